This is an optimization exercise on Yosys and OpenROAD, whose aim is small area, not a production implementation.
Where RTL was checked, it was by simulation tests only, not by an equivalence proof against the original.
The runs stand in the order in which they began. Some may have run side by side, so a run need not build on the results above it, and the first need not be the original design.
Some runs may be left out. An edit can pass the tests and still lose a function that they never use.
For runs 5 and 6, only the layout was checked, not whether the RTL still works.

## flow/config.mk

```make
export PLATFORM = sky130hd
export DESIGN_NAME = lane_bank_top
export DESIGN_NICKNAME = lane_bank_top
export VERILOG_FILES = /design/flow/design.v
export SDC_FILE = /design/flow/constraint.sdc
export NUM_CORES = 4
export LEC_CHECK = 0
export CAP_MARGIN = 20
export CORE_MARGIN = 2
export CORE_UTILIZATION = 40
export SLEW_MARGIN = 20
```

## flow/constraint.sdc

```tcl
create_clock -name core_clock -period 5.0 [get_ports {clk}]
set_input_delay 1.0000 -clock core_clock [delete_from_list [all_inputs] [get_ports {clk}]]
set_output_delay 1.0000 -clock core_clock [all_outputs]
set_load 0.01 [all_outputs]
```

## flow/design.v

```verilog
package lane_buf_pkg;
  localparam int DATA_W = 32;
  localparam int APB_AW = 4;
  typedef logic [DATA_W-1:0] lane_data_t;
  typedef enum logic [1:0] {
    MODE_K3    = 2'd0,
    MODE_K5    = 2'd1,
    MODE_CHAIN = 2'd2
  } k_mode_t;
  typedef enum logic [3:0] {
    REG_KSIZE  = 4'h0,
    REG_STATUS = 4'h4
  } reg_addr_t;
endpackage
module lane_fifo #(
  parameter int DATA_W     = lane_buf_pkg::DATA_W,
  parameter int LANE_DEPTH = 4
) (
  input  logic                    clk,
  input  logic                    reset,
  input  logic                    in_vld,
  output logic                    in_rdy,
  input  lane_buf_pkg::lane_data_t in_data,
  output logic                    out_vld,
  input  logic                    out_rdy,
  output lane_buf_pkg::lane_data_t out_data,
  output logic                    empty
);
  localparam int PTR_W = $clog2(LANE_DEPTH);
  localparam int CNT_W = $clog2(LANE_DEPTH + 1);
  logic [DATA_W-1:0] mem [LANE_DEPTH];
  logic [PTR_W-1:0] wr_ptr;
  logic [PTR_W-1:0] rd_ptr;
  logic [CNT_W-1:0] count;
  logic push;
  logic pop;
  assign in_rdy   = (count != CNT_W'(LANE_DEPTH));
  assign out_vld  = (count != '0);
  assign empty    = (count == '0);
  assign out_data = mem[rd_ptr];
  assign push = in_vld & in_rdy;
  assign pop  = out_vld & out_rdy;
  always_ff @(posedge clk) begin
    if (push) begin
      mem[wr_ptr] <= in_data;
    end
  end
  always_ff @(posedge clk) begin
    if (reset) begin
      wr_ptr <= '0;
      rd_ptr <= '0;
      count  <= '0;
    end else begin
      if (push) begin
        wr_ptr <= wr_ptr + 1'b1;
      end
      if (pop) begin
        rd_ptr <= rd_ptr + 1'b1;
      end
      if (push && !pop) begin
        count <= count + 1'b1;
      end else if (pop && !push) begin
        count <= count - 1'b1;
      end
    end
  end
endmodule
module lane_router #(
  parameter int NUM_LANES = 8
) (
  input  lane_buf_pkg::k_mode_t    k_mode,
  input  logic [NUM_LANES-1:0]     in_vld,
  output logic [NUM_LANES-1:0]     in_rdy,
  input  logic [NUM_LANES-1:0][lane_buf_pkg::DATA_W-1:0] in_data,
  output logic [NUM_LANES-1:0]     out_vld,
  input  logic [NUM_LANES-1:0]     out_rdy,
  output logic [NUM_LANES-1:0][lane_buf_pkg::DATA_W-1:0] out_data,
  output logic [NUM_LANES-1:0]     lane_in_vld,
  input  logic [NUM_LANES-1:0]     lane_in_rdy,
  output logic [NUM_LANES-1:0][lane_buf_pkg::DATA_W-1:0] lane_in_data,
  input  logic [NUM_LANES-1:0]     lane_out_vld,
  output logic [NUM_LANES-1:0]     lane_out_rdy,
  input  logic [NUM_LANES-1:0][lane_buf_pkg::DATA_W-1:0] lane_out_data
);
  localparam int HALF = NUM_LANES / 2;
  logic [NUM_LANES-1:0] port_used;
  always_comb begin
    in_rdy       = '0;
    out_vld      = '0;
    lane_in_vld  = '0;
    lane_out_rdy = '0;
    for (int j = 0; j < NUM_LANES; j++) begin
      out_data[j]     = '0;
      lane_in_data[j] = '0;
    end
    case (k_mode)
      lane_buf_pkg::MODE_K3: begin
        for (int j = 0; j < NUM_LANES; j++) begin
          lane_in_vld[j]  = in_vld[j];
          lane_in_data[j] = in_data[j];
          in_rdy[j]       = lane_in_rdy[j];
          out_vld[j]      = lane_out_vld[j];
          out_data[j]     = lane_out_data[j];
          lane_out_rdy[j] = out_rdy[j];
        end
      end
      lane_buf_pkg::MODE_K5: begin
        for (int j = 0; j < HALF; j++) begin
          lane_in_vld[j+HALF]  = in_vld[j];
          lane_in_data[j+HALF] = in_data[j];
          in_rdy[j]            = lane_in_rdy[j+HALF];
          lane_in_vld[j]       = lane_out_vld[j+HALF];
          lane_in_data[j]      = lane_out_data[j+HALF];
          lane_out_rdy[j+HALF] = lane_in_rdy[j];
          out_vld[j]           = lane_out_vld[j];
          out_data[j]          = lane_out_data[j];
          lane_out_rdy[j]      = out_rdy[j];
        end
      end
      default: begin
        lane_in_vld[NUM_LANES-1]  = in_vld[0];
        lane_in_data[NUM_LANES-1] = in_data[0];
        in_rdy[0]                 = lane_in_rdy[NUM_LANES-1];
        for (int j = 0; j < NUM_LANES - 1; j++) begin
          lane_in_vld[j]    = lane_out_vld[j+1];
          lane_in_data[j]   = lane_out_data[j+1];
          lane_out_rdy[j+1] = lane_in_rdy[j];
        end
        out_vld[0]      = lane_out_vld[0];
        out_data[0]     = lane_out_data[0];
        lane_out_rdy[0] = out_rdy[0];
      end
    endcase
  end
  always_comb begin
    case (k_mode)
      lane_buf_pkg::MODE_K3: port_used = '1;
      lane_buf_pkg::MODE_K5: port_used = {{HALF{1'b0}}, {HALF{1'b1}}};
      default:               port_used = NUM_LANES'(1);
    endcase
  end
endmodule
module kernel_cfg_apb #(
  parameter int NUM_LANES = 8
) (
  input  logic                            clk,
  input  logic                            reset,
  input  logic                            psel,
  input  logic                            penable,
  input  logic                            pwrite,
  input  logic [lane_buf_pkg::APB_AW-1:0] paddr,
  input  logic [31:0]                     pwdata,
  output logic [31:0]                     prdata,
  output logic                            pready,
  output logic                            pslverr,
  input  logic [NUM_LANES-1:0]            lane_empty,
  output lane_buf_pkg::k_mode_t           k_mode
);
  logic                  access;
  logic                  addr_ok;
  logic                  all_empty;
  logic                  ksize_wr;
  logic [3:0]            ksize_rd;
  lane_buf_pkg::k_mode_t wr_mode;
  assign pready = 1'b1;
  assign access    = psel & penable;
  assign all_empty = &lane_empty;
  assign addr_ok   = (paddr == lane_buf_pkg::REG_KSIZE) ||
                     (paddr == lane_buf_pkg::REG_STATUS);
  assign ksize_wr  = access & pwrite & (paddr == lane_buf_pkg::REG_KSIZE);
  assign pslverr = access & (!addr_ok | (ksize_wr & !all_empty));
  always_comb begin
    case (pwdata[3:0])
      4'd3:    wr_mode = lane_buf_pkg::MODE_K3;
      4'd5:    wr_mode = lane_buf_pkg::MODE_K5;
      default: wr_mode = lane_buf_pkg::MODE_CHAIN;
    endcase
  end
  always_ff @(posedge clk) begin
    if (reset) begin
      k_mode <= lane_buf_pkg::MODE_K3;
    end else if (ksize_wr && all_empty) begin
      k_mode <= wr_mode;
    end
  end
  always_comb begin
    case (k_mode)
      lane_buf_pkg::MODE_K3: ksize_rd = 4'd3;
      lane_buf_pkg::MODE_K5: ksize_rd = 4'd5;
      default:               ksize_rd = 4'd7;
    endcase
  end
  always_comb begin
    case (paddr)
      lane_buf_pkg::REG_KSIZE:  prdata = {28'd0, ksize_rd};
      lane_buf_pkg::REG_STATUS: prdata = 32'(lane_empty);
      default:                  prdata = '0;
    endcase
  end
endmodule
module output_lane_bank #(
  parameter int NUM_LANES  = 8,
  parameter int LANE_DEPTH = 4
) (
  input  logic                            clk,
  input  logic                            reset,
  input  logic [NUM_LANES-1:0]            in_vld,
  output logic [NUM_LANES-1:0]            in_rdy,
  input  logic [NUM_LANES-1:0][lane_buf_pkg::DATA_W-1:0] in_data,
  output logic [NUM_LANES-1:0]            out_vld,
  input  logic [NUM_LANES-1:0]            out_rdy,
  output logic [NUM_LANES-1:0][lane_buf_pkg::DATA_W-1:0] out_data,
  input  logic                            psel,
  input  logic                            penable,
  input  logic                            pwrite,
  input  logic [lane_buf_pkg::APB_AW-1:0] paddr,
  input  logic [31:0]                     pwdata,
  output logic [31:0]                     prdata,
  output logic                            pready,
  output logic                            pslverr
);
  lane_buf_pkg::k_mode_t    k_mode;
  logic [NUM_LANES-1:0]     lane_empty;
  logic [NUM_LANES-1:0]     lane_in_vld;
  logic [NUM_LANES-1:0]     lane_in_rdy;
  logic [NUM_LANES-1:0][lane_buf_pkg::DATA_W-1:0] lane_in_data;
  logic [NUM_LANES-1:0]     lane_out_vld;
  logic [NUM_LANES-1:0]     lane_out_rdy;
  logic [NUM_LANES-1:0][lane_buf_pkg::DATA_W-1:0] lane_out_data;
  kernel_cfg_apb #(
    .NUM_LANES (NUM_LANES)
  ) u_cfg (
    .clk        (clk),
    .reset      (reset),
    .psel       (psel),
    .penable    (penable),
    .pwrite     (pwrite),
    .paddr      (paddr),
    .pwdata     (pwdata),
    .prdata     (prdata),
    .pready     (pready),
    .pslverr    (pslverr),
    .lane_empty (lane_empty),
    .k_mode     (k_mode)
  );
  lane_router #(
    .NUM_LANES (NUM_LANES)
  ) u_router (
    .k_mode        (k_mode),
    .in_vld        (in_vld),
    .in_rdy        (in_rdy),
    .in_data       (in_data),
    .out_vld       (out_vld),
    .out_rdy       (out_rdy),
    .out_data      (out_data),
    .lane_in_vld   (lane_in_vld),
    .lane_in_rdy   (lane_in_rdy),
    .lane_in_data  (lane_in_data),
    .lane_out_vld  (lane_out_vld),
    .lane_out_rdy  (lane_out_rdy),
    .lane_out_data (lane_out_data)
  );
  for (genvar i = 0; i < NUM_LANES; i++) begin : g_lane
    lane_fifo #(
      .DATA_W     (lane_buf_pkg::DATA_W),
      .LANE_DEPTH (LANE_DEPTH)
    ) u_fifo (
      .clk      (clk),
      .reset    (reset),
      .in_vld   (lane_in_vld[i]),
      .in_rdy   (lane_in_rdy[i]),
      .in_data  (lane_in_data[i]),
      .out_vld  (lane_out_vld[i]),
      .out_rdy  (lane_out_rdy[i]),
      .out_data (lane_out_data[i]),
      .empty    (lane_empty[i])
    );
  end
endmodule
module lane_bank_top (
  input  logic         clk,
  input  logic         reset,
  input  logic [7:0]   in_vld,
  output logic [7:0]   in_rdy,
  input  logic [255:0] in_data,
  output logic [7:0]   out_vld,
  input  logic [7:0]   out_rdy,
  output logic [255:0] out_data,
  input  logic         psel,
  input  logic         penable,
  input  logic         pwrite,
  input  logic [3:0]   paddr,
  input  logic [31:0]  pwdata,
  output logic [31:0]  prdata,
  output logic         pready,
  output logic         pslverr
);
  output_lane_bank #(
    .NUM_LANES  (8),
    .LANE_DEPTH (4)
  ) u_bank (
    .clk      (clk),
    .reset    (reset),
    .in_vld   (in_vld),
    .in_rdy   (in_rdy),
    .in_data  (in_data),
    .out_vld  (out_vld),
    .out_rdy  (out_rdy),
    .out_data (out_data),
    .psel     (psel),
    .penable  (penable),
    .pwrite   (pwrite),
    .paddr    (paddr),
    .pwdata   (pwdata),
    .prdata   (prdata),
    .pready   (pready),
    .pslverr  (pslverr)
  );
endmodule
```

## flow/run.sh

```bash
#!/bin/bash
# synth_recipe.tcl (not shown) runs the flow's synth.tcl, then flattens the netlist and writes it again
# the make line also repeats each setting of config.mk as NAME=value (left out here)
make -C /OpenROAD-flow-scripts/flow DESIGN_CONFIG=/design/flow/config.mk WORK_HOME=/design/flow/orfs CLKGATE_MAP_FILE= SYNTH_SCRIPT=/design/flow/synth_recipe.tcl finish
```

==> results of run 1 <==
metrics by stage:
step	setup slack, ns	area [sq um]	std cells	utilization	hold WS [ns]
floorplan	2.192	48210	2979	-	0.4591
global placement	1.293	55550	5024	0.4642	0.4746
detailed placement	1.316	55550	5024	0.4642	0.4835
CTS	0.6161	59270	5238	0.4953	0.4992
global route	0.5223	59270	5240	0.4954	0.5219
finish	0.6988	59270	5240	0.4954	0.4966
registers in the layout, summed over array words and instances, names as in the netlist, named ones only:
name,flops
u_bank.g_lane.u_fifo.rd_ptr,16
u_bank.g_lane.u_fifo.wr_ptr,16
u_bank.g_lane.u_fifo.mem,1024
u_bank.g_lane.u_fifo.count,24
u_bank.u_cfg.k_mode,2
path summary, 6_finish.rpt:
check	endpoint	slack, ns	depth (start not counted)
hold / removal	u_bank.g_lane[7].u_fifo.rd_ptr[1]$_SDFFE_PP0P_	0.50	2
setup / recovery	out_data[190]	0.70	4
hold reg to reg	u_bank.g_lane[7].u_fifo.rd_ptr[1]$_SDFFE_PP0P_	0.50	2
setup reg to reg	u_bank.g_lane[4].u_fifo.count[2]$_SDFFE_PP0P_	1.48	10
synthesized netlist by cell type, types with 6 or more instances:
cell type and instances:
xor2_1 18, buf_4 46, or3_1 21, nand2_1 283, xnor2_1 11, nor3_1 9
clkbuf_1 77, dfxtp_1 74, a21oi_1 26, mux4_2 256, inv_1 28, mux2i_1 270
buf_1 23, fa_1 8, nor2_1 69, a211oi_1 6, buf_2 60, ha_1 40
edfxtp_1 1024, and2_1 258, mux2_2 7, o21ai_0 272
cells by family (layout without fill, tap and decap cells):
logic type      count (synthesis)  after routing
compound gates                334            334
xor+xnor                       29             29
fa+ha+maj                      48             48
buf+inv                       240            887
flops                        1098           1098
mux                           533            533
other cells                     2             27
simple gates                  672            672
layer usage:
metal  up-vias  share of wire  GRT usage
met3       182          0.090    0.05732
met4         6          0.033    0.08820
met2      1384           0.48     0.4235
met5         -        0.00022          0
li1      12490              -          -
met1     15050           0.40     0.3597
worst reg2reg max path: stages (launching register included):
cell and delay, ns:
dfxtp_4 0.61, buf_4 0.67, nor4bb_1 0.36, a2bb2oi_1 0.41, or2_2 0.18, ha_1 0.18
inv_1 0.06, fa_1 0.37, xor2_1 0.17, or3_1 0.30, a21oi_1 0.13
final cells by class:
class | count | share of cell area
clock buffers | 150 | 0.05178
multi-input cells | 1641 | 0.2502
inverters | 33 | 0.002090
diodes | 2 | 0.00008444
clock inverters | 64 | 0.01096
flip-flops and latches | 1098 | 0.5441
repair buffers | 640 | 0.1067
well taps | 1612 | 0.03403
==> key figures, run 1 <==
Outcome
  – Status: finished clean

Worst hold path
  – Min-delay src: u_bank.g_lane[7].u_fifo.rd_ptr[1]$_SDFFE_PP0P_
  – Min-delay worst type: reg2reg

Clock network
  – Worst skew pair latency: 0.70 ns
  – CTS tree: done
  – Post-CTS setup buffer count: 0
  – Clk sinks: 1,098
  – Cts hold-fix bufs: 0
  – Total CTS buffers: 114
  – PostCTS Resize Cnt: 0
  – Clock tree root driver cell: clkbuf_16
  – Max clock buf depth: 3
  – H-Tree Depth: 3
  – Clock slew at reported path FFs: 0.06 ns

Setup path
  – Arrival time at the worst endpoint: 3.30 ns
  – CP max stage delay: just over 0.8 ns
  – Req. time, crit path: about 4.0 ns
  – WP buf/inv: 2
  – Peak fanout along the critical path: 19
  – CP max stage cell: dfxtp_2
  – Crit end category: output pin
  – Kind of critical path: reg2out
  – RR Startpoint: u_bank.u_cfg.k_mode[0]$_SDFFE_PP0P_
  – Crit path cell chain: buf_4 -> mux4_2 -> and2_1 -> clkdlybuf4s50_1
  – Worst path top cell family by delay: buffers and inverters
  – Crit path launch type: flop

Floorplan
  – DIE WIDTH: 350.9 microns
  – Core area: 119,700 sq um
  – I/O pin count: 619
  – Die Ht: 350.9 microns
  – Initial core utilization: 0.4022
  – Site row count: about 130
  – DIE AREA: 123,100 sq um

Global routing
  – Initial antenna violation count: 27
  – GRT overflow: 0
  – Vias in the first global route: 28,700
  – GRT Util Overall: 0.2647
  – First-pass GRT wire length: approximately 220,000 microns
  – Largest net degree at the start of global routing: 186

Yosys
  – Post-synthesis xor/xnor area fraction: 0.005278
  – Top post-synthesis cells by area: edfxtp_1 64%, mux4_2 12%, mux2i_1 5.6%, and2_1 3.4%, dfxtp_1 3.1%
  – Synthesized instance count: 2,956
  – Largest family of logic cells by synthesized area: multiplexers
  – Synthesized-area fraction occupied by ao, oa, aoi and oai cells: 0.03843
  – Syn. warnings: 3
  – Post-synth top area share: 0.6390
  – Fraction of registers with async set/reset: 0
  – Post-synth EDFFs: slightly above 1,000
  – Netlist cell types: 57
  – Yosys reg bits: approximately 1,100
  – Syn Area/Cell: 16.28 sq um
  – Simple-gate area share of the yosys netlist: 0.07106
  – Sequential area share after synthesis: 0.6697
  – Post-synth top area cell: edfxtp_1
  – Adder-Cell Fraction of Synth Area: 0.01373
  – Post-synth top flop: edfxtp_1
  – Mux cell area share after synthesis: 0.1776
  – Synthesized cell area: 48,120 sq um

Timing
  – Setup TNS: 0 ns
  – Final hold violation count: 0
  – F_max: 232.5 MHz
  – Transition time at the pin with the least slew margin: 1.221 ns
  – Final setup fails: 0
  – Unrepaired setup endpoints after global routing: no
  – Post-layout min period: 4.301 ns
  – Clock skew: approximately 0.033 ns
  – Relative slew slack: 0.1771
  – Final period util: 0.8602
  – Max Transition Viols Final: 0

Drt
  – Detailed-route vias per instance: roughly 5.6
  – Initial drt markers: 3,476
  – Final ANT Viol Nets: 0
  – DRC: 0
  – TritonRoute pass-1 iters: 5
  – DRT Wirelength: between 150,000 and 200,000 microns
  – Routed WL per cell: 31.61 microns
  – Vias: 29,120

Placement
  – PortBufs: roughly 570
  – Gpl congestion: between 0.8 and 0.9
  – DP HPWL: 122,100 microns

Flow run
  – Max-Cap Viols: 0

Final layout
  – Most frequent cells in the layout: 1,024 x edfxtp_1, 564 x clkdlybuf4s50_1, 283 x nand2_1
  – Fraction of layout cells with a size suffix above 1: 0.1500
  – Multi-input combinational cell area: 14,830 sq um
  – Register Area: 32,250 sq um
  – NumNets Final: 3,889
  – Area growth, synth to finish: 23.16%
  – Most common cell after layout, fill and taps aside: edfxtp_1
  – Fill cells: 10,160
Power of run 1 is not shown: the default activity estimate is doubtful for this run.
==> run 2: changes to the inputs <==
==> flow/design.v (replaced) <==
package lane_buf_pkg;
  localparam int DATA_W = 32;
  localparam int APB_AW = 4;
  typedef logic [DATA_W-1:0] lane_data_t;
  localparam logic [3:0] REG_KSIZE  = 4'h0;
  localparam logic [3:0] REG_STATUS = 4'h4;
endpackage
module lane_fifo #(
  parameter int DATA_W = lane_buf_pkg::DATA_W
) (
  input  logic              clk,
  input  logic              reset,
  input  logic              push,
  input  logic              pop,
  input  logic [2:0]        in_sel,
  input  logic [DATA_W-1:0] in_a,
  input  logic [DATA_W-1:0] in_b,
  input  logic [DATA_W-1:0] in_c,
  output logic [DATA_W-1:0] out_data,
  output logic              rdy,
  output logic              vld
);
  logic [DATA_W-1:0] mem_n [4];
  logic [DATA_W-1:0] wr_data_n;
  logic [1:0] wr_ptr;
  logic [1:0] rd_ptr;
  logic       full;
  logic       nempty;
  logic [3:0] rd_sel;
  assign rdy = ~full;
  assign vld = nempty;
  assign wr_data_n = ~(({DATA_W{in_sel[0]}} & in_a) |
                       ({DATA_W{in_sel[1]}} & in_b) |
                       ({DATA_W{in_sel[2]}} & in_c));
  always_comb begin
    for (int i = 0; i < 4; i++) begin
      rd_sel[i] = (rd_ptr == 2'(i));
    end
  end
  assign out_data = ~(({DATA_W{rd_sel[0]}} & mem_n[0]) |
                      ({DATA_W{rd_sel[1]}} & mem_n[1]) |
                      ({DATA_W{rd_sel[2]}} & mem_n[2]) |
                      ({DATA_W{rd_sel[3]}} & mem_n[3]));
  always_ff @(posedge clk) begin
    if (push) begin
      mem_n[wr_ptr] <= wr_data_n;
    end
  end
  always_ff @(posedge clk) begin
    if (reset) begin
      wr_ptr <= '0;
      rd_ptr <= '0;
      full   <= 1'b0;
      nempty <= 1'b0;
    end else begin
      if (push) begin
        wr_ptr <= wr_ptr + 1'b1;
      end
      if (pop) begin
        rd_ptr <= rd_ptr + 1'b1;
      end
      full   <= ~pop & (full | (push & (wr_ptr + 2'd1 == rd_ptr)));
      nempty <= push | (nempty & ~(pop & (rd_ptr + 2'd1 == wr_ptr)));
    end
  end
endmodule
module lane_router (
  input  logic             m_k5,
  input  logic             m_ch,
  input  logic [7:0]       in_vld,
  output logic [7:0]       in_rdy,
  output logic [7:0]       out_vld,
  input  logic [7:0]       out_rdy,
  output logic [7:0]       lane_push,
  output logic [7:0]       lane_pop,
  output logic [7:0][2:0]  lane_in_sel,
  input  logic [7:0]       lane_rdy,
  input  logic [7:0]       lane_vld,
  output logic [7:0]       lane_empty
);
  logic       m_k3;
  logic [7:0] lane_in_vld;
  logic [7:0] lane_out_rdy;
  assign m_k3 = ~m_k5 & ~m_ch;
  always_comb begin
    for (int j = 0; j < 8; j++) begin
      lane_in_sel[j] = {m_ch, m_k5, m_k3};
    end
    for (int j = 0; j < 4; j++) begin
      lane_in_vld[j]  = (m_k3 & in_vld[j]) | (m_k5 & lane_vld[j+4]) | (m_ch & lane_vld[j+1]);
      lane_out_rdy[j] = (j == 0) ? out_rdy[0] : (m_ch ? lane_rdy[j-1] : out_rdy[j]);
      if (j == 3) lane_in_vld[j+4] = (m_k3 & in_vld[7]) | (m_k5 & in_vld[3]) | (m_ch & in_vld[0]);
      else        lane_in_vld[j+4] = (m_k3 & in_vld[j+4]) | (m_k5 & in_vld[j]) | (m_ch & lane_vld[j+5]);
      lane_out_rdy[j+4] = m_k3 ? out_rdy[j+4] : (m_k5 ? lane_rdy[j] : lane_rdy[j+3]);
      out_vld[j]   = lane_vld[j] & ((j == 0) | ~m_ch);
      out_vld[j+4] = lane_vld[j+4] & m_k3;
      if (j == 0) in_rdy[j] = m_k3 ? lane_rdy[0] : (m_k5 ? lane_rdy[4] : lane_rdy[7]);
      else        in_rdy[j] = m_k3 ? lane_rdy[j] : (m_k5 & lane_rdy[j+4]);
      in_rdy[j+4] = m_k3 & lane_rdy[j+4];
    end
    lane_empty = ~lane_vld;
    lane_push  = lane_in_vld & lane_rdy;
    lane_pop   = lane_vld & lane_out_rdy;
  end
endmodule
module kernel_cfg_apb #(
  parameter int NUM_LANES = 8
) (
  input  logic                            clk,
  input  logic                            reset,
  input  logic                            psel,
  input  logic                            penable,
  input  logic                            pwrite,
  input  logic [lane_buf_pkg::APB_AW-1:0] paddr,
  input  logic [31:0]                     pwdata,
  output logic [31:0]                     prdata,
  output logic                            pready,
  output logic                            pslverr,
  input  logic [NUM_LANES-1:0]            lane_empty,
  output logic                            m_k5,
  output logic                            m_ch
);
  logic access;
  logic addr_ok;
  logic all_empty;
  logic ksize_wr;
  logic is_k3;
  logic is_k5;
  assign pready = 1'b1;
  assign access    = psel & penable;
  assign all_empty = &lane_empty;
  assign addr_ok   = (paddr == lane_buf_pkg::REG_KSIZE) ||
                     (paddr == lane_buf_pkg::REG_STATUS);
  assign ksize_wr  = access & pwrite & (paddr == lane_buf_pkg::REG_KSIZE);
  assign pslverr = access & (!addr_ok | (ksize_wr & !all_empty));
  assign is_k3 = (pwdata[3:0] == 4'd3);
  assign is_k5 = (pwdata[3:0] == 4'd5);
  always_ff @(posedge clk) begin
    if (reset) begin
      m_k5 <= 1'b0;
      m_ch <= 1'b0;
    end else if (ksize_wr && all_empty) begin
      m_k5 <= is_k5;
      m_ch <= ~is_k3 & ~is_k5;
    end
  end
  always_comb begin
    case (paddr)
      lane_buf_pkg::REG_KSIZE:  prdata = {28'd0, 1'b0, m_k5 | m_ch, ~m_k5, 1'b1};
      lane_buf_pkg::REG_STATUS: prdata = 32'(lane_empty);
      default:                  prdata = '0;
    endcase
  end
endmodule
module output_lane_bank (
  input  logic                            clk,
  input  logic                            reset,
  input  logic [7:0]                      in_vld,
  output logic [7:0]                      in_rdy,
  input  logic [7:0][31:0]                in_data,
  output logic [7:0]                      out_vld,
  input  logic [7:0]                      out_rdy,
  output logic [7:0][31:0]                out_data,
  input  logic                            psel,
  input  logic                            penable,
  input  logic                            pwrite,
  input  logic [lane_buf_pkg::APB_AW-1:0] paddr,
  input  logic [31:0]                     pwdata,
  output logic [31:0]                     prdata,
  output logic                            pready,
  output logic                            pslverr
);
  logic             m_k5;
  logic             m_ch;
  logic [7:0]       lane_empty;
  logic [7:0]       lane_push;
  logic [7:0]       lane_pop;
  logic [7:0][2:0]  lane_in_sel;
  logic [7:0][31:0] src_b;
  logic [7:0][31:0] src_c;
  logic [7:0]       lane_rdy;
  logic [7:0]       lane_vld;
  logic [7:0][31:0] lane_out_data;
  kernel_cfg_apb #(
    .NUM_LANES (8)
  ) u_cfg (
    .clk        (clk),
    .reset      (reset),
    .psel       (psel),
    .penable    (penable),
    .pwrite     (pwrite),
    .paddr      (paddr),
    .pwdata     (pwdata),
    .prdata     (prdata),
    .pready     (pready),
    .pslverr    (pslverr),
    .lane_empty (lane_empty),
    .m_k5       (m_k5),
    .m_ch       (m_ch)
  );
  lane_router u_router (
    .m_k5          (m_k5),
    .m_ch          (m_ch),
    .in_vld        (in_vld),
    .in_rdy        (in_rdy),
    .out_vld       (out_vld),
    .out_rdy       (out_rdy),
    .lane_push     (lane_push),
    .lane_pop      (lane_pop),
    .lane_in_sel   (lane_in_sel),
    .lane_rdy      (lane_rdy),
    .lane_vld      (lane_vld),
    .lane_empty    (lane_empty)
  );
  always_comb begin
    for (int j = 0; j < 4; j++) begin
      src_b[j]   = lane_out_data[j+4];
      src_c[j]   = lane_out_data[j+1];
      src_b[j+4] = in_data[j];
      src_c[j+4] = (j == 3) ? in_data[0] : lane_out_data[j+5];
    end
  end
  assign out_data = lane_out_data;
  for (genvar i = 0; i < 8; i++) begin : g_lane
    lane_fifo #(
      .DATA_W (32)
    ) u_fifo (
      .clk      (clk),
      .reset    (reset),
      .push     (lane_push[i]),
      .pop      (lane_pop[i]),
      .in_sel   (lane_in_sel[i]),
      .in_a     (in_data[i]),
      .in_b     (src_b[i]),
      .in_c     (src_c[i]),
      .out_data (lane_out_data[i]),
      .rdy      (lane_rdy[i]),
      .vld      (lane_vld[i])
    );
  end
endmodule
module lane_bank_top (
  input  logic         clk,
  input  logic         reset,
  input  logic [7:0]   in_vld,
  output logic [7:0]   in_rdy,
  input  logic [255:0] in_data,
  output logic [7:0]   out_vld,
  input  logic [7:0]   out_rdy,
  output logic [255:0] out_data,
  input  logic         psel,
  input  logic         penable,
  input  logic         pwrite,
  input  logic [3:0]   paddr,
  input  logic [31:0]  pwdata,
  output logic [31:0]  prdata,
  output logic         pready,
  output logic         pslverr
);
  output_lane_bank u_bank (
    .clk      (clk),
    .reset    (reset),
    .in_vld   (in_vld),
    .in_rdy   (in_rdy),
    .in_data  (in_data),
    .out_vld  (out_vld),
    .out_rdy  (out_rdy),
    .out_data (out_data),
    .psel     (psel),
    .penable  (penable),
    .pwrite   (pwrite),
    .paddr    (paddr),
    .pwdata   (pwdata),
    .prdata   (prdata),
    .pready   (pready),
    .pslverr  (pslverr)
  );
endmodule
==> key figures, run 2 <==
Final layout
  – Most common cell after layout, fill and taps aside: edfxtp_1
  – Top Registers: u_bank.g_lane.u_fifo.mem_n x1024, u_bank.g_lane.u_fifo.rd_ptr x16, u_bank.g_lane.u_fifo.wr_ptr x16
  – Register Area: 31,760 sq um (-1.5%)
  – NumNets Final: 3,695 (-5.0%)
  – Fill cells: 8,814 (-13%)
  – Area growth, synth to finish: 25.62%
  – Largest Register: u_bank.g_lane.u_fifo.mem_n
  – Multi-input combinational cell area: 10,760 sq um (-27%)
  – Fraction of layout cells with a size suffix above 1: 0.1018 (-0.04827)
  – Most frequent cells in the layout: 1,024 x edfxtp_1, 565 x clkdlybuf4s50_1, 512 x a22o_1
  – Max reg flops: 1,024 (unchanged)

Timing
  – Max Transition Viols Final: 0 (unchanged)
  – Final setup fails: 0 (unchanged)
  – Setup TNS: 0 ns (unchanged)
  – Final period util: 0.9262 (+0.06594)
  – Post-layout min period: 4.631 ns (+0.3297 ns)
  – Final hold violation count: 0 (unchanged)
  – Clock skew: 0.02552 ns (-0.007740 ns)
  – Relative slew slack: 0.2928 (+0.1157)
  – Unrepaired setup endpoints after global routing: no
  – Transition time at the pin with the least slew margin: 1.061 ns (-0.1607 ns)
  – F_max: 215.9 MHz (-7.1%)

Yosys
  – Syn Area/Cell: 16.13 sq um (-0.91%)
  – Most numerous cell in the Yosys netlist: edfxtp_1
  – Sequential area share after synthesis: 0.7298 (+0.06003)
  – Synthesized cell area: 43,510 sq um (-9.6%)
  – Yosys reg bits: 1,074 (-2.2%)
  – Post-synth top flop: edfxtp_1
  – Post-synth top area cell: edfxtp_1
  – Netlist cell types: 46 (-19%)
  – Syn. warnings: 4 (+1)
  – Fraction of registers with async set/reset: 0 (unchanged)
  – Post-synth top area share: 0.7068 (+0.06780)
  – Top post-synthesis cells by area: edfxtp_1 71%, a22o_1 10%, a221oi_1 5.2%, a21oi_1 3.1%, dfxtp_1 2.3%
  – Post-synth EDFFs: 1,024 (unchanged)
  – Synthesized instance count: 2,697 (-8.8%)
  – Top cells by count, synth: 1,024 x edfxtp_1, 512 x a22o_1, 267 x a21oi_1

Floorplan
  – I/O pin count: 619 (unchanged)
  – DIE AREA: 111,400 sq um (-9.5%)
  – Initial core utilization: 0.4047 (+0.002511)
  – DIE WIDTH: 333.8 microns (-4.9%)
  – Core area: 107,500 sq um (-10%)
  – Site row count: 120 (-5.5%)
  – Die Ht: 333.8 microns (-4.9%)

Clock network
  – Clock tree root driver cell: clkbuf_16
  – Post-CTS setup buffer count: 0 (unchanged)
  – Cts hold-fix bufs: 0 (unchanged)
  – Max clock buf depth: 3 (unchanged)
  – Total CTS buffers: 109 (-4.4%)
  – H-Tree Depth: 3 (unchanged)
  – Clock slew at reported path FFs: 0.06 ns (about the same)
  – Worst skew pair latency: 0.69 ns (about the same)
  – Clk sinks: 1,074 (-2.2%)
  – PostCTS Resize Cnt: 0 (unchanged)
  – CTS tree: done

Placement
  – Gpl congestion: 0.9215 (+9.8%)
  – DP HPWL: 105,600 microns (-14%)
  – PortBufs: 565 (unchanged)

Flow run
  – Max-Cap Viols: 0 (unchanged)

Global routing
  – Vias in the first global route: 28,490 (-0.72%)
  – Largest net degree at the start of global routing: 153 (-18%)
  – GRT overflow: 0 (unchanged)
  – Met2 Use GR: 0.3994 (-0.02411)
  – First-pass GRT wire length: 205,000 microns (-8.5%)
  – Busiest layer in global routing: met2
  – Initial antenna violation count: 6 (-78%)
  – Met3 Resource Use GR: 0.05810 (+0.0007793)
  – GRT Util Overall: 0.2555 (-0.009173)
  – GR Util met1: 0.3559 (-0.003769)

Setup path
  – WP buf/inv: 3 (+1)
  – Crit path launch type: flop
  – Peak fanout along the critical path: 14 (-5)
  – CP max stage cell: a221oi_1
  – Req. time, crit path: 4.00 ns (about the same)
  – Crit end category: output pin
  – Arrival time at the worst endpoint: 3.63 ns (+0.33 ns)
  – Worst path top cell family by delay: buffers and inverters
  – CP max stage delay: 0.71 ns (-0.10 ns)
  – Crit path cell chain: inv_1 -> ha_1 -> buf_4 -> a22o_1 -> a221oi_1 -> clkdlybuf4s50_1
  – Kind of critical path: reg2out

Drt
  – Vias: 29,190 (+0.24%)
  – Detailed-route vias per instance: 6.060 (+9.0%)
  – DRT Wirelength: 147,400 microns (-11%)
  – Initial drt markers: 3,303 (-5.0%)
  – Final ANT Viol Nets: 0 (unchanged)
  – TritonRoute pass-1 iters: 6 (+1)
  – DRC: 0 (unchanged)
  – Routed WL per cell: 30.59 microns (-3.2%)

Outcome
  – Status: finished clean

Worst hold path
  – Min-delay worst type: reg2reg
[run 2: cell families after synthesis]
logic type | after synthesis | share of synthesized area
compound gates | 1085 | 0.1952
xor+xnor | 41 | 0.008254
fa+ha+maj | 64 | 0.01841
buf+inv | 263 | 0.02623
flops | 1074 | 0.7298
mux | 17 | 0.003911
other cells | 2 | 0.0001726
simple gates | 151 | 0.01809
[run 2: final timing paths]
check | from | end | slack (ns) | depth (start not counted)
worst max-delay path | u_bank.g_lane[4].u_fifo.rd_ptr[0]$_SDFFE_PP0P_ | out_data[148] | 0.37 | 6
worst min-delay path | u_bank.g_lane[0].u_fifo.rd_ptr[1]$_SDFFE_PP0P_ | u_bank.g_lane[0].u_fifo.rd_ptr[1]$_SDFFE_PP0P_ | 0.54 | 2
worst max register to register | u_bank.u_cfg.m_k5$_SDFFE_PP0P_ | u_bank.g_lane[3].u_fifo.mem_n[2][17]$_DFFE_PP_ | 1.80 | 4
worst min register to register | u_bank.g_lane[0].u_fifo.rd_ptr[1]$_SDFFE_PP0P_ | u_bank.g_lane[0].u_fifo.rd_ptr[1]$_SDFFE_PP0P_ | 0.54 | 2
[run 2: metal layers]
| metal | share of wire | wire length, microns | vias to the layer above |
|---|---|---|---|
| li1 | - | - | 12450 |
| met1 | 0.42 | 62110 | 15020 |
| met2 | 0.46 | 67770 | 1482 |
| met3 | 0.088 | 12960 | 234 |
| met4 | 0.031 | 4512 | 0 |
| met5 | 0 | 0 | - |
[run 2: cell type report]
type / count / area share
flip-flops and latches: 1074 / 0.5811
multi-input cells: 1383 / 0.1968
repair buffers: 707 / 0.1238
clock buffers: 138 / 0.05403
well taps: 1403 / 0.03212
clock inverters: 65 / 0.009088
inverters: 43 / 0.002953
diodes: 4 / 0.0001831
[run 2: stage by stage]
| step | cells | util | hold slack, ns | area, sq um | worst slack, ns |
|---|---|---|---|---|---|
| finish | 4817 | 0.5084 | 0.5416 | 54660 | 0.3691 |
| global route | 4816 | 0.5084 | 0.5956 | 54650 | 0.2209 |
| CTS | 4813 | 0.5083 | 0.5462 | 54650 | 0.3177 |
| detailed placement | 4610 | 0.4762 | 0.5364 | 51200 | 1.072 |
| global placement | 4609 | 0.4760 | 0.5157 | 51170 | 0.9926 |
| floorplan | 2720 | - | 0.4926 | 43590 | 2.128 |
[run 2: worst reg2reg max path: cells and delay by family, from the launching register on]
family | cells | cell delay, ns
AO/OA/AOI/OAI | 2 | 0.73
AND/OR/NAND/NOR | 1 | 0.92
flip-flops | 1 | 0.54
buffers and inverters | 1 | 0.60
Power of run 2 is not shown: the default activity estimate is doubtful for this run.
==> run 3: changes to the inputs <==
==> flow/flow/run.sh (new file) <==
#!/bin/bash
# Standard layout with smaller port buffers and no CTS dummy loads.
set -euo pipefail
export BUFFER_PORTS_ARGS="-buffer_cell sky130_fd_sc_hd__buf_1"
export CTS_ARGS="-sink_clustering_enable -repair_clock_nets -dont_use_dummy_load"
bash standard.sh > standard_make.log 2>&1
==> flow/standard.sh (new file) <==
#!/bin/bash
# synth_recipe.tcl (not shown) runs the flow's synth.tcl, then flattens the netlist and writes it again
# the make line also repeats each setting of config.mk as NAME=value (left out here)
make -C /OpenROAD-flow-scripts/flow DESIGN_CONFIG=/design/flow/config.mk WORK_HOME=/design/flow/orfs CLKGATE_MAP_FILE= SYNTH_SCRIPT=/design/flow/synth_recipe.tcl "${@:-finish}"
removed: flow/run.sh
==> key figures, run 3 <==
Clock network
  – Cts hold-fix bufs: 0 (unchanged)
  – Worst skew pair latency: 0.68 ns (about the same)
  – Total CTS buffers: 109 (unchanged)
  – PostCTS Resize Cnt: 0 (unchanged)
  – H-Tree Depth: 3 (unchanged)
  – Clock tree root driver cell: clkbuf_16
  – Clock slew at reported path FFs: 0.06 ns (about the same)
  – Post-CTS setup buffer count: 0 (unchanged)
  – Max clock buf depth: 3 (unchanged)
  – Clk sinks: 1,074 (unchanged)
  – CTS tree: done

Setup path
  – Crit end category: output pin
  – Worst path top cell family by delay: compound AO/OA/AOI/OAI gates
  – WP buf/inv: 3 (unchanged)
  – CP max stage cell: a221oi_1
  – Peak fanout along the critical path: 14 (unchanged)
  – Crit path cell chain: inv_1 -> ha_1 -> buf_4 -> a22o_1 -> a221oi_1 -> buf_1
  – Crit path launch type: flop
  – Kind of critical path: reg2out
  – Req. time, crit path: 4.00 ns (about the same)
  – Arrival time at the worst endpoint: 3.32 ns (-0.31 ns)
  – CP max stage delay: 0.84 ns (+0.13 ns)

Final layout
  – Max reg flops: 1,024 (unchanged)
  – Largest Register: u_bank.g_lane.u_fifo.mem_n
  – Most frequent cells in the layout: 1,024 x edfxtp_1, 564 x buf_1, 512 x a22o_1
  – NumNets Final: 3,673 (-0.60%)
  – Top Registers: u_bank.g_lane.u_fifo.mem_n x1024, u_bank.g_lane.u_fifo.rd_ptr x16, u_bank.g_lane.u_fifo.wr_ptr x16
  – Area growth, synth to finish: 15.44%
  – Most common cell after layout, fill and taps aside: edfxtp_1
  – Fraction of layout cells with a size suffix above 1: 0.08379 (-0.01797)

Global routing
  – GRT overflow: 0 (unchanged)
  – GRT Util Overall: 0.2482 (-0.007273)
  – Largest net degree at the start of global routing: 159 (+3.9%)
  – Vias in the first global route: 26,980 (-5.3%)
  – Initial antenna violation count: 6 (unchanged)
  – First-pass GRT wire length: 197,600 microns (-3.6%)

Timing
  – Clock skew: 0.02750 ns (+0.001979 ns)
  – Post-layout min period: 4.321 ns (-0.3100 ns)
  – Final hold violation count: 0 (unchanged)
  – F_max: 231.4 MHz (+7.2%)
  – Final period util: 0.8642 (-0.06199)
  – Relative slew slack: 0.2256 (-0.06720)
  – Transition time at the pin with the least slew margin: 1.162 ns (+0.1008 ns)
  – Setup TNS: 0 ns (unchanged)
  – Unrepaired setup endpoints after global routing: no
  – Final setup fails: 0 (unchanged)
  – Max Transition Viols Final: 0 (unchanged)

Floorplan
  – Die Ht: 333.8 microns (unchanged)
  – DIE WIDTH: 333.8 microns (unchanged)
  – DIE AREA: 111,400 sq um (unchanged)
  – Core area: 107,500 sq um (unchanged)
  – Site row count: 120 (unchanged)
  – Initial core utilization: 0.4047 (unchanged)
  – I/O pin count: 619 (unchanged)

Yosys
  – Fraction of registers with async set/reset: 0 (unchanged)
  – Sequential area share after synthesis: 0.7298 (unchanged)
  – Post-synth top flop: edfxtp_1
  – Synthesized instance count: 2,697 (unchanged)
  – Synthesized cell area: 43,510 sq um (unchanged)
  – Syn Area/Cell: 16.13 sq um (unchanged)
  – Top cells by count, synth: 1,024 x edfxtp_1, 512 x a22o_1, 267 x a21oi_1
  – Post-synth top area cell: edfxtp_1
  – Most numerous cell in the Yosys netlist: edfxtp_1
  – Post-synth top area share: 0.7068 (unchanged)
  – Netlist cell types: 46 (unchanged)
  – Syn. warnings: 4 (unchanged)
  – Yosys reg bits: 1,074 (unchanged)
  – Top post-synthesis cells by area: edfxtp_1 71%, a22o_1 10%, a221oi_1 5.2%, a21oi_1 3.1%, dfxtp_1 2.3%
  – Post-synth EDFFs: 1,024 (unchanged)

Flow run
  – Max-Cap Viols: 0 (unchanged)

Outcome
  – Status: finished clean

Placement
  – DP HPWL: 101,900 microns (-3.6%)
  – PortBufs: 565 (unchanged)
  – Gpl congestion: 0.9705 (+5.3%)

Drt
  – TritonRoute pass-1 iters: 6 (unchanged)
  – DRC: 0 (unchanged)
  – Initial drt markers: 3,453 (+4.5%)
  – Vias: 28,550 (-2.2%)
  – DRT Wirelength: 143,700 microns (-2.5%)
  – Routed WL per cell: 30.57 microns (about the same)
  – Detailed-route vias per instance: 6.074 (+0.25%)
  – Final ANT Viol Nets: 0 (unchanged)

Worst hold path
  – Min-delay worst type: reg2reg
## run 3: cell count changes in the layout (fill, tap and decap cells not counted), sizes merged
| cell | change |
|---|---|
| inv | -2 |
| clkinvlp | -7 |
| clkbuf | -27 |
| bufinv | -6 |
| clkinv | -50 |
| diode | -1 |
| clkdlybuf4s50 | -565 |
| buf | +541 |
## run 3: layout make-up
| cell class | instances | area, sq um |
|---|---|---|
| fillers | 9464 | 57280 |
| flip-flops and latches | 1074 | 31760 |
| multi-input cells | 1383 | 10750 |
| repair buffers | 685 | 3070 |
| clock buffers | 109 | 2728 |
| well taps | 1403 | 1755 |
| inverters | 43 | 161.4 |
| diodes | 3 | 7.507 |
## run 3: path summary, 6_finish.rpt
path / from / endpoint / slack (ns) / depth (start not counted)
setup / recovery: u_bank.g_lane[7].u_fifo.rd_ptr[0]$_SDFFE_PP0P_ / out_data[245] / 0.68 / 6
hold reg to reg: u_bank.g_lane[0].u_fifo.rd_ptr[1]$_SDFFE_PP0P_ / u_bank.g_lane[0].u_fifo.rd_ptr[1]$_SDFFE_PP0P_ / 0.55 / 2
setup reg to reg: u_bank.g_lane[5].u_fifo.rd_ptr[1]$_SDFFE_PP0P_ / u_bank.g_lane[4].u_fifo.mem_n[1][11]$_DFFE_PP_ / 1.84 / 7
hold / removal: u_bank.g_lane[0].u_fifo.rd_ptr[1]$_SDFFE_PP0P_ / u_bank.g_lane[0].u_fifo.rd_ptr[1]$_SDFFE_PP0P_ / 0.55 / 2
## run 3: logic make-up after synthesis
logic type / Yosys count / share of synthesized area
compound gates: 1085 / 0.1952
flops: 1074 / 0.7298
buf+inv: 263 / 0.02623
simple gates: 151 / 0.01809
fa+ha+maj: 64 / 0.01841
xor+xnor: 41 / 0.008254
mux: 17 / 0.003911
other cells: 2 / 0.0001726
## run 3: routing by layer
layer | global-route usage | up-vias | wire (microns)
li1 | - | 12340 | -
met1 | 0.3542 | 14570 | 62130
met2 | 0.3739 | 1436 | 63840
met3 | 0.05984 | 197 | 13500
met4 | 0.07974 | 0 | 4206
met5 | 0 | - | 0
## run 3: stage by stage
| stage | util | setup WS, ns | std cells | hold WS, ns | area (sq um) |
|---|---|---|---|---|---|
| 2_1_floorplan | - | 2.128 | 2720 | 0.4926 | 43590 |
| 3_3_place_gp | 0.4416 | 1.377 | 4586 | 0.5387 | 47480 |
| 3_5_place_dp | 0.4416 | 1.399 | 4586 | 0.5436 | 47480 |
| 4_1_cts | 0.4670 | 0.6722 | 4695 | 0.5519 | 50210 |
| 5_1_grt | 0.4672 | 0.5668 | 4698 | 0.5862 | 50220 |
| 6_report | 0.4672 | 0.6791 | 4700 | 0.5548 | 50230 |
## run 3: worst reg2reg max path, stage by stage (launching register included)
cell      delay, ns
dfxtp_1        0.44
inv_1          0.09
ha_1           0.46
buf_4          0.34
a22o_1         0.25
a221oi_1       0.80
buf_4          0.30
a21oi_1        0.16
Power of run 3 is not shown: the default activity estimate is doubtful for this run.
==> run 4: changes to the inputs <==
==> flow/flow/run.sh (replaced) <==
#!/bin/bash
# Standard layout with smaller port buffers and a leaner clock tree.
set -euo pipefail
export BUFFER_PORTS_ARGS="-buffer_cell sky130_fd_sc_hd__buf_1"
export CTS_ARGS="-sink_clustering_enable -repair_clock_nets -dont_use_dummy_load -buf_list sky130_fd_sc_hd__clkbuf_8 -sink_clustering_size 20 -sink_clustering_max_diameter 60"
bash standard.sh > standard_make.log 2>&1
==> key figures, run 4 <==
Global routing
  – Initial antenna violation count: 9 (+3)
  – Vias in the first global route: 26,640 (-1.3%)
  – GRT overflow: 0 (unchanged)
  – First-pass GRT wire length: 197,500 microns (about the same)
  – GRT Util Overall: 0.2472 (-0.001081)
  – Largest net degree at the start of global routing: 159 (unchanged)

Setup path
  – Crit path launch type: flop
  – Kind of critical path: reg2out
  – CP max stage cell: a221oi_1
  – Minimum setup slack among reg-to-reg paths: 1.80 ns (-0.04 ns)
  – R2R depth: 6 (-1)
  – Worst r2r dst: u_bank.g_lane[6].u_fifo.mem_n[3][19]$_DFFE_PP_
  – WP buf/inv: 3 (unchanged)
  – Worst path top cell family by delay: compound AO/OA/AOI/OAI gates
  – CP max stage delay: 0.87 ns (+0.03 ns)
  – Peak fanout along the critical path: 14 (unchanged)
  – RR Startpoint: u_bank.g_lane[7].u_fifo.rd_ptr[0]$_SDFFE_PP0P_
  – Crit path cell chain: inv_1 -> ha_1 -> buf_4 -> a22o_1 -> a221oi_1 -> buf_1
  – Crit end category: output pin
  – Setup crit end: out_data[245]
  – Worst path depth: 6 (unchanged)
  – Req. time, crit path: 4.00 ns (about the same)
  – Arrival time at the worst endpoint: 3.45 ns (+0.13 ns)
  – Critical Path Start: u_bank.g_lane[7].u_fifo.rd_ptr[0]$_SDFFE_PP0P_

Final layout
  – Fraction of layout cells with a size suffix above 1: 0.07791 (-0.005879)
  – Most common cell after layout, fill and taps aside: edfxtp_1
  – Largest Register: u_bank.g_lane.u_fifo.mem_n
  – Max reg flops: 1,024 (unchanged)
  – Area growth, synth to finish: 12.00%
  – Design Area, Final: 48,730 sq um (-3.0%)
  – Most frequent cells in the layout: 1,024 x edfxtp_1, 564 x buf_1, 512 x a22o_1
  – Top Registers: u_bank.g_lane.u_fifo.mem_n x1024, u_bank.g_lane.u_fifo.rd_ptr x16, u_bank.g_lane.u_fifo.wr_ptr x16
  – NumNets Final: 3,652 (-0.57%)

Clock network
  – Cts hold-fix bufs: 0 (unchanged)
  – Max clock buf depth: 3 (unchanged)
  – Worst skew pair latency: 0.74 ns (+0.06 ns)
  – CTS tree: done
  – Clock slew at reported path FFs: 0.10 ns (+0.04 ns)
  – Total CTS buffers: 89 (-18%)
  – Clk sinks: 1,074 (unchanged)
  – Clock tree root driver cell: clkbuf_8
  – PostCTS Resize Cnt: 0 (unchanged)
  – H-Tree Depth: 3 (unchanged)
  – Post-CTS setup buffer count: 0 (unchanged)

Floorplan
  – DIE WIDTH: 333.8 microns (unchanged)
  – Initial core utilization: 0.4047 (unchanged)
  – Core area: 107,500 sq um (unchanged)
  – DIE AREA: 111,400 sq um (unchanged)
  – I/O pin count: 619 (unchanged)
  – Die Ht: 333.8 microns (unchanged)
  – Site row count: 120 (unchanged)

Yosys
  – Fraction of registers with async set/reset: 0 (unchanged)
  – Post-synth top area share: 0.7068 (unchanged)
  – Syn. warnings: 4 (unchanged)
  – Post-synth EDFFs: 1,024 (unchanged)
  – Syn Area/Cell: 16.13 sq um (unchanged)
  – Synthesized cell area: 43,510 sq um (unchanged)
  – Synthesized instance count: 2,697 (unchanged)
  – Yosys reg bits: 1,074 (unchanged)
  – Sequential area share after synthesis: 0.7298 (unchanged)
  – Netlist cell types: 46 (unchanged)
  – Top post-synthesis cells by area: edfxtp_1 71%, a22o_1 10%, a221oi_1 5.2%, a21oi_1 3.1%, dfxtp_1 2.3%
  – Most numerous cell in the Yosys netlist: edfxtp_1
  – Post-synth top area cell: edfxtp_1
  – Top cells by count, synth: 1,024 x edfxtp_1, 512 x a22o_1, 267 x a21oi_1
  – Post-synth top flop: edfxtp_1

Timing
  – F_max: 224.6 MHz (-2.9%)
  – Post-layout min period: 4.452 ns (+0.1307 ns)
  – Relative slew slack: 0.1789 (-0.04670)
  – Setup TNS: 0 ns (unchanged)
  – Max Transition Viols Final: 0 (unchanged)
  – Final hold violation count: 0 (unchanged)
  – Unrepaired setup endpoints after global routing: no
  – Clock skew: 0.08315 ns (+0.05565 ns)
  – Hold WS: 0.5632 ns (+0.008388 ns)
  – Final period util: 0.8903 (+0.02614)
  – Final setup fails: 0 (unchanged)
  – Transition time at the pin with the least slew margin: 1.232 ns (+0.07004 ns)

Drt
  – Routed WL per cell: 30.62 microns (+0.17%)
  – Initial drt markers: 3,790 (+9.8%)
  – Vias: 28,470 (-0.27%)
  – Detailed-route vias per instance: 6.079 (about the same)
  – Final ANT Viol Nets: 0 (unchanged)
  – DRT Wirelength: 143,400 microns (-0.17%)
  – DRC: 0 (unchanged)
  – TritonRoute pass-1 iters: 6 (unchanged)

Placement
  – PortBufs: 565 (unchanged)
  – Gpl congestion: 0.9705 (unchanged)
  – Post-DP Area: 47,480 sq um (unchanged)
  – DP HPWL: 101,900 microns (unchanged)

Outcome
  – Status: finished clean

Worst hold path
  – Hold path depth: 2 (unchanged)
  – Min-delay worst type: reg2reg

Flow run
  – Max-Cap Viols: 0 (unchanged)
## run 4: cell counts after synthesis
No cell type changed its count.
## run 4: logic make-up after synthesis
group	share of synthesized area
AOI/OAI and AO/OA	0.1952
DFF	0.7298
buffers and inverters	0.02623
and+or+nand+nor	0.01809
adders and majority gates	0.01841
xor gates and xnor gates	0.008254
muxes	0.003911
other	0.0001726
## run 4: worst min-delay path by stage
stage,start,to
detailed placement,u_bank.g_lane[0].u_fifo.rd_ptr[1]$_SDFFE_PP0P_,u_bank.g_lane[0].u_fifo.rd_ptr[1]$_SDFFE_PP0P_
global placement,u_bank.g_lane[0].u_fifo.rd_ptr[1]$_SDFFE_PP0P_,u_bank.g_lane[0].u_fifo.rd_ptr[1]$_SDFFE_PP0P_
CTS,in_data[237],u_bank.g_lane[7].u_fifo.mem_n[2][13]$_DFFE_PP_
floorplan,u_bank.g_lane[0].u_fifo.rd_ptr[1]$_SDFFE_PP0P_,u_bank.g_lane[0].u_fifo.rd_ptr[1]$_SDFFE_PP0P_
global route,in_data[238],u_bank.g_lane[7].u_fifo.mem_n[2][14]$_DFFE_PP_
finish,u_bank.g_lane[0].u_fifo.rd_ptr[1]$_SDFFE_PP0P_,u_bank.g_lane[0].u_fifo.rd_ptr[1]$_SDFFE_PP0P_
## run 4: worst register-to-register path: stages, from the launching register on
cell and delay, ns:
dfxtp_1 0.46, inv_1 0.10, ha_1 0.48, buf_4 0.34
a22o_1 0.23, a221oi_1 0.79, a21oi_1 0.41
## run 4: through the flow
stage	utilization	setup WS (ns)	std cells
after floorplan	-	2.128	2720
after global placement	0.4416	1.377	4586
after detailed placement	0.4416	1.399	4586
after CTS	0.4530	0.5495	4675
after global routing	0.4532	0.4345	4679
final	0.4533	0.5484	4684
## run 4: cell type report
type	instances	area, sq um
well taps	1403	1755
flip-flops and latches	1074	31760
repair buffers	684	3063
multi-input cells	1383	10750
fillers	9613	58780
inverters	43	161.4
clock buffers	89	1225
diodes	8	20.02
## run 4: metal layers
layer,GRT usage,part of all wire,wire length [microns],vias up
li1,-,-,-,12250
met1,0.3632,0.44,62900,14560
met2,0.3784,0.45,64570,1485
met3,0.04627,0.087,12460,177
met4,0.06230,0.024,3484,2
met5,0,0.000091,13,-
Power of run 4 is not shown: the default activity estimate is doubtful for this run.
==> run 5: changes to the inputs <==
--- a/flow/design.v
+++ b/flow/design.v
@@ -26,7 +26,13 @@
   logic [1:0] rd_ptr;
+  logic [1:0] wr_inc;
+  logic [1:0] rd_inc;
   logic       full;
-  logic       nempty;
+  logic       same;
   logic [3:0] rd_sel;
+  logic [3:0] wr_sel;
   assign rdy = ~full;
-  assign vld = nempty;
+  assign wr_inc = {wr_ptr[1] ^ wr_ptr[0], ~wr_ptr[0]};
+  assign rd_inc = {rd_ptr[1] ^ rd_ptr[0], ~rd_ptr[0]};
+  assign same = (wr_ptr == rd_ptr);
+  assign vld  = ~same | full;
   assign wr_data_n = ~(({DATA_W{in_sel[0]}} & in_a) |
@@ -34,7 +40,6 @@
                        ({DATA_W{in_sel[2]}} & in_c));
-  always_comb begin
-    for (int i = 0; i < 4; i++) begin
-      rd_sel[i] = (rd_ptr == 2'(i));
-    end
-  end
+  assign wr_sel = {wr_ptr[1] & wr_ptr[0], wr_ptr[1] & ~wr_ptr[0],
+                   ~wr_ptr[1] & wr_ptr[0], ~wr_ptr[1] & ~wr_ptr[0]};
+  assign rd_sel = {rd_ptr[1] & rd_ptr[0], rd_ptr[1] & ~rd_ptr[0],
+                   ~rd_ptr[1] & rd_ptr[0], ~rd_ptr[1] & ~rd_ptr[0]};
   assign out_data = ~(({DATA_W{rd_sel[0]}} & mem_n[0]) |
@@ -44,4 +49,6 @@
   always_ff @(posedge clk) begin
-    if (push) begin
-      mem_n[wr_ptr] <= wr_data_n;
+    for (int i = 0; i < 4; i++) begin
+      if (push & wr_sel[i]) begin
+        mem_n[i] <= wr_data_n;
+      end
     end
@@ -53,12 +60,10 @@
       full   <= 1'b0;
-      nempty <= 1'b0;
     end else begin
       if (push) begin
-        wr_ptr <= wr_ptr + 1'b1;
+        wr_ptr <= wr_inc;
       end
       if (pop) begin
-        rd_ptr <= rd_ptr + 1'b1;
+        rd_ptr <= rd_inc;
       end
-      full   <= ~pop & (full | (push & (wr_ptr + 2'd1 == rd_ptr)));
-      nempty <= push | (nempty & ~(pop & (rd_ptr + 2'd1 == wr_ptr)));
+      full   <= ~pop & (full | (push & (wr_inc == rd_ptr)));
     end
==> flow/flow/run.sh (replaced) <==
#!/bin/bash
# Standard layout with smaller port buffers and a leaner clock tree.
set -euo pipefail
export BUFFER_PORTS_ARGS="-buffer_cell sky130_fd_sc_hd__buf_1"
export CTS_ARGS="-sink_clustering_enable -repair_clock_nets -dont_use_dummy_load -buf_list sky130_fd_sc_hd__clkbuf_8 -sink_clustering_size 16 -sink_clustering_max_diameter 50"
bash standard.sh > standard_make.log 2>&1
--- a/flow/config.mk
+++ b/flow/config.mk
@@ -10,2 +10,3 @@
 export CORE_UTILIZATION = 40
+export GPL_TIMING_DRIVEN = 0
 export SLEW_MARGIN = 20
==> key figures, run 5 <==
Worst hold path
  – Hold Path Sink: u_bank.g_lane[0].u_fifo.full$_SDFF_PP0_
  – Hold path depth: 2 (unchanged)
  – Min-delay src: out_rdy[0]
  – Min-delay worst type: in2reg

Final layout
  – Most common cell after layout, fill and taps aside: edfxtp_1
  – Top Registers: u_bank.g_lane.u_fifo.mem_n x1024, u_bank.g_lane.u_fifo.rd_ptr x16, u_bank.g_lane.u_fifo.wr_ptr x16
  – Area growth, synth to finish: 14.60%
  – Multi-input combinational cell area: 10,620 sq um (-1.1%)
  – NumNets Final: 3,797 (+4.0%)
  – Max reg flops: 1,024 (unchanged)
  – Register Area: 31,590 sq um (-0.53%)
  – Most frequent cells in the layout: 1,024 x edfxtp_1, 572 x buf_1, 512 x a22o_1
  – Fraction of layout cells with a size suffix above 1: 0.06963 (-0.008279)
  – Largest Register: u_bank.g_lane.u_fifo.mem_n
  – Fill cells: 9,524 (-0.93%)

Clock network
  – CTS tree: done
  – Max clock buf depth: 3 (unchanged)
  – H-Tree Depth: 3 (unchanged)
  – Clock slew at reported path FFs: 0.09 ns (about the same)
  – Post-CTS setup buffer count: 0 (unchanged)
  – Clock tree root driver cell: clkbuf_8
  – Worst skew pair latency: 0.80 ns (+0.06 ns)
  – Clk sinks: 1,066 (-0.74%)
  – PostCTS Resize Cnt: 0 (unchanged)
  – Total CTS buffers: 100 (+12%)
  – Cts hold-fix bufs: 0 (unchanged)

Setup path
  – Cell mode on critical path: clkbuf_1
  – Crit path launch type: flop
  – Kind of critical path: reg2out
  – RR Startpoint: u_bank.u_cfg.m_ch$_SDFFE_PP0P_
  – R2R depth: 5 (-1)
  – CP max stage cell: clkbuf_1
  – Peak fanout along the critical path: 10 (-4)
  – Crit path cell chain: clkbuf_1 -> clkbuf_1 -> clkbuf_1 -> clkbuf_1 -> nor2_1 -> a21oi_1 -> buf_1
  – Crit end category: output pin
  – Minimum setup slack among reg-to-reg paths: 0.91 ns (-0.89 ns)
  – Arrival time at the worst endpoint: 3.91 ns (+0.46 ns)
  – Worst r2r dst: u_bank.g_lane[2].u_fifo.mem_n[2][26]$_DFFE_PP_
  – Req. time, crit path: 4.00 ns (about the same)
  – CP max stage delay: 0.73 ns (-0.14 ns)

Yosys
  – Synthesized instance count: 2,667 (-1.1%)
  – Yosys reg bits: 1,066 (-0.74%)
  – Top post-synthesis cells by area: edfxtp_1 71%, a22o_1 10%, a221oi_1 5.2%, a21oi_1 3.1%, dfxtp_1 2.0%
  – Top cells by count, synth: 1,024 x edfxtp_1, 512 x a22o_1, 266 x a21oi_1
  – Post-synth top area cell: edfxtp_1
  – Syn Area/Cell: 16.15 sq um (+0.13%)
  – Post-synth top flop: edfxtp_1
  – Most numerous cell in the Yosys netlist: edfxtp_1
  – Synthesized-area fraction occupied by ao, oa, aoi and oai cells: 0.1947 (-0.0004485)
  – Mux cell area share after synthesis: 0.003950 (+0.00003873)
  – Post-synth top area share: 0.7138 (+0.006999)
  – Post-synth EDFFs: 1,024 (unchanged)
  – Post-synthesis xor/xnor area fraction: 0.008335 (+0.00008174)
  – Simple-gate area share of the yosys netlist: 0.01644 (-0.001651)
  – Netlist cell types: 37 (-20%)
  – Largest family of logic cells by synthesized area: compound AO/OA/AOI/OAI gates
  – Sequential area share after synthesis: 0.7333 (+0.003510)
  – Adder-Cell Fraction of Synth Area: 0.01859 (+0.0001823)
  – Synthesized cell area: 43,080 sq um (-0.98%)
  – Syn. warnings: 5 (+1)
  – Fraction of registers with async set/reset: 0 (unchanged)

Timing
  – F_max: 203.7 MHz (-9.3%)
  – Max Transition Viols Final: 0 (unchanged)
  – Relative slew slack: 0.07181 (-0.1071)
  – Final setup fails: 0 (unchanged)
  – Transition time at the pin with the least slew margin: 1.392 ns (+0.1607 ns)
  – Unrepaired setup endpoints after global routing: no
  – Final hold violation count: 0 (unchanged)
  – Post-layout min period: 4.910 ns (+0.4583 ns)
  – Clock skew: 0.1463 ns (+0.06312 ns)
  – Final period util: 0.9820 (+0.09166)
  – Setup TNS: 0 ns (unchanged)

Floorplan
  – Core area: 106,900 sq um (-0.56%)
  – DIE AREA: 110,300 sq um (-0.97%)
  – Initial core utilization: 0.4030 (-0.001717)
  – Die Ht: 332.2 microns (-0.49%)
  – Site row count: 120 (unchanged)
  – I/O pin count: 619 (unchanged)
  – DIE WIDTH: 332.2 microns (-0.49%)

Drt
  – Detailed-route vias per instance: 6.228 (+2.5%)
  – Final ANT Viol Nets: 0 (unchanged)
  – Initial drt markers: 3,703 (-2.3%)
  – DRT Wirelength: 164,500 microns (+15%)
  – Vias: 30,040 (+5.5%)
  – TritonRoute pass-1 iters: 6 (unchanged)
  – DRC: 0 (unchanged)
  – Routed WL per cell: 34.11 microns (+11%)

Placement
  – PortBufs: 564 (-0.18%)
  – DP HPWL: 128,000 microns (+26%)
  – Gpl congestion: 0.9546 (-1.6%)

Global routing
  – GRT overflow: 0 (unchanged)
  – Initial antenna violation count: 4 (-5)
  – Vias in the first global route: 28,570 (+7.3%)
  – GRT Util Overall: 0.2885 (+0.04137)
  – First-pass GRT wire length: 222,700 microns (+13%)
  – Largest net degree at the start of global routing: 27 (-83%)

Outcome
  – Status: finished clean

Flow run
  – Max-Cap Viols: 0 (unchanged)
run 5: cell families (layout without fill, tap and decap cells):
logic type	after synthesis	after routing
AOI/OAI and AO/OA	1082	1082
DFF	1066	1066
buffers and inverters	255	983
and+or+nand+nor	140	140
adders and majority gates	64	64
xor gates and xnor gates	41	41
muxes	17	17
other	2	27
run 5: cell type report:
type	count	area share
Timing Repair Buffer	628	0.05999
Buffer	220	0.01875
Inverter	35	0.002661
Multi-Input combinational cell	1369	0.2152
Sequential cell	1066	0.6399
Tap cell	1403	0.03556
Clock buffer	100	0.02788
Antenna cell	2	0.0001014
run 5: per-stage QoR:
step           instances  hold WS [ns]  worst slack (ns)  cell area (sq um)  utilization
4_1_cts             4814        0.4659            0.1441              49320       0.4614
2_1_floorplan       2690        0.5146             2.238              43170            -
5_1_grt             4822        0.5341           0.03048              49370       0.4618
3_3_place_gp        4657        0.5457            0.5619              47040       0.4400
3_5_place_dp        4714        0.5641            0.9630              47950       0.4485
6_report            4823        0.5169           0.09011              49370       0.4618
run 5: metal layers:
metal  part of all wire  GRT usage
met1               0.39     0.3875
met2               0.47     0.4645
met3              0.098    0.05406
met4              0.042     0.1134
met5           0.000079          0
run 5: how the worst max path moves through the flow:
| stage | start | endpoint | slack (ns) | cells past startpoint |
|---|---|---|---|---|
| 4_1_cts | u_bank.u_cfg.m_k5$_SDFFE_PP0P_ | in_rdy[0] | 0.14 | 7 |
| 3_3_place_gp | u_bank.u_cfg.m_ch$_SDFFE_PP0P_ | out_vld[1] | 0.56 | 6 |
| 3_5_place_dp | u_bank.u_cfg.m_k5$_SDFFE_PP0P_ | in_rdy[0] | 0.96 | 7 |
| 5_1_grt | u_bank.u_cfg.m_ch$_SDFFE_PP0P_ | out_vld[1] | 0.03 | 6 |
| 6_report | u_bank.u_cfg.m_k5$_SDFFE_PP0P_ | in_rdy[0] | 0.09 | 7 |
| 2_1_floorplan | u_bank.g_lane[0].u_fifo.wr_ptr[0]$_SDFFE_PP0P_ | pslverr | 2.24 | 6 |
run 5: critical path: cells and delay by family, from the launching register on:
| family | cells | cell delay, ns |
|---|---|---|
| flops | 1 | 0.32 |
| simple gates | 1 | 0.11 |
| compound gates | 1 | 0.32 |
| buf+inv | 5 | 2.41 |
Power of run 5 is not shown: the default activity estimate is doubtful for this run.
==> run 6: changes to the inputs <==
--- a/flow/config.mk
+++ b/flow/config.mk
@@ -10,3 +10,2 @@
 export CORE_UTILIZATION = 40
-export GPL_TIMING_DRIVEN = 0
 export SLEW_MARGIN = 20
==> key figures, run 6 <==
Setup path
  – R2R depth: 4 (-1)
  – Peak fanout along the critical path: 18 (+8)
  – Crit path cell chain: inv_1 -> ha_1 -> buf_4 -> a22o_1 -> a221oi_1 -> buf_1
  – Arrival time at the worst endpoint: 3.47 ns (-0.44 ns)
  – Req. time, crit path: 4.00 ns (about the same)
  – Crit end category: output pin
  – CP max stage cell: a221oi_1
  – Kind of critical path: reg2out
  – Crit path launch type: flop
  – Minimum setup slack among reg-to-reg paths: 1.52 ns (+0.61 ns)
  – Worst r2r dst: u_bank.g_lane[7].u_fifo.mem_n[2][13]$_DFFE_PP_
  – CP max stage delay: 0.79 ns (+0.06 ns)
  – RR Startpoint: u_bank.u_cfg.m_ch$_SDFFE_PP0P_

Clock network
  – Clock tree root driver cell: clkbuf_8
  – Cts hold-fix bufs: 0 (unchanged)
  – Total CTS buffers: 98 (-2.0%)
  – Clk sinks: 1,066 (unchanged)
  – Post-CTS setup buffer count: 0 (unchanged)
  – Worst skew pair latency: 0.76 ns (-0.04 ns)
  – PostCTS Resize Cnt: 0 (unchanged)
  – CTS tree: done
  – H-Tree Depth: 3 (unchanged)
  – Max clock buf depth: 3 (unchanged)
  – Clock slew at reported path FFs: 0.08 ns (about the same)

Worst hold path
  – Min-delay worst type: in2reg
  – Hold path depth: 2 (unchanged)
  – Hold Path Sink: u_bank.g_lane[0].u_fifo.full$_SDFF_PP0_
  – Min-delay src: out_rdy[0]

Yosys
  – Post-synth top area cell: edfxtp_1
  – Post-synth top flop: edfxtp_1
  – Synthesized cell area: 43,080 sq um (unchanged)
  – Post-synth top area share: 0.7138 (unchanged)
  – Post-synth EDFFs: 1,024 (unchanged)
  – Most numerous cell in the Yosys netlist: edfxtp_1
  – Sequential area share after synthesis: 0.7333 (unchanged)
  – Netlist cell types: 37 (unchanged)
  – Yosys reg bits: 1,066 (unchanged)
  – Syn Area/Cell: 16.15 sq um (unchanged)
  – Synthesized instance count: 2,667 (unchanged)
  – Top post-synthesis cells by area: edfxtp_1 71%, a22o_1 10%, a221oi_1 5.2%, a21oi_1 3.1%, dfxtp_1 2.0%
  – Fraction of registers with async set/reset: 0 (unchanged)
  – Syn. warnings: 5 (unchanged)
  – Top cells by count, synth: 1,024 x edfxtp_1, 512 x a22o_1, 266 x a21oi_1

Final layout
  – Design Area, Final: 48,480 sq um (-1.8%)
  – Area growth, synth to finish: 12.53%
  – Top Registers: u_bank.g_lane.u_fifo.mem_n x1024, u_bank.g_lane.u_fifo.rd_ptr x16, u_bank.g_lane.u_fifo.wr_ptr x16
  – Most frequent cells in the layout: 1,024 x edfxtp_1, 564 x buf_1, 512 x a22o_1
  – Fraction of layout cells with a size suffix above 1: 0.07962 (+0.009987)
  – NumNets Final: 3,632 (-4.3%)
  – Largest Register: u_bank.g_lane.u_fifo.mem_n
  – Most common cell after layout, fill and taps aside: edfxtp_1
  – Max reg flops: 1,024 (unchanged)

Floorplan
  – Initial core utilization: 0.4030 (unchanged)
  – I/O pin count: 619 (unchanged)
  – DIE AREA: 110,300 sq um (unchanged)
  – DIE WIDTH: 332.2 microns (unchanged)
  – Site row count: 120 (unchanged)
  – Die Ht: 332.2 microns (unchanged)
  – Core area: 106,900 sq um (unchanged)

Placement
  – Post-DP Area: 47,110 sq um (-1.7%)
  – DP HPWL: 106,800 microns (-17%)
  – PortBufs: 565 (+0.18%)
  – Dpl ws: 1.351 ns (+0.3878 ns)
  – Gpl congestion: 0.9482 (-0.67%)

Drt
  – DRT Wirelength: 146,700 microns (-11%)
  – Vias: 28,480 (-5.2%)
  – Routed WL per cell: 31.46 microns (-7.8%)
  – Final ANT Viol Nets: 0 (unchanged)
  – Initial drt markers: 3,090 (-17%)
  – DRC: 0 (unchanged)
  – TritonRoute pass-1 iters: 5 (-1)
  – Detailed-route vias per instance: 6.106 (-2.0%)

Timing
  – Hold WS: 0.5720 ns (+0.05505 ns)
  – Relative slew slack: 0.1885 (+0.1167)
  – Clock skew: 0.1053 ns (-0.04095 ns)
  – Final period util: 0.8942 (-0.08773)
  – Final hold violation count: 0 (unchanged)
  – Transition time at the pin with the least slew margin: 1.217 ns (-0.1750 ns)
  – Final worst setup slack: 0.5288 ns (+0.4387 ns)
  – Post-layout min period: 4.471 ns (-0.4387 ns)
  – Max Transition Viols Final: 0 (unchanged)
  – Final setup fails: 0 (unchanged)
  – F_max: 223.7 MHz (+9.8%)
  – Setup TNS: 0 ns (unchanged)
  – Unrepaired setup endpoints after global routing: no

Global routing
  – Vias in the first global route: 26,650 (-6.7%)
  – Initial antenna violation count: 17 (+13)
  – First-pass GRT wire length: 201,000 microns (-9.8%)
  – GRT Util Overall: 0.2553 (-0.03326)
  – Largest net degree at the start of global routing: 105 (+290%)
  – GRT overflow: 0 (unchanged)

Flow run
  – Max-Cap Viols: 0 (unchanged)

Outcome
  – Status: finished clean
==> run 6: area by class of cell <==
class	count	area, sq um
Antenna cell	8	20.02
Sequential cell	1066	31600
Multi-Input combinational cell	1369	10580
Fill cell	9561	58420
Clock buffer	98	1349
Tap cell	1403	1755
Inverter	35	131.4
Timing Repair Buffer	685	3048
==> run 6: layer usage <==
layer | vias up | global-route usage | wire (microns)
li1 | 12190 | - | -
met1 | 14580 | 0.3544 | 60110
met2 | 1492 | 0.4021 | 67500
met3 | 202 | 0.05657 | 14640
met4 | 6 | 0.07621 | 4435
met5 | - | 0 | 34
==> run 6: logic make-up (layout without fill, tap and decap cells) <==
| kind of cell | after synthesis | count (layout) | synth area share |
|---|---|---|---|
| fa+ha+maj | 64 | 64 | 0.01859 |
| simple gates | 140 | 140 | 0.01644 |
| xor+xnor | 41 | 41 | 0.008335 |
| buf+inv | 255 | 818 | 0.02451 |
| mux | 17 | 17 | 0.003950 |
| flops | 1066 | 1066 | 0.7333 |
| compound gates | 1082 | 1082 | 0.1947 |
| other cells | 2 | 33 | 0.0001743 |
==> run 6: how the worst max path moves through the flow <==
stage	startpoint	to	slack (ns)	depth (start not counted)
after floorplan	u_bank.g_lane[0].u_fifo.wr_ptr[0]$_SDFFE_PP0P_	pslverr	2.24	6
after detailed placement	u_bank.g_lane[4].u_fifo.rd_ptr[1]$_SDFFE_PP0P_	out_data[129]	1.35	6
final	u_bank.g_lane[4].u_fifo.rd_ptr[1]$_SDFFE_PP0P_	out_data[129]	0.53	6
after global placement	u_bank.g_lane[3].u_fifo.rd_ptr[0]$_SDFFE_PP0P_	out_data[114]	1.37	5
after global routing	u_bank.g_lane[4].u_fifo.rd_ptr[1]$_SDFFE_PP0P_	out_data[129]	0.43	6
after CTS	u_bank.g_lane[4].u_fifo.rd_ptr[1]$_SDFFE_PP0P_	out_data[129]	0.51	6
==> run 6: worst max-delay path: cells and delay by family (launching register included) <==
family | cells | cell delay [ns]
buf+inv | 3 | 0.71
flops | 1 | 0.46
fa+ha+maj | 1 | 0.51
compound gates | 2 | 1.04
==> run 6: metrics by stage <==
| step | cells | util |
|---|---|---|
| after detailed placement | 4558 | 0.4407 |
| after global placement | 4558 | 0.4407 |
| after global routing | 4659 | 0.4534 |
| after CTS | 4656 | 0.4533 |
| final | 4664 | 0.4535 |
| after floorplan | 2690 | - |
Power of run 6 is not shown: the default activity estimate is doubtful for this run.
==> run 7: changes to the inputs <==
--- a/flow/design.v
+++ b/flow/design.v
@@ -72,2 +72,3 @@
 module lane_router (
+  input  logic             m_k3,
   input  logic             m_k5,
@@ -85,6 +86,4 @@
 );
-  logic       m_k3;
   logic [7:0] lane_in_vld;
   logic [7:0] lane_out_rdy;
-  assign m_k3 = ~m_k5 & ~m_ch;
   always_comb begin
@@ -124,2 +123,3 @@
   input  logic [NUM_LANES-1:0]            lane_empty,
+  output logic                            m_k3,
   output logic                            m_k5,
@@ -144,2 +144,3 @@
     if (reset) begin
+      m_k3 <= 1'b1;
       m_k5 <= 1'b0;
@@ -147,2 +148,3 @@
     end else if (ksize_wr && all_empty) begin
+      m_k3 <= is_k3;
       m_k5 <= is_k5;
@@ -153,3 +155,3 @@
     case (paddr)
-      lane_buf_pkg::REG_KSIZE:  prdata = {28'd0, 1'b0, m_k5 | m_ch, ~m_k5, 1'b1};
+      lane_buf_pkg::REG_KSIZE:  prdata = {28'd0, 1'b0, ~m_k3, ~m_k5, 1'b1};
       lane_buf_pkg::REG_STATUS: prdata = 32'(lane_empty);
@@ -177,2 +179,3 @@
 );
+  logic             m_k3;
   logic             m_k5;
@@ -202,2 +205,3 @@
     .lane_empty (lane_empty),
+    .m_k3       (m_k3),
     .m_k5       (m_k5),
@@ -206,2 +210,3 @@
   lane_router u_router (
+    .m_k3          (m_k3),
     .m_k5          (m_k5),
==> key figures, run 7 <==
Drt
  – Initial drt markers: 6,100 (+97%)
  – Final ANT Viol Nets: 0 (unchanged)
  – DRC: 0 (unchanged)
  – Routed WL per cell: 36.74 microns (+17%)
  – TritonRoute pass-1 iters: 13 (+8)
  – DRT Wirelength: 165,700 microns (+13%)
  – Vias: 29,960 (+5.2%)
  – Detailed-route vias per instance: 6.643 (+8.8%)

Global routing
  – GRT overflow: 0 (unchanged)
  – Largest net degree at the start of global routing: 160 (+52%)
  – First-pass GRT wire length: 220,500 microns (+9.7%)
  – GRT Util Overall: 0.2953 (+0.04000)
  – Initial antenna violation count: 12 (-5)
  – Vias in the first global route: 28,060 (+5.3%)

Floorplan
  – Die Ht: 328.7 microns (-1.0%)
  – Site row count: 119 (-0.83%)
  – DIE WIDTH: 328.7 microns (-1.0%)
  – DIE AREA: 108,100 sq um (-2.1%)
  – Initial core utilization: 0.4018 (-0.001196)
  – Core area: 105,000 sq um (-1.8%)
  – I/O pin count: 619 (unchanged)

Setup path
  – Crit end category: output pin
  – Kind of critical path: reg2out
  – Peak fanout along the critical path: 21 (+3)
  – Arrival time at the worst endpoint: 3.51 ns (+0.04 ns)
  – Req. time, crit path: 4.00 ns (about the same)
  – Crit path launch type: flop

Yosys
  – Most numerous cell in the Yosys netlist: edfxtp_1
  – Post-synth top area share: 0.7291 (+0.01531)
  – Post-synth top flop: edfxtp_1
  – Adder-Cell Fraction of Synth Area: 0.01899 (+0.0003987)
  – Synthesized instance count: 2,421 (-9.2%)
  – Largest family of logic cells by synthesized area: compound AO/OA/AOI/OAI gates
  – Fraction of registers with async set/reset: 0 (unchanged)
  – Yosys reg bits: 1,067 (+0.094%)
  – Simple-gate area share of the yosys netlist: 0.01691 (+0.0004712)
  – Netlist cell types: 38 (+2.7%)
  – Syn. warnings: 5 (unchanged)
  – Top cells by count, synth: 1,024 x edfxtp_1, 257 x a222oi_1, 256 x a221oi_1, 256 x a22o_1, 195 x clkbuf_1
  – Syn Area/Cell: 17.42 sq um (+7.8%)
  – Post-synth EDFFs: 1,024 (unchanged)
  – Top post-synthesis cells by area: edfxtp_1 73%, a222oi_1 6.1%, a221oi_1 5.3%, a22o_1 5.3%, dfxtp_1 2.0%
  – Mux cell area share after synthesis: 0.005013 (+0.001064)
  – Synthesized cell area: 42,180 sq um (-2.1%)
  – Post-synthesis xor/xnor area fraction: 0.008514 (+0.0001788)
  – Post-synth top area cell: edfxtp_1
  – Synthesized-area fraction occupied by ao, oa, aoi and oai cells: 0.1755 (-0.01920)
  – Sequential area share after synthesis: 0.7495 (+0.01620)

Clock network
  – Clock tree root driver cell: clkbuf_8
  – H-Tree Depth: 3 (unchanged)
  – CTS tree: done
  – Clk sinks: 1,067 (+0.094%)
  – Max clock buf depth: 3 (unchanged)
  – Worst skew pair latency: 0.79 ns (+0.03 ns)
  – Cts hold-fix bufs: 0 (unchanged)
  – PostCTS Resize Cnt: 0 (unchanged)
  – Post-CTS setup buffer count: 0 (unchanged)
  – Total CTS buffers: 107 (+9.2%)
  – Clock slew at reported path FFs: 0.07 ns (about the same)

Timing
  – Setup TNS: 0 ns (unchanged)
  – Final hold violation count: 0 (unchanged)
  – Final setup fails: 0 (unchanged)
  – Clock skew: 0.1468 ns (+0.04153 ns)
  – Hold WS: 0.5719 ns (-0.0001300 ns)
  – Post-layout min period: 4.510 ns (+0.03924 ns)
  – F_max: 221.7 MHz (-0.87%)
  – Relative slew slack: 0.1457 (-0.04282)
  – Final period util: 0.9021 (+0.007848)
  – Transition time at the pin with the least slew margin: 1.281 ns (+0.06423 ns)
  – Unrepaired setup endpoints after global routing: no
  – Max Transition Viols Final: 0 (unchanged)

Outcome
  – Status: finished clean

Flow run
  – Max-Cap Viols: 0 (unchanged)

Final layout
  – Largest Register: u_bank.g_lane.u_fifo.mem_n
  – Area growth, synth to finish: 14.65%
  – Fraction of layout cells with a size suffix above 1: 0.1099 (+0.03024)
  – Final design utilization: 0.4607 (+0.007183)
  – NumNets Final: 3,492 (-3.9%)
  – Max reg flops: 1,024 (unchanged)
  – Most frequent cells in the layout: 1,024 x edfxtp_1, 564 x buf_1, 257 x a222oi_1
  – Fill cells: 9,068 (-5.2%)
  – Most common cell after layout, fill and taps aside: edfxtp_1
  – Top Registers: u_bank.g_lane.u_fifo.mem_n x1024, u_bank.g_lane.u_fifo.rd_ptr x16, u_bank.g_lane.u_fifo.wr_ptr x16

Placement
  – DP HPWL: 117,600 microns (+10%)
  – Gpl congestion: 0.9220 (-2.8%)
  – PortBufs: 565 (unchanged)

Worst hold path
  – Min-delay worst type: reg2reg
-- run 7: changes by cell type in the layout (fill, tap and decap cells not counted), moves of 27 or more --
| cell | change |
|---|---|
| a222oi_1 | +257 |
| a22o_1 | -256 |
| a21oi_1 | -252 |
| buf_4 | +80 |
| and2_2 | -28 |
| and2_1 | +27 |
-- run 7: cells by family after synthesis --
group | after synthesis
flops | 1067
compound gates | 823
buf+inv | 259
simple gates | 144
fa+ha+maj | 64
xor+xnor | 41
mux | 21
other cells | 2
-- run 7: worst paths after layout --
kind | start | end | slack [ns] | cells after the start
setup reg to reg | u_bank.g_lane[5].u_fifo.rd_ptr[1]$_SDFFE_PP0P_ | u_bank.g_lane[1].u_fifo.mem_n[3][18]$_DFFE_PP_ | 1.55 | 7
hold / removal | u_bank.g_lane[0].u_fifo.rd_ptr[1]$_SDFFE_PP0P_ | u_bank.g_lane[0].u_fifo.rd_ptr[1]$_SDFFE_PP0P_ | 0.57 | 2
setup / recovery | u_bank.g_lane[7].u_fifo.rd_ptr[1]$_SDFFE_PP0P_ | out_data[249] | 0.49 | 6
hold reg to reg | u_bank.g_lane[0].u_fifo.rd_ptr[1]$_SDFFE_PP0P_ | u_bank.g_lane[0].u_fifo.rd_ptr[1]$_SDFFE_PP0P_ | 0.57 | 2
-- run 7: area by class of cell --
cell class | instances | area, sq um | area share
Inverter | 36 | 135.1 | 0.002795
Tap cell | 1391 | 1740 | 0.03599
Multi-Input combinational cell | 1118 | 9599 | 0.1985
Clock buffer | 107 | 1473 | 0.03046
Sequential cell | 1067 | 31620 | 0.6539
Timing Repair Buffer | 785 | 3771 | 0.07799
Antenna cell | 6 | 15.01 | 0.0003105
-- run 7: critical path, cell delays in order, from the launching register on --
cell and delay [ns]:
dfxtp_1 0.47, inv_1 0.11, ha_1 0.42, buf_4 0.34, a22o_1 0.24, a221oi_1 0.89
buf_1 0.23
-- run 7: per-stage QoR --
stage,setup WS (ns),instance area [sq um],cells
after floorplan,2.234,42260,2444
after global placement,1.330,46740,4377
after detailed placement,1.328,46760,4381
after CTS,0.4589,48240,4488
after global routing,0.4226,48350,4507
final,0.4895,48360,4510
-- run 7: layer usage --
| layer | up-vias | track usage | share of wire |
|---|---|---|---|
| met5 | - | 0 | 0.00021 |
| met4 | 4 | 0.1092 | 0.042 |
| met3 | 310 | 0.09124 | 0.14 |
| met2 | 2578 | 0.4563 | 0.45 |
| met1 | 15150 | 0.3925 | 0.36 |
| li1 | 11920 | - | - |
Power of run 7 is not shown: the default activity estimate is doubtful for this run.
==> run 8: changes to the inputs <==
--- a/flow/design.v
+++ b/flow/design.v
@@ -25,13 +25,14 @@
   logic [1:0] wr_ptr;
-  logic [1:0] rd_ptr;
   logic [1:0] wr_inc;
-  logic [1:0] rd_inc;
+  logic [3:0] wr_sel;
+  logic [3:0] wr_sel_inc;
+  logic [3:0] rd_sel;
   logic       full;
   logic       same;
-  logic [3:0] rd_sel;
-  logic [3:0] wr_sel;
+  assign wr_inc = {wr_ptr[0], ~wr_ptr[1]};
+  assign wr_sel = {wr_ptr[1] & ~wr_ptr[0], wr_ptr[1] & wr_ptr[0],
+                   ~wr_ptr[1] & wr_ptr[0], ~wr_ptr[1] & ~wr_ptr[0]};
+  assign wr_sel_inc = {wr_sel[2:0], wr_sel[3]};
   assign rdy = ~full;
-  assign wr_inc = {wr_ptr[1] ^ wr_ptr[0], ~wr_ptr[0]};
-  assign rd_inc = {rd_ptr[1] ^ rd_ptr[0], ~rd_ptr[0]};
-  assign same = (wr_ptr == rd_ptr);
+  assign same = |(wr_sel & rd_sel);
   assign vld  = ~same | full;
@@ -40,6 +41,2 @@
                        ({DATA_W{in_sel[2]}} & in_c));
-  assign wr_sel = {wr_ptr[1] & wr_ptr[0], wr_ptr[1] & ~wr_ptr[0],
-                   ~wr_ptr[1] & wr_ptr[0], ~wr_ptr[1] & ~wr_ptr[0]};
-  assign rd_sel = {rd_ptr[1] & rd_ptr[0], rd_ptr[1] & ~rd_ptr[0],
-                   ~rd_ptr[1] & rd_ptr[0], ~rd_ptr[1] & ~rd_ptr[0]};
   assign out_data = ~(({DATA_W{rd_sel[0]}} & mem_n[0]) |
@@ -58,3 +55,3 @@
       wr_ptr <= '0;
-      rd_ptr <= '0;
+      rd_sel <= 4'b0001;
       full   <= 1'b0;
@@ -65,5 +62,5 @@
       if (pop) begin
-        rd_ptr <= rd_inc;
+        rd_sel <= {rd_sel[2:0], rd_sel[3]};
       end
-      full   <= ~pop & (full | (push & (wr_inc == rd_ptr)));
+      full   <= ~pop & (full | (push & (|(wr_sel_inc & rd_sel))));
     end
==> key figures, run 8 <==
Clock network
  – Max clock buf depth: 3 (unchanged)
  – Cts hold-fix bufs: 0 (unchanged)
  – Post-CTS setup buffer count: 0 (unchanged)
  – Clock tree root driver cell: clkbuf_8
  – CTS tree: done
  – Worst skew pair latency: 0.78 ns (about the same)
  – Clk sinks: 1,083 (+1.5%)
  – PostCTS Resize Cnt: 0 (unchanged)
  – Total CTS buffers: 108 (+0.93%)
  – Clock slew at reported path FFs: 0.06 ns (about the same)
  – H-Tree Depth: 3 (unchanged)

Floorplan
  – Initial core utilization: 0.4023 (+0.0005497)
  – Core area: 105,100 sq um (+0.14%)
  – DIE WIDTH: 329.2 microns (+0.14%)
  – Site row count: 119 (unchanged)
  – DIE AREA: 108,400 sq um (+0.28%)
  – I/O pin count: 619 (unchanged)
  – Die Ht: 329.2 microns (+0.14%)

Yosys
  – Largest family of logic cells by synthesized area: compound AO/OA/AOI/OAI gates
  – Most numerous cell in the Yosys netlist: edfxtp_1
  – Post-synth EDFFs: 1,024 (unchanged)
  – Top post-synthesis cells by area: edfxtp_1 73%, a222oi_1 6.1%, a221oi_1 5.3%, a22o_1 5.3%, dfxtp_1 2.8%
  – Post-synth top area cell: edfxtp_1
  – Fraction of registers with async set/reset: 0 (unchanged)
  – Post-synth top flop: edfxtp_1
  – Netlist cell types: 54 (+42%)
  – Top cells by count, synth: 1,024 x edfxtp_1, 257 x a222oi_1, 256 x a221oi_1, 256 x a22o_1, 219 x clkbuf_1
  – Sequential area share after synthesis: 0.7550 (+0.005489)
  – Simple-gate area share of the yosys netlist: 0.02171 (+0.004805)
  – Syn. warnings: 5 (unchanged)
  – Post-synth top area share: 0.7270 (-0.002027)
  – Synthesized cell area: 42,290 sq um (+0.28%)
  – Post-synthesis xor/xnor area fraction: 0.0002071 (-0.008307)
  – Synthesized instance count: 2,454 (+1.4%)
  – Syn Area/Cell: 17.23 sq um (-1.1%)
  – Mux cell area share after synthesis: 0.01506 (+0.01004)
  – Synthesized-area fraction occupied by ao, oa, aoi and oai cells: 0.1806 (+0.005103)
  – Yosys reg bits: 1,083 (+1.5%)
  – Adder-Cell Fraction of Synth Area: 0 (-0.01899)

Global routing
  – Largest net degree at the start of global routing: 82 (-49%)
  – Vias in the first global route: 27,420 (-2.3%)
  – GRT overflow: 0 (unchanged)
  – Initial antenna violation count: 16 (+4)
  – GRT Util Overall: 0.2648 (-0.03046)
  – First-pass GRT wire length: 202,300 microns (-8.3%)

Setup path
  – Req. time, crit path: 4.00 ns (about the same)
  – Kind of critical path: reg2out
  – Arrival time at the worst endpoint: 3.19 ns (-0.32 ns)
  – Crit path launch type: flop
  – Peak fanout along the critical path: 15 (-29%)
  – Crit end category: output pin

Timing
  – Final hold violation count: 0 (unchanged)
  – Post-layout min period: 4.195 ns (-0.3157 ns)
  – F_max: 238.4 MHz (+7.5%)
  – Transition time at the pin with the least slew margin: 1.316 ns (+0.03449 ns)
  – Setup TNS: 0 ns (unchanged)
  – Final setup fails: 0 (unchanged)
  – Final period util: 0.8390 (-0.06313)
  – Relative slew slack: 0.1227 (-0.02299)
  – Clock skew: 0.09124 ns (-0.05560 ns)
  – Unrepaired setup endpoints after global routing: no
  – Max Transition Viols Final: 0 (unchanged)

Final layout
  – Max reg flops: 1,024 (unchanged)
  – Most frequent cells in the layout: 1,024 x edfxtp_1, 564 x buf_1, 257 x a222oi_1
  – Final design utilization: 0.4569 (-0.003711)
  – Largest Register: u_bank.g_lane.u_fifo.mem_n
  – Top Registers: u_bank.g_lane.u_fifo.mem_n x1024, u_bank.g_lane.u_fifo.rd_sel x32, u_bank.g_lane.u_fifo.wr_ptr x16
  – Most common cell after layout, fill and taps aside: edfxtp_1
  – Multi-input combinational cell area: 9480 sq um (-1.2%)
  – Fill cells: 9,216 (+1.6%)
  – Register Area: 31,940 sq um (+1.0%)
  – Area growth, synth to finish: 13.57%
  – Fraction of layout cells with a size suffix above 1: 0.1063 (-0.003612)
  – NumNets Final: 3,355 (-3.9%)

Drt
  – Final ANT Viol Nets: 0 (unchanged)
  – DRC: 0 (unchanged)
  – DRT Wirelength: 149,900 microns (-9.6%)
  – Routed WL per cell: 33.74 microns (-8.2%)
  – Detailed-route vias per instance: 6.529 (-1.7%)
  – Vias: 29,000 (-3.2%)
  – TritonRoute pass-1 iters: 14 (+1)
  – Initial drt markers: 5,342 (-12%)

Flow run
  – Max-Cap Viols: 0 (unchanged)

Worst hold path
  – Min-delay worst type: reg2reg

Outcome
  – Status: finished clean

Placement
  – DP HPWL: 106,700 microns (-9.3%)
  – PortBufs: 565 (unchanged)
  – Gpl congestion: 0.9716 (+5.4%)
run 8: path summary, 6_finish.rpt:
check	slack, ns	cells past startpoint	start	to
max	0.81	6	u_bank.g_lane[5].u_fifo.rd_sel[2]$_SDFFE_PP0P_	pslverr
min	0.60	2	u_bank.g_lane[6].u_fifo.full$_SDFF_PP0_	u_bank.g_lane[6].u_fifo.full$_SDFF_PP0_
max reg2reg	1.60	3	u_bank.u_cfg.m_k3$_SDFFE_PP1P_	u_bank.g_lane[1].u_fifo.mem_n[3][5]$_DFFE_PP_
min reg2reg	0.60	2	u_bank.g_lane[6].u_fifo.full$_SDFF_PP0_	u_bank.g_lane[6].u_fifo.full$_SDFF_PP0_
run 8: kinds of logic after synthesis:
logic type / count (synthesis)
xor gates and xnor gates: 1
and+or+nand+nor: 188
muxes: 53
DFF: 1083
other: 2
AOI/OAI and AO/OA: 854
buffers and inverters: 273
run 8: critical path, cell delays in order, from the launching register on:
cell,delay (ns)
dfxtp_1,0.78
mux2i_1,0.24
o22a_1,0.35
or4_4,0.54
o21ai_0,0.25
a21oi_1,0.13
buf_1,0.15
run 8: per-layer routing:
layer	wire (microns)	track usage	up-vias
li1	-	-	11910
met2	68130	0.4035	1907
met4	5310	0.09921	6
met1	57770	0.3577	14910
met3	18640	0.08112	267
met5	41	0	-
run 8: stage by stage:
step / instance area (sq um) / hold slack (ns) / std cells / setup slack (ns)
2_1_floorplan: 42390 / 0.5241 / 2477 / 0.2532
3_3_place_gp: 46330 / 0.5452 / 4302 / 1.588
3_5_place_dp: 46380 / 0.5552 / 4307 / 1.537
4_1_cts: 47860 / 0.5295 / 4415 / 0.7856
5_1_grt: 48020 / 0.5968 / 4436 / 0.6889
6_report: 48030 / 0.5954 / 4442 / 0.8052
run 8: area by class of cell:
type / count / share of cell area
Tap cell: 1391 / 0.03623
Sequential cell: 1083 / 0.6650
Antenna cell: 11 / 0.0005731
Inverter: 9 / 0.0007033
Clock buffer: 108 / 0.03095
Timing Repair Buffer: 719 / 0.06918
Multi-Input combinational cell: 1121 / 0.1974
Power of run 8 is not shown: the default activity estimate is doubtful for this run.
==> run 9: changes to the inputs <==
--- a/flow/design.v
+++ b/flow/design.v
@@ -25,14 +25,13 @@
   logic [1:0] wr_ptr;
+  logic [1:0] rd_ptr;
   logic [1:0] wr_inc;
-  logic [3:0] wr_sel;
-  logic [3:0] wr_sel_inc;
-  logic [3:0] rd_sel;
+  logic [1:0] rd_inc;
   logic       full;
   logic       same;
-  assign wr_inc = {wr_ptr[0], ~wr_ptr[1]};
-  assign wr_sel = {wr_ptr[1] & ~wr_ptr[0], wr_ptr[1] & wr_ptr[0],
-                   ~wr_ptr[1] & wr_ptr[0], ~wr_ptr[1] & ~wr_ptr[0]};
-  assign wr_sel_inc = {wr_sel[2:0], wr_sel[3]};
+  logic [3:0] rd_sel;
+  logic [3:0] wr_sel;
   assign rdy = ~full;
-  assign same = |(wr_sel & rd_sel);
+  assign wr_inc = {wr_ptr[1] ^ wr_ptr[0], ~wr_ptr[0]};
+  assign rd_inc = {rd_ptr[1] ^ rd_ptr[0], ~rd_ptr[0]};
+  assign same = (wr_ptr == rd_ptr);
   assign vld  = ~same | full;
@@ -41,2 +40,6 @@
                        ({DATA_W{in_sel[2]}} & in_c));
+  assign wr_sel = {wr_ptr[1] & wr_ptr[0], wr_ptr[1] & ~wr_ptr[0],
+                   ~wr_ptr[1] & wr_ptr[0], ~wr_ptr[1] & ~wr_ptr[0]};
+  assign rd_sel = {rd_ptr[1] & rd_ptr[0], rd_ptr[1] & ~rd_ptr[0],
+                   ~rd_ptr[1] & rd_ptr[0], ~rd_ptr[1] & ~rd_ptr[0]};
   assign out_data = ~(({DATA_W{rd_sel[0]}} & mem_n[0]) |
@@ -55,3 +58,3 @@
       wr_ptr <= '0;
-      rd_sel <= 4'b0001;
+      rd_ptr <= '0;
       full   <= 1'b0;
@@ -62,5 +65,5 @@
       if (pop) begin
-        rd_sel <= {rd_sel[2:0], rd_sel[3]};
+        rd_ptr <= rd_inc;
       end
-      full   <= ~pop & (full | (push & (|(wr_sel_inc & rd_sel))));
+      full   <= ~pop & (full | (push & (wr_inc == rd_ptr)));
     end
--- a/flow/config.mk
+++ b/flow/config.mk
@@ -9,3 +9,3 @@
 export CORE_MARGIN = 2
-export CORE_UTILIZATION = 40
+export CORE_UTILIZATION = 65
 export SLEW_MARGIN = 20
==> key figures, run 9 <==
Final layout
  – Fraction of layout cells with a size suffix above 1: 0.09490 (-0.01135)
  – Max reg flops: 1,024 (unchanged)
  – Top Registers: u_bank.g_lane.u_fifo.mem_n x1024, u_bank.g_lane.u_fifo.rd_ptr x16, u_bank.g_lane.u_fifo.wr_ptr x16
  – Area growth, synth to finish: 11.97%
  – Most frequent cells in the layout: 1,024 x edfxtp_1, 564 x buf_1, 257 x a222oi_1
  – Multi-input combinational cell area: 9612 sq um (+1.4%)
  – NumNets Final: 3,435 (+2.4%)
  – Fill cells: 4,077 (-56%)
  – Register Area: 31,620 sq um (-1.0%)
  – Final design utilization: 0.7339 (+0.2770)
  – Largest Register: u_bank.g_lane.u_fifo.mem_n
  – Most common cell after layout, fill and taps aside: edfxtp_1

Floorplan
  – Core area: 64,350 sq um (-39%)
  – Initial core utilization: 0.6554 (+0.2531)
  – I/O pin count: 619 (unchanged)
  – DIE AREA: 66,940 sq um (-38%)
  – DIE WIDTH: 258.7 microns (-21%)
  – Site row count: 93 (-22%)
  – Die Ht: 258.7 microns (-21%)

Yosys
  – Post-synth EDFFs: 1,024 (unchanged)
  – Yosys reg bits: 1,067 (-1.5%)
  – Fraction of registers with async set/reset: 0 (unchanged)
  – Most numerous cell in the Yosys netlist: edfxtp_1
  – Synthesized cell area: 42,180 sq um (-0.28%)
  – Post-synth top area share: 0.7291 (+0.002027)
  – Post-synth top flop: edfxtp_1
  – Top cells by count, synth: 1,024 x edfxtp_1, 257 x a222oi_1, 256 x a221oi_1, 256 x a22o_1, 195 x clkbuf_1
  – Netlist cell types: 38 (-30%)
  – Top post-synthesis cells by area: edfxtp_1 73%, a222oi_1 6.1%, a221oi_1 5.3%, a22o_1 5.3%, dfxtp_1 2.0%
  – Syn. warnings: 5 (unchanged)
  – Post-synth top area cell: edfxtp_1
  – Syn Area/Cell: 17.42 sq um (+1.1%)
  – Sequential area share after synthesis: 0.7495 (-0.005489)
  – Synthesized instance count: 2,421 (-1.3%)

Setup path
  – Worst path top cell family by delay: compound AO/OA/AOI/OAI gates
  – CP max stage delay: 0.93 ns (+0.15 ns)
  – Crit path cell chain: inv_1 -> ha_1 -> buf_4 -> a22o_1 -> a221oi_1 -> buf_1
  – WP buf/inv: 3 (+2)
  – CP max stage cell: a221oi_1
  – Arrival time at the worst endpoint: 3.51 ns (+0.32 ns)
  – Crit end category: output pin
  – Req. time, crit path: 4.00 ns (about the same)
  – Kind of critical path: reg2out
  – Crit path launch type: flop
  – Peak fanout along the critical path: 16 (+1)

Timing
  – Max Transition Viols Final: 0 (unchanged)
  – Final hold violation count: 0 (unchanged)
  – Clock skew: 0.07188 ns (-0.01936 ns)
  – Setup TNS: 0 ns (unchanged)
  – Relative slew slack: 0.1433 (+0.02059)
  – Hold WS: 0.5822 ns (-0.01317 ns)
  – Post-layout min period: 4.512 ns (+0.3171 ns)
  – Transition time at the pin with the least slew margin: 1.285 ns (-0.03089 ns)
  – F_max: 221.6 MHz (-7.0%)
  – Final period util: 0.9024 (+0.06341)
  – Unrepaired setup endpoints after global routing: no
  – Final setup fails: 0 (unchanged)

Placement
  – Gpl congestion: 1.076 (+11%)
  – DP HPWL: 101,300 microns (-5.1%)
  – PortBufs: 565 (unchanged)

Drt
  – Vias: 29,580 (+2.0%)
  – Final ANT Viol Nets: 0 (unchanged)
  – TritonRoute pass-1 iters: 15 (+1)
  – Routed WL per cell: 36.64 microns (+8.6%)
  – Detailed-route vias per instance: 7.532 (+15%)
  – Initial drt markers: 7,241 (+36%)
  – DRC: 0 (unchanged)
  – DRT Wirelength: 143,900 microns (-4.0%)

Global routing
  – First-pass GRT wire length: 195,000 microns (-3.6%)
  – Largest net degree at the start of global routing: 91 (+11%)
  – GRT overflow: 0 (unchanged)
  – Vias in the first global route: 27,280 (-0.52%)
  – GRT Util Overall: 0.4183 (+0.1534)
  – Initial antenna violation count: 20 (+4)

Clock network
  – Clk sinks: 1,067 (-1.5%)
  – Worst skew pair latency: 0.73 ns (-0.05 ns)
  – H-Tree Depth: 3 (unchanged)
  – Clock tree root driver cell: clkbuf_8
  – CTS tree: done
  – Cts hold-fix bufs: 0 (unchanged)
  – Clock slew at reported path FFs: 0.09 ns (+0.03 ns)
  – Max clock buf depth: 3 (unchanged)
  – Post-CTS setup buffer count: 0 (unchanged)
  – PostCTS Resize Cnt: 0 (unchanged)
  – Total CTS buffers: 92 (-15%)

Worst hold path
  – Min-delay worst type: reg2reg

Outcome
  – Status: finished clean

Flow run
  – Max-Cap Viols: 0 (unchanged)
run 9: cell count changes in the layout (fill, tap and decap cells not counted), moves of 21 or more:
| cell | delta |
|---|---|
| a21oi_1 | -21 |
| inv_1 | +27 |
| ha_1 | +52 |
| buf_4 | +36 |
| and2_1 | +33 |
| mux2i_1 | -23 |
| xnor2_1 | +25 |
| nand2_1 | -29 |
run 9: per-layer routing:
metal  vias up  wire (microns)  part of all wire  global-route usage
met5         -              48           0.00033                   0
met4         8            9465             0.066              0.2452
met3       399           22610              0.16              0.1257
met2      2731           64360              0.45              0.6109
met1     14620           47410              0.33              0.5638
li1      11820               -                 -                   -
run 9: worst reg2reg max path, delay by kind of cell, from the launching register on:
| kind | cells | cell delay, ns |
|---|---|---|
| buffers and inverters | 2 | 0.44 |
| adder cells (fa/ha/maj) | 1 | 0.47 |
| AO/OA/AOI/OAI | 3 | 1.65 |
| flip-flops | 1 | 0.49 |
run 9: final cells by class:
| cell class | instances | area share |
|---|---|---|
| Multi-Input combinational cell | 1118 | 0.2035 |
| Antenna cell | 16 | 0.0008478 |
| Sequential cell | 1067 | 0.6696 |
| Timing Repair Buffer | 743 | 0.07371 |
| Tap cell | 855 | 0.02265 |
| Inverter | 36 | 0.002861 |
| Clock buffer | 92 | 0.02681 |
run 9: logic make-up after synthesis:
kind of cell	share of synthesized area
and+or+nand+nor	0.01691
muxes	0.005013
xor gates and xnor gates	0.008514
other	0.0001781
adders and majority gates	0.01899
DFF	0.7495
AOI/OAI and AO/OA	0.1755
buffers and inverters	0.02539
run 9: path summary, 6_finish.rpt:
kind / cells past startpoint / from / endpoint / slack, ns
setup / recovery: 6 / u_bank.g_lane[6].u_fifo.rd_ptr[1]$_SDFFE_PP0P_ / out_data[206] / 0.49
setup reg to reg: 6 / u_bank.g_lane[6].u_fifo.rd_ptr[1]$_SDFFE_PP0P_ / u_bank.g_lane[2].u_fifo.mem_n[1][14]$_DFFE_PP_ / 1.56
hold / removal: 2 / u_bank.g_lane[0].u_fifo.rd_ptr[1]$_SDFFE_PP0P_ / u_bank.g_lane[0].u_fifo.rd_ptr[1]$_SDFFE_PP0P_ / 0.58
hold reg to reg: 2 / u_bank.g_lane[0].u_fifo.rd_ptr[1]$_SDFFE_PP0P_ / u_bank.g_lane[0].u_fifo.rd_ptr[1]$_SDFFE_PP0P_ / 0.58
run 9: stage by stage:
stage | area (sq um) | cells | worst slack (ns)
global route | 47210 | 3922 | 0.4091
global placement | 45890 | 3813 | 1.373
CTS | 47160 | 3905 | 0.5340
finish | 47230 | 3927 | 0.4881
detailed placement | 45890 | 3813 | 1.321
floorplan | 42260 | 2444 | 2.234
Power of run 9 is not shown: the default activity estimate is doubtful for this run.
==> run 10: changes to the inputs <==
--- a/flow/flow/run.sh
+++ b/flow/flow/run.sh
@@ -4,2 +4,3 @@
 export BUFFER_PORTS_ARGS="-buffer_cell sky130_fd_sc_hd__buf_1"
+export REMOVE_ABC_BUFFERS=1
 export CTS_ARGS="-sink_clustering_enable -repair_clock_nets -dont_use_dummy_load -buf_list sky130_fd_sc_hd__clkbuf_8 -sink_clustering_size 16 -sink_clustering_max_diameter 50"
--- a/flow/config.mk
+++ b/flow/config.mk
@@ -9,3 +9,4 @@
 export CORE_MARGIN = 2
-export CORE_UTILIZATION = 65
+export CORE_UTILIZATION = 40
+export GPL_TIMING_DRIVEN = 0
 export SLEW_MARGIN = 20
==> key figures, run 10 <==
Outcome
  – Status: finished clean

Timing
  – Transition time at the pin with the least slew margin: 1.368 ns (+0.08282 ns)
  – Unrepaired setup endpoints after global routing: no
  – Relative slew slack: 0.08807 (-0.05521)
  – Clock skew: 0.07206 ns (+0.0001859 ns)
  – F_max: 226.3 MHz (+2.1%)
  – Post-layout min period: 4.420 ns (-0.09214 ns)
  – Final setup fails: 0 (unchanged)
  – Max Transition Viols Final: 0 (unchanged)
  – Final hold violation count: 0 (unchanged)
  – Final period util: 0.8839 (-0.01843)
  – Setup TNS: 0 ns (unchanged)

Clock network
  – Total CTS buffers: 103 (+12%)
  – Clock slew at reported path FFs: 0.09 ns (about the same)
  – Clk sinks: 1,067 (unchanged)
  – Worst skew pair latency: 0.77 ns (+0.04 ns)
  – CTS tree: done
  – Max clock buf depth: 3 (unchanged)
  – Post-CTS setup buffer count: 0 (unchanged)
  – Cts hold-fix bufs: 0 (unchanged)
  – Clock tree root driver cell: clkbuf_8
  – H-Tree Depth: 3 (unchanged)
  – PostCTS Resize Cnt: 0 (unchanged)

Setup path
  – Req. time, crit path: 4.00 ns (about the same)
  – CP max stage cell: a221oi_1
  – Crit path cell chain: inv_1 -> ha_2 -> buf_16 -> a22o_1 -> a221oi_1 -> buf_1
  – Crit end category: output pin
  – Kind of critical path: reg2out
  – Peak fanout along the critical path: 17 (+1)
  – Arrival time at the worst endpoint: 3.42 ns (-0.09 ns)
  – Crit path launch type: flop
  – Worst path top cell family by delay: compound AO/OA/AOI/OAI gates
  – CP max stage delay: 0.98 ns (+0.05 ns)
  – WP buf/inv: 3 (unchanged)

Drt
  – Max Used Layer: met5
  – Detailed-route vias per instance: 6.388 (-15%)
  – DRT Wirelength: 145,100 microns (+0.84%)
  – DRC: 0 (unchanged)
  – Vias: 28,410 (-4.0%)
  – Routed WL per cell: 32.63 microns (-11%)
  – Final ANT Viol Nets: 0 (unchanged)
  – Initial drt markers: 5,397 (-25%)
  – Met3 wire len: 15,480 microns (-32%)
  – Met1 WL: 56,910 microns (+20%)
  – TritonRoute pass-1 iters: 17 (+2)
  – WL met2: 67,660 microns (+5.1%)

Final layout
  – Max reg flops: 1,024 (unchanged)
  – Fraction of layout cells with a size suffix above 1: 0.1152 (+0.02030)
  – Area growth, synth to finish: 16.22%
  – Most frequent cells in the layout: 1,024 x edfxtp_1, 564 x buf_1, 257 x a222oi_1
  – Largest Register: u_bank.g_lane.u_fifo.mem_n
  – NumNets Final: 3,426 (-0.26%)
  – Most common cell after layout, fill and taps aside: edfxtp_1
  – Final design utilization: 0.4670 (-0.2669)
  – Design Area, Final: 49,020 sq um (+3.8%)
  – Fill cells: 8,959 (+120%)
  – Top Registers: u_bank.g_lane.u_fifo.mem_n x1024, u_bank.g_lane.u_fifo.rd_ptr x16, u_bank.g_lane.u_fifo.wr_ptr x16

Floorplan
  – DIE AREA: 108,100 sq um (+61%)
  – Core area: 105,000 sq um (+63%)
  – I/O pin count: 619 (unchanged)
  – Initial core utilization: 0.4018 (-0.2536)
  – DIE WIDTH: 328.7 microns (+27%)
  – Site row count: 119 (+28%)
  – Die Ht: 328.7 microns (+27%)

Yosys
  – Adder-Cell Fraction of Synth Area: 0.01899 (unchanged)
  – Simple-gate area share of the yosys netlist: 0.01691 (unchanged)
  – Synthesized cell area: 42,180 sq um (unchanged)
  – Top post-synthesis cells by area: edfxtp_1 73%, a222oi_1 6.1%, a221oi_1 5.3%, a22o_1 5.3%, dfxtp_1 2.0%
  – Post-synthesis xor/xnor area fraction: 0.008514 (unchanged)
  – Mux cell area share after synthesis: 0.005013 (unchanged)
  – Syn Area/Cell: 17.42 sq um (unchanged)
  – Synthesized instance count: 2,421 (unchanged)
  – Post-synth top area cell: edfxtp_1
  – Yosys reg bits: 1,067 (unchanged)
  – Top cells by count, synth: 1,024 x edfxtp_1, 257 x a222oi_1, 256 x a221oi_1, 256 x a22o_1, 195 x clkbuf_1
  – Netlist cell types: 38 (unchanged)
  – Fraction of registers with async set/reset: 0 (unchanged)
  – Most numerous cell in the Yosys netlist: edfxtp_1
  – Syn. warnings: 5 (unchanged)
  – Post-synth top area share: 0.7291 (unchanged)
  – Synthesized-area fraction occupied by ao, oa, aoi and oai cells: 0.1755 (unchanged)
  – Post-synth top flop: edfxtp_1
  – Post-synth EDFFs: 1,024 (unchanged)
  – Largest family of logic cells by synthesized area: compound AO/OA/AOI/OAI gates
  – Sequential area share after synthesis: 0.7495 (unchanged)

Global routing
  – Vias in the first global route: 26,760 (-1.9%)
  – GRT overflow: 0 (unchanged)
  – Largest net degree at the start of global routing: 79 (-13%)
  – GRT Util Overall: 0.2579 (-0.1603)
  – First-pass GRT wire length: 197,400 microns (+1.2%)
  – Initial antenna violation count: 15 (-25%)

Worst hold path
  – Min-delay worst type: in2reg

Placement
  – DP HPWL: 107,000 microns (+5.7%)
  – PortBufs: 565 (unchanged)
  – Post-DP Area: 47,500 sq um (+3.5%)
  – Gpl congestion: 0.9260 (-14%)

Flow run
  – Max-Cap Viols: 0 (unchanged)
## run 10: cell counts after synthesis
Identical to the previous run, type by type.
## run 10: cells by family after synthesis
group / Yosys count
AO/OA/AOI/OAI: 823
XOR/XNOR: 41
adder cells (fa/ha/maj): 64
buffers and inverters: 259
flip-flops: 1067
multiplexers: 21
other: 2
AND/OR/NAND/NOR: 144
## run 10: layout make-up
type	instances	area, sq um	area share
Sequential cell	1067	31620	0.6451
Timing Repair Buffer	723	4267	0.08704
Antenna cell	9	22.52	0.0004595
Inverter	36	135.1	0.002757
Tap cell	1391	1740	0.03551
Multi-Input combinational cell	1118	9814	0.2002
Clock buffer	103	1418	0.02892
## run 10: per-layer routing
metal / GRT usage / up-vias
met2: 0.4073 / 1812
met4: 0.08984 / 6
li1: - / 11780
met3: 0.06416 / 275
met5: 0 / -
met1: 0.3478 / 14540
## run 10: worst paths after layout
path	startpoint	to	slack, ns	cells past startpoint
worst min-delay path	out_rdy[0]	u_bank.g_lane[0].u_fifo.rd_ptr[1]$_SDFFE_PP0P_	0.52	3
worst max register to register	u_bank.g_lane[5].u_fifo.rd_ptr[0]$_SDFFE_PP0P_	u_bank.g_lane[1].u_fifo.mem_n[1][0]$_DFFE_PP_	1.71	7
worst min register to register	u_bank.g_lane[0].u_fifo.rd_ptr[1]$_SDFFE_PP0P_	u_bank.g_lane[0].u_fifo.rd_ptr[1]$_SDFFE_PP0P_	0.58	2
worst max-delay path	u_bank.g_lane[5].u_fifo.rd_ptr[0]$_SDFFE_PP0P_	out_data[160]	0.58	6
## run 10: stage by stage
stage	hold WS, ns	std cells	worst slack (ns)
floorplan	0.5093	2221	-2.095
global placement	0.5533	4177	-6.505
detailed placement	0.5657	4323	1.449
CTS	0.4503	4426	0.5684
global route	0.5030	4442	0.4987
finish	0.5195	4447	0.5803
## run 10: worst register-to-register path, cell delays in order (launching register included)
cell      delay [ns]
dfxtp_1         0.47
inv_1           0.12
ha_2            0.39
buf_16          0.25
a22o_1          0.24
a221oi_1        0.98
a222oi_1        0.31
clkbuf_2        0.27
Power of run 10 is not shown: the default activity estimate is doubtful for this run.
==> run 11: changes to the inputs <==
--- a/flow/design.v
+++ b/flow/design.v
@@ -25,13 +25,14 @@
   logic [1:0] wr_ptr;
-  logic [1:0] rd_ptr;
   logic [1:0] wr_inc;
-  logic [1:0] rd_inc;
+  logic [3:0] wr_sel;
+  logic [3:0] wr_sel_inc;
+  logic [3:0] rd_sel;
   logic       full;
   logic       same;
-  logic [3:0] rd_sel;
-  logic [3:0] wr_sel;
+  assign wr_inc = {wr_ptr[0], ~wr_ptr[1]};
+  assign wr_sel = {wr_ptr[1] & ~wr_ptr[0], wr_ptr[1] & wr_ptr[0],
+                   ~wr_ptr[1] & wr_ptr[0], ~wr_ptr[1] & ~wr_ptr[0]};
+  assign wr_sel_inc = {wr_sel[2:0], wr_sel[3]};
   assign rdy = ~full;
-  assign wr_inc = {wr_ptr[1] ^ wr_ptr[0], ~wr_ptr[0]};
-  assign rd_inc = {rd_ptr[1] ^ rd_ptr[0], ~rd_ptr[0]};
-  assign same = (wr_ptr == rd_ptr);
+  assign same = |(wr_sel & rd_sel);
   assign vld  = ~same | full;
@@ -40,6 +41,2 @@
                        ({DATA_W{in_sel[2]}} & in_c));
-  assign wr_sel = {wr_ptr[1] & wr_ptr[0], wr_ptr[1] & ~wr_ptr[0],
-                   ~wr_ptr[1] & wr_ptr[0], ~wr_ptr[1] & ~wr_ptr[0]};
-  assign rd_sel = {rd_ptr[1] & rd_ptr[0], rd_ptr[1] & ~rd_ptr[0],
-                   ~rd_ptr[1] & rd_ptr[0], ~rd_ptr[1] & ~rd_ptr[0]};
   assign out_data = ~(({DATA_W{rd_sel[0]}} & mem_n[0]) |
@@ -58,3 +55,3 @@
       wr_ptr <= '0;
-      rd_ptr <= '0;
+      rd_sel <= 4'b0001;
       full   <= 1'b0;
@@ -65,5 +62,5 @@
       if (pop) begin
-        rd_ptr <= rd_inc;
+        rd_sel <= {rd_sel[2:0], rd_sel[3]};
       end
-      full   <= ~pop & (full | (push & (wr_inc == rd_ptr)));
+      full   <= ~pop & (full | (push & (|(wr_sel_inc & rd_sel))));
     end
==> flow/flow/run.sh (replaced) <==
#!/bin/bash
# Standard layout with smaller port buffers and a leaner clock tree.
set -euo pipefail
export BUFFER_PORTS_ARGS="-buffer_cell sky130_fd_sc_hd__buf_1"
export CTS_ARGS="-sink_clustering_enable -repair_clock_nets -dont_use_dummy_load -buf_list sky130_fd_sc_hd__clkbuf_4 -sink_clustering_size 10 -sink_clustering_max_diameter 40"
bash standard.sh > standard_make.log 2>&1
--- a/flow/config.mk
+++ b/flow/config.mk
@@ -10,3 +10,2 @@
 export CORE_UTILIZATION = 40
-export GPL_TIMING_DRIVEN = 0
 export SLEW_MARGIN = 20
==> key figures, run 11 <==
Global routing
  – GRT Util Overall: 0.2666 (+0.008694)
  – GR Util met1: 0.3554 (+0.007564)
  – GRT overflow: 0 (unchanged)
  – First-pass GRT wire length: 202,900 microns (+2.8%)
  – Busiest layer in global routing: met2
  – Met3 Resource Use GR: 0.08924 (+0.02508)
  – Initial antenna violation count: 18 (+3)
  – Met2 Use GR: 0.4013 (-0.006062)
  – Largest net degree at the start of global routing: 82 (+3.8%)
  – Vias in the first global route: 27,640 (+3.3%)

Clock network
  – H-Tree Depth: 4 (+1)
  – Cts hold-fix bufs: 0 (unchanged)
  – Clock tree root driver cell: clkbuf_4
  – Max clock buf depth: 3 (unchanged)
  – CTS tree: done
  – Post-CTS setup buffer count: 0 (unchanged)
  – Total CTS buffers: 150 (+46%)
  – Worst skew pair latency: 1.06 ns (+0.29 ns)
  – Clock slew at reported path FFs: 0.11 ns (+0.02 ns)
  – Clk sinks: 1,083 (+1.5%)
  – PostCTS Resize Cnt: 0 (unchanged)

Setup path
  – R2R depth: 3 (-4)
  – Kind of critical path: reg2out
  – Minimum setup slack among reg-to-reg paths: 1.53 ns (-0.18 ns)
  – RR Startpoint: u_bank.u_cfg.m_k3$_SDFFE_PP1P_
  – Peak fanout along the critical path: 15 (-2)
  – Worst r2r dst: u_bank.g_lane[1].u_fifo.mem_n[0][4]$_DFFE_PP_
  – Req. time, crit path: 4.00 ns (about the same)
  – Crit path launch type: flop
  – Crit end category: output pin
  – Arrival time at the worst endpoint: 3.53 ns (+0.11 ns)

Outcome
  – Status: finished clean

Placement
  – Gpl congestion: 0.9716 (+4.9%)
  – Dpl ws: 1.537 ns (+0.08729 ns)
  – PortBufs: 565 (unchanged)
  – DP HPWL: 106,700 microns (-0.23%)

Final layout
  – NumNets Final: 3,396 (-0.88%)
  – Fill cells: 9,258 (+3.3%)
  – Fraction of layout cells with a size suffix above 1: 0.1181 (+0.002948)
  – Most common cell after layout, fill and taps aside: edfxtp_1
  – Most frequent cells in the layout: 1,024 x edfxtp_1, 564 x buf_1, 257 x a222oi_1
  – Area growth, synth to finish: 12.71%
  – Top Registers: u_bank.g_lane.u_fifo.mem_n x1024, u_bank.g_lane.u_fifo.rd_sel x32, u_bank.g_lane.u_fifo.wr_ptr x16
  – Largest Register: u_bank.g_lane.u_fifo.mem_n
  – Max reg flops: 1,024 (unchanged)

Timing
  – Final period util: 0.9052 (+0.02122)
  – Final setup fails: 0 (unchanged)
  – Transition time at the pin with the least slew margin: 1.289 ns (-0.07872 ns)
  – Final worst setup slack: 0.4742 ns (-0.1061 ns)
  – Clock skew: 0.1069 ns (+0.03481 ns)
  – Post-layout min period: 4.526 ns (+0.1061 ns)
  – Relative slew slack: 0.1405 (+0.05248)
  – Setup TNS: 0 ns (unchanged)
  – Final hold violation count: 0 (unchanged)
  – F_max: 221.0 MHz (-2.3%)
  – Unrepaired setup endpoints after global routing: no
  – Max Transition Viols Final: 0 (unchanged)

Flow run
  – Max-Cap Viols: 0 (unchanged)

Yosys
  – Top post-synthesis cells by area: edfxtp_1 73%, a222oi_1 6.1%, a221oi_1 5.3%, a22o_1 5.3%, dfxtp_1 2.8%
  – Netlist cell types: 54 (+42%)
  – Syn. warnings: 5 (unchanged)
  – Synthesized instance count: 2,454 (+1.4%)
  – Synthesized cell area: 42,290 sq um (+0.28%)
  – Most numerous cell in the Yosys netlist: edfxtp_1
  – Post-synth top area cell: edfxtp_1
  – Fraction of registers with async set/reset: 0 (unchanged)
  – Sequential area share after synthesis: 0.7550 (+0.005489)
  – Top cells by count, synth: 1,024 x edfxtp_1, 257 x a222oi_1, 256 x a221oi_1, 256 x a22o_1, 219 x clkbuf_1
  – Post-synth EDFFs: 1,024 (unchanged)
  – Syn Area/Cell: 17.23 sq um (-1.1%)
  – Yosys reg bits: 1,083 (+1.5%)
  – Post-synth top area share: 0.7270 (-0.002027)
  – Post-synth top flop: edfxtp_1

Drt
  – DRT Wirelength: 150,200 microns (+3.5%)
  – Final ANT Viol Nets: 0 (unchanged)
  – DRC: 0 (unchanged)
  – Routed WL per cell: 33.49 microns (+2.6%)
  – Vias: 29,310 (+3.2%)
  – Initial drt markers: 5,529 (+2.4%)
  – Detailed-route vias per instance: 6.537 (+2.3%)
  – TritonRoute pass-1 iters: 17 (unchanged)

Floorplan
  – DIE AREA: 108,400 sq um (+0.28%)
  – I/O pin count: 619 (unchanged)
  – Site row count: 119 (unchanged)
  – Initial core utilization: 0.4023 (+0.0005497)
  – Core area: 105,100 sq um (+0.14%)
  – DIE WIDTH: 329.2 microns (+0.14%)
  – Die Ht: 329.2 microns (+0.14%)

Worst hold path
  – Hold path depth: 2 (-1)
  – Hold Path Sink: u_bank.g_lane[6].u_fifo.mem_n[0][20]$_DFFE_PP_
  – Min-delay worst type: in2reg
  – Min-delay src: in_data[212]
run 11: cell count changes in the layout (fill, tap and decap cells not counted), sizes merged, moves of 11 or more:
cell	previous run	this run
o221ai	0	11
and2	35	3
nand2	25	54
xor2	16	1
xnor2	25	0
nand2b	5	16
a21oi	14	35
mux2i	20	43
nand3	2	16
o31ai	12	1
clkbuf	111	157
inv	36	9
ha	64	0
dfxtp	43	59
run 11: worst max-delay path by stage:
stage / to / start
after floorplan: u_bank.g_lane[7].u_fifo.mem_n[0][0]$_DFFE_PP_ / in_vld[0]
after global placement: pslverr / u_bank.g_lane[5].u_fifo.rd_sel[2]$_SDFFE_PP0P_
after CTS: pslverr / u_bank.g_lane[5].u_fifo.rd_sel[2]$_SDFFE_PP0P_
after global routing: pslverr / u_bank.g_lane[5].u_fifo.rd_sel[2]$_SDFFE_PP0P_
after detailed placement: u_bank.g_lane[0].u_fifo.mem_n[1][6]$_DFFE_PP_ / in_vld[0]
final: pslverr / u_bank.g_lane[5].u_fifo.rd_sel[2]$_SDFFE_PP0P_
run 11: per-layer routing:
metal	vias to the layer above	wire, microns
met2	1888	67630
met5	-	60
met4	10	6108
met3	320	19210
li1	12050	-
met1	15040	57150
run 11: cells by family after synthesis:
group,after synthesis,share of synthesized area
AOI/OAI and AO/OA,854,0.1806
xor gates and xnor gates,1,0.0002071
buffers and inverters,273,0.02725
DFF,1083,0.7550
muxes,53,0.01506
other,2,0.0001776
and+or+nand+nor,188,0.02171
run 11: through the flow:
stage          instance area [sq um]    util  std cells  hold slack, ns
3_3_place_gp                   46330  0.4407       4302          0.5452
6_report                       47670  0.4535       4483          0.3294
5_1_grt                        47650  0.4533       4477          0.2354
2_1_floorplan                  42390       -       2477          0.5241
3_5_place_dp                   46380  0.4412       4307          0.5552
4_1_cts                        47500  0.4519       4457          0.1502
run 11: layout make-up:
cell class                      instances  area (sq um)  area share
Antenna cell                           11         27.53   0.0005775
Clock buffer                          150          1126     0.02362
Inverter                                9         33.78   0.0007087
Multi-Input combinational cell       1121          9480      0.1989
Sequential cell                      1083         31940      0.6701
Tap cell                             1391          1740     0.03651
Timing Repair Buffer                  718          3318     0.06961
run 11: worst max-delay path, cell delays in order, from the launching register on:
cell and delay, ns:
dfxtp_1 0.80, mux2i_1 0.25, o22a_1 0.35, or4_4 0.54
o21ai_0 0.25, a21oi_1 0.12, buf_1 0.15
Power of run 11 is not shown: the default activity estimate is doubtful for this run.
==> run 12: changes to the inputs <==
--- a/flow/config.mk
+++ b/flow/config.mk
@@ -9,3 +9,3 @@
 export CORE_MARGIN = 2
-export CORE_UTILIZATION = 40
+export CORE_UTILIZATION = 50
 export SLEW_MARGIN = 20
==> key figures, run 12 <==
Clock network
  – Clk sinks: 1,083 (unchanged)
  – Max clock buf depth: 3 (unchanged)
  – H-Tree Depth: 4 (unchanged)
  – Post-CTS setup buffer count: 0 (unchanged)
  – Clock tree root driver cell: clkbuf_4
  – Cts hold-fix bufs: 0 (unchanged)
  – CTS tree: done
  – PostCTS Resize Cnt: 0 (unchanged)
  – Total CTS buffers: 146 (-2.7%)
  – Worst skew pair latency: 1.06 ns (about the same)
  – Clock slew at reported path FFs: 0.11 ns (about the same)

Timing
  – Hold WS: 0.3307 ns (+0.001273 ns)
  – Post-layout min period: 4.536 ns (+0.01062 ns)
  – Max Transition Viols Final: 0 (unchanged)
  – Final hold violation count: 0 (unchanged)
  – Final setup fails: 0 (unchanged)
  – Unrepaired setup endpoints after global routing: no
  – Final period util: 0.9073 (+0.002123)
  – F_max: 220.4 MHz (-0.23%)
  – Relative slew slack: 0.1112 (-0.02932)
  – Clock skew: 0.1436 ns (+0.03673 ns)
  – Setup TNS: 0 ns (unchanged)
  – Transition time at the pin with the least slew margin: 1.333 ns (+0.04398 ns)

Placement
  – Placed cells: 4,040 (-6.2%)
  – PortBufs: 565 (unchanged)
  – DP HPWL: 99,980 microns (-6.3%)
  – Gpl congestion: 1.031 (+6.1%)
  – Post-DP Area: 46,040 sq um (-0.73%)

Final layout
  – Most frequent cells in the layout: 1,024 x edfxtp_1, 564 x buf_1, 257 x a222oi_1
  – Area growth, synth to finish: 11.86%
  – Largest Register: u_bank.g_lane.u_fifo.mem_n
  – Max reg flops: 1,024 (unchanged)
  – Fraction of layout cells with a size suffix above 1: 0.1122 (-0.005909)
  – Design Area, Final: 47,310 sq um (-0.75%)
  – Fill cells: 6,734 (-27%)
  – NumNets Final: 3,380 (-0.47%)
  – Top Registers: u_bank.g_lane.u_fifo.mem_n x1024, u_bank.g_lane.u_fifo.rd_sel x32, u_bank.g_lane.u_fifo.wr_ptr x16
  – Most common cell after layout, fill and taps aside: edfxtp_1
  – Cell Count, Final, Fillers Out: 4,209 (-6.1%)

Global routing
  – GRT overflow: 0 (unchanged)
  – GRT Util Overall: 0.3231 (+0.05649)
  – First-pass GRT wire length: 197,900 microns (-2.4%)
  – Initial antenna violation count: 15 (-3)
  – Largest net degree at the start of global routing: 86 (+4.9%)
  – Vias in the first global route: 27,390 (-0.90%)

Yosys
  – Post-synthesis xor/xnor area fraction: 0.0002071 (unchanged)
  – Sequential area share after synthesis: 0.7550 (unchanged)
  – Adder-Cell Fraction of Synth Area: 0 (unchanged)
  – Top cells by count, synth: 1,024 x edfxtp_1, 257 x a222oi_1, 256 x a221oi_1, 256 x a22o_1, 219 x clkbuf_1
  – Netlist cell types: 54 (unchanged)
  – Synthesized cell area: 42,290 sq um (unchanged)
  – Yosys reg bits: 1,083 (unchanged)
  – Post-synth EDFFs: 1,024 (unchanged)
  – Post-synth top area cell: edfxtp_1
  – Most numerous cell in the Yosys netlist: edfxtp_1
  – Syn. warnings: 5 (unchanged)
  – Syn Area/Cell: 17.23 sq um (unchanged)
  – Mux cell area share after synthesis: 0.01506 (unchanged)
  – Fraction of registers with async set/reset: 0 (unchanged)
  – Post-synth top area share: 0.7270 (unchanged)
  – Synthesized-area fraction occupied by ao, oa, aoi and oai cells: 0.1806 (unchanged)
  – Top post-synthesis cells by area: edfxtp_1 73%, a222oi_1 6.1%, a221oi_1 5.3%, a22o_1 5.3%, dfxtp_1 2.8%
  – Synthesized instance count: 2,454 (unchanged)
  – Post-synth top flop: edfxtp_1
  – Largest family of logic cells by synthesized area: compound AO/OA/AOI/OAI gates
  – Simple-gate area share of the yosys netlist: 0.02171 (unchanged)

Setup path
  – CP max stage delay: 0.85 ns (+0.05 ns)
  – Req. time, crit path: 4.00 ns (about the same)
  – Worst path top cell family by delay: flip-flops
  – WP buf/inv: 1 (unchanged)
  – Crit end category: output pin
  – Kind of critical path: reg2out
  – CP max stage cell: dfxtp_1
  – Crit path launch type: flop
  – Peak fanout along the critical path: 16 (+1)
  – Crit path cell chain: mux2i_1 -> o22a_1 -> or4_4 -> o21ai_0 -> a21oi_1 -> buf_1
  – Arrival time at the worst endpoint: 3.54 ns (about the same)

Floorplan
  – DIE AREA: 86,930 sq um (-20%)
  – I/O pin count: 619 (unchanged)
  – DIE WIDTH: 294.8 microns (-10%)
  – Initial core utilization: 0.5054 (+0.1030)
  – Die Ht: 294.8 microns (-10%)
  – Core area: 83,690 sq um (-20%)
  – Site row count: 106 (-11%)

Drt
  – Final ANT Viol Nets: 0 (unchanged)
  – Detailed-route vias per instance: 6.958 (+6.4%)
  – Initial drt markers: 5,433 (-1.7%)
  – TritonRoute pass-1 iters: 17 (unchanged)
  – DRC: 0 (unchanged)
  – DRT Wirelength: 144,700 microns (-3.6%)
  – Routed WL per cell: 34.38 microns (+2.7%)
  – Vias: 29,290 (-0.075%)

Flow run
  – Max-Cap Viols: 0 (unchanged)

Outcome
  – Status: finished clean

Worst hold path
  – Min-delay worst type: in2reg
[run 12: cell counts after synthesis]
Identical to the previous run, type by type.
[run 12: worst paths after layout]
check	from	to	slack (ns)	cells past startpoint
setup reg to reg	u_bank.u_cfg.m_k5$_SDFFE_PP0P_	u_bank.g_lane[6].u_fifo.mem_n[3][28]$_DFFE_PP_	1.27	6
hold / removal	in_data[209]	u_bank.g_lane[6].u_fifo.mem_n[0][17]$_DFFE_PP_	0.33	2
setup / recovery	u_bank.g_lane[6].u_fifo.rd_sel[1]$_SDFFE_PP0P_	pslverr	0.46	6
hold reg to reg	u_bank.g_lane[6].u_fifo.full$_SDFF_PP0_	u_bank.g_lane[6].u_fifo.full$_SDFF_PP0_	0.60	2
[run 12: area by class of cell]
type                       count  area, sq um  area share
sequential                  1083        31940      0.6751
multi-input combinational   1121         9485      0.2005
timing repair buffer         706         3311     0.06998
tap                         1134         1419     0.02999
clock buffer                 146         1096     0.02317
inverter                       9        33.78   0.0007140
antenna                       10        25.02   0.0005289
[run 12: worst reg2reg max path: cells and delay by family (launching register included)]
| kind | cells | cell delay, ns |
|---|---|---|
| buffers and inverters | 2 | 1.35 |
| AOI/OAI and AO/OA | 2 | 0.72 |
| DFF | 1 | 0.98 |
| and+or+nand+nor | 2 | 0.33 |
[run 12: kinds of logic (layout without fill, tap and decap cells)]
group	Yosys count	count (layout)
compound gates	854	854
buf+inv	273	861
flops	1083	1083
xor+xnor	1	1
other cells	2	35
mux	53	53
simple gates	188	188
[run 12: metal layers]
metal,vias to the layer above,part of all wire,global-route usage
met5,-,0.00016,0
met4,2,0.029,0.1029
met3,251,0.13,0.1011
met2,2054,0.46,0.4892
met1,14950,0.38,0.4472
li1,12030,-,-
[run 12: per-stage QoR]
step | setup slack (ns) | util
floorplan | 0.2532 | -
global placement | 1.424 | 0.5485
detailed placement | 1.339 | 0.5501
CTS | 0.4167 | 0.5632
global route | 0.3402 | 0.5652
finish | 0.4635 | 0.5653
Power of run 12 is not shown: the default activity estimate is doubtful for this run.
==> run 13: changes to the inputs <==
--- a/flow/config.mk
+++ b/flow/config.mk
@@ -9,3 +9,3 @@
 export CORE_MARGIN = 2
-export CORE_UTILIZATION = 50
+export CORE_UTILIZATION = 60
 export SLEW_MARGIN = 20
==> key figures, run 13 <==
Outcome
  – Status: finished clean

Yosys
  – Yosys reg bits: 1,083 (unchanged)
  – Sequential area share after synthesis: 0.7550 (unchanged)
  – Post-synth top flop: edfxtp_1
  – Most numerous cell in the Yosys netlist: edfxtp_1
  – Synthesized cell area: 42,290 sq um (unchanged)
  – Syn Area/Cell: 17.23 sq um (unchanged)
  – Post-synth top area share: 0.7270 (unchanged)
  – Netlist cell types: 54 (unchanged)
  – Syn. warnings: 5 (unchanged)
  – Top post-synthesis cells by area: edfxtp_1 73%, a222oi_1 6.1%, a221oi_1 5.3%, a22o_1 5.3%, dfxtp_1 2.8%
  – Synthesized instance count: 2,454 (unchanged)
  – Top cells by count, synth: 1,024 x edfxtp_1, 257 x a222oi_1, 256 x a221oi_1, 256 x a22o_1, 219 x clkbuf_1
  – Fraction of registers with async set/reset: 0 (unchanged)
  – Post-synth top area cell: edfxtp_1
  – Post-synth EDFFs: 1,024 (unchanged)

Floorplan
  – Core area: 69,910 sq um (-16%)
  – DIE WIDTH: 269.5 microns (-8.6%)
  – I/O pin count: 619 (unchanged)
  – Initial core utilization: 0.6050 (+0.09963)
  – DIE AREA: 72,630 sq um (-16%)
  – Site row count: 97 (-8.5%)
  – Die Ht: 269.5 microns (-8.6%)

Global routing
  – GRT overflow: 0 (unchanged)
  – First-pass GRT wire length: 189,500 microns (-4.3%)
  – Initial antenna violation count: 16 (+1)
  – Vias in the first global route: 27,270 (-0.44%)
  – GRT Util Overall: 0.3658 (+0.04263)
  – Largest net degree at the start of global routing: 142 (+65%)

Setup path
  – CP max stage delay: 0.98 ns (+0.13 ns)
  – R2R depth: 4 (-2)
  – Peak fanout along the critical path: 22 (+6)
  – CP max stage cell: dfxtp_1
  – Crit end category: output pin
  – Crit path cell chain: mux2i_1 -> o22a_1 -> or4_4 -> o21ai_0 -> a21oi_1 -> buf_1
  – Kind of critical path: reg2out
  – Arrival time at the worst endpoint: 3.54 ns (about the same)
  – Crit path launch type: flop
  – Req. time, crit path: 4.00 ns (about the same)

Final layout
  – Area growth, synth to finish: 10.59%
  – Max reg flops: 1,024 (unchanged)
  – Most common cell after layout, fill and taps aside: edfxtp_1
  – Top Registers: u_bank.g_lane.u_fifo.mem_n x1024, u_bank.g_lane.u_fifo.rd_sel x32, u_bank.g_lane.u_fifo.wr_ptr x16
  – Most frequent cells in the layout: 1,024 x edfxtp_1, 564 x buf_1, 257 x a222oi_1
  – Fraction of layout cells with a size suffix above 1: 0.1064 (-0.005866)
  – NumNets Final: 3,361 (-0.56%)
  – Largest Register: u_bank.g_lane.u_fifo.mem_n
  – Cell Count, Final, Fillers Out: 4,005 (-4.8%)

Clock network
  – Total CTS buffers: 135 (-7.5%)
  – Clk sinks: 1,083 (unchanged)
  – Worst skew pair latency: 1.02 ns (-0.04 ns)
  – CTS tree: done
  – Max clock buf depth: 3 (unchanged)
  – Post-CTS setup buffer count: 0 (unchanged)
  – H-Tree Depth: 4 (unchanged)
  – Clock tree root driver cell: clkbuf_4
  – PostCTS Resize Cnt: 0 (unchanged)
  – Clock slew at reported path FFs: 0.10 ns (about the same)
  – Cts hold-fix bufs: 0 (unchanged)

Timing
  – Relative slew slack: 0.1605 (+0.04926)
  – F_max: 220.3 MHz (about the same)
  – Max Transition Viols Final: 0 (unchanged)
  – Clock skew: 0.1015 ns (-0.04208 ns)
  – Final period util: 0.9079 (about the same)
  – Final worst setup slack: 0.4605 ns (-0.003079 ns)
  – Final hold violation count: 0 (unchanged)
  – Unrepaired setup endpoints after global routing: no
  – Post-layout min period: 4.540 ns (+0.003079 ns)
  – Final setup fails: 0 (unchanged)
  – Transition time at the pin with the least slew margin: 1.259 ns (-0.07389 ns)
  – Setup TNS: 0 ns (unchanged)

Drt
  – DRT Wirelength: 137,900 microns (-4.7%)
  – Final ANT Viol Nets: 0 (unchanged)
  – Vias: 29,470 (+0.64%)
  – Initial drt markers: 5,945 (+9.4%)
  – Detailed-route vias per instance: 7.359 (+5.8%)
  – TritonRoute pass-1 iters: 17 (unchanged)
  – Routed WL per cell: 34.44 microns (+0.18%)
  – DRC: 0 (unchanged)

Worst hold path
  – Min-delay worst type: in2reg
  – Hold path depth: 2 (unchanged)

Placement
  – Placed cells: 3,841 (-4.9%)
  – PortBufs: 565 (unchanged)
  – Dpl ws: 1.530 ns (+0.1911 ns)
  – Gpl congestion: 1.088 (+5.5%)
  – DP HPWL: 94,500 microns (-5.5%)

Flow run
  – Max-Cap Viols: 0 (unchanged)
-- run 13: path summary, 6_finish.rpt --
check                                                 startpoint                                             end  slack, ns
setup / recovery  u_bank.g_lane[5].u_fifo.rd_sel[0]$_SDFFE_PP1P_                                         pslverr       0.46
hold / removal                                      in_data[239]  u_bank.g_lane[7].u_fifo.mem_n[3][15]$_DFFE_PP_       0.34
setup reg to reg                  u_bank.u_cfg.m_ch$_SDFFE_PP0P_  u_bank.g_lane[5].u_fifo.mem_n[1][12]$_DFFE_PP_       1.58
hold reg to reg   u_bank.g_lane[4].u_fifo.wr_ptr[1]$_SDFFE_PP0P_  u_bank.g_lane[4].u_fifo.wr_ptr[1]$_SDFFE_PP0P_       0.60
-- run 13: critical path, delay by kind of cell (launching register included) --
family | cells | cell delay, ns
simple gates | 1 | 0.54
buf+inv | 1 | 0.15
compound gates | 3 | 0.63
mux | 1 | 0.26
flops | 1 | 0.98
-- run 13: kinds of logic (layout without fill, tap and decap cells) --
family,after synthesis,count (layout),synth area share
buffers and inverters,273,842,0.02725
other,2,44,0.0001776
muxes,53,53,0.01506
DFF,1083,1083,0.7550
and+or+nand+nor,188,188,0.02171
xor gates and xnor gates,1,1,0.0002071
AOI/OAI and AO/OA,854,854,0.1806
-- run 13: metal layers --
| layer | global-route usage | share of wire | vias to the layer above | routed length, microns |
|---|---|---|---|---|
| li1 | - | - | 11970 | - |
| met1 | 0.5171 | 0.37 | 14920 | 50490 |
| met2 | 0.5502 | 0.46 | 2325 | 64060 |
| met3 | 0.1078 | 0.14 | 257 | 19570 |
| met4 | 0.1240 | 0.028 | 2 | 3820 |
| met5 | 0 | 0.000094 | - | 13 |
-- run 13: cell type report --
class	instances	area, sq um
sequential	1083	31950
fill	5027	23130
multi-input combinational	1121	9404
timing repair buffer	698	3153
tap	940	1176
clock buffer	135	1013
antenna	19	47.55
inverter	9	33.78
-- run 13: stage by stage --
step / area, sq um / util / hold slack [ns]
3_5_place_dp: 45650 / 0.6530 / 0.5755
6_report: 46770 / 0.6691 / 0.3377
4_1_cts: 46660 / 0.6675 / 0.2386
2_1_floorplan: 42390 / - / 0.5241
3_3_place_gp: 45610 / 0.6524 / 0.5623
5_1_grt: 46750 / 0.6688 / 0.2893
Power of run 13 is not shown: the default activity estimate is doubtful for this run.
==> run 14: changes to the inputs <==
--- a/flow/design.v
+++ b/flow/design.v
@@ -24,16 +24,6 @@
   logic [DATA_W-1:0] wr_data_n;
-  logic [1:0] wr_ptr;
-  logic [1:0] wr_inc;
-  logic [3:0] wr_sel;
-  logic [3:0] wr_sel_inc;
   logic [3:0] rd_sel;
-  logic       full;
-  logic       same;
-  assign wr_inc = {wr_ptr[0], ~wr_ptr[1]};
-  assign wr_sel = {wr_ptr[1] & ~wr_ptr[0], wr_ptr[1] & wr_ptr[0],
-                   ~wr_ptr[1] & wr_ptr[0], ~wr_ptr[1] & ~wr_ptr[0]};
-  assign wr_sel_inc = {wr_sel[2:0], wr_sel[3]};
-  assign rdy = ~full;
-  assign same = |(wr_sel & rd_sel);
-  assign vld  = ~same | full;
+  logic       nempty;
+  assign vld = nempty;
+  assign rdy = ~(nempty & rd_sel[3]);
   assign wr_data_n = ~(({DATA_W{in_sel[0]}} & in_a) |
@@ -46,6 +36,7 @@
   always_ff @(posedge clk) begin
-    for (int i = 0; i < 4; i++) begin
-      if (push & wr_sel[i]) begin
-        mem_n[i] <= wr_data_n;
-      end
+    if (push) begin
+      mem_n[0] <= wr_data_n;
+      mem_n[1] <= mem_n[0];
+      mem_n[2] <= mem_n[1];
+      mem_n[3] <= mem_n[2];
     end
@@ -54,13 +45,11 @@
     if (reset) begin
-      wr_ptr <= '0;
       rd_sel <= 4'b0001;
-      full   <= 1'b0;
+      nempty <= 1'b0;
     end else begin
-      if (push) begin
-        wr_ptr <= wr_inc;
+      if (push && !pop && nempty) begin
+        rd_sel <= {rd_sel[2:0], 1'b0};
+      end else if (pop && !push && !rd_sel[0]) begin
+        rd_sel <= {1'b0, rd_sel[3:1]};
       end
-      if (pop) begin
-        rd_sel <= {rd_sel[2:0], rd_sel[3]};
-      end
-      full   <= ~pop & (full | (push & (|(wr_sel_inc & rd_sel))));
+      nempty <= push | (nempty & ~(pop & rd_sel[0]));
     end
==> key figures, run 14 <==
Flow run
  – Max-Cap Viols: 0 (unchanged)

Final layout
  – Fraction of layout cells with a size suffix above 1: 0.1004 (-0.005929)
  – Max reg flops: 1,024 (unchanged)
  – NumNets Final: 3,272 (-2.6%)
  – Multi-input combinational cell area: 8736 sq um (-7.1%)
  – Register Area: 31,620 sq um (-1.0%)
  – Largest Register: u_bank.g_lane.u_fifo.mem_n
  – Most frequent cells in the layout: 1,024 x edfxtp_1, 565 x buf_1, 264 x a222oi_1
  – Final design utilization: 0.6692 (about the same)
  – Fill cells: 4,863 (-3.3%)
  – Top Registers: u_bank.g_lane.u_fifo.mem_n x1024, u_bank.g_lane.u_fifo.rd_sel x32, u_bank.g_lane.u_fifo.nempty x8
  – Most common cell after layout, fill and taps aside: edfxtp_1
  – Area growth, synth to finish: 10.73%

Clock network
  – CTS tree: done
  – Post-CTS setup buffer count: 0 (unchanged)
  – PostCTS Resize Cnt: 0 (unchanged)
  – Worst skew pair latency: 1.01 ns (about the same)
  – Clock slew at reported path FFs: 0.10 ns (about the same)
  – H-Tree Depth: 4 (unchanged)
  – Cts hold-fix bufs: 0 (unchanged)
  – Clk sinks: 1,067 (-1.5%)
  – Max clock buf depth: 3 (unchanged)
  – Total CTS buffers: 141 (+4.4%)
  – Clock tree root driver cell: clkbuf_4

Drt
  – Initial drt markers: 6,052 (+1.8%)
  – Routed WL per cell: 33.21 microns (-3.6%)
  – Detailed-route vias per instance: 7.428 (+0.94%)
  – TritonRoute pass-1 iters: 15 (-2)
  – Final ANT Viol Nets: 0 (unchanged)
  – DRT Wirelength: 128,000 microns (-7.2%)
  – Vias: 28,640 (-2.8%)
  – DRC: 0 (unchanged)

Global routing
  – GRT Util Overall: 0.3484 (-0.01740)
  – GRT overflow: 0 (unchanged)
  – First-pass GRT wire length: 178,500 microns (-5.8%)
  – Initial antenna violation count: 20 (+4)
  – Vias in the first global route: 26,210 (-3.9%)
  – Largest net degree at the start of global routing: 169 (+19%)

Yosys
  – Yosys reg bits: 1,067 (-1.5%)
  – Netlist cell types: 60 (+11%)
  – Top post-synthesis cells by area: edfxtp_1 74%, a222oi_1 6.4%, a221oi_1 5.5%, a22o_1 5.5%, dfxtp_1 2.1%
  – Post-synth top area cell: edfxtp_1
  – Fraction of registers with async set/reset: 0 (unchanged)
  – Post-synth top area share: 0.7431 (+0.01609)
  – Synthesized instance count: 2,361 (-3.8%)
  – Sequential area share after synthesis: 0.7639 (+0.008970)
  – Top cells by count, synth: 1,024 x edfxtp_1, 264 x a222oi_1, 260 x a221oi_1
  – Syn Area/Cell: 17.53 sq um (+1.7%)
  – Most numerous cell in the Yosys netlist: edfxtp_1
  – Post-synth top flop: edfxtp_1
  – Post-synth EDFFs: 1,024 (unchanged)
  – Synthesized cell area: 41,380 sq um (-2.2%)
  – Syn. warnings: 5 (unchanged)

Floorplan
  – I/O pin count: 619 (unchanged)
  – DIE AREA: 71,080 sq um (-2.1%)
  – Site row count: 96 (-1.0%)
  – Die Ht: 266.6 microns (-1.1%)
  – Initial core utilization: 0.6044 (-0.0006402)
  – DIE WIDTH: 266.6 microns (-1.1%)
  – Core area: 68,470 sq um (-2.1%)

Setup path
  – Crit end category: output pin
  – Critical Path Start: u_bank.g_lane[5].u_fifo.rd_sel[3]$_SDFFE_PP0P_
  – Peak fanout along the critical path: 24 (+9.1%)
  – R2R depth: 3 (-1)
  – RR Startpoint: u_bank.u_cfg.m_k3$_SDFFE_PP1P_
  – Minimum setup slack among reg-to-reg paths: 1.95 ns (+0.37 ns)
  – Setup crit end: out_data[161]
  – Worst r2r dst: u_bank.g_lane[5].u_fifo.mem_n[2][3]$_DFFE_PP_
  – Req. time, crit path: 4.00 ns (about the same)
  – Kind of critical path: reg2out
  – Crit path launch type: flop
  – Arrival time at the worst endpoint: 3.30 ns (-0.24 ns)

Timing
  – Relative slew slack: 0.1798 (+0.01934)
  – Transition time at the pin with the least slew margin: 1.230 ns (-0.02901 ns)
  – Clock skew: 0.08867 ns (-0.01285 ns)
  – Unrepaired setup endpoints after global routing: no
  – Post-layout min period: 4.304 ns (-0.2352 ns)
  – Max Transition Viols Final: 0 (unchanged)
  – Final hold violation count: 0 (unchanged)
  – Final period util: 0.8609 (-0.04704)
  – F_max: 232.3 MHz (+5.5%)
  – Setup TNS: 0 ns (unchanged)
  – Final setup fails: 0 (unchanged)

Placement
  – Gpl congestion: 1.063 (-2.3%)
  – DP HPWL: 87,890 microns (-7.0%)
  – PortBufs: 565 (unchanged)

Worst hold path
  – Min-delay worst type: in2reg

Outcome
  – Status: finished clean
-- run 14: through the flow --
step | area [sq um] | setup WS, ns | hold WS [ns] | cells
global route | 45810 | 0.6321 | 0.2542 | 3851
global placement | 44670 | 1.604 | 0.4286 | 3689
floorplan | 41540 | 0.6953 | 0.4267 | 2384
detailed placement | 44700 | 1.735 | 0.4338 | 3694
finish | 45820 | 0.6956 | 0.3131 | 3855
CTS | 45760 | 0.6524 | 0.2107 | 3835
-- run 14: cell type report --
class                           instances  share of cell area
Clock buffer                          141             0.02310
Multi-Input combinational cell       1037              0.1907
Sequential cell                      1067              0.6902
Tap cell                              882             0.02409
Antenna cell                           16           0.0008739
Inverter                               21            0.001775
Timing Repair Buffer                  691             0.06928
-- run 14: worst min path at each step --
stage / slack (ns) / cells past startpoint / start / to
finish: 0.31 / 2 / in_data[240] / u_bank.g_lane[7].u_fifo.mem_n[0][16]$_DFFE_PP_
global route: 0.25 / 2 / in_data[239] / u_bank.g_lane[7].u_fifo.mem_n[0][15]$_DFFE_PP_
CTS: 0.21 / 2 / in_data[154] / u_bank.g_lane[4].u_fifo.mem_n[0][26]$_DFFE_PP_
floorplan: 0.43 / 0 / u_bank.g_lane[0].u_fifo.mem_n[2][0]$_DFFE_PP_ / u_bank.g_lane[0].u_fifo.mem_n[3][0]$_DFFE_PP_
detailed placement: 0.43 / 0 / u_bank.g_lane[1].u_fifo.mem_n[1][8]$_DFFE_PP_ / u_bank.g_lane[1].u_fifo.mem_n[2][8]$_DFFE_PP_
global placement: 0.43 / 0 / u_bank.g_lane[2].u_fifo.mem_n[1][17]$_DFFE_PP_ / u_bank.g_lane[2].u_fifo.mem_n[2][17]$_DFFE_PP_
-- run 14: worst max-delay path: stages, from the launching register on --
cell,delay [ns]
dfxtp_1,0.54
buf_4,0.36
a22o_1,0.23
a221oi_1,0.68
clkdlybuf4s18_2,0.37
buf_1,0.17
-- run 14: kinds of logic after synthesis --
| kind of cell | count (synthesis) | share of synthesized area |
|---|---|---|
| AOI/OAI and AO/OA | 891 | 0.1908 |
| xor gates and xnor gates | 1 | 0.0002117 |
| and+or+nand+nor | 116 | 0.01497 |
| DFF | 1067 | 0.7639 |
| buffers and inverters | 280 | 0.02894 |
| other | 2 | 0.0001815 |
| muxes | 4 | 0.0009677 |
-- run 14: metal layers --
metal  wire [microns]  global-route usage  part of all wire  vias to the layer above
li1                 -                   -                 -                    11700
met1            48910              0.5109              0.38                    14350
met2            55250              0.4845              0.43                     2276
met3            19230              0.1188              0.15                      297
met4             4472              0.1294             0.035                        6
met5              161             0.01386            0.0013                        -
Power of run 14 is not shown: the default activity estimate is doubtful for this run.
==> run 15: changes to the inputs <==
==> flow/flow/run.sh (replaced) <==
#!/bin/bash
# Standard layout with smaller port buffers and a leaner clock tree.
set -euo pipefail
export BUFFER_PORTS_ARGS="-buffer_cell sky130_fd_sc_hd__buf_1"
export CTS_ARGS="-sink_clustering_enable -repair_clock_nets -dont_use_dummy_load -buf_list sky130_fd_sc_hd__clkbuf_4 -sink_clustering_size 8 -sink_clustering_max_diameter 40"
bash standard.sh > standard_make.log 2>&1
==> key figures, run 15 <==
Outcome
  – Status: finished clean

Clock network
  – PostCTS Resize Cnt: 0 (unchanged)
  – Cts hold-fix bufs: 0 (unchanged)
  – Clock tree root driver cell: clkbuf_4
  – Worst skew pair latency: 1.03 ns (+0.02 ns)
  – Clk sinks: 1,067 (unchanged)
  – Total CTS buffers: 159 (+13%)
  – CTS tree: done
  – Max clock buf depth: 3 (unchanged)
  – Post-CTS setup buffer count: 0 (unchanged)
  – H-Tree Depth: 4 (unchanged)
  – Clock slew at reported path FFs: 0.09 ns (about the same)

Yosys
  – Sequential area share after synthesis: 0.7639 (unchanged)
  – Post-synth top flop: edfxtp_1
  – Top cells by count, synth: 1,024 x edfxtp_1, 264 x a222oi_1, 260 x a221oi_1
  – Post-synth top area share: 0.7431 (unchanged)
  – Synthesized cell area: 41,380 sq um (unchanged)
  – Post-synth top area cell: edfxtp_1
  – Most numerous cell in the Yosys netlist: edfxtp_1
  – Post-synth EDFFs: 1,024 (unchanged)
  – Syn. warnings: 5 (unchanged)
  – Netlist cell types: 60 (unchanged)
  – Fraction of registers with async set/reset: 0 (unchanged)
  – Top post-synthesis cells by area: edfxtp_1 74%, a222oi_1 6.4%, a221oi_1 5.5%, a22o_1 5.5%, dfxtp_1 2.1%
  – Syn Area/Cell: 17.53 sq um (unchanged)
  – Synthesized instance count: 2,361 (unchanged)
  – Yosys reg bits: 1,067 (unchanged)

Floorplan
  – DIE WIDTH: 266.6 microns (unchanged)
  – I/O pin count: 619 (unchanged)
  – Die Ht: 266.6 microns (unchanged)
  – DIE AREA: 71,080 sq um (unchanged)
  – Site row count: 96 (unchanged)
  – Core area: 68,470 sq um (unchanged)
  – Initial core utilization: 0.6044 (unchanged)

Setup path
  – Kind of critical path: reg2out
  – Req. time, crit path: 4.00 ns (about the same)
  – Crit path launch type: flop
  – Crit end category: output pin
  – Arrival time at the worst endpoint: 3.28 ns (-0.02 ns)
  – Peak fanout along the critical path: 24 (unchanged)

Global routing
  – Largest net degree at the start of global routing: 169 (unchanged)
  – GRT Util Overall: 0.3490 (+0.0006011)
  – Initial antenna violation count: 17 (-15%)
  – GRT overflow: 0 (unchanged)
  – First-pass GRT wire length: 178,800 microns (+0.15%)
  – Vias in the first global route: 26,360 (+0.58%)

Flow run
  – Max-Cap Viols: 0 (unchanged)

Drt
  – Routed WL per cell: 33.12 microns (-0.26%)
  – DRC: 0 (unchanged)
  – Detailed-route vias per instance: 7.428 (about the same)
  – Final ANT Viol Nets: 0 (unchanged)
  – DRT Wirelength: 128,200 microns (+0.16%)
  – Initial drt markers: 5,711 (-5.6%)
  – Vias: 28,750 (+0.41%)
  – TritonRoute pass-1 iters: 15 (unchanged)

Timing
  – F_max: 233.6 MHz (+0.56%)
  – Final period util: 0.8561 (-0.004814)
  – Transition time at the pin with the least slew margin: 1.250 ns (+0.02006 ns)
  – Clock skew: 0.1217 ns (+0.03304 ns)
  – Final hold violation count: 0 (unchanged)
  – Setup TNS: 0 ns (unchanged)
  – Max Transition Viols Final: 0 (unchanged)
  – Post-layout min period: 4.280 ns (-0.02407 ns)
  – Unrepaired setup endpoints after global routing: no
  – Final setup fails: 0 (unchanged)
  – Relative slew slack: 0.1664 (-0.01338)

Final layout
  – Design Area, Final: 45,950 sq um (+0.28%)
  – Top Registers: u_bank.g_lane.u_fifo.mem_n x1024, u_bank.g_lane.u_fifo.rd_sel x32, u_bank.g_lane.u_fifo.nempty x8
  – Area growth, synth to finish: 11.04%
  – Final design utilization: 0.6711 (+0.001882)
  – Fill cells: 4,853 (-0.21%)
  – Fraction of layout cells with a size suffix above 1: 0.1055 (+0.005107)
  – Most common cell after layout, fill and taps aside: edfxtp_1
  – Most frequent cells in the layout: 1,024 x edfxtp_1, 565 x buf_1, 264 x a222oi_1
  – Largest Register: u_bank.g_lane.u_fifo.mem_n
  – Max reg flops: 1,024 (unchanged)
  – NumNets Final: 3,290 (+0.55%)

Placement
  – Gpl congestion: 1.063 (unchanged)
  – PortBufs: 565 (unchanged)
  – DP HPWL: 87,890 microns (unchanged)
  – Post-DP Area: 44,700 sq um (unchanged)

Worst hold path
  – Min-delay worst type: in2reg
## run 15: cell counts after synthesis
No cell type changed its count.
## run 15: logic make-up (layout without fill, tap and decap cells)
kind of cell | Yosys count | in the layout | synth area share
xor+xnor | 1 | 1 | 0.0002117
simple gates | 116 | 116 | 0.01497
other cells | 2 | 39 | 0.0001815
buf+inv | 280 | 871 | 0.02894
compound gates | 891 | 891 | 0.1908
mux | 4 | 4 | 0.0009677
flops | 1067 | 1067 | 0.7639
## run 15: layout make-up
type                            instances  area (sq um)  share of cell area
Sequential cell                      1067         31620              0.6883
Multi-Input combinational cell       1037          8736              0.1901
Timing Repair Buffer                  691          3174             0.06909
Tap cell                              882          1104             0.02402
Inverter                               21         81.33            0.001770
Antenna cell                           14         35.03           0.0007625
Clock buffer                          159          1194             0.02598
## run 15: metal layers
layer / vias up / track usage / wire [microns]
li1: 11740 / - / -
met2: 2215 / 0.4841 / 55570
met1: 14530 / 0.5113 / 49100
met5: - / 0 / 17
met4: 2 / 0.1332 / 4170
met3: 267 / 0.1210 / 19370
## run 15: final timing paths
kind / start / end / slack, ns / cells after the start
setup / recovery: u_bank.g_lane[5].u_fifo.rd_sel[3]$_SDFFE_PP0P_ / out_data[161] / 0.72 / 5
hold / removal: in_data[156] / u_bank.g_lane[4].u_fifo.mem_n[0][28]$_DFFE_PP_ / 0.28 / 2
setup reg to reg: u_bank.u_cfg.m_k3$_SDFFE_PP1P_ / u_bank.g_lane[3].u_fifo.rd_sel[2]$_SDFFE_PP0P_ / 1.98 / 6
hold reg to reg: u_bank.g_lane[1].u_fifo.mem_n[1][22]$_DFFE_PP_ / u_bank.g_lane[1].u_fifo.mem_n[2][22]$_DFFE_PP_ / 0.39 / 0
## run 15: metrics by stage
| stage | hold slack [ns] | cells | worst slack (ns) |
|---|---|---|---|
| after global routing | 0.2306 | 3867 | 0.6561 |
| after CTS | 0.1743 | 3853 | 0.6812 |
| final | 0.2771 | 3871 | 0.7197 |
| after detailed placement | 0.4338 | 3694 | 1.735 |
| after global placement | 0.4286 | 3689 | 1.604 |
| after floorplan | 0.4267 | 2384 | 0.6953 |
## run 15: worst max-delay path, cell delays in order, from the launching register on
cell and delay [ns]:
dfxtp_1 0.54, buf_4 0.36, a22o_1 0.23, a221oi_1 0.68, clkdlybuf4s18_2 0.38, buf_1 0.17
Power of run 15 is not shown: the default activity estimate is doubtful for this run.

-- what the ideal ports hide --
Ports are ideal in the flow. The routed layouts listed here were re-timed in OpenROAD.
Step 1 assumes that a clkbuf_16 drives the clock port and a buf_2 every other input.
Step 2 times the ports against the registers' clock, not the clock port: input delays grow and output delays shrink by t, the midpoint of the rising clock arrivals with the driver on.
Three values: ideal, step 1, step 2; two values: the first two.
| run | t (ns) | slack for setup (ns) | worst hold slack (ns) | worst setup path after step 2 | pins driven straight from the clock port |
|---|---|---|---|---|---|
| run 1 | 0.760 | 0.699 / 0.622 / 1.246 | 0.497 / 0.497 / 0.497 | input to register | 1 |
| run 2 | 0.752 | 0.369 / 0.296 / 1.048 | 0.542 / 0.542 / 0.542 | register to output | 1 |
| run 3 | 0.727 | 0.679 / 0.613 / 1.340 | 0.555 / 0.555 / 0.555 | register to output | 1 |
| run 4 | 0.778 | 0.548 / 0.484 / 1.263 | 0.563 / 0.563 / 0.563 | register to output | 1 |
| run 5 | 0.794 | 0.090 / 0.021 / 0.815 | 0.517 / 0.495 / 0.568 | register to output | 1 |
| run 6 | 0.779 | 0.529 / 0.461 / 1.240 | 0.572 / 0.527 / 0.591 | register to output | 1 |
| run 7 | 0.796 | 0.490 / 0.417 / 1.213 | 0.572 / 0.542 / 0.572 | register to output | 1 |
| run 8 | 0.802 | 0.805 / 0.739 / 1.541 | 0.595 / 0.573 / 0.595 | register to output | 1 |
| run 9 | 0.753 | 0.488 / 0.425 / 1.178 | 0.582 / 0.582 / 0.582 | register to output | 1 |
| run 10 | 0.794 | 0.580 / 0.515 / 1.309 | 0.519 / 0.473 / 0.575 | register to output | 1 |
| run 11 | 1.065 | 0.474 / 0.408 / 1.473 | 0.329 / 0.297 / 0.592 | register to output | 1 |
| run 12 | 1.058 | 0.464 / 0.395 / 1.271 | 0.331 / 0.286 / 0.599 | register to register | 1 |
| run 13 | 1.035 | 0.460 / 0.394 / 1.429 | 0.338 / 0.312 / 0.596 | register to output | 1 |
| run 14 | 1.030 | 0.696 / 0.633 / 1.663 | 0.313 / 0.273 / 0.386 | register to output | 1 |
| run 15 | 1.037 | 0.720 / 0.651 / 1.688 | 0.277 / 0.239 / 0.389 | register to output | 1 |
After both steps every run listed still meets setup and hold.
